This design comes from an exercise in tuning for small area, a short achievable clock period and few clock cycles on the open sky130 flow, not from production work. Where RTL was checked, it was by simulation tests only, not by an equivalence proof against the original. The runs stand in the order in which they began. Some may have run side by side, so a run need not build on the results above it, and the first need not be the original design. The series may have gaps, and a smaller design here may also do less where the tests do not look. Function not checked in runs 3, 4 and 12: the RTL went through the layout flow alone.

==> design/flow/design.v <==
package conv_pkg;
    localparam int DEF_DW     = 8;
    localparam int DEF_MAXDIM = 16;
    localparam int DEF_MAXK   = 4;
    typedef enum logic [2:0] {
        IDLE,
        LOAD_IMG,
        LOAD_KER,
        COMPUTE,
        EMIT,
        DONE
    } conv_state_e;
endpackage
module conv_mac
#(
    parameter int DW = conv_pkg::DEF_DW,
    parameter int AW = 2*DW
) (
    input  logic          clk,
    input  logic          rstN,
    input  logic          en,
    input  logic          clr,
    input  logic [DW-1:0] a,
    input  logic [DW-1:0] b,
    output logic [AW-1:0] acc
);
    logic [2*DW-1:0] prod;
    logic [AW-1:0]   acc_q, acc_d;
    assign prod = {{DW{1'b0}}, a} * {{DW{1'b0}}, b};
    always_comb begin
        acc_d = acc_q;
        if (en) begin
            acc_d = (clr ? '0 : acc_q) + AW'(prod);
        end
    end
    always_ff @(posedge clk or negedge rstN) begin
        if (!rstN) begin
            acc_q <= '0;
        end else begin
            acc_q <= acc_d;
        end
    end
    assign acc = acc_q;
endmodule
module conv2d_stream
#(
    parameter int DW     = conv_pkg::DEF_DW,
    parameter int MAXDIM = conv_pkg::DEF_MAXDIM,
    parameter int MAXK   = conv_pkg::DEF_MAXK,
    parameter int DIMW   = $clog2(MAXDIM),
    parameter int KW     = $clog2(MAXK),
    parameter int AW     = 2*DW + 2*KW
) (
    input  logic            clk,
    input  logic            rstN,
    input  logic            start,
    input  logic [DIMW-1:0] inRow,
    input  logic [DIMW-1:0] inCol,
    input  logic [KW-1:0]   kerRow,
    input  logic [KW-1:0]   kerCol,
    input  logic            stride,
    input  logic [DW-1:0]   inData,
    input  logic            inValid,
    output logic            inReady,
    output logic [AW-1:0]   outMatrix,
    output logic            outValid,
    input  logic            outReady,
    output logic            busy,
    output logic            done,
    output logic            err
);
    conv_pkg::conv_state_e state_q, state_d;
    logic [DIMW-1:0] inRow_q, inRow_d, inCol_q, inCol_d;
    logic [KW-1:0]   kerRow_q, kerRow_d, kerCol_q, kerCol_d;
    logic            stride_q, stride_d;
    logic [DIMW-1:0] imgR_q, imgR_d, imgC_q, imgC_d;
    logic [KW-1:0]   kerR_q, kerR_d, kerC_q, kerC_d;
    logic [DIMW-1:0] outR_q, outR_d, outC_q, outC_d;
    logic [KW-1:0]   tapK_q, tapK_d, tapL_q, tapL_d;
    logic            err_q, err_d;
    logic [DW-1:0] imgBuf [MAXDIM][MAXDIM];
    logic [DW-1:0] kerBuf [MAXK][MAXK];
    logic            xfer, imgWe, kerWe, macEn, macClr;
    logic [DIMW-1:0] diffR, diffC, lastOutR, lastOutC;
    logic [DIMW-1:0] rowBase, colBase, rowIdx, colIdx;
    logic [DW-1:0]   macA, macB;
    logic [AW-1:0]   macAcc;
    assign xfer  = inValid && inReady;
    assign imgWe = xfer && (state_q == conv_pkg::LOAD_IMG);
    assign kerWe = xfer && (state_q == conv_pkg::LOAD_KER);
    assign diffR    = inRow_q - DIMW'(kerRow_q);
    assign diffC    = inCol_q - DIMW'(kerCol_q);
    assign lastOutR = stride_q ? (diffR >> 1) : diffR;
    assign lastOutC = stride_q ? (diffC >> 1) : diffC;
    assign rowBase = stride_q ? {outR_q[DIMW-2:0], 1'b0} : outR_q;
    assign colBase = stride_q ? {outC_q[DIMW-2:0], 1'b0} : outC_q;
    assign rowIdx  = rowBase + DIMW'(tapK_q);
    assign colIdx  = colBase + DIMW'(tapL_q);
    assign macA    = imgBuf[rowIdx][colIdx];
    assign macB    = kerBuf[tapK_q][tapL_q];
    always_ff @(posedge clk) begin
        if (imgWe) begin
            imgBuf[imgR_q][imgC_q] <= inData;
        end
        if (kerWe) begin
            kerBuf[kerR_q][kerC_q] <= inData;
        end
    end
    always_comb begin
        state_d  = state_q;
        inRow_d  = inRow_q;
        inCol_d  = inCol_q;
        kerRow_d = kerRow_q;
        kerCol_d = kerCol_q;
        stride_d = stride_q;
        imgR_d   = imgR_q;
        imgC_d   = imgC_q;
        kerR_d   = kerR_q;
        kerC_d   = kerC_q;
        outR_d   = outR_q;
        outC_d   = outC_q;
        tapK_d   = tapK_q;
        tapL_d   = tapL_q;
        err_d    = 1'b0;
        macEn    = 1'b0;
        macClr   = 1'b0;
        case (state_q)
            conv_pkg::IDLE: begin
                if (start) begin
                    inRow_d  = inRow;
                    inCol_d  = inCol;
                    kerRow_d = kerRow;
                    kerCol_d = kerCol;
                    stride_d = stride;
                    if ((int'(kerRow) > int'(inRow)) || (int'(kerCol) > int'(inCol))) begin
                        err_d = 1'b1;
                    end else begin
                        state_d = conv_pkg::LOAD_IMG;
                        imgR_d  = '0;
                        imgC_d  = '0;
                        kerR_d  = '0;
                        kerC_d  = '0;
                    end
                end
            end
            conv_pkg::LOAD_IMG: begin
                if (inValid) begin
                    if (imgC_q == inCol_q) begin
                        imgC_d = '0;
                        if (imgR_q == inRow_q) begin
                            imgR_d  = '0;
                            state_d = conv_pkg::LOAD_KER;
                        end else begin
                            imgR_d = imgR_q + 1'b1;
                        end
                    end else begin
                        imgC_d = imgC_q + 1'b1;
                    end
                end
            end
            conv_pkg::LOAD_KER: begin
                if (inValid) begin
                    if (kerC_q == kerCol_q) begin
                        kerC_d = '0;
                        if (kerR_q == kerRow_q) begin
                            kerR_d  = '0;
                            outR_d  = '0;
                            outC_d  = '0;
                            tapK_d  = '0;
                            tapL_d  = '0;
                            state_d = conv_pkg::COMPUTE;
                        end else begin
                            kerR_d = kerR_q + 1'b1;
                        end
                    end else begin
                        kerC_d = kerC_q + 1'b1;
                    end
                end
            end
            conv_pkg::COMPUTE: begin
                macEn  = 1'b1;
                macClr = (tapK_q == '0) && (tapL_q == '0);
                if (tapL_q == kerCol_q) begin
                    tapL_d = '0;
                    if (tapK_q == kerRow_q) begin
                        tapK_d  = '0;
                        state_d = conv_pkg::EMIT;
                    end else begin
                        tapK_d = tapK_q + 1'b1;
                    end
                end else begin
                    tapL_d = tapL_q + 1'b1;
                end
            end
            conv_pkg::EMIT: begin
                if (outReady) begin
                    state_d = conv_pkg::COMPUTE;
                    if (outC_q == lastOutC) begin
                        outC_d = '0;
                        if (outR_q == lastOutR) begin
                            outR_d  = '0;
                            state_d = conv_pkg::DONE;
                        end else begin
                            outR_d = outR_q + 1'b1;
                        end
                    end else begin
                        outC_d = outC_q + 1'b1;
                    end
                end
            end
            conv_pkg::DONE: begin
                state_d = conv_pkg::IDLE;
            end
            default: begin
                state_d = conv_pkg::IDLE;
            end
        endcase
    end
    always_ff @(posedge clk or negedge rstN) begin
        if (!rstN) begin
            state_q  <= conv_pkg::IDLE;
            inRow_q  <= '0;
            inCol_q  <= '0;
            kerRow_q <= '0;
            kerCol_q <= '0;
            stride_q <= 1'b0;
            imgR_q   <= '0;
            imgC_q   <= '0;
            kerR_q   <= '0;
            kerC_q   <= '0;
            outR_q   <= '0;
            outC_q   <= '0;
            tapK_q   <= '0;
            tapL_q   <= '0;
            err_q    <= 1'b0;
        end else begin
            state_q  <= state_d;
            inRow_q  <= inRow_d;
            inCol_q  <= inCol_d;
            kerRow_q <= kerRow_d;
            kerCol_q <= kerCol_d;
            stride_q <= stride_d;
            imgR_q   <= imgR_d;
            imgC_q   <= imgC_d;
            kerR_q   <= kerR_d;
            kerC_q   <= kerC_d;
            outR_q   <= outR_d;
            outC_q   <= outC_d;
            tapK_q   <= tapK_d;
            tapL_q   <= tapL_d;
            err_q    <= err_d;
        end
    end
    conv_mac #(
        .DW (DW),
        .AW (AW)
    ) u_mac (
        .clk  (clk),
        .rstN (rstN),
        .en   (macEn),
        .clr  (macClr),
        .a    (macA),
        .b    (macB),
        .acc  (macAcc)
    );
    assign inReady   = (state_q == conv_pkg::LOAD_IMG) || (state_q == conv_pkg::LOAD_KER);
    assign outValid  = (state_q == conv_pkg::EMIT);
    assign busy      = (state_q != conv_pkg::IDLE);
    assign done      = (state_q == conv_pkg::DONE);
    assign err       = err_q;
    assign outMatrix = macAcc;
endmodule
==> design/flow/run.sh <==
#!/bin/bash
# synth_recipe.tcl (not shown) runs the flow's synth.tcl, then flattens the netlist and writes it again
# the make line also repeats each setting of config.mk as NAME=value (left out here)
make -C /OpenROAD-flow-scripts/flow DESIGN_CONFIG=/design/flow/config.mk WORK_HOME=/design/flow/orfs CLKGATE_MAP_FILE= SYNTH_SCRIPT=/design/flow/synth_recipe.tcl finish
==> design/flow/config.mk <==
export PLATFORM = sky130hd
export DESIGN_NAME = conv2d_stream
export DESIGN_NICKNAME = conv2d_stream
export VERILOG_FILES = /design/flow/design.v
export SDC_FILE = /design/flow/constraint.sdc
export NUM_CORES = 4
export LEC_CHECK = 0
export CAP_MARGIN = 20
export CORE_MARGIN = 2
export CORE_UTILIZATION = 40
export SLEW_MARGIN = 20
==> design/flow/constraint.sdc <==
create_clock -name core_clock -period 11.0 [get_ports {clk}]
set_input_delay 2.2000 -clock core_clock [delete_from_list [all_inputs] [get_ports {clk}]]
set_output_delay 2.2000 -clock core_clock [all_outputs]
set_load 0.01 [all_outputs]
==> impl_metrics.yaml, run 1 <==
run_status:
  status: "complete, no violations"
placed_design:
  gp_congestion: 0.882
  dp_slack_ns: 1.16
  portBuffers: 50
  hpwl_microns: 156000
yosys:
  avgSynthCellArea_sq_um: 19.1
  synth_cells: 4818
  synth_xor_area_share_pct: 0.448
  ys_ff_latch: 2237
  syn-num-nets: 4971
  synth_comb_area_leader: "multiplexers"
  yosys_most_used_dff: "edfxtp_1"
  synth.distinct_cells: 91
  synthAdderAreaFrac_pct: 2.17
  synth-async-reset-ratio_pct: 2.73
  yosys_warnings: 2
  netlist_area_sq_um: 91800
  synth_area_leaders: "edfxtp_1, mux4_2, dfrtp_1"
  synth_enable_flop_cells: 2176
  synth-compound-area-share_pct: 2.60
  yosys.area_share.simple_pct: 4.96
  seq_area_frac_synth_pct: 72.8
  synth.area.mux_share_pct: 14.8
  synth_top_area_share_pct: 71.2
  yosys.area.top_type: "edfxtp_1"
route:
  drc: 0
  routed_wl_microns: 252000
  dr.pass1.iters: 6
  vias_per_cell: 5.86
  num_vias: 47800
  first_iter_violations: 5714
  avgRoutedWirePerCell_microns: 30.9
  drt.antenna.violating_nets: 0
timing:
  grt_setup_unrepaired: "false"
  worstMarginPinSlew_ns: 1.20
  slew_headroom_pct: 20.0
  holdWs_ns: 0.511
  maxSlewViolCount: 0
  fmax_mhz: 100
  period_needed_ns: 10.0
  fin_skew_ns: 0.0253
  tns_ns: 0
  finalCritPeriodShare_pct: 90.9
  fin_ws_ns: 1.00
  hold_viol: 0
  finalSetupViolCount: 0
critical_path:
  cp.required_ns: 11.78
  worst-setup-path-type: "reg -> reg"
  rrSetupSlack_ns: 1.00
  path_max_fanout: 17
  arrival_ns: 10.78
  critPathCaptureType: "flip-flop"
  start_kind: "flip-flop"
global_routing:
  track_usage_pct: 21.3
  grt_max_degree: 163
  grt_pass1_wl_microns: 358000
  grt_pass1_vias: 47200
  antenna_found_initial: 9
  grt_overflow_total: 0
cts:
  cts-root-buf: "clkbuf_16"
  cts_buffers: 222
  cts_buffer_depth: 3
  htreeDepth: 4
  cts_sinks: 2237
  hold_buffers: 0
  path_clk_slew_ns: 0.06
  ctsResizeCount: 0
  clock_latency_ns: 0.87
  cts_tree: "done"
  postCtsSetupBuffers: 0
cells_and_area:
  drive_gt1_share_pct: 21.2
  final_util_pct: 45.3
  area_growth_syn_to_layout_pct: 12.4
  final_nets: 5096
floorplan:
  die_w_microns: 483
  die-area_sq_um: 233000
  ios: 51
  coreArea_sq_um: 228000
  die_y_microns: 483
  start_util_pct: 40.3
  rows: 175
worst_hold_path:
  hold_class: "reg -> reg"
job:
  cap_violations: 0
-- flip-flops by register name, summed over array words and instances, names as in the netlist --
name	flops
imgBuf	2048
kerBuf	128
u_mac.acc_q	20
imgC_q	4
imgR_q	4
inCol_q	4
inRow_q	4
outC_q	4
outR_q	4
state_q	3
kerC_q	2
kerCol_q	2
kerR_q	2
kerRow_q	2
tapK_q	2
tapL_q	2
err_q	1
stride_q	1
-- path summary, 6_finish.rpt --
check,from,to,cells after the start
hold / removal,u_mac.acc_q[16]$_DFFE_PN0P_,u_mac.acc_q[16]$_DFFE_PN0P_,2
hold reg to reg,u_mac.acc_q[16]$_DFFE_PN0P_,u_mac.acc_q[16]$_DFFE_PN0P_,2
setup reg to reg,stride_q$_DFFE_PN0P_,u_mac.acc_q[18]$_DFFE_PN0P_,27
min in group asynchronous,rstN,u_mac.acc_q[13]$_DFFE_PN0P_,1
setup / recovery,stride_q$_DFFE_PN0P_,u_mac.acc_q[18]$_DFFE_PN0P_,27
max in group asynchronous,rstN,tapL_q[0]$_DFFE_PN0P_,1
-- per-layer routing --
metal / wire length, microns / GRT usage, % / vias up / share of wire [%]
met2: 120000 / 33.9 / 2287 / 47
met5: 13 / 0 / - / 0.0052
met1: 102000 / 29.6 / 25400 / 41
met4: 8650 / 7.03 / 2 / 3.4
met3: 21500 / 4.25 / 438 / 8.5
li1: - / - / 19600 / -
-- layout make-up --
type / count / area [sq um]
tap: 3009 / 3760
clock buffer: 271 / 5840
sequential: 2237 / 66900
antenna: 4 / 10.0
inverter: 119 / 447
timing repair buffer: 169 / 1750
multi-input combinational: 2194 / 23100
clock inverter: 147 / 1410
fill: 19200 / 125000
-- critical path: stages (launching register included) --
cell       delay [ns]
dfrtp_1          0.70
clkinv_1         0.39
a21boi_0         0.44
fa_4             0.52
xor2_4           0.92
nand2b_1         0.48
buf_4            0.37
a211oi_1         0.27
or4_1            0.24
nand4_1          0.31
o32ai_2          0.93
or2_1            0.21
fa_1             0.42
inv_1            0.09
fa_1             0.41
ha_1             0.28
inv_1            0.04
fa_1             0.47
inv_1            0.06
ha_1             0.27
a21o_1           0.16
a21oi_1          0.22
o21ba_2          0.17
o21ai_0          0.16
a2111oi_0        0.75
nor4_1           0.16
o21ai_0          0.22
xor2_1           0.16
-- Yosys cell counts, drive strengths merged (16+ instances only) --
cell type,n
edfxtp,2176
mux4,556
nand2,329
nor2,325
buf,173
nand3,132
inv,117
clkbuf,95
o21ai,90
mux2i,74
ha,73
a21oi,66
dfrtp,61
and3,57
fa,54
a211oi,37
nor3,33
mux2,29
xnor2,27
a31oi,24
nand2b,21
nand4,18
nor2b,17
xor2,17
a21o,16
and2,16
o22ai,16
-- through the flow --
step / instance area (sq um) / cells
after floorplan: 91800 / 4818
after global placement: 95800 / 7724
after detailed placement: 95900 / 7727
after CTS: 103000 / 8145
after global routing: 103000 / 8147
final: 103000 / 8150
-- cell families after synthesis --
kind of cell	Yosys count
xor gates and xnor gates	44
adders and majority gates	127
buffers and inverters	387
DFF	2237
and+or+nand+nor	1012
AOI/OAI and AO/OA	352
muxes	659
-- layout by cell type (no fill, tap or decap), types with 8 or more instances in the layout --
cell and instances:
mux4_2 555, edfxtp_1 2176, nor2b_1 17, ha_1 71, bufinv_16 23, buf_8 9
a31oi_1 24, nor3_1 31, clkinv_1 53, nand2_1 326, fa_1 53, a21oi_1 66
o21ai_0 81, a211oi_1 34, and3_1 57, buf_4 95, o21ai_1 8, clkinv_2 49
a21o_1 16, clkbuf_1 42, dfrtp_1 60, xnor2_1 25, xor2_1 15, nand3_1 128
o211ai_1 11, nor4_1 9, nand2b_1 21, mux2_2 29, mux2i_1 73, or4_1 13
and2_1 16, or3_1 10, clkbuf_16 225, o221ai_1 8, buf_12 23, inv_1 116
o22ai_1 15, nor2_1 324, nand4_1 18, clkdlybuf4s50_1 41
Testbench counts, summed over its fixed seeds: cycles 57,756.
Power of run 1 is not shown: the default activity estimate is doubtful for this run.
## Run 2: large edit since run 1, in outline
design/flow/design.v: 272 -> 4639 lines; modules unchanged: 0
  conv_mac: edited, 31 -> 4350 lines, shown in part
  conv2d_stream: edited, 228 -> 284 lines
  code outside the modules changed too, not shown
==> module conv_mac, changes in run 2, first 97 of 4375 lines <==
@@ -1,31 +1,4350 @@
-module conv_mac
-#(
-    parameter int DW = conv_pkg::DEF_DW,
-    parameter int AW = 2*DW
-) (
+module conv_mac (
     input  logic          clk,
-    input  logic          rstN,
     input  logic          en,
-    input  logic          clr,
-    input  logic [DW-1:0] a,
-    input  logic [DW-1:0] b,
-    output logic [AW-1:0] acc
+    input  logic [127:0] a,
+    input  logic [127:0] b,
+    output logic [19:0]  sum
 );
-    logic [2*DW-1:0] prod;
-    logic [AW-1:0]   acc_q, acc_d;
-    assign prod = {{DW{1'b0}}, a} * {{DW{1'b0}}, b};
-    always_comb begin
-        acc_d = acc_q;
+    logic s1;
+    logic c2;
+    logic s3;
+    logic c4;
+    logic s5;
+    logic c6;
+    logic s7;
+    logic c8;
+    logic s9;
+    logic c10;
+    logic s11;
+    logic c12;
+    logic s13;
+    logic c14;
+    logic s15;
+    logic c16;
+    logic s17;
+    logic c18;
+    logic s19;
+    logic c20;
+    logic s21;
+    logic c22;
+    logic s23;
+    logic c24;
+    logic s25;
+    logic c26;
+    logic s27;
+    logic c28;
+    logic s29;
+    logic c30;
+    logic s31;
+    logic c32;
+    logic s33;
+    logic c34;
+    logic s35;
+    logic c36;
+    logic s37;
+    logic c38;
+    logic s39;
+    logic c40;
+    logic s41;
+    logic c42;
+    logic s43;
+    logic c44;
+    logic s45;
+    logic c46;
+    logic s47;
+    logic c48;
+    logic s49;
+    logic c50;
+    logic s51;
+    logic c52;
+    logic s53;
+    logic c54;
+    logic s55;
+    logic c56;
+    logic s57;
+    logic c58;
+    logic s59;
+    logic c60;
+    logic s61;
+    logic c62;
+    logic s63;
+    logic c64;
+    logic s65;
+    logic c66;
+    logic s67;
+    logic c68;
+    logic s69;
+    logic c70;
+    logic s71;
+    logic c72;
+    logic s73;
+    logic c74;
==> module conv2d_stream as of run 2 <==
module conv2d_stream
#(
    parameter int DW     = conv_pkg::DEF_DW,
    parameter int MAXDIM = conv_pkg::DEF_MAXDIM,
    parameter int MAXK   = conv_pkg::DEF_MAXK,
    parameter int DIMW   = $clog2(MAXDIM),
    parameter int KW     = $clog2(MAXK),
    parameter int AW     = 2*DW + 2*KW
) (
    input  logic            clk,
    input  logic            rstN,
    input  logic            start,
    input  logic [DIMW-1:0] inRow,
    input  logic [DIMW-1:0] inCol,
    input  logic [KW-1:0]   kerRow,
    input  logic [KW-1:0]   kerCol,
    input  logic            stride,
    input  logic [DW-1:0]   inData,
    input  logic            inValid,
    output logic            inReady,
    output logic [AW-1:0]   outMatrix,
    output logic            outValid,
    input  logic            outReady,
    output logic            busy,
    output logic            done,
    output logic            err
);
    logic [DIMW-1:0] inRow_q, inCol_q;
    logic [KW-1:0]   kerRow_q, kerCol_q;
    logic            stride_q;
    logic            busy_q;
    always_ff @(posedge clk) begin
        if (!busy_q) begin
            inRow_q  <= inRow;
            inCol_q  <= inCol;
            kerRow_q <= kerRow;
            kerCol_q <= kerCol;
            stride_q <= stride;
        end
    end
    logic            accept, legal;
    assign accept = start && !busy_q;
    assign legal  = (kerRow <= inRow) && (kerCol <= inCol);
    logic [DIMW-1:0] lastOR_q, lastOC_q;
    logic [DIMW-1:0] diffR, diffC;
    assign diffR = inRow_q - DIMW'(kerRow_q);
    assign diffC = inCol_q - DIMW'(kerCol_q);
    always_ff @(posedge clk) begin
        lastOR_q <= stride_q ? (diffR >> 1) : diffR;
        lastOC_q <= stride_q ? (diffC >> 1) : diffC;
    end
    logic            inReady_q, phImg_q, phComp_q, done_q, err_q;
    logic [DIMW-1:0] icol_q, irow_q;
    logic [KW-1:0]   kcol_q, krow_q;
    logic [DIMW-1:0] align_q;
    logic            shupL_q;
    logic [DIMW-1:0] ocol_q, orow_q, base_q;
    logic            lastc_q, bub_q;
    logic            en;
    logic            v1_q, l1_q, v2_q, l2_q;
    logic [AW-1:0]   O_q, S_q;
    logic            ovQ, olastQ, svQ, slastQ;
    logic            xfer, imgX, kerX, lastImg, lastKer;
    logic            issue, lastr, rowEnd, arrSh;
    assign xfer    = inValid && inReady_q;
    assign imgX    = xfer && phImg_q;
    assign kerX    = xfer && !phImg_q;
    assign lastImg = (icol_q == inCol_q) && (irow_q == inRow_q);
    assign lastKer = (kcol_q == kerCol_q) && (krow_q == kerRow_q);
    assign lastr  = (orow_q == lastOR_q);
    assign issue  = phComp_q && en && !bub_q && !shupL_q && (align_q == '0);
    assign rowEnd = issue && lastc_q && !lastr;
    assign arrSh  = shupL_q || rowEnd || bub_q;
    always_ff @(posedge clk or negedge rstN) begin
        if (!rstN) begin
            busy_q    <= 1'b0;
            inReady_q <= 1'b0;
            phImg_q   <= 1'b0;
            phComp_q  <= 1'b0;
            done_q    <= 1'b0;
            err_q     <= 1'b0;
            icol_q    <= '0;
            irow_q    <= '0;
            kcol_q    <= '0;
            krow_q    <= '0;
            align_q   <= '0;
            shupL_q   <= 1'b0;
            ocol_q    <= '0;
            orow_q    <= '0;
            base_q    <= '0;
            lastc_q   <= 1'b0;
            bub_q     <= 1'b0;
        end else begin
            err_q  <= accept && !legal;
            done_q <= 1'b0;
            if (!busy_q) begin
                busy_q    <= accept && legal;
                inReady_q <= accept && legal;
                phImg_q   <= accept && legal;
                icol_q    <= '0;
                irow_q    <= '0;
                kcol_q    <= '0;
                krow_q    <= '0;
            end else if (done_q) begin
                busy_q <= 1'b0;
            end
            if (imgX) begin
                if (icol_q == inCol_q) begin
                    icol_q <= '0;
                    irow_q <= irow_q + 1'b1;
                end else begin
                    icol_q <= icol_q + 1'b1;
                end
                if (lastImg) phImg_q <= 1'b0;
            end
            if (kerX) begin
                if (kcol_q == kerCol_q) begin
                    kcol_q <= '0;
                    krow_q <= krow_q + 1'b1;
                end else begin
                    kcol_q <= kcol_q + 1'b1;
                end
                if (lastKer) begin
                    inReady_q <= 1'b0;
                    phComp_q  <= 1'b1;
                end
            end
            if (phImg_q) begin
                align_q <= ~inRow_q;
                shupL_q <= imgX && (icol_q == '0) && (irow_q != '0);
            end else if (align_q != '0) begin
                align_q <= align_q - 1'b1;
                shupL_q <= 1'b1;
            end else begin
                shupL_q <= 1'b0;
            end
            bub_q <= rowEnd && stride_q;
            if (!phComp_q) begin
                ocol_q  <= '0;
                orow_q  <= '0;
                base_q  <= '0;
                lastc_q <= (lastOC_q == '0);
            end else if (issue) begin
                if (lastc_q) begin
                    ocol_q  <= '0;
                    base_q  <= '0;
                    lastc_q <= (lastOC_q == '0);
                    orow_q  <= orow_q + 1'b1;
                    if (lastr) phComp_q <= 1'b0;
                end else begin
                    ocol_q  <= ocol_q + 1'b1;
                    base_q  <= base_q + (stride_q ? 4'd2 : 4'd1);
                    lastc_q <= ((ocol_q + 1'b1) == lastOC_q);
                end
            end
            if (ovQ && outReady && olastQ) begin
                done_q <= 1'b1;
            end
        end
    end
    logic [DW-1:0]      din_q;
    logic [MAXDIM-1:0]  wimg_q;
    logic [MAXK*MAXK-1:0] wker_q;
    logic               kclr_q;
    always_ff @(posedge clk) begin
        din_q <= inData;
    end
    always_ff @(posedge clk or negedge rstN) begin
        if (!rstN) begin
            wimg_q <= '0;
            wker_q <= '0;
            kclr_q <= 1'b0;
        end else begin
            kclr_q <= accept;
            for (int c = 0; c < MAXDIM; c++) begin
                wimg_q[c] <= imgX && (icol_q == DIMW'(c));
            end
            for (int k = 0; k < MAXK; k++) begin
                for (int l = 0; l < MAXK; l++) begin
                    wker_q[k*MAXK+l] <= kerX && (krow_q == KW'(k)) && (kcol_q == KW'(l));
                end
            end
        end
    end
    logic [DW-1:0] arr [MAXDIM][MAXDIM];
    always_ff @(posedge clk) begin
        for (int c = 0; c < MAXDIM; c++) begin
            if (wimg_q[c]) arr[MAXDIM-1][c] <= din_q;
        end
        if (arrSh) begin
            for (int r = 0; r < MAXDIM-1; r++) begin
                for (int c = 0; c < MAXDIM; c++) begin
                    arr[r][c] <= arr[r+1][c];
                end
            end
        end
    end
    logic [DW-1:0] ker [MAXK*MAXK];
    always_ff @(posedge clk) begin
        for (int i = 0; i < MAXK*MAXK; i++) begin
            if (kclr_q || wker_q[i]) ker[i] <= kclr_q ? '0 : din_q;
        end
    end
    logic [DW-1:0] tap_d [MAXK*MAXK];
    logic [DW-1:0] tap_q [MAXK*MAXK];
    for (genvar k = 0; k < MAXK; k++) begin : g_row
        logic [DW-1:0] t1 [7];
        for (genvar j = 0; j < 7; j++) begin : g_s1
            assign t1[j] = base_q[3] ? (base_q[2] ? arr[k][(j+12) % 16] : arr[k][j+8])
                                     : (base_q[2] ? arr[k][j+4]         : arr[k][j]);
        end
        for (genvar l = 0; l < MAXK; l++) begin : g_s2
            assign tap_d[k*MAXK+l] = base_q[1] ? (base_q[0] ? t1[l+3] : t1[l+2])
                                               : (base_q[0] ? t1[l+1] : t1[l]);
        end
    end
    always_ff @(posedge clk) begin
        if (en) begin
            for (int i = 0; i < MAXK*MAXK; i++) tap_q[i] <= tap_d[i];
        end
    end
    logic [MAXK*MAXK*DW-1:0] macA, macB;
    logic [AW-1:0]           sum;
    always_comb begin
        for (int i = 0; i < MAXK*MAXK; i++) begin
            macA[i*DW +: DW] = tap_q[i];
            macB[i*DW +: DW] = ker[i];
        end
    end
    conv_mac u_mac (
        .clk (clk),
        .en  (en),
        .a   (macA),
        .b   (macB),
        .sum (sum)
    );
    assign en = !svQ;
    always_ff @(posedge clk or negedge rstN) begin
        if (!rstN) begin
            v1_q   <= 1'b0;
            l1_q   <= 1'b0;
            v2_q   <= 1'b0;
            l2_q   <= 1'b0;
            ovQ    <= 1'b0;
            olastQ <= 1'b0;
            svQ    <= 1'b0;
            slastQ <= 1'b0;
        end else begin
            if (en) begin
                v1_q <= issue;
                l1_q <= issue && lastc_q && lastr;
                v2_q <= v1_q;
                l2_q <= l1_q;
            end
            if (!ovQ || outReady) begin
                if (svQ) begin
                    ovQ    <= 1'b1;
                    olastQ <= slastQ;
                    svQ    <= 1'b0;
                end else begin
                    ovQ    <= v2_q;
                    olastQ <= l2_q;
                end
            end else if (v2_q && en) begin
                svQ    <= 1'b1;
                slastQ <= l2_q;
            end
        end
    end
    always_ff @(posedge clk) begin
        if (!ovQ || outReady) begin
            O_q <= svQ ? S_q : sum;
        end
        if (ovQ && !outReady && !svQ) begin
            S_q <= sum;
        end
    end
    assign inReady   = inReady_q;
    assign outMatrix = O_q;
    assign outValid  = ovQ;
    assign busy      = busy_q;
    assign done      = done_q;
    assign err       = err_q;
endmodule
==> run 2 against run 1 <==
  * Via count rose by 19%
  * Worst setup slack better by 4.8 ns
  * Flip-flop and latch count rose by 365
  * Sequential share of layout area decreased by 6.6 points
  * Count of clock-buffer cells in the layout rose by 64
  * Critical endpoint is now O_q[16]$_DFFE_PN_
==> impl_metrics.yaml, run 2 <==
run_status:
  status: "complete, no violations"
yosys:
  synth_cells: 7364
  synth_area_leaders: "edfxtp_1, fa_1, and2_1"
  synth_top_area_share_pct: 63.3
  yosys_most_used_dff: "edfxtp_1"
  yosys_warnings: 10
  netlist_area_sq_um: 119000
  synth_commonest_cells: "edfxtp_1, fa_1, inv_1"
  synth_most_common_cell: "edfxtp_1"
  yosys.area.top_type: "edfxtp_1"
  avgSynthCellArea_sq_um: 16.2
  seq_area_frac_synth_pct: 65.2
  syn-num-nets: 8449
  synth.distinct_cells: 67
  ys_ff_latch: 2602
  synth_enable_flop_cells: 2508
  synth-async-reset-ratio_pct: 3.00
route:
  drt.antenna.violating_nets: 0
  routed_wl_microns: 281000
  num_vias: 57000
  drc: 0
  avgRoutedWirePerCell_microns: 23.8
  dr.pass1.iters: 5
  vias_per_cell: 4.84
  first_iter_violations: 5328
timing:
  fin_skew_ns: 0.0584
  finalCritPeriodShare_pct: 47.3
  slew_headroom_pct: 8.53
  maxSlewViolCount: 0
  finalSetupViolCount: 0
  hold_viol: 0
  fmax_mhz: 192
  tns_ns: 0
  worstMarginPinSlew_ns: 1.36
  grt_setup_unrepaired: "false"
  period_needed_ns: 5.21
floorplan:
  rows: 200
  die_w_microns: 550
  die-area_sq_um: 302000
  die_y_microns: 550
  ios: 51
  start_util_pct: 40.1
  coreArea_sq_um: 297000
cts:
  postCtsSetupBuffers: 0
  htreeDepth: 5
  hold_buffers: 0
  clock_latency_ns: 0.89
  cts_buffers: 278
  ctsResizeCount: 0
  cts-root-buf: "clkbuf_16"
  cts_sinks: 2602
  cts_tree: "done"
  cts_buffer_depth: 4
  path_clk_slew_ns: 0.06
critical_path:
  path_cells: "fa_1, inv_1, fa_1, fa_1, inv_1, fa_1, ha_1, a21oi_1, o21ai_0, a31oi_1, o21ai_0, xor2_1, mux2_2"
  start_kind: "flip-flop"
  rr_worst_depth: 13
  cp.required_ns: 11.64
  path_max_fanout: 8
  critPathCaptureType: "flip-flop"
  worst-setup-path-type: "reg -> reg"
  cpMostUsedCell: "fa_1"
  arrival_ns: 5.85
  slowest_stage: "a31oi_1"
  max_stage_delay_ns: 0.68
global_routing:
  grt_pass1_vias: 59400
  antenna_found_initial: 22
  grt_pass1_wl_microns: 411000
  grt_max_degree: 215
  grt_overflow_total: 0
  track_usage_pct: 18.9
cells_and_area:
  largestRegisters: "arr x2048, ker x128, tap_q x128"
  layout_common_cells: "edfxtp_1, fa_1, inv_1, nand2_1, and2_1"
  largest_reg_flops: 2048
  top_register: "arr"
  final_common_cell: "edfxtp_1"
  final_nets: 8683
  area_growth_syn_to_layout_pct: 12.1
  drive_gt1_share_pct: 9.19
  fin_area_sq_um: 133000
placed_design:
  gp_congestion: 0.936
  hpwl_microns: 217000
  postPlaceCellArea_sq_um: 124000
  portBuffers: 50
worst_hold_path:
  hold_class: "reg -> reg"
  whs_path_depth: 0
job:
  cap_violations: 0
[run 2: cell types whose count changed after synthesis, sizes merged, moves of 146 or more]
cell and change:
nand2 +405, edfxtp +332, nor2 -146, inv +867
fa +936, mux4 -452, and2 +669
[run 2: logic make-up after synthesis]
logic type,share of synthesized area (%)
flops,65.2
simple gates,7.07
buf+inv,3.69
fa+ha+maj,17.4
compound gates,2.07
mux,4.27
xor+xnor,0.338
[run 2: path summary, 6_finish.rpt]
kind	start	end	slack (ns)
setup reg to reg	u_mac.r1861$_DFFE_PN_	O_q[16]$_DFFE_PN_	5.79
setup / recovery	u_mac.r1861$_DFFE_PN_	O_q[16]$_DFFE_PN_	5.79
max in group asynchronous	rstN	base_q[1]$_DFFE_PN0P_	8.52
hold reg to reg	arr[198][1]$_DFFE_PP_	arr[182][1]$_DFFE_PP_	0.39
min in group asynchronous	rstN	wimg_q[4]$_DFF_PN0_	1.21
hold / removal	arr[198][1]$_DFFE_PP_	arr[182][1]$_DFFE_PP_	0.39
[run 2: metal layers]
| metal | track usage, % | part of all wire, % | wire length [microns] | vias up |
|---|---|---|---|---|
| met5 | 0 | 0.0046 | 13 | - |
| met4 | 8.04 | 4.8 | 13600 | 2 |
| met3 | 2.47 | 4.6 | 13000 | 412 |
| met2 | 30.9 | 48 | 135000 | 1444 |
| met1 | 25.7 | 42 | 119000 | 29600 |
| li1 | - | - | - | 25600 |
[run 2: critical path: cells and delay by family (launching register included)]
family / cells / cell delay (ns)
xor gates and xnor gates: 1 / 0.19
DFF: 1 / 0.50
AOI/OAI and AO/OA: 4 / 1.35
muxes: 1 / 0.27
buffers and inverters: 2 / 0.13
adders and majority gates: 5 / 2.50
[run 2: cell type report]
| cell class | count | area [sq um] |
|---|---|---|
| Tap cell | 3939 | 4930 |
| Antenna cell | 34 | 85.1 |
| Clock buffer | 335 | 7280 |
| Sequential cell | 2602 | 77600 |
| Clock inverter | 167 | 1600 |
| Multi-Input combinational cell | 3619 | 37100 |
| Fill cell | 25800 | 163000 |
| Inverter | 984 | 3700 |
| Timing Repair Buffer | 113 | 1100 |
[run 2: stage by stage]
| stage | hold slack (ns) | util (%) | worst slack, ns | cells |
|---|---|---|---|---|
| finish | 0.393 | 45.0 | 5.79 | 11800 |
| global route | 0.396 | 45.0 | 5.60 | 11800 |
| CTS | 0.391 | 44.9 | 5.80 | 11800 |
| detailed placement | 0.405 | 42.0 | 5.84 | 11300 |
| global placement | 0.400 | 42.0 | 5.95 | 11300 |
| floorplan | 0.400 | - | -4.52 | 7364 |
Testbench counts for the RTL of run 2, summed over its fixed seeds: cycles 15,337.
Power of run 2 is not shown: default switching activity piles up to over one toggle a cycle in this logic, so the estimate is an artifact.
==> run 3: too many edits to list; what changed since run 2 <==
design/flow/design.v: 4639 -> 4071 lines; modules unchanged: 0
  conv_mac: edited, 4350 -> 3740 lines, shown in part
  conv_fa: new, 4 lines
  conv_ha: new, 4 lines
  conv2d_stream: edited, 284 -> 317 lines
  code outside the modules changed too, not shown
==> module conv_mac as of run 3, first 115 of 3740 lines <==
module conv_mac (
    input  logic          clk,
    input  logic          en,
    input  logic [127:0] a,
    input  logic [127:0] b,
    output logic [19:0]  sum
);
    logic s1;
    logic c2;
    logic s3;
    logic c4;
    logic s5;
    logic c6;
    logic s7;
    logic c8;
    logic s9;
    logic c10;
    logic s11;
    logic c12;
    logic s13;
    logic c14;
    logic s15;
    logic c16;
    logic s17;
    logic c18;
    logic s19;
    logic c20;
    logic s21;
    logic c22;
    logic s23;
    logic c24;
    logic s25;
    logic c26;
    logic s27;
    logic c28;
    logic s29;
    logic c30;
    logic s31;
    logic c32;
    logic s33;
    logic c34;
    logic s35;
    logic c36;
    logic s37;
    logic c38;
    logic s39;
    logic c40;
    logic s41;
    logic c42;
    logic s43;
    logic c44;
    logic s45;
    logic c46;
    logic s47;
    logic c48;
    logic s49;
    logic c50;
    logic s51;
    logic c52;
    logic s53;
    logic c54;
    logic s55;
    logic c56;
    logic s57;
    logic c58;
    logic s59;
    logic c60;
    logic s61;
    logic c62;
    logic s63;
    logic c64;
    logic s65;
    logic c66;
    logic s67;
    logic c68;
    logic s69;
    logic c70;
    logic s71;
    logic c72;
    logic s73;
    logic c74;
    logic s75;
    logic c76;
    logic s77;
    logic c78;
    logic s79;
    logic c80;
    logic s81;
    logic c82;
    logic s83;
    logic c84;
    logic s85;
    logic c86;
    logic s87;
    logic c88;
    logic s89;
    logic c90;
    logic s91;
    logic c92;
    logic s93;
    logic c94;
    logic s95;
    logic c96;
    logic s97;
    logic c98;
    logic s99;
    logic c100;
    logic s101;
    logic c102;
    logic s103;
    logic c104;
    logic s105;
    logic c106;
    logic s107;
    logic c108;
==> module conv_fa as of run 3 <==
module conv_fa (input logic x, input logic y, input logic z, output logic s, output logic c);
    assign s = x ^ y ^ z;
    assign c = (x & y) | (x & z) | (y & z);
endmodule
==> module conv_ha as of run 3 <==
module conv_ha (input logic x, input logic y, output logic s, output logic c);
    assign s = x ^ y;
    assign c = x & y;
endmodule
==> module conv2d_stream as of run 3 <==
module conv2d_stream
#(
    parameter int DW     = conv_pkg::DEF_DW,
    parameter int MAXDIM = conv_pkg::DEF_MAXDIM,
    parameter int MAXK   = conv_pkg::DEF_MAXK,
    parameter int DIMW   = $clog2(MAXDIM),
    parameter int KW     = $clog2(MAXK),
    parameter int AW     = 2*DW + 2*KW
) (
    input  logic            clk,
    input  logic            rstN,
    input  logic            start,
    input  logic [DIMW-1:0] inRow,
    input  logic [DIMW-1:0] inCol,
    input  logic [KW-1:0]   kerRow,
    input  logic [KW-1:0]   kerCol,
    input  logic            stride,
    input  logic [DW-1:0]   inData,
    input  logic            inValid,
    output logic            inReady,
    output logic [AW-1:0]   outMatrix,
    output logic            outValid,
    input  logic            outReady,
    output logic            busy,
    output logic            done,
    output logic            err
);
    localparam int NP = 1 + conv_pkg::MAC_CUTS;
    logic [DIMW-1:0] inRow_q, inCol_q;
    logic [KW-1:0]   kerRow_q, kerCol_q;
    logic            stride_q;
    logic            busy_q;
    always_ff @(posedge clk) begin
        if (!busy_q) begin
            inRow_q  <= inRow;
            inCol_q  <= inCol;
            kerRow_q <= kerRow;
            kerCol_q <= kerCol;
            stride_q <= stride;
        end
    end
    logic accept, legal;
    assign accept = start && !busy_q;
    assign legal  = (kerRow <= inRow) && (kerCol <= inCol);
    logic [DIMW-1:0] lastOR_q, lastOC_q;
    logic [DIMW-1:0] diffR, diffC;
    assign diffR = inRow_q - DIMW'(kerRow_q);
    assign diffC = inCol_q - DIMW'(kerCol_q);
    always_ff @(posedge clk) begin
        lastOR_q <= stride_q ? (diffR >> 1) : diffR;
        lastOC_q <= stride_q ? (diffC >> 1) : diffC;
    end
    logic            inReady_q, phImg_q, phComp_q, done_q, err_q;
    logic            inReady_d, phImg_d, phComp_d, busy_d;
    logic [DIMW-1:0] icol_q, irow_q, icol_d, irow_d;
    logic [KW-1:0]   kcol_q, krow_q, kcol_d, krow_d;
    logic [DIMW-1:0] align_q, align_d;
    logic            shupL_q, shupL_d;
    logic [DIMW-1:0] ocol_q, orow_q, base_q, ocol_d, orow_d, base_d;
    logic            lastc_q, lastr_q, bub_q, rdy_q;
    logic            lastc_d, lastr_d, bub_d, rdy_d;
    logic            en;
    logic [NP-1:0]   vp_q, lp_q;
    logic [AW-1:0]   O_q, S_q;
    logic            ovQ, olastQ, svQ, slastQ;
    logic xfer, imgX, kerX, lastImg, lastKer;
    logic issue, rowEnd, arrSh;
    assign xfer    = inValid && inReady_q;
    assign imgX    = xfer && phImg_q;
    assign kerX    = xfer && !phImg_q;
    assign lastImg = (icol_q == inCol_q) && (irow_q == inRow_q);
    assign lastKer = (kcol_q == kerCol_q) && (krow_q == kerRow_q);
    assign issue  = rdy_q && en;
    assign rowEnd = issue && lastc_q && !lastr_q;
    assign arrSh  = shupL_q || rowEnd || bub_q;
    always_comb begin
        busy_d    = busy_q;
        inReady_d = inReady_q;
        phImg_d   = phImg_q;
        phComp_d  = phComp_q;
        icol_d    = icol_q;
        irow_d    = irow_q;
        kcol_d    = kcol_q;
        krow_d    = krow_q;
        ocol_d    = ocol_q;
        orow_d    = orow_q;
        base_d    = base_q;
        lastc_d   = lastc_q;
        lastr_d   = lastr_q;
        if (!busy_q) begin
            busy_d    = accept && legal;
            inReady_d = accept && legal;
            phImg_d   = accept && legal;
            icol_d    = '0;
            irow_d    = '0;
            kcol_d    = '0;
            krow_d    = '0;
        end else if (done_q) begin
            busy_d = 1'b0;
        end
        if (imgX) begin
            if (icol_q == inCol_q) begin
                icol_d = '0;
                irow_d = irow_q + 1'b1;
            end else begin
                icol_d = icol_q + 1'b1;
            end
            if (lastImg) phImg_d = 1'b0;
        end
        if (kerX) begin
            if (kcol_q == kerCol_q) begin
                kcol_d = '0;
                krow_d = krow_q + 1'b1;
            end else begin
                kcol_d = kcol_q + 1'b1;
            end
            if (lastKer) begin
                inReady_d = 1'b0;
                phComp_d  = 1'b1;
            end
        end
        if (phImg_q) begin
            align_d = ~inRow_q;
            shupL_d = imgX && (icol_q == '0) && (irow_q != '0);
        end else if (align_q != '0) begin
            align_d = align_q - 1'b1;
            shupL_d = 1'b1;
        end else begin
            align_d = align_q;
            shupL_d = 1'b0;
        end
        bub_d = rowEnd && stride_q;
        if (!phComp_q) begin
            ocol_d  = '0;
            orow_d  = '0;
            base_d  = '0;
            lastc_d = (lastOC_q == '0);
            lastr_d = (lastOR_q == '0);
        end else if (issue) begin
            if (lastc_q) begin
                ocol_d  = '0;
                base_d  = '0;
                lastc_d = (lastOC_q == '0);
                orow_d  = orow_q + 1'b1;
                lastr_d = ((orow_q + 1'b1) == lastOR_q);
                if (lastr_q) phComp_d = 1'b0;
            end else begin
                ocol_d  = ocol_q + 1'b1;
                base_d  = base_q + (stride_q ? 4'd2 : 4'd1);
                lastc_d = ((ocol_q + 1'b1) == lastOC_q);
            end
        end
        rdy_d = phComp_d && !bub_d && !shupL_d && (align_d == '0);
    end
    always_ff @(posedge clk or negedge rstN) begin
        if (!rstN) begin
            busy_q    <= 1'b0;
            inReady_q <= 1'b0;
            phImg_q   <= 1'b0;
            phComp_q  <= 1'b0;
            done_q    <= 1'b0;
            err_q     <= 1'b0;
            icol_q    <= '0;
            irow_q    <= '0;
            kcol_q    <= '0;
            krow_q    <= '0;
            align_q   <= '0;
            shupL_q   <= 1'b0;
            ocol_q    <= '0;
            orow_q    <= '0;
            base_q    <= '0;
            lastc_q   <= 1'b0;
            lastr_q   <= 1'b0;
            bub_q     <= 1'b0;
            rdy_q     <= 1'b0;
        end else begin
            busy_q    <= busy_d;
            inReady_q <= inReady_d;
            phImg_q   <= phImg_d;
            phComp_q  <= phComp_d;
            done_q    <= ovQ && outReady && olastQ;
            err_q     <= accept && !legal;
            icol_q    <= icol_d;
            irow_q    <= irow_d;
            kcol_q    <= kcol_d;
            krow_q    <= krow_d;
            align_q   <= align_d;
            shupL_q   <= shupL_d;
            ocol_q    <= ocol_d;
            orow_q    <= orow_d;
            base_q    <= base_d;
            lastc_q   <= lastc_d;
            lastr_q   <= lastr_d;
            bub_q     <= bub_d;
            rdy_q     <= rdy_d;
        end
    end
    logic [DW-1:0]        din_q;
    logic [MAXDIM-1:0]    wimg_q;
    logic [MAXK*MAXK-1:0] wker_q;
    logic                 kclr_q;
    always_ff @(posedge clk) begin
        din_q <= inData;
    end
    always_ff @(posedge clk or negedge rstN) begin
        if (!rstN) begin
            wimg_q <= '0;
            wker_q <= '0;
            kclr_q <= 1'b0;
        end else begin
            kclr_q <= accept;
            for (int c = 0; c < MAXDIM; c++) begin
                wimg_q[c] <= imgX && (icol_q == DIMW'(c));
            end
            for (int k = 0; k < MAXK; k++) begin
                for (int l = 0; l < MAXK; l++) begin
                    wker_q[k*MAXK+l] <= kerX && (krow_q == KW'(k)) && (kcol_q == KW'(l));
                end
            end
        end
    end
    logic [DW-1:0] arr [MAXDIM][MAXDIM];
    always_ff @(posedge clk) begin
        for (int c = 0; c < MAXDIM; c++) begin
            if (wimg_q[c]) arr[MAXDIM-1][c] <= din_q;
        end
        if (arrSh) begin
            for (int r = 0; r < MAXDIM-1; r++) begin
                for (int c = 0; c < MAXDIM; c++) begin
                    arr[r][c] <= arr[r+1][c];
                end
            end
        end
    end
    logic [DW-1:0] ker [MAXK*MAXK];
    always_ff @(posedge clk) begin
        for (int i = 0; i < MAXK*MAXK; i++) begin
            if (kclr_q || wker_q[i]) ker[i] <= kclr_q ? '0 : din_q;
        end
    end
    logic [DW-1:0] tap_d [MAXK*MAXK];
    logic [DW-1:0] tap_q [MAXK*MAXK];
    for (genvar k = 0; k < MAXK; k++) begin : g_row
        logic [DW-1:0] t1 [7];
        for (genvar j = 0; j < 7; j++) begin : g_s1
            assign t1[j] = base_q[3] ? (base_q[2] ? arr[k][(j+12) % 16] : arr[k][j+8])
                                     : (base_q[2] ? arr[k][j+4]         : arr[k][j]);
        end
        for (genvar l = 0; l < MAXK; l++) begin : g_s2
            assign tap_d[k*MAXK+l] = base_q[1] ? (base_q[0] ? t1[l+3] : t1[l+2])
                                               : (base_q[0] ? t1[l+1] : t1[l]);
        end
    end
    always_ff @(posedge clk) begin
        if (en) begin
            for (int i = 0; i < MAXK*MAXK; i++) tap_q[i] <= tap_d[i];
        end
    end
    logic [MAXK*MAXK*DW-1:0] macA, macB;
    logic [AW-1:0]           sum;
    always_comb begin
        for (int i = 0; i < MAXK*MAXK; i++) begin
            macA[i*DW +: DW] = tap_q[i];
            macB[i*DW +: DW] = ker[i];
        end
    end
    conv_mac u_mac (
        .clk (clk),
        .en  (en),
        .a   (macA),
        .b   (macB),
        .sum (sum)
    );
    assign en = !svQ;
    always_ff @(posedge clk or negedge rstN) begin
        if (!rstN) begin
            vp_q   <= '0;
            lp_q   <= '0;
            ovQ    <= 1'b0;
            olastQ <= 1'b0;
            svQ    <= 1'b0;
            slastQ <= 1'b0;
        end else begin
            if (en) begin
                vp_q <= NP'({vp_q, issue});
                lp_q <= NP'({lp_q, issue && lastc_q && lastr_q});
            end
            if (!ovQ || outReady) begin
                if (svQ) begin
                    ovQ    <= 1'b1;
                    olastQ <= slastQ;
                    svQ    <= 1'b0;
                end else begin
                    ovQ    <= vp_q[NP-1];
                    olastQ <= lp_q[NP-1];
                end
            end else if (vp_q[NP-1] && en) begin
                svQ    <= 1'b1;
                slastQ <= lp_q[NP-1];
            end
        end
    end
    always_ff @(posedge clk) begin
        if (!ovQ || outReady) begin
            O_q <= svQ ? S_q : sum;
        end
        if (ovQ && !outReady && !svQ) begin
            S_q <= sum;
        end
    end
    assign inReady   = inReady_q;
    assign outMatrix = O_q;
    assign outValid  = ovQ;
    assign busy      = busy_q;
    assign done      = done_q;
    assign err       = err_q;
endmodule
--- a/design/flow/config.mk
+++ b/design/flow/config.mk
@@ -10,2 +10,4 @@
 export CORE_UTILIZATION = 40
 export SLEW_MARGIN = 20
+export SYNTH_HIERARCHICAL = 1
+export SYNTH_MINIMUM_KEEP_SIZE = 0
==> run 3 against run 2 <==
  * Largest cell class unchanged
  * Sequential share of layout area up 2.8 points
  * Clock skew up 0.023 ns
  * Synthesized cell count is 19% lower
  * First-iteration DRC count rose by 2.0%
  * Wire length fell by 3.3%
  * Worst hold slack got worse by 0.029 ns
  * Critical path type is now reg -> out
  * Worst setup slack better by 0.84 ns
  * Die area up 2.7%
  * Critical path depth fell by 12
  * Highest routed layer unchanged
  * Still clean on timing, DRC and antenna
  * Fmax grew 19%
  * Flip-flop and latch count is 203 higher
==> impl_metrics.yaml, run 3 <==
route:
  drc: 0
  routed_wl_microns: 272000
  met2_length_microns: 129000
  first_iter_violations: 5435
  drt.antenna.violating_nets: 0
  num_vias: 53300
  route.met3.wl_microns: 15300
  highest-signal-layer: "met5"
  wl_met1_microns: 115000
  vias_per_cell: 5.02
  avgRoutedWirePerCell_microns: 25.6
  dr.pass1.iters: 7
floorplan:
  rows: 203
  die_w_microns: 557
  coreArea_sq_um: 305000
  start_util_pct: 40.1
  die_y_microns: 557
  die-area_sq_um: 310000
  ios: 51
critical_path:
  cp.required_ns: 8.80
  path_cells: "clkdlybuf4s50_1"
  critPathCaptureType: "primary output"
  start_kind: "flip-flop"
  arrival_ns: 2.17
  slowest_stage: "dfrtp_1"
  worst-setup-path-type: "reg -> out"
  cpLargestDelayFamily: "flip-flops"
  crit_buf_inv: 1
  path_max_fanout: 14
  max_stage_delay_ns: 0.70
cells_and_area:
  drive_gt1_share_pct: 12.8
  num-fill-cells: 25700
  largestRegisters: "arr x2048, ker x128, tap_q x128"
  seqCellArea_sq_um: 83700
  top_register: "arr"
  final_nets: 7340
  largest_reg_flops: 2048
  area_growth_syn_to_layout_pct: 12.2
  multi_input_area_sq_um: 37900
  layout_common_cells: "edfxtp_1, and2_1, fa_1, clkbuf_16, mux4_2"
  final_common_cell: "edfxtp_1"
  layout.cells.non_filler: 10600
timing:
  worstMarginPinSlew_ns: 1.22
  fin_skew_ns: 0.0819
  hold_viol: 0
  tns_ns: 0
  finalSetupViolCount: 0
  finalCritPeriodShare_pct: 39.7
  grt_setup_unrepaired: "false"
  period_needed_ns: 4.37
  maxSlewViolCount: 0
  slew_headroom_pct: 18.7
  fmax_mhz: 229
yosys:
  yosys_most_used_dff: "edfxtp_1"
  syn-num-nets: 7058
  netlist_area_sq_um: 122000
  seq_area_frac_synth_pct: 68.4
  synth-compound-area-share_pct: 0.917
  synth_comb_area_leader: "adder cells"
  synth_cells: 5974
  synth.area.mux_share_pct: 6.45
  avgSynthCellArea_sq_um: 20.5
  synth.distinct_cells: 71
  synthAdderAreaFrac_pct: 16.9
  ys_ff_latch: 2805
  yosys.area.top_type: "edfxtp_1"
  yosys_warnings: 16
  yosys.area_share.simple_pct: 6.39
  synth_area_leaders: "edfxtp_1, fa_1, and2_1"
  synth_enable_flop_cells: 2707
  synth_most_common_cell: "edfxtp_1"
  synth_top_area_share_pct: 66.5
  synth_xor_area_share_pct: 0.301
  synth_commonest_cells: "edfxtp_1, and2_1, fa_1"
  synth-async-reset-ratio_pct: 2.92
cts:
  ctsResizeCount: 0
  path_clk_slew_ns: 0.06
  cts_sinks: 2805
  cts_buffer_depth: 4
  clock_latency_ns: 0.87
  cts_buffers: 299
  postCtsSetupBuffers: 0
  cts_tree: "done"
  hold_buffers: 0
  htreeDepth: 5
  cts-root-buf: "clkbuf_16"
placed_design:
  hpwl_microns: 204000
  portBuffers: 50
  gp_congestion: 0.922
  place_inst: 10100
global_routing:
  track_usage_pct: 17.8
  grt_max_degree: 231
  grt_overflow_total: 0
  grt_pass1_vias: 56800
  grt_pass1_wl_microns: 396000
  antenna_found_initial: 22
worst_hold_path:
  hold_class: "reg -> reg"
run_status:
  status: "complete, no violations"
job:
  cap_violations: 0
==> run 3: worst paths after layout <==
path	start	endpoint	slack, ns	depth (start not counted)
min in group asynchronous	rstN	wimg_q[7]$_DFF_PN0_	1.25	1
min reg2reg	arr[193][5]$_DFFE_PP_	arr[177][5]$_DFFE_PP_	0.36	0
max	busy_q$_DFF_PN0_	busy	6.63	1
min	arr[193][5]$_DFFE_PP_	arr[177][5]$_DFFE_PP_	0.36	0
max reg2reg	lastc_q$_DFFE_PN0P_	arr[1][5]$_DFFE_PP_	7.03	5
max in group asynchronous	rstN	base_q[1]$_DFFE_PN0P_	8.56	2
==> run 3: layout make-up <==
type / instances / area share, %
Antenna cell: 13 / 0.0237
Clock buffer: 397 / 5.90
Clock inverter: 141 / 0.872
Inverter: 40 / 0.115
Multi-Input combinational cell: 3012 / 27.6
Sequential cell: 2805 / 61.0
Tap cell: 4100 / 3.74
Timing Repair Buffer: 98 / 0.766
==> run 3: Yosys stat by module (local to each module, per instance) <==
module         cells inside  area, sq um
conv_mac               1532        18000
conv2d_stream          3434        84300
conv_fa                   1         20.0
conv_ha                   1         12.5
==> run 3: layer usage <==
layer  track usage, %  up-vias
met1             24.4    28300
met2             28.3     1582
li1                 -    22900
met5                0        -
met3             2.82      424
met4             7.39        4
==> run 3: cell families after synthesis <==
kind of cell | Yosys count
xor gates and xnor gates | 42
AOI/OAI and AO/OA | 182
muxes | 431
and+or+nand+nor | 1299
buffers and inverters | 157
adders and majority gates | 1058
DFF | 2805
==> run 3: metrics by stage <==
| stage | util [%] | cell area (sq um) | hold WS [ns] | worst slack (ns) |
|---|---|---|---|---|
| after global routing | 45.0 | 137000 | 0.364 | 6.56 |
| after floorplan | - | 122000 | 0.400 | -21.20 |
| after CTS | 45.0 | 137000 | 0.352 | 6.57 |
| final | 45.0 | 137000 | 0.364 | 6.63 |
| after detailed placement | 41.9 | 128000 | 0.405 | 6.54 |
| after global placement | 41.9 | 128000 | 0.400 | 6.61 |
Power of run 3 is left out for the same reason.
==> inputs of run 4 (changes only) <==
==> design/flow/flow/run.sh (new file) <==
#!/bin/bash
# Own layout flow: the standard synthesis unchanged, then the standard
# ORFS layout with plain buffers on the ports (instead of delay cells) and a
# larger setup margin for the resizer's timing repair. Each call's full
# output goes to its own log in this folder; ORFS keeps per-step logs under
# orfs/logs.
set -euo pipefail
bash standard.sh synth > synth.log 2>&1
bash standard.sh \
    BUFFER_PORTS_ARGS="-buffer_cell sky130_fd_sc_hd__buf_4" \
    SETUP_SLACK_MARGIN=7 \
    finish > layout.log 2>&1
==> design/flow/standard.sh (new file) <==
#!/bin/bash
# synth_recipe.tcl (not shown) runs the flow's synth.tcl, then flattens the netlist and writes it again
# the make line also repeats each setting of config.mk as NAME=value (left out here)
make -C /OpenROAD-flow-scripts/flow DESIGN_CONFIG=/design/flow/config.mk WORK_HOME=/design/flow/orfs CLKGATE_MAP_FILE= SYNTH_SCRIPT=/design/flow/synth_recipe.tcl "${@:-finish}"
removed: design/flow/run.sh
==> run 4 against run 3 <==
  * Still clean on timing, DRC and antenna
  * Sequential share of layout area is 0.11 points lower
  * Fmax up 12%
  * Non-clock buffer count is 2 higher
==> impl_metrics.yaml, run 4 <==
route:
  met2_length_microns: 130000
  vias_per_cell: 5.04
  first_iter_violations: 5206
  drc: 0
  avgRoutedWirePerCell_microns: 25.7
  routed_wl_microns: 272000
  dr.pass1.iters: 6
  route.met3.wl_microns: 15900
  drt.antenna.violating_nets: 0
  num_vias: 53400
  wl_met1_microns: 114000
  highest-signal-layer: "met5"
yosys:
  synth_comb_area_leader: "adder cells"
  seq_area_frac_synth_pct: 68.4
  netlist_area_sq_um: 122000
  avgSynthCellArea_sq_um: 20.5
  synth_area_leaders: "edfxtp_1, fa_1, and2_1"
  ys_ff_latch: 2805
  syn-num-nets: 7058
  synth-compound-area-share_pct: 0.917
  synth-async-reset-ratio_pct: 2.92
  synth.distinct_cells: 71
  synth_most_common_cell: "edfxtp_1"
  yosys.area.top_type: "edfxtp_1"
  synth_enable_flop_cells: 2707
  yosys_most_used_dff: "edfxtp_1"
  yosys_warnings: 16
  synth.area.mux_share_pct: 6.45
  synth_xor_area_share_pct: 0.301
  synthAdderAreaFrac_pct: 16.9
  synth_commonest_cells: "edfxtp_1, and2_1, fa_1"
  yosys.area_share.simple_pct: 6.39
  synth_top_area_share_pct: 66.5
  synth_cells: 5974
timing:
  slew_headroom_pct: 24.5
  finalSetupViolCount: 0
  worstMarginPinSlew_ns: 1.13
  finalCritPeriodShare_pct: 35.5
  maxSlewViolCount: 0
  fmax_mhz: 256
  hold_viol: 0
  period_needed_ns: 3.91
  fin_skew_ns: 0.0929
  grt_setup_unrepaired: "true"
  tns_ns: 0
run_status:
  status: "complete, no violations"
cts:
  cts_buffers: 292
  hold_buffers: 0
  cts_tree: "done"
  path_clk_slew_ns: 0.06
  cts-root-buf: "clkbuf_16"
  clock_latency_ns: 0.91
  htreeDepth: 5
  cts_sinks: 2805
  postCtsSetupBuffers: 0
  cts_buffer_depth: 4
cells_and_area:
  num-fill-cells: 25700
  final_common_cell: "edfxtp_1"
  final_nets: 7335
  top_register: "arr"
  largestRegisters: "arr x2048, ker x128, tap_q x128"
  layout_common_cells: "edfxtp_1, and2_1, fa_1, clkbuf_16, mux4_2"
  area_growth_syn_to_layout_pct: 12.4
  largest_reg_flops: 2048
  drive_gt1_share_pct: 13.6
floorplan:
  die_y_microns: 557
  die_w_microns: 557
  die-area_sq_um: 310000
  start_util_pct: 40.1
  ios: 51
  rows: 203
  coreArea_sq_um: 305000
global_routing:
  grt_max_degree: 230
  track_usage_pct: 17.8
  grt_pass1_vias: 56400
  grt_pass1_wl_microns: 396000
  antenna_found_initial: 18
  grt_overflow_total: 0
critical_path:
  startpoint: "tap_q[7][2]$_DFFE_PN_"
  cp.required_ns: 11.57
  path_max_fanout: 8
  worst-setup-path-type: "reg -> reg"
  timing.rr.start: "tap_q[7][2]$_DFFE_PN_"
  start_kind: "flip-flop"
  arrival_ns: 4.48
  critPathCaptureType: "flip-flop"
  rr_worst_depth: 6
worst_hold_path:
  hold_start: "arr[86][2]$_DFFE_PP_"
  hold_class: "reg -> reg"
  whs_path_depth: 0
placed_design:
  portBuffers: 50
  hpwl_microns: 204000
  gp_congestion: 0.925
job:
  cap_violations: 0
[run 4: critical path, stage by stage (launching register included)]
cell	delay, ns
edfxtp_1	0.66
and2_1	0.30
fa_1	0.57
fa_1	0.45
fa_1	0.55
fa_1	0.64
fa_1	0.43
[run 4: path summary, 6_finish.rpt]
path	slack (ns)	end
hold reg to reg	0.35	arr[70][2]$_DFFE_PP_
min in group asynchronous	1.15	wimg_q[12]$_DFF_PN0_
max in group asynchronous	8.55	base_q[0]$_DFFE_PN0P_
setup reg to reg	7.09	u_mac.r1634$_DFFE_PP_
hold / removal	0.35	arr[70][2]$_DFFE_PP_
setup / recovery	7.09	u_mac.r1634$_DFFE_PP_
[run 4: layout make-up]
type | count | area [sq um] | share of cell area (%)
clock buffers | 363 | 7730 | 5.62
clock inverters | 171 | 1820 | 1.33
inverters | 40 | 158 | 0.115
flip-flops and latches | 2805 | 83700 | 60.9
well taps | 4100 | 5130 | 3.73
repair buffers | 100 | 1050 | 0.767
multi-input cells | 3012 | 37900 | 27.6
diodes | 10 | 25.0 | 0.0182
[run 4: layer usage]
layer	track usage [%]	vias up
met1	24.2	28400
met4	7.61	4
met2	28.4	1635
met3	2.84	451
met5	0.0617	-
li1	-	22900
[run 4: repair_timing]
item	CTS	global route
setup endpoints to repair	962	533
cloned	1	2
resized for setup	11	8
hold endpoints to repair	0	0
[run 4: logic make-up (layout without fill, tap and decap cells)]
| logic type | count (synthesis) | in the layout |
|---|---|---|
| AND/OR/NAND/NOR | 1299 | 1299 |
| buffers and inverters | 157 | 674 |
| adder cells (fa/ha/maj) | 1058 | 1058 |
| AO/OA/AOI/OAI | 182 | 182 |
| flip-flops | 2805 | 2805 |
| other | 0 | 10 |
| XOR/XNOR | 42 | 42 |
| multiplexers | 431 | 431 |
[run 4: per-stage QoR]
stage / setup WS [ns] / utilization (%) / instances / area [sq um] / hold WS (ns)
2_1_floorplan: -21.20 / - / 5974 / 122000 / 0.400
4_1_cts: 6.90 / 45.0 / 10600 / 137000 / 0.348
3_3_place_gp: 6.75 / 41.9 / 10100 / 128000 / 0.400
6_report: 7.09 / 45.1 / 10600 / 137000 / 0.354
5_1_grt: 6.81 / 45.1 / 10600 / 137000 / 0.359
3_5_place_dp: 6.65 / 41.9 / 10100 / 128000 / 0.405
[run 4: modules after synthesis (local to each module, per instance)]
module,cells inside,area [sq um],flops+latches,copies in the design
conv2d_stream,3434,84300,2455,1
conv_mac,1532,18000,350,1
conv_fa,1,20.0,0,986
conv_ha,1,12.5,0,22
Power of run 4 is left out for the same reason.
==> run 5: too many edits to list; what changed since run 4 <==
design/flow/design.v: 4071 -> 6131 lines; modules unchanged: 1
  conv_mac: edited, 3740 -> 5785 lines, shown in part
  conv_hai: new, 4 lines
  conv2d_stream: edited, 317 -> 332 lines
  removed: conv_ha
==> module conv_mac as of run 5, first 116 of 5785 lines <==
module conv_mac (
    input  logic          clk,
    input  logic [127:0] a,
    input  logic [127:0] b,
    output logic [19:0]  sum
);
    logic p1;
    logic p2;
    logic p3;
    logic p4;
    logic p5;
    logic p6;
    logic p7;
    logic p8;
    logic p9;
    logic p10;
    logic p11;
    logic p12;
    logic p13;
    logic p14;
    logic p15;
    logic p16;
    logic p17;
    logic p18;
    logic p19;
    logic p20;
    logic p21;
    logic p22;
    logic p23;
    logic p24;
    logic p25;
    logic p26;
    logic p27;
    logic p28;
    logic p29;
    logic p30;
    logic p31;
    logic p32;
    logic p33;
    logic p34;
    logic p35;
    logic p36;
    logic p37;
    logic p38;
    logic p39;
    logic p40;
    logic p41;
    logic p42;
    logic p43;
    logic p44;
    logic p45;
    logic p46;
    logic p47;
    logic p48;
    logic p49;
    logic p50;
    logic p51;
    logic p52;
    logic p53;
    logic p54;
    logic p55;
    logic p56;
    logic p57;
    logic p58;
    logic p59;
    logic p60;
    logic p61;
    logic p62;
    logic p63;
    logic p64;
    logic p65;
    logic p66;
    logic p67;
    logic p68;
    logic p69;
    logic p70;
    logic p71;
    logic p72;
    logic p73;
    logic p74;
    logic p75;
    logic p76;
    logic p77;
    logic p78;
    logic p79;
    logic p80;
    logic p81;
    logic p82;
    logic p83;
    logic p84;
    logic p85;
    logic p86;
    logic p87;
    logic p88;
    logic p89;
    logic p90;
    logic p91;
    logic p92;
    logic p93;
    logic p94;
    logic p95;
    logic p96;
    logic p97;
    logic p98;
    logic p99;
    logic p100;
    logic p101;
    logic p102;
    logic p103;
    logic p104;
    logic p105;
    logic p106;
    logic p107;
    logic p108;
    logic p109;
    logic p110;
==> module conv_hai as of run 5 <==
module conv_hai (input logic x, input logic y, output logic s, output logic c);
    assign s = ~(x ^ y);
    assign c = x | y;
endmodule
==> module conv2d_stream, changes in run 5 <==
@@ -27,4 +27,5 @@
 );
     localparam int NP = 1 + conv_pkg::MAC_CUTS;
+    localparam int NQ = NP + 2;
     logic [DIMW-1:0] inRow_q, inCol_q;
     logic [KW-1:0]   kerRow_q, kerCol_q;
@@ -58,12 +59,13 @@
     logic            shupL_q, shupL_d;
     logic [DIMW-1:0] ocol_q, orow_q, base_q, ocol_d, orow_d, base_d;
-    logic            lastc_q, lastr_q, bub_q, rdy_q;
+    logic            lastc_q, lastr_q, bub_q;
     logic            lastc_d, lastr_d, bub_d, rdy_d;
-    logic            en;
+    logic            iss_q, iss_d, arrSh_q, arrSh_d;
     logic [NP-1:0]   vp_q, lp_q;
-    logic [AW-1:0]   O_q, S_q;
-    logic            ovQ, olastQ, svQ, slastQ;
+    logic [AW-1:0]   O_q;
+    logic            ovQ, olastQ, pop;
+    logic [2:0]      cnt_q, cnt_d;
     logic xfer, imgX, kerX, lastImg, lastKer;
-    logic issue, rowEnd, arrSh;
+    logic issue, rowEnd;
     assign xfer    = inValid && inReady_q;
     assign imgX    = xfer && phImg_q;
@@ -71,7 +73,6 @@
     assign lastImg = (icol_q == inCol_q) && (irow_q == inRow_q);
     assign lastKer = (kcol_q == kerCol_q) && (krow_q == kerRow_q);
-    assign issue  = rdy_q && en;
+    assign issue  = iss_q;
     assign rowEnd = issue && lastc_q && !lastr_q;
-    assign arrSh  = shupL_q || rowEnd || bub_q;
     always_comb begin
         busy_d    = busy_q;
@@ -152,4 +153,6 @@
         end
         rdy_d = phComp_d && !bub_d && !shupL_d && (align_d == '0);
+        iss_d = rdy_d && (cnt_d < 3'(NQ));
+        arrSh_d = shupL_d || bub_d || (iss_d && lastc_d && !lastr_d);
     end
     always_ff @(posedge clk or negedge rstN) begin
@@ -173,5 +176,6 @@
             lastr_q   <= 1'b0;
             bub_q     <= 1'b0;
-            rdy_q     <= 1'b0;
+            iss_q     <= 1'b0;
+            arrSh_q   <= 1'b0;
         end else begin
             busy_q    <= busy_d;
@@ -179,5 +183,5 @@
             phImg_q   <= phImg_d;
             phComp_q  <= phComp_d;
-            done_q    <= ovQ && outReady && olastQ;
+            done_q    <= pop && olastQ;
             err_q     <= accept && !legal;
             icol_q    <= icol_d;
@@ -193,5 +197,6 @@
             lastr_q   <= lastr_d;
             bub_q     <= bub_d;
-            rdy_q     <= rdy_d;
+            iss_q     <= iss_d;
+            arrSh_q   <= arrSh_d;
         end
     end
@@ -225,5 +230,5 @@
             if (wimg_q[c]) arr[MAXDIM-1][c] <= din_q;
         end
-        if (arrSh) begin
+        if (arrSh_q) begin
             for (int r = 0; r < MAXDIM-1; r++) begin
                 for (int c = 0; c < MAXDIM; c++) begin
@@ -253,7 +258,5 @@
     end
     always_ff @(posedge clk) begin
-        if (en) begin
-            for (int i = 0; i < MAXK*MAXK; i++) tap_q[i] <= tap_d[i];
-        end
+        for (int i = 0; i < MAXK*MAXK; i++) tap_q[i] <= tap_d[i];
     end
     logic [MAXK*MAXK*DW-1:0] macA, macB;
@@ -267,10 +270,19 @@
     conv_mac u_mac (
         .clk (clk),
-        .en  (en),
         .a   (macA),
         .b   (macB),
         .sum (sum)
     );
-    assign en = !svQ;
+    logic [AW-1:0] qd_q [NQ-1];
+    logic          ql_q [NQ-1];
+    logic [2:0]    qw_q, qr_q, qn_q;
+    logic          vin, lin, takeO, qpop, qpush;
+    assign pop   = ovQ && outReady;
+    assign vin   = vp_q[NP-1];
+    assign lin   = lp_q[NP-1];
+    assign takeO = !ovQ || outReady;
+    assign qpop  = takeO && (qn_q != '0);
+    assign qpush = vin && !(takeO && (qn_q == '0));
+    assign cnt_d = cnt_q + 3'(issue) - 3'(pop);
     always_ff @(posedge clk or negedge rstN) begin
         if (!rstN) begin
@@ -279,32 +291,35 @@
             ovQ    <= 1'b0;
             olastQ <= 1'b0;
-            svQ    <= 1'b0;
-            slastQ <= 1'b0;
+            cnt_q  <= '0;
+            qw_q   <= '0;
+            qr_q   <= '0;
+            qn_q   <= '0;
         end else begin
-            if (en) begin
-                vp_q <= NP'({vp_q, issue});
-                lp_q <= NP'({lp_q, issue && lastc_q && lastr_q});
-            end
-            if (!ovQ || outReady) begin
-                if (svQ) begin
+            vp_q   <= NP'({vp_q, issue});
+            lp_q   <= NP'({lp_q, issue && lastc_q && lastr_q});
+            cnt_q  <= cnt_d;
+            if (takeO) begin
+                if (qn_q != '0) begin
                     ovQ    <= 1'b1;
-                    olastQ <= slastQ;
-                    svQ    <= 1'b0;
+                    olastQ <= ql_q[qr_q];
                 end else begin
-                    ovQ    <= vp_q[NP-1];
-                    olastQ <= lp_q[NP-1];
+                    ovQ    <= vin;
+                    olastQ <= lin;
                 end
-            end else if (vp_q[NP-1] && en) begin
-                svQ    <= 1'b1;
-                slastQ <= lp_q[NP-1];
             end
+            if (qpush) qw_q <= (qw_q == 3'(NQ-2)) ? '0 : qw_q + 1'b1;
+            if (qpop)  qr_q <= (qr_q == 3'(NQ-2)) ? '0 : qr_q + 1'b1;
+            qn_q <= qn_q + 3'(qpush) - 3'(qpop);
         end
     end
     always_ff @(posedge clk) begin
-        if (!ovQ || outReady) begin
-            O_q <= svQ ? S_q : sum;
+        if (takeO) begin
+            O_q <= (qn_q != '0) ? qd_q[qr_q] : sum;
         end
-        if (ovQ && !outReady && !svQ) begin
-            S_q <= sum;
+        for (int i = 0; i < NQ-1; i++) begin
+            if (qpush && (qw_q == 3'(i))) begin
+                qd_q[i] <= sum;
+                ql_q[i] <= lin;
+            end
         end
     end
removed: design/flow/flow/run.sh
removed: design/flow/standard.sh
==> design/flow/run.sh (new file) <==
#!/bin/bash
# synth_recipe.tcl (not shown) runs the flow's synth.tcl, then flattens the netlist and writes it again
# the make line also repeats each setting of config.mk as NAME=value (left out here)
make -C /OpenROAD-flow-scripts/flow DESIGN_CONFIG=/design/flow/config.mk WORK_HOME=/design/flow/orfs CLKGATE_MAP_FILE= SYNTH_SCRIPT=/design/flow/synth_recipe.tcl finish
==> run 5 against run 4 <==
  * Global-route usage grew 1.1 points
  * Worst hold slack lost 0.028 ns
  * Still clean
  * Sequential share of layout area shrank 0.17 points
  * Core utilization shrank 0.073 points
  * Critical path type is now reg -> out
  * Die area shrank 2.4%
  * Critical endpoint is now done
  * Critical path depth shrank 5
  * Area after synthesis shrank 2.5%
  * Fmax shrank 6.6%
  * First-iteration DRC count grew 4.0%
  * Final cell count grew 5.0%
  * Clock skew shrank 0.021 ns
==> impl_metrics.yaml, run 5 <==
run_status:
  status: "complete, no violations"
cts:
  htreeDepth: 5
  postCtsSetupBuffers: 0
  clock_latency_ns: 0.91
  cts-root-buf: "clkbuf_16"
  cts_sinks: 2878
  cts_tree: "done"
  hold_buffers: 0
  path_clk_slew_ns: 0.06
  ctsResizeCount: 0
  cts_buffer_depth: 4
  cts_buffers: 302
placed_design:
  hpwl_microns: 208000
  gp_congestion: 0.986
  place_inst: 10600
  portBuffers: 50
  dp_slack_ns: 5.49
yosys:
  ys_ff_latch: 2878
  synth.distinct_cells: 73
  yosys_warnings: 18
  synth_commonest_cells: "edfxtp_1, nand2_1, fa_1"
  syn-num-nets: 8040
  synth_top_area_share_pct: 57.7
  synth_enable_flop_cells: 2293
  yosys_most_used_dff: "edfxtp_1"
  avgSynthCellArea_sq_um: 17.2
  netlist_area_sq_um: 119000
  yosys.area.top_type: "edfxtp_1"
  seq_area_frac_synth_pct: 67.9
  synth_area_leaders: "edfxtp_1, fa_1, dfxtp_1"
  synth_cells: 6942
  synth_most_common_cell: "edfxtp_1"
  synth-async-reset-ratio_pct: 3.16
timing:
  worstMarginPinSlew_ns: 1.14
  grt_setup_unrepaired: "false"
  fmax_mhz: 239
  finalSetupViolCount: 0
  hold_viol: 0
  fin_ws_ns: 6.81
  maxSlewViolCount: 0
  fin_skew_ns: 0.0720
  finalCritPeriodShare_pct: 38.1
  slew_headroom_pct: 23.7
  period_needed_ns: 4.19
global_routing:
  grt_overflow_total: 0
  grt_pass1_vias: 59500
  grt_pass1_wl_microns: 412000
  grt_max_degree: 212
  track_usage_pct: 18.8
  antenna_found_initial: 8
critical_path:
  critPathCaptureType: "primary output"
  start_kind: "flip-flop"
  path_cells: "clkdlybuf4s50_1"
  arrival_ns: 1.99
  cp.required_ns: 8.80
  crit_buf_inv: 1
  path_max_fanout: 2
  cpLargestDelayFamily: "buffers and inverters"
  worst-setup-path-type: "reg -> out"
  max_stage_delay_ns: 0.61
  slowest_stage: "clkdlybuf4s50_1"
cells_and_area:
  area_growth_syn_to_layout_pct: 11.9
  top_register: "arr"
  num-fill-cells: 25400
  largest_reg_flops: 2048
  final_common_cell: "edfxtp_1"
  largestRegisters: "arr x2048, ker x128, tap_q x128"
  layout.cells.non_filler: 11100
  drive_gt1_share_pct: 10.8
  layout_common_cells: "edfxtp_1, nand2_1, fa_1, dfxtp_1, clkbuf_16"
  final_nets: 8049
floorplan:
  die_y_microns: 550
  die_w_microns: 550
  ios: 51
  die-area_sq_um: 303000
  coreArea_sq_um: 297000
  start_util_pct: 40.2
  rows: 200
route:
  vias_per_cell: 5.09
  first_iter_violations: 5412
  num_vias: 56700
  dr.pass1.iters: 6
  routed_wl_microns: 283000
  avgRoutedWirePerCell_microns: 25.4
  drc: 0
  drt.antenna.violating_nets: 0
job:
  cap_violations: 0
worst_hold_path:
  hold_class: "reg -> reg"
[run 5: final timing paths]
check	from	end	slack (ns)	cells after the start
setup / recovery	done_q$_DFF_PN0_	done	6.81	1
max in group asynchronous	rstN	base_q[2]$_DFFE_PN0P_	8.44	2
setup reg to reg	tap_q[2][3]$_DFF_P_	u_mac.r2658$_DFF_P_	6.94	6
hold / removal	u_mac.r2545$_DFF_P_	u_mac.r3305$_DFF_P_	0.33	0
hold reg to reg	u_mac.r2545$_DFF_P_	u_mac.r3305$_DFF_P_	0.33	0
min in group asynchronous	rstN	cnt_q[1]$_DFF_PN0_	1.19	1
[run 5: final cells by class]
| cell class | count | area [sq um] | area share (%) |
|---|---|---|---|
| inverter | 146 | 554 | 0.415 |
| clock inverter | 152 | 1420 | 1.06 |
| antenna | 3 | 7.51 | 0.00562 |
| tap | 3939 | 4930 | 3.69 |
| clock buffer | 390 | 8240 | 6.17 |
| timing repair buffer | 115 | 1180 | 0.884 |
| sequential | 2878 | 81000 | 60.7 |
| multi-input combinational | 3508 | 36200 | 27.1 |
[run 5: per-module statistics from Yosys, one instance, submodules excluded]
module | copies in the design | cell area, sq um | flops+latches | cells inside
conv_fa | 986 | 20.0 | 0 | 1
conv_hai | 22 | 27.5 | 0 | 5
conv2d_stream | 1 | 86100 | 2528 | 4059
conv_mac | 1 | 12900 | 350 | 1787
[run 5: kinds of logic (layout without fill, tap and decap cells)]
| group | Yosys count | in the layout | share of synthesized area, % |
|---|---|---|---|
| muxes | 358 | 358 | 4.75 |
| buffers and inverters | 556 | 803 | 1.82 |
| other | 0 | 3 | 0 |
| and+or+nand+nor | 1603 | 1603 | 5.35 |
| adders and majority gates | 1072 | 1072 | 17.5 |
| DFF | 2878 | 2878 | 67.9 |
| AOI/OAI and AO/OA | 425 | 425 | 2.32 |
| xor gates and xnor gates | 50 | 50 | 0.379 |
[run 5: per-layer routing]
layer	global-route usage, %	up-vias	wire [microns]
met5	0	-	13
met4	8.33	2	13400
met3	4.18	631	19500
met2	29.9	1878	133000
met1	25.0	29700	118000
li1	-	24500	-
[run 5: per-stage QoR]
stage                     util (%)  hold slack (ns)  instance area [sq um]  setup TNS [ns]
after floorplan                  -            0.310                 119000        -5113.17
after global placement        41.7            0.314                 124000               0
after detailed placement      41.7            0.312                 124000               0
after CTS                     45.0            0.326                 133000               0
after global routing          45.0            0.334                 134000               0
final                         45.0            0.326                 134000               0
Testbench counts for the RTL of run 5, summed over its fixed seeds: cycles 15,401.
Power of run 5 is left out for the same reason.
==> inputs of run 6 (changes only) <==
==> design/flow/flow/run.sh (new file) <==
#!/bin/bash
# Own layout flow: the standard synthesis unchanged, then the standard
# ORFS layout with plain buffers on the ports (instead of delay cells) and a
# larger setup margin for the resizer's timing repair. Each call's full
# output goes to its own log in this folder; ORFS keeps per-step logs under
# orfs/logs.
set -euo pipefail
bash standard.sh synth > synth.log 2>&1
bash standard.sh \
    BUFFER_PORTS_ARGS="-buffer_cell sky130_fd_sc_hd__buf_4" \
    SETUP_SLACK_MARGIN=7 \
    finish > layout.log 2>&1
==> design/flow/standard.sh (new file) <==
#!/bin/bash
# synth_recipe.tcl (not shown) runs the flow's synth.tcl, then flattens the netlist and writes it again
# the make line also repeats each setting of config.mk as NAME=value (left out here)
make -C /OpenROAD-flow-scripts/flow DESIGN_CONFIG=/design/flow/config.mk WORK_HOME=/design/flow/orfs CLKGATE_MAP_FILE= SYNTH_SCRIPT=/design/flow/synth_recipe.tcl "${@:-finish}"
--- a/design/flow/config.mk
+++ b/design/flow/config.mk
@@ -8,5 +8,7 @@
 export CAP_MARGIN = 20
 export CORE_MARGIN = 2
-export CORE_UTILIZATION = 40
+export CORE_UTILIZATION = 60
+export CTS_BUF_LIST = sky130_fd_sc_hd__clkbuf_8
+export CTS_CLUSTER_SIZE = 20
 export SLEW_MARGIN = 20
 export SYNTH_HIERARCHICAL = 1
removed: design/flow/run.sh
==> run 6 against run 5 <==
  * Still clean
  * Worst hold slack better by 0.0030 ns
  * Final cell count down 9.4%
  * Register-to-register slack better by 0.27 ns
  * Global-route usage up 7.3 points
  * Count of clock-buffer cells in the layout up 106
  * Largest cell class unchanged
==> impl_metrics.yaml, run 6 <==
run_status:
  status: "complete, no violations"
job:
  cap_violations: 0
yosys:
  synth_area_leaders: "edfxtp_1, fa_1, dfxtp_1"
  seq_area_frac_synth_pct: 67.9
  synth_enable_flop_cells: 2293
  synth_cells: 6942
  avgSynthCellArea_sq_um: 17.2
  synth.distinct_cells: 73
  synth-async-reset-ratio_pct: 3.16
  yosys.area.top_type: "edfxtp_1"
  synth_most_common_cell: "edfxtp_1"
  syn-num-nets: 8040
  yosys_warnings: 18
  synth_commonest_cells: "edfxtp_1, nand2_1, fa_1"
  ys_ff_latch: 2878
  yosys_most_used_dff: "edfxtp_1"
  synth_top_area_share_pct: 57.7
  netlist_area_sq_um: 119000
cells_and_area:
  final_nets: 8188
  layout.cells.non_filler: 10100
  drive_gt1_share_pct: 12.7
  top_register: "arr"
  num-fill-cells: 13700
  largest_reg_flops: 2048
  final_common_cell: "edfxtp_1"
  final_util_pct: 66.0
  largestRegisters: "arr x2048, ker x128, tap_q x128"
  layout_common_cells: "edfxtp_1, nand2_1, fa_1, clkbuf_8, dfxtp_1"
  area_growth_syn_to_layout_pct: 9.22
timing:
  hold_viol: 0
  grt_setup_unrepaired: "false"
  maxSlewViolCount: 0
  finalCritPeriodShare_pct: 35.4
  fin_ws_ns: 7.11
  fin_skew_ns: 0.0755
  worstMarginPinSlew_ns: 1.08
  finalSetupViolCount: 0
  slew_headroom_pct: 27.7
  period_needed_ns: 3.89
  tns_ns: 0
  fmax_mhz: 257
cts:
  path_clk_slew_ns: 0.06
  hold_buffers: 0
  postCtsSetupBuffers: 0
  cts_sinks: 2878
  cts-root-buf: "clkbuf_8"
  htreeDepth: 5
  cts_buffer_depth: 4
  cts_tree: "done"
  cts_buffers: 455
  clock_latency_ns: 1.10
floorplan:
  ios: 51
  die_y_microns: 450
  start_util_pct: 60.4
  die-area_sq_um: 202000
  die_w_microns: 450
  rows: 163
  coreArea_sq_um: 197000
critical_path:
  cp.required_ns: 8.80
  timing.rr.start: "base_q[0]$_DFFE_PN0P_"
  rr_worst_depth: 5
  cpLargestDelayFamily: "flip-flops"
  crit_buf_inv: 1
  reg2reg_to: "tap_q[12][0]$_DFF_P_"
  worst-setup-path-type: "reg -> out"
  arrival_ns: 1.69
  max_stage_delay_ns: 0.47
  critPathCaptureType: "primary output"
  slowest_stage: "dfrtp_2"
  rrSetupSlack_ns: 7.21
  path_max_fanout: 7
  start_kind: "flip-flop"
  path_cells: "buf_4"
worst_hold_path:
  hold_start: "u_mac.r2526$_DFF_P_"
  whs_path_depth: 0
  hold_class: "reg -> reg"
  hold_path_end: "u_mac.r3302$_DFF_P_"
route:
  drt.antenna.violating_nets: 0
  routed_wl_microns: 257000
  dr.pass1.iters: 6
  first_iter_violations: 5743
  num_vias: 56600
  avgRoutedWirePerCell_microns: 25.5
  vias_per_cell: 5.62
  drc: 0
global_routing:
  antenna_found_initial: 9
  track_usage_pct: 26.1
  grt_pass1_wl_microns: 381000
  grt_pass1_vias: 58800
  grt_max_degree: 185
  grt_overflow_total: 0
placed_design:
  hpwl_microns: 189000
  gp_congestion: 0.934
  place_inst: 9273
  dp_slack_ns: 5.89
  portBuffers: 50
run 6: cell counts after synthesis:
Identical to the previous run, type by type.
run 6: kinds of logic after synthesis:
kind of cell	after synthesis	share of synthesized area, %
AO/OA/AOI/OAI	425	2.32
XOR/XNOR	50	0.379
adder cells (fa/ha/maj)	1072	17.5
buffers and inverters	556	1.82
flip-flops	2878	67.9
multiplexers	358	4.75
AND/OR/NAND/NOR	1603	5.35
run 6: how the worst max path moves through the flow:
stage / endpoint / slack (ns) / start / depth (start not counted)
floorplan: arr[0][0]$_DFFE_PP_ / -2.66 / arrSh_q$_DFF_PN0_ / 0
global placement: qn_q[2]$_DFF_PN0_ / 5.88 / outReady / 11
detailed placement: qn_q[2]$_DFF_PN0_ / 5.89 / outReady / 11
CTS: arr[148][1]$_DFFE_PP_ / 7.01 / arrSh_q$_DFF_PN0_ / 3
global route: busy / 7.02 / busy_q$_DFF_PN0_ / 1
finish: busy / 7.11 / busy_q$_DFF_PN0_ / 1
run 6: modules after synthesis (local to each module, per instance):
module,area [sq um],cells,flip-flops and latches
conv2d_stream,86100,4059,2528
conv_fa,20.0,1,0
conv_hai,27.5,5,0
conv_mac,12900,1787,350
run 6: layer usage:
layer	wire [microns]	vias to the layer above	GRT usage, %	part of all wire (%)
met2	120000	2046	40.0	47
met5	0	-	0	0
met4	14500	0	13.1	5.7
met1	106000	29200	36.8	41
met3	16500	535	4.44	6.4
li1	-	24800	-	-
run 6: what timing repair did:
item,4_1_cts,5_1_grt
gates cloned,0,0
hold endpoints to repair,0,0
gates resized for setup,1,1
endpoints found under the setup margin,1,58
run 6: through the flow:
| step | instance area, sq um | hold WS [ns] |
|---|---|---|
| 2_1_floorplan | 119000 | 0.310 |
| 5_1_grt | 130000 | 0.331 |
| 3_3_place_gp | 122000 | 0.315 |
| 3_5_place_dp | 122000 | 0.317 |
| 4_1_cts | 130000 | 0.330 |
| 6_report | 130000 | 0.329 |
run 6: layout make-up:
cell class / count / area (sq um) / area share [%]
multi-input combinational: 3508 / 36200 / 27.7
clock buffer: 496 / 6830 / 5.24
tap: 2640 / 3300 / 2.53
clock inverter: 307 / 1520 / 1.16
sequential: 2878 / 81100 / 62.2
antenna: 4 / 10.0 / 0.00768
timing repair buffer: 101 / 895 / 0.686
inverter: 146 / 554 / 0.425
Power of run 6 is left out for the same reason.
==> inputs of run 7 (changes only) <==
--- a/design/flow/config.mk
+++ b/design/flow/config.mk
@@ -8,7 +8,5 @@
 export CAP_MARGIN = 20
 export CORE_MARGIN = 2
-export CORE_UTILIZATION = 60
-export CTS_BUF_LIST = sky130_fd_sc_hd__clkbuf_8
-export CTS_CLUSTER_SIZE = 20
+export CORE_UTILIZATION = 40
 export SLEW_MARGIN = 20
 export SYNTH_HIERARCHICAL = 1
==> run 7 against run 6 <==
  * Still clean
  * Final cell count is 10% higher
  * Via count decreased by 0.19%
  * Sequential share of layout area decreased by 1.5 points
  * Count of clock-buffer cells in the layout fell by 75
  * First-iteration DRC count decreased by 1.3%
  * Synthesized cell count unchanged
  * Fmax is 2.2% lower
  * Clock skew is 0.025 ns lower
  * Register-to-register slack lost 0.19 ns
  * Wire length rose by 10%
  * Largest cell class unchanged
==> impl_metrics.yaml, run 7 <==
yosys:
  ys_ff_latch: 2878
  synth_area_leaders: "edfxtp_1, fa_1, dfxtp_1"
  synth.distinct_cells: 73
  synth_commonest_cells: "edfxtp_1, nand2_1, fa_1"
  syn-num-nets: 8040
  synth_enable_flop_cells: 2293
  synth_most_common_cell: "edfxtp_1"
  avgSynthCellArea_sq_um: 17.2
  netlist_area_sq_um: 119000
  synth_top_area_share_pct: 57.7
  synth-async-reset-ratio_pct: 3.16
  yosys_warnings: 18
  synth_cells: 6942
  seq_area_frac_synth_pct: 67.9
  yosys.area.top_type: "edfxtp_1"
  yosys_most_used_dff: "edfxtp_1"
placed_design:
  place_inst: 10600
  portBuffers: 50
  hpwl_microns: 206000
  gp_congestion: 0.963
cells_and_area:
  largest_reg_flops: 2048
  area_growth_syn_to_layout_pct: 12.0
  drive_gt1_share_pct: 11.4
  layout_common_cells: "edfxtp_1, nand2_1, fa_1, dfxtp_1, clkbuf_16"
  largestRegisters: "arr x2048, ker x128, tap_q x128"
  top_register: "arr"
  final_common_cell: "edfxtp_1"
  layout.cells.non_filler: 11100
  final_nets: 8044
critical_path:
  path_cells: "nand2_1, fa_1, fa_1, fa_1, fa_1, fa_1"
  reg2reg_to: "u_mac.r2715$_DFF_P_"
  cp-endpoint: "u_mac.r2715$_DFF_P_"
  worst-setup-path-type: "reg -> reg"
  rrSetupSlack_ns: 7.02
  slowest_stage: "dfxtp_1"
  crit_buf_inv: 0
  cpMostUsedCell: "fa_1"
  rr_worst_depth: 6
  path_max_fanout: 8
  cpLargestDelayFamily: "adder cells"
  crit_cells: 6
  start_kind: "flip-flop"
  cp.required_ns: 11.76
  max_stage_delay_ns: 0.86
  timing.rr.start: "tap_q[5][3]$_DFF_P_"
  startpoint: "tap_q[5][3]$_DFF_P_"
  arrival_ns: 4.74
  critPathCaptureType: "flip-flop"
route:
  met2_length_microns: 131000
  highest-signal-layer: "met4"
  drc: 0
  dr.pass1.iters: 8
  vias_per_cell: 5.08
  first_iter_violations: 5668
  avgRoutedWirePerCell_microns: 25.4
  wl_met1_microns: 118000
  routed_wl_microns: 283000
  route.met3.wl_microns: 19800
  drt.antenna.violating_nets: 0
  num_vias: 56500
timing:
  maxSlewViolCount: 0
  grt_setup_unrepaired: "false"
  period_needed_ns: 3.98
  worstMarginPinSlew_ns: 1.26
  fmax_mhz: 251
  slew_headroom_pct: 16.1
  finalCritPeriodShare_pct: 36.2
  finalSetupViolCount: 0
  hold_viol: 0
  fin_skew_ns: 0.0509
cts:
  cts_buffer_depth: 4
  clock_latency_ns: 0.90
  postCtsSetupBuffers: 0
  htreeDepth: 5
  path_clk_slew_ns: 0.06
  hold_buffers: 0
  cts-root-buf: "clkbuf_16"
  cts_tree: "done"
  cts_sinks: 2878
  cts_buffers: 304
run_status:
  status: "complete, no violations"
global_routing:
  track_usage_pct: 18.9
  grt_overflow_total: 0
  antenna_found_initial: 12
  grt_max_degree: 207
  grt_pass1_wl_microns: 412000
  grt_pass1_vias: 59000
worst_hold_path:
  hold_start: "u_mac.r2545$_DFF_P_"
  hold_class: "reg -> reg"
floorplan:
  rows: 200
  ios: 51
  coreArea_sq_um: 297000
  die_y_microns: 550
  start_util_pct: 40.2
  die-area_sq_um: 303000
  die_w_microns: 550
job:
  cap_violations: 0
## run 7: cell counts after synthesis
No cell type changed its count.
## run 7: cell families after synthesis
group / count (synthesis) / synth area share [%]
adder cells (fa/ha/maj): 1072 / 17.5
AO/OA/AOI/OAI: 425 / 2.32
AND/OR/NAND/NOR: 1603 / 5.35
buffers and inverters: 556 / 1.82
multiplexers: 358 / 4.75
flip-flops: 2878 / 67.9
XOR/XNOR: 50 / 0.379
## run 7: final cells by class
| type | instances | area, sq um |
|---|---|---|
| fillers | 25500 | 163000 |
| flip-flops and latches | 2878 | 81100 |
| multi-input cells | 3508 | 36200 |
| clock buffers | 421 | 8530 |
| well taps | 3939 | 4930 |
| clock inverters | 134 | 1410 |
| repair buffers | 108 | 983 |
| inverters | 146 | 554 |
| diodes | 3 | 7.51 |
## run 7: modules after synthesis (local to each module, per instance)
| module | flip-flops and latches | times used | cell area [sq um] | cells inside |
|---|---|---|---|---|
| conv_hai | 0 | 22 | 27.5 | 5 |
| conv_mac | 350 | 1 | 12900 | 1787 |
| conv2d_stream | 2528 | 1 | 86100 | 4059 |
| conv_fa | 0 | 986 | 20.0 | 1 |
## run 7: what timing repair did
action,4_1_cts,5_1_grt
pin swaps,0,0
gates resized for setup,5,5
cloned,0,1
endpoints found under the setup margin,122,60
hold endpoints to repair,0,0
## run 7: worst register-to-register path: cells and delay by family (launching register included)
family / cells / cell delay (ns)
adders and majority gates: 5 / 2.81
DFF: 1 / 0.86
and+or+nand+nor: 1 / 0.18
## run 7: routing by layer
layer  global-route usage [%]  vias up
met3                     4.09      581
li1                         -    24500
met1                     25.3    29500
met5                        0        -
met4                     8.61        0
met2                     29.6     1950
## run 7: worst min-delay path by stage
| stage | to | cells past startpoint | slack, ns |
|---|---|---|---|
| after global routing | u_mac.r3305$_DFF_P_ | 0 | 0.33 |
| after detailed placement | u_mac.r3305$_DFF_P_ | 0 | 0.31 |
| final | u_mac.r3305$_DFF_P_ | 0 | 0.33 |
| after CTS | u_mac.r3305$_DFF_P_ | 0 | 0.33 |
| after floorplan | u_mac.r3301$_DFF_P_ | 0 | 0.31 |
| after global placement | u_mac.r3305$_DFF_P_ | 0 | 0.31 |
## run 7: metrics by stage
stage | TNS [ns] | area [sq um] | util (%) | setup slack, ns | hold slack (ns)
2_1_floorplan | -5113.17 | 119000 | - | -2.66 | 0.310
3_3_place_gp | 0 | 124000 | 41.6 | 5.95 | 0.313
3_5_place_dp | 0 | 124000 | 41.7 | 5.83 | 0.313
4_1_cts | 0 | 134000 | 45.0 | 7.01 | 0.327
6_report | 0 | 134000 | 45.0 | 7.02 | 0.326
5_1_grt | 0 | 134000 | 45.0 | 7.04 | 0.333
Power of run 7 is left out for the same reason.
==> inputs of run 8 (changes only) <==
--- a/design/flow/design.v
+++ b/design/flow/design.v
@@ -5865,4 +5865,5 @@
     logic            ovQ, olastQ, pop;
     logic [2:0]      cnt_q, cnt_d;
+    logic            room;
     logic xfer, imgX, kerX, lastImg, lastKer;
     logic issue, rowEnd;
@@ -5952,5 +5953,5 @@
         end
         rdy_d = phComp_d && !bub_d && !shupL_d && (align_d == '0);
-        iss_d = rdy_d && (cnt_d < 3'(NQ));
+        iss_d = rdy_d && room;
         arrSh_d = shupL_d || bub_d || (iss_d && lastc_d && !lastr_d);
     end
@@ -6083,5 +6084,17 @@
     assign qpop  = takeO && (qn_q != '0);
     assign qpush = vin && !(takeO && (qn_q == '0));
-    assign cnt_d = cnt_q + 3'(issue) - 3'(pop);
+    logic [2:0] cntInc, cntDec;
+    logic       lt0, lt1;
+    assign cntInc = cnt_q + 1'b1;
+    assign cntDec = cnt_q - 1'b1;
+    assign lt0    = (cnt_q < 3'(NQ));
+    assign lt1    = (cnt_q < 3'(NQ-1));
+    always_comb begin
+        case ({issue, pop})
+            2'b10:   begin cnt_d = cntInc; room = lt1;  end
+            2'b01:   begin cnt_d = cntDec; room = 1'b1; end
+            default: begin cnt_d = cnt_q;  room = lt0;  end
+        endcase
+    end
     always_ff @(posedge clk or negedge rstN) begin
         if (!rstN) begin
@@ -6117,5 +6130,5 @@
         end
         for (int i = 0; i < NQ-1; i++) begin
-            if (qpush && (qw_q == 3'(i))) begin
+            if (vin && (qw_q == 3'(i))) begin
                 qd_q[i] <= sum;
                 ql_q[i] <= lin;
--- a/design/flow/flow/run.sh
+++ b/design/flow/flow/run.sh
@@ -9,4 +9,4 @@
 bash standard.sh \
     BUFFER_PORTS_ARGS="-buffer_cell sky130_fd_sc_hd__buf_4" \
-    SETUP_SLACK_MARGIN=7 \
+    SETUP_SLACK_MARGIN=7.5 \
     finish > layout.log 2>&1
--- a/design/flow/config.mk
+++ b/design/flow/config.mk
@@ -8,5 +8,7 @@
 export CAP_MARGIN = 20
 export CORE_MARGIN = 2
-export CORE_UTILIZATION = 40
+export CORE_UTILIZATION = 60
+export CTS_BUF_LIST = sky130_fd_sc_hd__clkbuf_8
+export CTS_CLUSTER_SIZE = 20
 export SLEW_MARGIN = 20
 export SYNTH_HIERARCHICAL = 1
==> run 8 against run 7 <==
  * Largest cell class unchanged
  * Core utilization up 22 points
  * Critical path type is now reg -> out
  * Flip-flop and latch count is the same
  * Worst hold slack got worse by 0.0058 ns
  * Still clean
  * Critical path depth decreased by 5
  * Sequential share of layout area rose by 0.83 points
==> impl_metrics.yaml, run 8 <==
yosys:
  seq_area_frac_synth_pct: 67.7
  yosys_most_used_dff: "edfxtp_1"
  synth_cells: 6957
  synth-async-reset-ratio_pct: 3.16
  synth_area_leaders: "edfxtp_1, fa_1, dfxtp_1"
  ys_ff_latch: 2878
  yosys.area.top_type: "edfxtp_1"
  synth.distinct_cells: 79
  synth_enable_flop_cells: 2293
  avgSynthCellArea_sq_um: 17.2
  netlist_area_sq_um: 120000
  synth_most_common_cell: "edfxtp_1"
  synth_top_area_share_pct: 57.6
  synth_commonest_cells: "edfxtp_1, nand2_1, fa_1"
  syn-num-nets: 8055
  yosys_warnings: 18
timing:
  period_needed_ns: 3.89
  hold_viol: 0
  grt_setup_unrepaired: "true"
  slew_headroom_pct: 18.7
  maxSlewViolCount: 0
  fin_skew_ns: 0.0761
  finalCritPeriodShare_pct: 35.3
  fmax_mhz: 257
  worstMarginPinSlew_ns: 1.22
  finalSetupViolCount: 0
cells_and_area:
  fin_area_sq_um: 132000
  layout_common_cells: "edfxtp_1, nand2_1, fa_1, clkbuf_8, dfxtp_1"
  final_common_cell: "edfxtp_1"
  area_growth_syn_to_layout_pct: 10.4
  final_nets: 8357
  num-fill-cells: 13500
  largest_reg_flops: 2048
  drive_gt1_share_pct: 15.4
  final_util_pct: 66.7
  multi_input_area_sq_um: 36300
  top_register: "arr"
  largestRegisters: "arr x2048, ker x128, tap_q x128"
  seqCellArea_sq_um: 81200
run_status:
  status: "complete, no violations"
worst_hold_path:
  hold_class: "reg -> reg"
cts:
  htreeDepth: 5
  hold_buffers: 0
  clock_latency_ns: 1.09
  cts_sinks: 2878
  cts_buffers: 459
  cts_tree: "done"
  cts-root-buf: "clkbuf_8"
  cts_buffer_depth: 4
  path_clk_slew_ns: 0.06
critical_path:
  critPathCaptureType: "primary output"
  reg2reg_to: "u_mac.r2715$_DFF_P_"
  slowest_stage: "edfxtp_1"
  arrival_ns: 1.69
  path_cells: "buf_6"
  max_stage_delay_ns: 0.44
  rrSetupSlack_ns: 7.47
  startpoint: "O_q[19]$_DFFE_PP_"
  cp-endpoint: "outMatrix[19]"
  rr_worst_depth: 6
  start_kind: "flip-flop"
  timing.rr.start: "tap_q[2][4]$_DFF_P_"
  cpLargestDelayFamily: "flip-flops"
  path_max_fanout: 1
  cp.required_ns: 8.80
  worst-setup-path-type: "reg -> out"
  crit_buf_inv: 1
  crit_cells: 1
placed_design:
  postPlaceCellArea_sq_um: 122000
  hpwl_microns: 190000
  gp_congestion: 0.946
  portBuffers: 50
floorplan:
  die-area_sq_um: 203000
  die_y_microns: 451
  coreArea_sq_um: 198000
  start_util_pct: 60.5
  rows: 163
  ios: 51
  die_w_microns: 451
route:
  vias_per_cell: 5.63
  drc: 0
  avgRoutedWirePerCell_microns: 25.6
  routed_wl_microns: 262000
  dr.pass1.iters: 8
  first_iter_violations: 5698
  drt.antenna.violating_nets: 0
  num_vias: 57700
global_routing:
  grt_max_degree: 219
  track_usage_pct: 26.4
  grt_overflow_total: 0
  grt_pass1_vias: 60200
  antenna_found_initial: 12
  grt_pass1_wl_microns: 385000
job:
  cap_violations: 0
## run 8: per-module statistics from Yosys, one instance, submodules excluded
module | area, sq um | flip-flops and latches
conv2d_stream | 86400 | 2528
conv_mac | 12900 | 350
conv_hai | 27.5 | 0
conv_fa | 20.0 | 0
## run 8: cell families after synthesis
family          Yosys count  synth area share [%]
fa+ha+maj              1072                  17.4
mux                     362                  4.77
xor+xnor                 51                 0.380
flops                  2878                  67.7
simple gates           1620                  5.39
compound gates          420                  2.28
buf+inv                 554                  2.01
## run 8: final cells by class
cell class | instances | share of cell area (%)
inverters | 143 | 0.411
diodes | 3 | 0.00569
clock buffers | 483 | 5.04
clock inverters | 336 | 1.30
well taps | 2640 | 2.50
flip-flops and latches | 2878 | 61.5
multi-input cells | 3525 | 27.5
repair buffers | 252 | 1.78
## run 8: worst min-delay path by stage
stage	cells past startpoint	startpoint	end	slack, ns
4_1_cts	0	u_mac.r2545$_DFF_P_	u_mac.r3305$_DFF_P_	0.32
6_report	0	u_mac.r2545$_DFF_P_	u_mac.r3305$_DFF_P_	0.32
2_1_floorplan	0	u_mac.r2525$_DFF_P_	u_mac.r3301$_DFF_P_	0.31
3_3_place_gp	0	u_mac.r2545$_DFF_P_	u_mac.r3305$_DFF_P_	0.31
3_5_place_dp	0	u_mac.r2545$_DFF_P_	u_mac.r3305$_DFF_P_	0.31
5_1_grt	0	u_mac.r2526$_DFF_P_	u_mac.r3302$_DFF_P_	0.33
## run 8: per-stage QoR
step	cells	setup slack (ns)	hold WS (ns)	setup TNS, ns
final	10300	7.11	0.320	0
after global routing	10300	7.00	0.335	0
after CTS	10200	6.98	0.324	0
after detailed placement	9297	6.69	0.312	0
after global placement	9297	6.66	0.315	0
after floorplan	6957	-2.66	0.310	-5113.17
## run 8: layer usage
layer | GRT usage, % | up-vias | wire length, microns
met3 | 5.40 | 483 | 18400
met5 | 0 | - | 0
met2 | 40.6 | 2206 | 122000
li1 | - | 25200 | -
met4 | 12.6 | 0 | 13500
met1 | 36.8 | 29900 | 108000
## run 8: what timing repair did
item	CTS	global route
gates cloned	0	1
pin swaps	0	10
endpoints found under the setup margin	166	832
setup buffers	113	25
resized for setup	94	41
## run 8: worst reg2reg max path, cell delays in order, from the launching register on
cell and delay [ns]:
dfxtp_2 0.50, nand2_1 0.14, fa_1 0.43, fa_1 0.71, fa_1 0.49, fa_1 0.51
fa_1 0.67
Testbench counts for the RTL of run 8, summed over its fixed seeds: cycles 15,401.
Power of run 8 is left out for the same reason.
==> inputs of run 9 (changes only) <==
--- a/design/flow/config.mk
+++ b/design/flow/config.mk
@@ -9,6 +9,6 @@
 export CORE_MARGIN = 2
 export CORE_UTILIZATION = 60
-export CTS_BUF_LIST = sky130_fd_sc_hd__clkbuf_8
-export CTS_CLUSTER_SIZE = 20
+export CTS_CLUSTER_DIAMETER = 60
+export CTS_CLUSTER_SIZE = 30
 export SLEW_MARGIN = 20
 export SYNTH_HIERARCHICAL = 1
==> run 9 against run 8 <==
  * Non-clock buffer count down 5
  * Critical endpoint unchanged
  * Highest routed layer unchanged
  * Still clean
  * Register-to-register slack better by 0.04 ns
  * Count of clock-buffer cells in the layout down 298
  * Area after synthesis unchanged
  * Flip-flop and latch count unchanged
  * First-iteration DRC count up 2.7%
==> impl_metrics.yaml, run 9 <==
yosys:
  yosys_warnings: 18
  netlist_area_sq_um: 120000
  synth_cells: 6957
  syn-num-nets: 8055
  ys_ff_latch: 2878
  synth-async-reset-ratio_pct: 3.16
  synth_top_area_share_pct: 57.6
  yosys_most_used_dff: "edfxtp_1"
  avgSynthCellArea_sq_um: 17.2
  synth.distinct_cells: 79
  synth_enable_flop_cells: 2293
  seq_area_frac_synth_pct: 67.7
  synth_area_leaders: "edfxtp_1, fa_1, dfxtp_1"
  yosys.area.top_type: "edfxtp_1"
  synth_most_common_cell: "edfxtp_1"
  synth_commonest_cells: "edfxtp_1, nand2_1, fa_1"
cells_and_area:
  drive_gt1_share_pct: 12.9
  layout.cells.non_filler: 9760
  largestRegisters: "arr x2048, ker x128, tap_q x128"
  area_growth_syn_to_layout_pct: 8.66
  final_nets: 8067
  top_register: "arr"
  largest_reg_flops: 2048
  layout_common_cells: "edfxtp_1, nand2_1, fa_1, dfxtp_1, buf_4"
  final_common_cell: "edfxtp_1"
floorplan:
  coreArea_sq_um: 198000
  rows: 163
  ios: 51
  die_w_microns: 451
  die_y_microns: 451
  start_util_pct: 60.5
  die-area_sq_um: 203000
placed_design:
  hpwl_microns: 190000
  gp_congestion: 0.946
  place_inst: 9297
  portBuffers: 50
timing:
  grt_setup_unrepaired: "true"
  maxSlewViolCount: 0
  period_needed_ns: 3.66
  hold_viol: 0
  finalSetupViolCount: 0
  finalCritPeriodShare_pct: 33.3
  holdWs_ns: 0.333
  fmax_mhz: 273
  fin_skew_ns: 0.0432
  slew_headroom_pct: 18.9
  worstMarginPinSlew_ns: 1.22
route:
  dr.pass1.iters: 7
  first_iter_violations: 5853
  routed_wl_microns: 258000
  drc: 0
  num_vias: 56200
  drt.antenna.violating_nets: 0
  avgRoutedWirePerCell_microns: 26.4
  vias_per_cell: 5.76
cts:
  cts_buffers: 174
  clock_latency_ns: 0.85
  htreeDepth: 4
  cts_tree: "done"
  cts_buffer_depth: 3
  path_clk_slew_ns: 0.10
  cts-root-buf: "clkbuf_16"
  cts_sinks: 2878
  hold_buffers: 0
critical_path:
  arrival_ns: 1.46
  crit_buf_inv: 1
  critPathCaptureType: "primary output"
  slowest_stage: "edfxtp_1"
  path_max_fanout: 1
  path_cells: "buf_6"
  max_stage_delay_ns: 0.46
  worst-setup-path-type: "reg -> out"
  cpLargestDelayFamily: "flip-flops"
  cp.required_ns: 8.80
  start_kind: "flip-flop"
job:
  cap_violations: 0
global_routing:
  grt_overflow_total: 0
  grt_max_degree: 219
  track_usage_pct: 25.9
  grt_pass1_wl_microns: 377000
  antenna_found_initial: 9
  grt_pass1_vias: 57400
run_status:
  status: "complete, no violations"
worst_hold_path:
  hold_class: "reg -> reg"
==> run 9: worst reg2reg max path, delay by kind of cell, from the launching register on <==
family	cells	cell delay [ns]
AND/OR/NAND/NOR	1	0.13
flip-flops	1	0.51
adder cells (fa/ha/maj)	5	2.70
==> run 9: kinds of logic after synthesis <==
logic type / share of synthesized area (%)
compound gates: 2.28
fa+ha+maj: 17.4
buf+inv: 2.01
flops: 67.7
simple gates: 5.39
xor+xnor: 0.380
mux: 4.77
==> run 9: Yosys stat by module, one instance, submodules excluded <==
module / cell area, sq um / flip-flops and latches / cells inside / times used
conv2d_stream: 86400 / 2528 / 4074 / 1
conv_fa: 20.0 / 0 / 1 / 986
conv_mac: 12900 / 350 / 1787 / 1
conv_hai: 27.5 / 0 / 5 / 22
==> run 9: cell type report <==
| class | count | area [sq um] |
|---|---|---|
| antenna | 5 | 12.5 |
| fill | 13500 | 67800 |
| clock buffer | 185 | 4490 |
| sequential | 2878 | 81200 |
| timing repair buffer | 247 | 2300 |
| tap | 2640 | 3300 |
| inverter | 143 | 543 |
| clock inverter | 137 | 1890 |
| multi-input combinational | 3525 | 36300 |
==> run 9: final timing paths <==
check / cells after the start / slack [ns] / from / end
hold reg to reg: 0 / 0.33 / u_mac.r2545$_DFF_P_ / u_mac.r3305$_DFF_P_
hold / removal: 0 / 0.33 / u_mac.r2545$_DFF_P_ / u_mac.r3305$_DFF_P_
min in group asynchronous: 1 / 1.32 / rstN / icol_q[2]$_DFFE_PN0P_
setup / recovery: 1 / 7.34 / O_q[19]$_DFFE_PP_ / outMatrix[19]
max in group asynchronous: 2 / 8.51 / rstN / base_q[2]$_DFFE_PN0P_
setup reg to reg: 6 / 7.51 / tap_q[2][4]$_DFF_P_ / u_mac.r2715$_DFF_P_
==> run 9: metal layers <==
metal  up-vias  routed length, microns  global-route usage (%)
met3       403                   16100                    4.14
li1      24500                       -                       -
met5         -                       0                       0
met4         0                   13100                    11.1
met2      1874                  121000                    40.3
met1     29500                  108000                    37.0
==> run 9: through the flow <==
stage | util, % | TNS (ns) | instance area (sq um) | worst slack (ns)
3_3_place_gp | 61.7 | 0 | 122000 | 6.66
5_1_grt | 65.7 | 0 | 130000 | 7.27
2_1_floorplan | - | -5113.17 | 120000 | -2.66
6_report | 65.7 | 0 | 130000 | 7.34
4_1_cts | 65.5 | 0 | 130000 | 7.28
3_5_place_dp | 61.7 | 0 | 122000 | 6.69
==> run 9: timing repair <==
| item | CTS | global route |
|---|---|---|
| gates cloned | 0 | 1 |
| setup buffers | 110 | 24 |
| setup endpoints to repair | 167 | 937 |
| gates resized for setup | 94 | 43 |
| pin swaps | 0 | 11 |
Power of run 9 is left out for the same reason.
==> inputs of run 10 (changes only) <==
--- a/design/flow/flow/run.sh
+++ b/design/flow/flow/run.sh
@@ -9,4 +9,4 @@
 bash standard.sh \
     BUFFER_PORTS_ARGS="-buffer_cell sky130_fd_sc_hd__buf_4" \
-    SETUP_SLACK_MARGIN=7.5 \
+    SETUP_SLACK_MARGIN=7.35 \
     finish > layout.log 2>&1
==> run 10 against run 9 <==
  * Flip-flop and latch count stayed put
  * Area after synthesis did not move
  * Sequential share of layout area is 0.28 points higher
  * Die area unchanged
  * Worst hold slack hardly changed
  * Cell area is 0.50% lower
  * Count of clock-buffer cells in the layout unchanged
  * Global-route usage fell by 0.19 points
  * Largest cell class unchanged
  * Worst setup slack better by 0.010 ns
  * Register-to-register slack got worse by 0.16 ns
==> impl_metrics.yaml, run 10 <==
critical_path:
  path_cells: "buf_6"
  startpoint: "O_q[19]$_DFFE_PP_"
  path_max_fanout: 1
  slowest_stage: "edfxtp_1"
  start_kind: "flip-flop"
  critPathCaptureType: "primary output"
  arrival_ns: 1.45
  crit_buf_inv: 1
  max_stage_delay_ns: 0.46
  worst-setup-path-type: "reg -> out"
  timing.rr.start: "ker[4][5]$_DFFE_PP_"
  cp.required_ns: 8.80
  cpLargestDelayFamily: "flip-flops"
cells_and_area:
  final_nets: 7998
  final_common_cell: "edfxtp_1"
  drive_gt1_share_pct: 11.6
  largestRegisters: "arr x2048, ker x128, tap_q x128"
  layout_common_cells: "edfxtp_1, nand2_1, fa_1, dfxtp_1, clkbuf_16"
  area_growth_syn_to_layout_pct: 8.12
  largest_reg_flops: 2048
  top_register: "arr"
yosys:
  synth_most_common_cell: "edfxtp_1"
  yosys_most_used_dff: "edfxtp_1"
  yosys_warnings: 18
  seq_area_frac_synth_pct: 67.7
  synth_commonest_cells: "edfxtp_1, nand2_1, fa_1"
  synth_enable_flop_cells: 2293
  synth_cells: 6957
  ys_ff_latch: 2878
  synth.distinct_cells: 79
  netlist_area_sq_um: 120000
  syn-num-nets: 8055
  synth-async-reset-ratio_pct: 3.16
  synth_top_area_share_pct: 57.6
  avgSynthCellArea_sq_um: 17.2
  yosys.area.top_type: "edfxtp_1"
  synth_area_leaders: "edfxtp_1, fa_1, dfxtp_1"
route:
  highest-signal-layer: "met4"
  avgRoutedWirePerCell_microns: 26.3
  first_iter_violations: 5838
  met2_length_microns: 120000
  dr.pass1.iters: 7
  route.met3.wl_microns: 15400
  drc: 0
  num_vias: 55600
  vias_per_cell: 5.74
  wl_met1_microns: 106000
  drt.antenna.violating_nets: 0
  routed_wl_microns: 255000
timing:
  finalSetupViolCount: 0
  grt_setup_unrepaired: "true"
  holdWs_ns: 0.333
  hold_viol: 0
  slew_headroom_pct: 19.4
  fmax_mhz: 274
  period_needed_ns: 3.65
  maxSlewViolCount: 0
  fin_skew_ns: 0.0411
  finalCritPeriodShare_pct: 33.2
  fin_ws_ns: 7.35
  worstMarginPinSlew_ns: 1.21
job:
  cap_violations: 0
global_routing:
  grt_pass1_wl_microns: 374000
  grt_max_degree: 219
  grt_pass1_vias: 56700
  antenna_found_initial: 9
  track_usage_pct: 25.7
  grt_overflow_total: 0
placed_design:
  dp_slack_ns: 6.69
  gp_congestion: 0.946
  hpwl_microns: 190000
  portBuffers: 50
cts:
  cts_tree: "done"
  cts-root-buf: "clkbuf_16"
  htreeDepth: 4
  path_clk_slew_ns: 0.10
  cts_buffers: 174
  cts_sinks: 2878
  clock_latency_ns: 0.85
  cts_buffer_depth: 3
  hold_buffers: 0
run_status:
  status: "complete, no violations"
floorplan:
  die-area_sq_um: 203000
  rows: 163
  die_y_microns: 451
  start_util_pct: 60.5
  die_w_microns: 451
  coreArea_sq_um: 198000
  ios: 51
worst_hold_path:
  hold_class: "reg -> reg"
  hold_start: "u_mac.r2545$_DFF_P_"
run 10: cells by family after synthesis:
kind of cell,count (synthesis),share of synthesized area [%]
and+or+nand+nor,1620,5.39
adders and majority gates,1072,17.4
muxes,362,4.77
AOI/OAI and AO/OA,420,2.28
buffers and inverters,554,2.01
DFF,2878,67.7
xor gates and xnor gates,51,0.380
run 10: modules after synthesis (local to each module, per instance):
module / area [sq um] / times used / cells / flip-flops and latches
conv_fa: 20.0 / 986 / 1 / 0
conv_mac: 12900 / 1 / 1787 / 350
conv2d_stream: 86400 / 1 / 4074 / 2528
conv_hai: 27.5 / 22 / 5 / 0
run 10: final timing paths:
| check | endpoint | slack [ns] | cells after the start |
|---|---|---|---|
| setup / recovery | outMatrix[19] | 7.35 | 1 |
| hold / removal | u_mac.r3305$_DFF_P_ | 0.33 | 0 |
| setup reg to reg | u_mac.r2706$_DFF_P_ | 7.35 | 6 |
| hold reg to reg | u_mac.r3305$_DFF_P_ | 0.33 | 0 |
| max in group asynchronous | base_q[2]$_DFFE_PN0P_ | 8.50 | 2 |
| min in group asynchronous | icol_q[0]$_DFFE_PN0P_ | 1.32 | 1 |
run 10: area by class of cell:
cell class | count | area, sq um
repair buffers | 178 | 1750
fillers | 13600 | 68500
clock inverters | 137 | 1890
multi-input cells | 3525 | 36200
well taps | 2640 | 3300
flip-flops and latches | 2878 | 81100
clock buffers | 185 | 4490
diodes | 6 | 15.0
inverters | 143 | 543
run 10: what timing repair did:
| item | in CTS | in global routing |
|---|---|---|
| setup buffers | 9 | 57 |
| endpoints found under the hold margin | 0 | 0 |
| endpoints found under the setup margin | 90 | 414 |
| resized for setup | 21 | 52 |
run 10: per-layer routing:
metal	vias to the layer above	GRT usage, %
met5	-	0
met4	0	10.9
met3	374	3.89
met2	1797	40.1
met1	29100	36.8
li1	24300	-
run 10: metrics by stage:
| stage | utilization [%] | instance area, sq um | std cells | TNS (ns) |
|---|---|---|---|---|
| after global placement | 61.7 | 122000 | 9297 | 0 |
| final | 65.4 | 129000 | 9692 | 0 |
| after CTS | 65.0 | 129000 | 9628 | 0 |
| after detailed placement | 61.7 | 122000 | 9297 | 0 |
| after floorplan | - | 120000 | 6957 | -5113.17 |
| after global routing | 65.4 | 129000 | 9687 | 0 |
Power of run 10 is left out for the same reason.
==> inputs of run 11 (changes only) <==
--- a/design/flow/flow/run.sh
+++ b/design/flow/flow/run.sh
@@ -9,4 +9,4 @@
 bash standard.sh \
     BUFFER_PORTS_ARGS="-buffer_cell sky130_fd_sc_hd__buf_4" \
-    SETUP_SLACK_MARGIN=7.35 \
+    SETUP_SLACK_MARGIN=7.7 \
     finish > layout.log 2>&1
==> run 11 against run 10 <==
  * Still clean on timing, DRC and antenna
  * Wire length is 1.5% higher
  * Die area stayed put
  * Fmax hardly changed
  * Area after synthesis stayed put
  * Via count is 1.2% higher
  * Count of clock-buffer cells in the layout stayed put
  * Final cell count is 1.0% higher
  * Register-to-register slack better by 0.19 ns
  * Synthesized cell count stayed put
  * Global-route usage is 0.38 points higher
  * Non-clock buffer count is 95 higher
==> impl_metrics.yaml, run 11 <==
run_status:
  status: "complete, no violations"
timing:
  fin_ws_ns: 7.35
  finalCritPeriodShare_pct: 33.2
  grt_setup_unrepaired: "true"
  period_needed_ns: 3.65
  hold_viol: 0
  finalSetupViolCount: 0
  holdWs_ns: 0.333
  worstMarginPinSlew_ns: 1.17
  fin_skew_ns: 0.0419
  fmax_mhz: 274
  tns_ns: 0
  slew_headroom_pct: 22.0
  maxSlewViolCount: 0
cells_and_area:
  top_register: "arr"
  final_nets: 8093
  num-fill-cells: 13500
  largest_reg_flops: 2048
  drive_gt1_share_pct: 15.1
  largestRegisters: "arr x2048, ker x128, tap_q x128"
  area_growth_syn_to_layout_pct: 9.33
  multi_input_area_sq_um: 36600
  final_common_cell: "edfxtp_1"
  seqCellArea_sq_um: 81300
  layout_common_cells: "edfxtp_1, nand2_1, fa_1, dfxtp_1, buf_4"
global_routing:
  grt_max_degree: 219
  grt_overflow_total: 0
  grt_pass1_vias: 57700
  antenna_found_initial: 10
  grt_busiest_layer: "met2"
  use_met2_pct: 40.4
  grtUsageMet1_pct: 37.1
  grt_pass1_wl_microns: 379000
  track_usage_pct: 26.1
  use_met3_pct: 4.36
critical_path:
  slowest_stage: "edfxtp_1"
  max_stage_delay_ns: 0.46
  arrival_ns: 1.45
  path_max_fanout: 1
  crit_buf_inv: 1
  start_kind: "flip-flop"
  critPathCaptureType: "primary output"
  path_cells: "buf_6"
  worst-setup-path-type: "reg -> out"
  cpLargestDelayFamily: "flip-flops"
  cp.required_ns: 8.80
yosys:
  yosys_most_used_dff: "edfxtp_1"
  seq_area_frac_synth_pct: 67.7
  ys_ff_latch: 2878
  synth_top_area_share_pct: 57.6
  synth_cells: 6957
  yosys.area.top_type: "edfxtp_1"
  yosys_warnings: 18
  synth.distinct_cells: 79
  avgSynthCellArea_sq_um: 17.2
  synth_enable_flop_cells: 2293
  synth-async-reset-ratio_pct: 3.16
  synth_commonest_cells: "edfxtp_1, nand2_1, fa_1"
  synth_area_leaders: "edfxtp_1, fa_1, dfxtp_1"
  netlist_area_sq_um: 120000
  syn-num-nets: 8055
  synth_most_common_cell: "edfxtp_1"
floorplan:
  ios: 51
  die_w_microns: 451
  die-area_sq_um: 203000
  coreArea_sq_um: 198000
  rows: 163
  die_y_microns: 451
  start_util_pct: 60.5
cts:
  cts_buffer_depth: 3
  cts_buffers: 174
  clock_latency_ns: 0.85
  path_clk_slew_ns: 0.10
  hold_buffers: 0
  htreeDepth: 4
  cts_sinks: 2878
  cts-root-buf: "clkbuf_16"
  cts_tree: "done"
placed_design:
  portBuffers: 50
  dp_slack_ns: 6.69
  gp_congestion: 0.946
  hpwl_microns: 190000
route:
  first_iter_violations: 5726
  routed_wl_microns: 258000
  drc: 0
  num_vias: 56200
  dr.pass1.iters: 8
  avgRoutedWirePerCell_microns: 26.4
  vias_per_cell: 5.74
  drt.antenna.violating_nets: 0
worst_hold_path:
  hold_class: "reg -> reg"
job:
  cap_violations: 0
[run 11: per-stage QoR]
| step | std cells | area, sq um | utilization, % |
|---|---|---|---|
| global placement | 9297 | 122000 | 61.7 |
| floorplan | 6957 | 120000 | - |
| finish | 9789 | 131000 | 66.1 |
| global route | 9784 | 131000 | 66.1 |
| CTS | 9760 | 130000 | 65.9 |
| detailed placement | 9297 | 122000 | 61.7 |
[run 11: worst paths after layout]
kind                                     start                     to  slack (ns)  depth (start not counted)
setup reg to reg           ker[5][5]$_DFFE_PP_    u_mac.r2677$_DFF_P_        7.54                          6
setup / recovery             O_q[19]$_DFFE_PP_          outMatrix[19]        7.35                          1
hold / removal             u_mac.r2525$_DFF_P_    u_mac.r3301$_DFF_P_        0.33                          0
hold reg to reg            u_mac.r2525$_DFF_P_    u_mac.r3301$_DFF_P_        0.33                          0
min in group asynchronous                 rstN  icol_q[2]$_DFFE_PN0P_        1.32                          1
max in group asynchronous                 rstN  base_q[2]$_DFFE_PN0P_        8.52                          2
[run 11: repair_timing]
item                                    4_1_cts  5_1_grt
gates cloned                                  1        0
pin swaps                                    84       86
setup buffers                               140       20
endpoints found under the setup margin     1315      262
gates resized for setup                     266       90
[run 11: logic make-up after synthesis]
kind of cell,share of synthesized area (%)
AND/OR/NAND/NOR,5.39
flip-flops,67.7
XOR/XNOR,0.380
buffers and inverters,2.01
multiplexers,4.77
AO/OA/AOI/OAI,2.28
adder cells (fa/ha/maj),17.4
[run 11: modules after synthesis, one instance, submodules excluded]
module / flip-flops and latches / cells / cell area, sq um
conv2d_stream: 2528 / 4074 / 86400
conv_fa: 0 / 1 / 20.0
conv_hai: 0 / 5 / 27.5
conv_mac: 350 / 1787 / 12900
[run 11: per-layer routing]
| metal | share of wire [%] | wire (microns) |
|---|---|---|
| met3 | 6.7 | 17200 |
| met2 | 47 | 121000 |
| met1 | 41 | 107000 |
| met5 | 0.0050 | 13 |
| met4 | 5.3 | 13700 |
[run 11: area by class of cell]
class	count	area share [%]
Sequential cell	2878	62.2
Multi-Input combinational cell	3525	28.0
Clock buffer	185	3.43
Tap cell	2640	2.53
Timing Repair Buffer	273	1.99
Clock inverter	137	1.45
Inverter	143	0.415
Antenna cell	8	0.0153
Power of run 11 is left out for the same reason.
==> inputs of run 12 (changes only) <==
--- a/design/flow/design.v
+++ b/design/flow/design.v
@@ -5831,6 +5831,7 @@
     logic            stride_q;
     logic            busy_q;
+    logic            busyN_q, inRdyN_q, ovN_q;
     always_ff @(posedge clk) begin
-        if (!busy_q) begin
+        if (busyN_q) begin
             inRow_q  <= inRow;
             inCol_q  <= inCol;
@@ -5841,5 +5842,5 @@
     end
     logic accept, legal;
-    assign accept = start && !busy_q;
+    assign accept = start && busyN_q;
     assign legal  = (kerRow <= inRow) && (kerCol <= inCol);
     logic [DIMW-1:0] lastOR_q, lastOC_q;
@@ -5868,5 +5869,5 @@
     logic xfer, imgX, kerX, lastImg, lastKer;
     logic issue, rowEnd;
-    assign xfer    = inValid && inReady_q;
+    assign xfer    = inValid && !inRdyN_q;
     assign imgX    = xfer && phImg_q;
     assign kerX    = xfer && !phImg_q;
@@ -5876,6 +5877,6 @@
     assign rowEnd = issue && lastc_q && !lastr_q;
     always_comb begin
-        busy_d    = busy_q;
-        inReady_d = inReady_q;
+        busy_d    = !busyN_q;
+        inReady_d = !inRdyN_q;
         phImg_d   = phImg_q;
         phComp_d  = phComp_q;
@@ -5889,5 +5890,5 @@
         lastc_d   = lastc_q;
         lastr_d   = lastr_q;
-        if (!busy_q) begin
+        if (busyN_q) begin
             busy_d    = accept && legal;
             inReady_d = accept && legal;
@@ -5960,4 +5961,6 @@
             busy_q    <= 1'b0;
             inReady_q <= 1'b0;
+            busyN_q   <= 1'b1;
+            inRdyN_q  <= 1'b1;
             phImg_q   <= 1'b0;
             phComp_q  <= 1'b0;
@@ -5981,4 +5984,6 @@
             busy_q    <= busy_d;
             inReady_q <= inReady_d;
+            busyN_q   <= !busy_d;
+            inRdyN_q  <= !inReady_d;
             phImg_q   <= phImg_d;
             phComp_q  <= phComp_d;
@@ -6074,14 +6079,13 @@
         .sum (sum)
     );
-    logic [AW-1:0] qd_q [NQ-1];
-    logic          ql_q [NQ-1];
-    logic [2:0]    qw_q, qr_q, qn_q;
-    logic          vin, lin, takeO, qpop, qpush;
-    assign pop   = ovQ && outReady;
-    assign vin   = vp_q[NP-1];
-    assign lin   = lp_q[NP-1];
-    assign takeO = !ovQ || outReady;
-    assign qpop  = takeO && (qn_q != '0);
-    assign qpush = vin && !(takeO && (qn_q == '0));
+    logic [AW-1:0] qd_q [NQ];
+    logic          ql_q [NQ];
+    logic [2:0]    qw_q, qr_q, qn_q, qr1;
+    logic          vin, lin, left;
+    assign pop  = !ovN_q && outReady;
+    assign vin  = vp_q[NP-1];
+    assign lin  = lp_q[NP-1];
+    assign qr1  = (qr_q == 3'(NQ-1)) ? '0 : qr_q + 1'b1;
+    assign left = pop ? (qn_q > 3'd1) : (qn_q != '0);
     logic [2:0] cntInc, cntDec;
     logic       lt0, lt1;
@@ -6102,4 +6106,5 @@
             lp_q   <= '0;
             ovQ    <= 1'b0;
+            ovN_q  <= 1'b1;
             olastQ <= 1'b0;
             cnt_q  <= '0;
@@ -6111,23 +6116,15 @@
             lp_q   <= NP'({lp_q, issue && lastc_q && lastr_q});
             cnt_q  <= cnt_d;
-            if (takeO) begin
-                if (qn_q != '0) begin
-                    ovQ    <= 1'b1;
-                    olastQ <= ql_q[qr_q];
-                end else begin
-                    ovQ    <= vin;
-                    olastQ <= lin;
-                end
-            end
-            if (qpush) qw_q <= (qw_q == 3'(NQ-2)) ? '0 : qw_q + 1'b1;
-            if (qpop)  qr_q <= (qr_q == 3'(NQ-2)) ? '0 : qr_q + 1'b1;
-            qn_q <= qn_q + 3'(qpush) - 3'(qpop);
+            ovQ    <= left || vin;
+            ovN_q  <= !(left || vin);
+            olastQ <= left ? (pop ? ql_q[qr1] : ql_q[qr_q]) : lin;
+            if (vin) qw_q <= (qw_q == 3'(NQ-1)) ? '0 : qw_q + 1'b1;
+            if (pop) qr_q <= qr1;
+            qn_q <= qn_q + 3'(vin) - 3'(pop);
         end
     end
     always_ff @(posedge clk) begin
-        if (takeO) begin
-            O_q <= (qn_q != '0) ? qd_q[qr_q] : sum;
-        end
-        for (int i = 0; i < NQ-1; i++) begin
+        O_q <= left ? (pop ? qd_q[qr1] : qd_q[qr_q]) : sum;
+        for (int i = 0; i < NQ; i++) begin
             if (vin && (qw_q == 3'(i))) begin
                 qd_q[i] <= sum;
--- a/design/flow/flow/run.sh
+++ b/design/flow/flow/run.sh
@@ -9,4 +9,4 @@
 bash standard.sh \
     BUFFER_PORTS_ARGS="-buffer_cell sky130_fd_sc_hd__buf_4" \
-    SETUP_SLACK_MARGIN=7.7 \
+    SETUP_SLACK_MARGIN=7.5 \
     finish > layout.log 2>&1
==> run 12 against run 11 <==
  * Fmax rose by 0.28%
  * Area after synthesis up 1.5%
  * Flip-flop and latch count rose by 24
  * Final cell count rose by 2.0%
  * Global-route usage grew 0.29 points
  * Critical path depth unchanged
  * Via count rose by 2.8%
  * Core utilization shrank 0.77 points
  * Sequential share of layout area is 0.15 points lower
  * First-iteration DRC count grew 6.1%
  * Cell area up 0.77%
  * Critical path type unchanged
  * Largest cell class unchanged
==> impl_metrics.yaml, run 12 <==
critical_path:
  cpLargestDelayFamily: "flip-flops"
  critPathCaptureType: "primary output"
  crit_buf_inv: 1
  crit_cells: 1
  path_cells: "buf_6"
  start_kind: "flip-flop"
  rr_worst_depth: 6
  cp.required_ns: 8.80
  slowest_stage: "dfrtp_2"
  path_max_fanout: 2
  max_stage_delay_ns: 0.46
  arrival_ns: 1.44
  worst-setup-path-type: "reg -> out"
cells_and_area:
  final_util_pct: 65.3
  area_growth_syn_to_layout_pct: 8.59
  final_common_cell: "edfxtp_1"
  largestRegisters: "arr x2048, ker x128, tap_q x128"
  final_nets: 8263
  layout_common_cells: "edfxtp_1, nand2_1, fa_1, dfxtp_1, buf_4"
  top_register: "arr"
  drive_gt1_share_pct: 13.5
  num-fill-cells: 13900
  largest_reg_flops: 2048
timing:
  finalSetupViolCount: 0
  fmax_mhz: 274
  finalCritPeriodShare_pct: 33.1
  hold_viol: 0
  grt_setup_unrepaired: "true"
  worstMarginPinSlew_ns: 1.24
  fin_skew_ns: 0.0405
  slew_headroom_pct: 17.5
  maxSlewViolCount: 0
  period_needed_ns: 3.64
route:
  num_vias: 57800
  first_iter_violations: 6077
  vias_per_cell: 5.79
  routed_wl_microns: 265000
  dr.pass1.iters: 7
  drc: 0
  avgRoutedWirePerCell_microns: 26.5
  drt.antenna.violating_nets: 0
placed_design:
  gp_congestion: 0.968
  hpwl_microns: 195000
  portBuffers: 50
yosys:
  seq_area_frac_synth_pct: 67.2
  synth.distinct_cells: 79
  synth_area_leaders: "edfxtp_1, fa_1, dfxtp_1"
  synth_enable_flop_cells: 2294
  avgSynthCellArea_sq_um: 16.9
  yosys_most_used_dff: "edfxtp_1"
  synth_most_common_cell: "edfxtp_1"
  syn-num-nets: 8271
  synth-async-reset-ratio_pct: 3.24
  ys_ff_latch: 2902
  synth_cells: 7169
  synth_commonest_cells: "edfxtp_1, nand2_1, fa_1"
  yosys.area.top_type: "edfxtp_1"
  synth_top_area_share_pct: 56.8
  netlist_area_sq_um: 121000
  yosys_warnings: 18
floorplan:
  die_y_microns: 454
  ios: 51
  rows: 165
  die-area_sq_um: 206000
  die_w_microns: 454
  coreArea_sq_um: 202000
  start_util_pct: 60.2
global_routing:
  grt_pass1_wl_microns: 388000
  grt_max_degree: 193
  use_met3_pct: 4.56
  grt_pass1_vias: 58700
  grt_busiest_layer: "met2"
  grtUsageMet1_pct: 38.2
  grt_overflow_total: 0
  track_usage_pct: 26.4
  antenna_found_initial: 13
  use_met2_pct: 40.3
run_status:
  status: "complete, no violations"
cts:
  cts_buffer_depth: 3
  clock_latency_ns: 0.86
  cts_sinks: 2902
  cts_tree: "done"
  cts-root-buf: "clkbuf_16"
  cts_buffers: 176
  path_clk_slew_ns: 0.08
  htreeDepth: 4
worst_hold_path:
  whs_path_depth: 0
  hold_class: "reg -> reg"
job:
  cap_violations: 0
==> run 12: layer usage <==
| metal | part of all wire (%) | vias up |
|---|---|---|
| li1 | - | 25200 |
| met1 | 42 | 30100 |
| met2 | 46 | 2107 |
| met3 | 6.9 | 413 |
| met4 | 4.7 | 0 |
| met5 | 0 | - |
==> run 12: logic make-up after synthesis <==
group           Yosys count  share of synthesized area, %
mux                     398                          5.04
xor+xnor                 50                         0.361
compound gates          502                          2.71
flops                  2902                          67.2
simple gates           1656                          5.48
fa+ha+maj              1076                          17.2
buf+inv                 585                          2.01
==> run 12: path summary, 6_finish.rpt <==
path	start	endpoint	slack, ns
max reg2reg	ker[3][1]$_DFFE_PP_	u_mac.r2695$_DFF_P_	7.49
max in group asynchronous	rstN	base_q[2]$_DFFE_PN0P_	8.36
min reg2reg	u_mac.r2526$_DFF_P_	u_mac.r3302$_DFF_P_	0.33
max	done_q$_DFF_PN0_	done	7.36
min in group asynchronous	rstN	wimg_q[9]$_DFF_PN0_	1.22
min	u_mac.r2526$_DFF_P_	u_mac.r3302$_DFF_P_	0.33
==> run 12: repair_timing <==
| action | CTS | global route |
|---|---|---|
| endpoints found under the setup margin | 185 | 137 |
| hold buffers | 0 | 0 |
| pin swaps | 0 | 21 |
| resized for setup | 135 | 49 |
| setup buffers | 105 | 31 |
| gates cloned | 1 | 1 |
==> run 12: final cells by class <==
| class | instances | area, sq um | area share [%] |
|---|---|---|---|
| flip-flops and latches | 2902 | 81700 | 62.0 |
| multi-input cells | 3682 | 37500 | 28.5 |
| clock buffers | 194 | 4590 | 3.48 |
| well taps | 2672 | 3340 | 2.54 |
| repair buffers | 250 | 2380 | 1.81 |
| clock inverters | 130 | 1660 | 1.26 |
| inverters | 149 | 564 | 0.428 |
| diodes | 3 | 7.51 | 0.00570 |
==> run 12: metrics by stage <==
stage / TNS [ns] / hold WS (ns) / area [sq um] / cells / setup WS (ns)
2_1_floorplan: -5113.17 / 0.310 / 121000 / 7169 / -2.66
3_3_place_gp: 0 / 0.315 / 124000 / 9516 / 6.07
3_5_place_dp: 0 / 0.314 / 124000 / 9517 / 6.02
4_1_cts: 0 / 0.333 / 131000 / 9947 / 7.29
5_1_grt: 0 / 0.334 / 132000 / 9981 / 7.30
6_report: 0 / 0.330 / 132000 / 9982 / 7.36
==> run 12: modules after synthesis, one instance, submodules excluded <==
module	copies in the design	flip-flops and latches	area, sq um	cells
conv_hai	22	0	27.5	5
conv_mac	1	350	12900	1787
conv_fa	986	0	20.0	1
conv2d_stream	1	2552	88100	4286
Power of run 12 is left out for the same reason.
==> inputs of run 13 (changes only) <==
--- a/design/flow/design.v
+++ b/design/flow/design.v
@@ -5831,5 +5831,5 @@
     logic            stride_q;
     logic            busy_q;
-    logic            busyN_q, inRdyN_q, ovN_q;
+    logic            busyN_q, inRdyN_q, ovN_q, doneN_q;
     always_ff @(posedge clk) begin
         if (busyN_q) begin
@@ -5898,5 +5898,5 @@
             kcol_d    = '0;
             krow_d    = '0;
-        end else if (done_q) begin
+        end else if (!doneN_q) begin
             busy_d = 1'b0;
         end
@@ -5966,4 +5966,5 @@
             phComp_q  <= 1'b0;
             done_q    <= 1'b0;
+            doneN_q   <= 1'b1;
             err_q     <= 1'b0;
             icol_q    <= '0;
@@ -5989,4 +5990,5 @@
             phComp_q  <= phComp_d;
             done_q    <= pop && olastQ;
+            doneN_q   <= !(pop && olastQ);
             err_q     <= accept && !legal;
             icol_q    <= icol_d;
--- a/design/flow/config.mk
+++ b/design/flow/config.mk
@@ -9,6 +9,6 @@
 export CORE_MARGIN = 2
 export CORE_UTILIZATION = 60
-export CTS_CLUSTER_DIAMETER = 60
-export CTS_CLUSTER_SIZE = 30
+export CTS_CLUSTER_DIAMETER = 50
+export CTS_CLUSTER_SIZE = 36
 export SLEW_MARGIN = 20
 export SYNTH_HIERARCHICAL = 1
==> run 13 against run 12 <==
  * Count of clock-buffer cells in the layout up 64
  * Largest cell class unchanged
  * Final cell count rose by 1.4%
  * First-iteration DRC count is 1.8% higher
  * Synthesized cell count is essentially flat
  * Worst hold slack got worse by 0.0022 ns
  * Area after synthesis barely moved
  * Global-route usage grew 1.2 points
  * Flip-flop and latch count increased by 1
  * Critical path depth stayed put
==> impl_metrics.yaml, run 13 <==
global_routing:
  antenna_found_initial: 18
  grt_overflow_total: 0
  grt_pass1_vias: 59800
  grt_max_degree: 203
  grt_pass1_wl_microns: 403000
  track_usage_pct: 27.6
critical_path:
  reg2reg_to: "u_mac.r2694$_DFF_P_"
  timing.rr.start: "ker[3][3]$_DFFE_PP_"
  crit_buf_inv: 1
  startpoint: "busy_q$_DFF_PN0_"
  critPathCaptureType: "primary output"
  start_kind: "flip-flop"
  cpLargestDelayFamily: "flip-flops"
  path_cells: "buf_6"
  cp.required_ns: 8.80
  path_max_fanout: 1
  worst-setup-path-type: "reg -> out"
  rrSetupSlack_ns: 7.44
  slowest_stage: "dfrtp_1"
  max_stage_delay_ns: 0.42
  rr_worst_depth: 6
  arrival_ns: 1.45
cells_and_area:
  fin_area_sq_um: 134000
  final_nets: 8310
  area_growth_syn_to_layout_pct: 10.5
  drive_gt1_share_pct: 14.4
  num-fill-cells: 13600
  largestRegisters: "arr x2048, ker x128, tap_q x128"
  final_common_cell: "edfxtp_1"
  top_register: "arr"
  largest_reg_flops: 2048
  layout_common_cells: "edfxtp_1, nand2_1, fa_1, dfxtp_1, clkbuf_16"
timing:
  slew_headroom_pct: 20.0
  finalCritPeriodShare_pct: 33.2
  grt_setup_unrepaired: "true"
  finalSetupViolCount: 0
  holdWs_ns: 0.328
  hold_viol: 0
  fin_skew_ns: 0.0591
  period_needed_ns: 3.65
  maxSlewViolCount: 0
  worstMarginPinSlew_ns: 1.19
  fmax_mhz: 274
yosys:
  synth_top_area_share_pct: 56.8
  netlist_area_sq_um: 121000
  synth_enable_flop_cells: 2294
  avgSynthCellArea_sq_um: 16.9
  ys_ff_latch: 2903
  yosys_warnings: 18
  synth.distinct_cells: 76
  yosys_most_used_dff: "edfxtp_1"
  seq_area_frac_synth_pct: 67.2
  syn-num-nets: 8269
  yosys.area.top_type: "edfxtp_1"
  synth_area_leaders: "edfxtp_1, fa_1, dfxtp_1"
  synth_cells: 7167
  synth_most_common_cell: "edfxtp_1"
  synth_commonest_cells: "edfxtp_1, nand2_1, fa_1"
  synth-async-reset-ratio_pct: 3.27
floorplan:
  die-area_sq_um: 206000
  die_w_microns: 454
  start_util_pct: 60.2
  rows: 165
  ios: 51
  die_y_microns: 454
  coreArea_sq_um: 201000
placed_design:
  gp_congestion: 0.977
  portBuffers: 50
  hpwl_microns: 205000
  postPlaceCellArea_sq_um: 124000
cts:
  hold_buffers: 0
  cts-root-buf: "clkbuf_16"
  clock_latency_ns: 0.90
  cts_sinks: 2903
  cts_tree: "done"
  cts_buffers: 237
  htreeDepth: 4
  path_clk_slew_ns: 0.08
  cts_buffer_depth: 3
route:
  routed_wl_microns: 277000
  dr.pass1.iters: 6
  avgRoutedWirePerCell_microns: 27.3
  vias_per_cell: 5.76
  num_vias: 58300
  drc: 0
  drt.antenna.violating_nets: 0
  first_iter_violations: 6184
worst_hold_path:
  hold_path_end: "u_mac.r3302$_DFF_P_"
  hold_start: "u_mac.r2526$_DFF_P_"
  hold_class: "reg -> reg"
  whs_path_depth: 0
run_status:
  status: "complete, no violations"
job:
  cap_violations: 0
-- run 13: cell count changes in the layout (fill, tap and decap cells not counted), sizes merged, moves of 21 or more --
cell / previous run / this run
clkbuf: 195 / 258
a32oi: 1 / 22
mux2: 100 / 78
o21ai: 118 / 161
inv: 216 / 244
clkinv: 43 / 83
mux2i: 138 / 159
-- run 13: repair_timing --
item | 4_1_cts | 5_1_grt
resized for setup | 106 | 45
setup buffers | 104 | 23
gates cloned | 0 | 0
hold endpoints to repair | 0 | 0
pin swaps | 0 | 13
endpoints found under the setup margin | 99 | 240
-- run 13: area by class of cell --
cell class	count	area, sq um	area share [%]
Multi-Input combinational cell	3675	37400	27.9
Tap cell	2672	3340	2.49
Inverter	152	577	0.430
Sequential cell	2903	81700	61.0
Clock buffer	258	6180	4.61
Timing Repair Buffer	239	2260	1.69
Clock inverter	198	2530	1.89
Antenna cell	22	55.1	0.0411
-- run 13: logic make-up (layout without fill, tap and decap cells) --
family | Yosys count | count (layout) | synth area share, %
flops | 2903 | 2903 | 67.2
mux | 397 | 397 | 5.01
fa+ha+maj | 1076 | 1076 | 17.2
xor+xnor | 50 | 50 | 0.361
other cells | 0 | 22 | 0
buf+inv | 589 | 847 | 2.07
simple gates | 1617 | 1617 | 5.31
compound gates | 535 | 535 | 2.80
-- run 13: through the flow --
stage	util, %	TNS, ns	std cells	setup WS, ns
after detailed placement	61.4	0	9513	6.38
after CTS	66.3	0	10100	7.27
after global routing	66.5	0	10100	7.29
final	66.5	0	10100	7.35
after floorplan	-	-5113.17	7167	-2.66
after global placement	61.4	0	9512	6.33
-- run 13: worst max-delay path by stage --
stage / endpoint / slack (ns) / depth (start not counted)
after CTS: busy / 7.27 / 1
after detailed placement: arrSh_q$_DFF_PN0_ / 6.38 / 10
after global routing: busy / 7.29 / 1
final: busy / 7.35 / 1
after floorplan: arr[0][0]$_DFFE_PP_ / -2.66 / 0
after global placement: arrSh_q$_DFF_PN0_ / 6.33 / 10
-- run 13: Yosys stat by module, one instance, submodules excluded --
module,cells,area (sq um),flip-flops and latches,times used
conv2d_stream,4284,88100,2553,1
conv_mac,1787,12900,350,1
conv_hai,5,27.5,0,22
conv_fa,1,20.0,0,986
-- run 13: metal layers --
layer  vias to the layer above  global-route usage (%)  wire length [microns]
li1                      25400                       -                      -
met1                     30100                    38.7                 112000
met2                      2286                    41.9                 129000
met3                       522                    4.75                  19000
met4                         0                    14.7                  16800
met5                         -                       0                      0
Testbench counts for the RTL of run 13, summed over its fixed seeds: cycles 15,401.
Power of run 13 is left out for the same reason.
==> inputs of run 14 (changes only) <==
--- a/design/flow/config.mk
+++ b/design/flow/config.mk
@@ -9,6 +9,6 @@
 export CORE_MARGIN = 2
 export CORE_UTILIZATION = 60
-export CTS_CLUSTER_DIAMETER = 50
-export CTS_CLUSTER_SIZE = 36
+export CTS_CLUSTER_DIAMETER = 70
+export CTS_CLUSTER_SIZE = 35
 export SLEW_MARGIN = 20
 export SYNTH_HIERARCHICAL = 1
==> run 14 against run 13 <==
  * Global-route usage is 0.24 points lower
  * Sequential share of layout area is 1.6 points higher
  * Cell area decreased by 2.5%
  * Critical path type unchanged
  * Worst setup slack improved by 0.027 ns
==> impl_metrics.yaml, run 14 <==
cts:
  cts_sinks: 2903
  clock_latency_ns: 0.86
  cts_buffers: 148
  hold_buffers: 0
  cts_tree: "done"
  cts-root-buf: "clkbuf_16"
  path_clk_slew_ns: 0.12
  cts_buffer_depth: 3
  htreeDepth: 4
yosys:
  synth-async-reset-ratio_pct: 3.27
  synth_area_leaders: "edfxtp_1, fa_1, dfxtp_1"
  syn-num-nets: 8269
  synth_top_area_share_pct: 56.8
  ys_ff_latch: 2903
  yosys.area_share.simple_pct: 5.31
  synth.distinct_cells: 76
  seq_area_frac_synth_pct: 67.2
  synth-compound-area-share_pct: 2.80
  avgSynthCellArea_sq_um: 16.9
  synth_commonest_cells: "edfxtp_1, nand2_1, fa_1"
  synth_comb_area_leader: "adder cells"
  yosys_most_used_dff: "edfxtp_1"
  synth.area.mux_share_pct: 5.01
  yosys_warnings: 18
  yosys.area.top_type: "edfxtp_1"
  netlist_area_sq_um: 121000
  synth_cells: 7167
  synthAdderAreaFrac_pct: 17.2
  synth_most_common_cell: "edfxtp_1"
  synth_enable_flop_cells: 2294
  synth_xor_area_share_pct: 0.361
timing:
  finalSetupViolCount: 0
  finalCritPeriodShare_pct: 32.9
  hold_viol: 0
  period_needed_ns: 3.62
  tns_ns: 0
  fmax_mhz: 276
  grt_setup_unrepaired: "true"
  fin_ws_ns: 7.38
  worstMarginPinSlew_ns: 1.27
  maxSlewViolCount: 0
  fin_skew_ns: 0.0549
  slew_headroom_pct: 15.1
floorplan:
  ios: 51
  start_util_pct: 60.2
  coreArea_sq_um: 201000
  die-area_sq_um: 206000
  die_w_microns: 454
  die_y_microns: 454
  rows: 165
cells_and_area:
  final_nets: 8223
  largest_reg_flops: 2048
  fin_area_sq_um: 131000
  area_growth_syn_to_layout_pct: 7.66
  final_common_cell: "edfxtp_1"
  largestRegisters: "arr x2048, ker x128, tap_q x128"
  num-fill-cells: 14000
  drive_gt1_share_pct: 12.3
  top_register: "arr"
  layout_common_cells: "edfxtp_1, nand2_1, fa_1, dfxtp_1, buf_4"
critical_path:
  cp.required_ns: 8.80
  path_max_fanout: 1
  start_kind: "flip-flop"
  critPathCaptureType: "primary output"
  slowest_stage: "dfrtp_1"
  max_stage_delay_ns: 0.43
  arrival_ns: 1.42
  worst-setup-path-type: "reg -> out"
  crit_buf_inv: 1
  cpLargestDelayFamily: "flip-flops"
  path_cells: "buf_6"
route:
  first_iter_violations: 6346
  vias_per_cell: 5.79
  num_vias: 57500
  avgRoutedWirePerCell_microns: 27.7
  drc: 0
  routed_wl_microns: 275000
  drt.antenna.violating_nets: 0
  dr.pass1.iters: 5
placed_design:
  dp_slack_ns: 6.38
  hpwl_microns: 205000
  portBuffers: 50
  gp_congestion: 0.977
  postPlaceCellArea_sq_um: 124000
job:
  cap_violations: 0
global_routing:
  grt_pass1_wl_microns: 398000
  track_usage_pct: 27.3
  antenna_found_initial: 16
  grt_pass1_vias: 58800
  grt_overflow_total: 0
  grt_max_degree: 203
worst_hold_path:
  hold_class: "reg -> reg"
run_status:
  status: "complete, no violations"
==> run 14: changes by cell type in the layout (fill, tap and decap cells not counted), sizes merged <==
cell	before	now
buf	239	241
bufinv	12	3
clkbuf	258	166
clkinv	83	42
clkinvlp	11	5
inv	244	205
==> run 14: repair_timing <==
action                                  CTS  global route
gates resized for setup                 113            47
endpoints found under the setup margin  103           234
pin swaps                                 0            27
setup buffers                           108            21
cloned                                    0             0
==> run 14: path summary, 6_finish.rpt <==
check | startpoint | endpoint | slack, ns | cells after the start
min | u_mac.r2526$_DFF_P_ | u_mac.r3302$_DFF_P_ | 0.33 | 0
max | busy_q$_DFF_PN0_ | busy | 7.38 | 1
min reg2reg | u_mac.r2526$_DFF_P_ | u_mac.r3302$_DFF_P_ | 0.33 | 0
max reg2reg | tap_q[14][5]$_DFF_P_ | u_mac.r2715$_DFF_P_ | 7.48 | 5
min in group asynchronous | rstN | wimg_q[10]$_DFF_PN0_ | 1.41 | 1
max in group asynchronous | rstN | qn_q[1]$_DFF_PN0_ | 8.31 | 2
==> run 14: kinds of logic (layout without fill, tap and decap cells) <==
kind of cell	count (synthesis)	in the layout
compound gates	535	535
xor+xnor	50	50
fa+ha+maj	1076	1076
buf+inv	589	662
flops	2903	2903
mux	397	397
other cells	0	22
simple gates	1617	1617
==> run 14: layout make-up <==
type	instances	area [sq um]	share of cell area [%]
Antenna cell	22	55.1	0.0421
Clock buffer	166	3880	2.97
Clock inverter	103	1440	1.11
Inverter	152	577	0.442
Multi-Input combinational cell	3675	37400	28.6
Sequential cell	2903	81700	62.5
Tap cell	2672	3340	2.56
Timing Repair Buffer	241	2250	1.72
==> run 14: modules after synthesis (local to each module, per instance) <==
module / cells / times used / area [sq um] / flip-flops and latches
conv_mac: 1787 / 1 / 12900 / 350
conv_fa: 1 / 986 / 20.0 / 0
conv_hai: 5 / 22 / 27.5 / 0
conv2d_stream: 4284 / 1 / 88100 / 2553
==> run 14: metal layers <==
metal / GRT usage, % / vias to the layer above / part of all wire [%]
met1: 38.6 / 29900 / 41
li1: - / 25100 / -
met3: 4.52 / 441 / 6.6
met5: 0 / - / 0.0051
met4: 14.7 / 2 / 6.0
met2: 41.4 / 2097 / 46
==> run 14: per-stage QoR <==
stage / cells / hold slack, ns / utilization, %
final: 9934 / 0.334 / 64.8
after floorplan: 7167 / 0.310 / -
after global routing: 9932 / 0.346 / 64.8
after detailed placement: 9513 / 0.318 / 61.4
after CTS: 9890 / 0.336 / 64.6
after global placement: 9512 / 0.317 / 61.4
Power of run 14 is left out for the same reason.
==> inputs of run 15 (changes only) <==
--- a/design/flow/flow/run.sh
+++ b/design/flow/flow/run.sh
@@ -9,4 +9,4 @@
 bash standard.sh \
     BUFFER_PORTS_ARGS="-buffer_cell sky130_fd_sc_hd__buf_4" \
-    SETUP_SLACK_MARGIN=7.5 \
+    SETUP_SLACK_MARGIN=7.45 \
     finish > layout.log 2>&1
==> run 15 against run 14 <==
  * Still clean
  * Flip-flop and latch count unchanged
  * Global-route usage about the same
  * Final cell count about the same
  * Die area unchanged
  * First-iteration DRC count decreased by 2.8%
  * Fmax decreased by 0.39%
  * Synthesized cell count unchanged
  * Register-to-register slack got worse by 0.11 ns
  * Critical path depth increased by 5
  * Count of clock-buffer cells in the layout unchanged
  * Critical endpoint is now u_mac.r2694$_DFF_P_
==> impl_metrics.yaml, run 15 <==
yosys:
  yosys_warnings: 18
  synth_enable_flop_cells: 2294
  netlist_area_sq_um: 121000
  synth_cells: 7167
  synth_area_leaders: "edfxtp_1, fa_1, dfxtp_1"
  synth_comb_area_leader: "adder cells"
  yosys_most_used_dff: "edfxtp_1"
  syn-num-nets: 8269
  yosys.area_share.simple_pct: 5.31
  synth_most_common_cell: "edfxtp_1"
  synthAdderAreaFrac_pct: 17.2
  yosys.area.top_type: "edfxtp_1"
  synth_xor_area_share_pct: 0.361
  synth_top_area_share_pct: 56.8
  synth_commonest_cells: "edfxtp_1, nand2_1, fa_1"
  avgSynthCellArea_sq_um: 16.9
  synth-async-reset-ratio_pct: 3.27
  synth.distinct_cells: 76
  ys_ff_latch: 2903
  synth-compound-area-share_pct: 2.80
  synth.area.mux_share_pct: 5.01
  seq_area_frac_synth_pct: 67.2
job:
  cap_violations: 0
floorplan:
  die-area_sq_um: 206000
  ios: 51
  rows: 165
  die_w_microns: 454
  die_y_microns: 454
  coreArea_sq_um: 201000
  start_util_pct: 60.2
cells_and_area:
  layout_common_cells: "edfxtp_1, nand2_1, fa_1, dfxtp_1, buf_4"
  final_nets: 8213
  largestRegisters: "arr x2048, ker x128, tap_q x128"
  largest_reg_flops: 2048
  drive_gt1_share_pct: 11.9
  top_register: "arr"
  final_common_cell: "edfxtp_1"
  area_growth_syn_to_layout_pct: 7.58
  layout.cells.non_filler: 9928
placed_design:
  hpwl_microns: 205000
  gp_congestion: 0.977
  portBuffers: 50
  place_inst: 9513
cts:
  clock_latency_ns: 0.86
  cts_buffers: 148
  cts_buffer_depth: 3
  cts-root-buf: "clkbuf_16"
  htreeDepth: 4
  path_clk_slew_ns: 0.08
  cts_sinks: 2903
  cts_tree: "done"
  hold_buffers: 0
critical_path:
  cp.required_ns: 11.71
  path_max_fanout: 8
  arrival_ns: 4.34
  critPathCaptureType: "flip-flop"
  crit_buf_inv: 0
  slowest_stage: "fa_1"
  max_stage_delay_ns: 0.75
  worst-setup-path-type: "reg -> reg"
  path_cells: "nand2_1, fa_1, fa_1, fa_1, fa_1, fa_1"
  cpMostUsedCell: "fa_1"
  start_kind: "flip-flop"
  cpLargestDelayFamily: "adder cells"
global_routing:
  track_usage_pct: 27.3
  grt_overflow_total: 0
  grt_max_degree: 203
  antenna_found_initial: 17
  grt_pass1_vias: 58700
  grt_pass1_wl_microns: 398000
worst_hold_path:
  hold_class: "reg -> reg"
route:
  num_vias: 57600
  avgRoutedWirePerCell_microns: 27.6
  routed_wl_microns: 274000
  first_iter_violations: 6166
  drc: 0
  drt.antenna.violating_nets: 0
  vias_per_cell: 5.80
  dr.pass1.iters: 6
timing:
  grt_setup_unrepaired: "true"
  period_needed_ns: 3.63
  fmax_mhz: 275
  fin_skew_ns: 0.0561
  finalSetupViolCount: 0
  worstMarginPinSlew_ns: 1.28
  holdWs_ns: 0.334
  hold_viol: 0
  maxSlewViolCount: 0
  finalCritPeriodShare_pct: 33.0
  slew_headroom_pct: 14.4
run_status:
  status: "complete, no violations"
-- run 15: worst register-to-register path: cells and delay by family (launching register included) --
| kind | cells | cell delay [ns] |
|---|---|---|
| adders and majority gates | 5 | 2.74 |
| DFF | 1 | 0.61 |
| and+or+nand+nor | 1 | 0.18 |
-- run 15: cell type report --
| cell class | count | area [sq um] |
|---|---|---|
| Tap cell | 2672 | 3340 |
| Timing Repair Buffer | 231 | 2200 |
| Sequential cell | 2903 | 81700 |
| Inverter | 152 | 577 |
| Multi-Input combinational cell | 3675 | 37400 |
| Fill cell | 14000 | 71000 |
| Clock buffer | 166 | 3880 |
| Antenna cell | 26 | 65.1 |
| Clock inverter | 103 | 1440 |
-- run 15: cells by family after synthesis --
kind of cell,after synthesis
flip-flops,2903
AND/OR/NAND/NOR,1617
adder cells (fa/ha/maj),1076
buffers and inverters,589
XOR/XNOR,50
multiplexers,397
AO/OA/AOI/OAI,535
-- run 15: timing repair --
action,4_1_cts,5_1_grt
setup endpoints to repair,81,72
pin swaps,0,10
gates resized for setup,95,39
setup buffers,85,34
-- run 15: path summary, 6_finish.rpt --
kind	startpoint	slack [ns]	cells after the start	to
max	tap_q[6][2]$_DFF_P_	7.37	6	u_mac.r2694$_DFF_P_
min in group asynchronous	rstN	1.41	1	icol_q[0]$_DFFE_PN0P_
min reg2reg	u_mac.r2526$_DFF_P_	0.33	0	u_mac.r3302$_DFF_P_
max reg2reg	tap_q[6][2]$_DFF_P_	7.37	6	u_mac.r2694$_DFF_P_
max in group asynchronous	rstN	8.31	2	ovQ$_DFF_PN0_
min	u_mac.r2526$_DFF_P_	0.33	0	u_mac.r3302$_DFF_P_
-- run 15: through the flow --
step                setup WS (ns)  util (%)  setup TNS (ns)  area [sq um]
global placement             6.33      61.4               0        124000
floorplan                   -2.66         -        -5113.17        121000
global route                 7.31      64.8               0        131000
detailed placement           6.38      61.4               0        124000
finish                       7.37      64.8               0        131000
CTS                          7.29      64.5               0        130000
-- run 15: modules after synthesis, one instance, submodules excluded --
module / area (sq um) / cells inside / times used / flip-flops and latches
conv_hai: 27.5 / 5 / 22 / 0
conv2d_stream: 88100 / 4284 / 1 / 2553
conv_fa: 20.0 / 1 / 986 / 0
conv_mac: 12900 / 1787 / 1 / 350
-- run 15: metal layers --
layer  wire (microns)  part of all wire, %  up-vias  track usage, %
met5               12               0.0044        -               0
met4            17300                  6.3        2            14.7
met3            18100                  6.6      467            4.46
met2           127000                   46     2138            41.4
met1           112000                   41    29900            38.6
li1                 -                    -    25100               -
Power of run 15 is left out for the same reason.

## separate check: timing with driven ports
How much do the figures lean on ideal ports? The routed layouts below were timed once more, with nothing changed but the port constraints. Step 1, drivers: a clkbuf_16 drives clk and a buf_2 each remaining input, both assumed. Step 2 adds t to the input delays and takes it off the output delays; t is the mean of the earliest and latest rising clock arrival at the registers after step 1. Input paths then give back, and output paths get back, about the clock's delay inside the block. a / b / c = ideal ports / drivers / drivers and shift; a / b = the first two.
run	t, ns	setup WS [ns]	worst setup path at the end	slew at the worst register clock pin (ns)	worst slew at a driven data input, ns
run 1	0.947	1.003 / 1.003 / 1.003	register to register	0.07 / 0.07	0.07
run 2	0.970	5.792 / 5.792 / 5.792	register to register	0.07 / 0.07	0.16
run 3	0.933	6.631 / 6.533 / 6.711	input to register	0.07 / 0.07	0.10
run 4	0.964	7.091 / 7.091 / 6.966	input to register	0.06 / 0.06	0.05
run 5	0.962	6.814 / 6.722 / 5.952	input to register	0.07 / 0.07	0.22
run 6	1.136	7.108 / 7.018 / 6.273	input to register	0.08 / 0.08	0.05
run 7	0.970	7.021 / 7.021 / 6.369	input to register	0.07 / 0.07	0.21
run 8	1.151	7.114 / 7.021 / 6.712	input to register	0.07 / 0.07	0.11
run 9	0.932	7.339 / 7.239 / 6.851	input to register	0.11 / 0.11	0.09
run 10	0.932	7.349 / 7.247 / 6.704	input to register	0.11 / 0.11	0.09
run 11	0.934	7.346 / 7.244 / 6.933	input to register	0.11 / 0.11	0.09
run 12	0.939	7.357 / 7.260 / 6.954	input to register	0.11 / 0.11	0.05
run 13	0.958	7.353 / 7.260 / 6.737	input to register	0.09 / 0.09	0.14
run 14	0.938	7.380 / 7.279 / 6.781	input to register	0.12 / 0.12	0.13
run 15	0.931	7.366 / 7.285 / 6.729	input to register	0.12 / 0.12	0.14
After both steps every run listed still meets setup and hold. The setup slack of run 5, which loses most, moves by -0.092 ns with the drivers and by -0.862 ns with both steps.
